Source: an optimization exercise on an open RTL-to-GDS flow (aim: small area, a short achievable clock period and few clock cycles per item). Production flows keep margins and buffers that such runs may drop. RTL that was checked went through simulation tests only; none was proved equivalent to the original. Order is by start time. A run may have started before the one above it ended, and the first run may already hold edits. Not every run is shown, and edits may drop behaviour that the tests do not exercise. For run 2, only the layout was checked, not whether the RTL still works.

<file path="config.mk">
export PLATFORM = sky130hd
export DESIGN_NAME = seq_alu_hs
export DESIGN_NICKNAME = seq_alu_hs
export VERILOG_FILES = /design/flow/design.v
export SDC_FILE = /design/flow/constraint.sdc
export NUM_CORES = 4
export LEC_CHECK = 0
export CAP_MARGIN = 20
export CORE_MARGIN = 2
export CORE_UTILIZATION = 40
export SLEW_MARGIN = 20
</file>
<file path="constraint.sdc">
create_clock -name core_clock -period 10.0 [get_ports {clk}]
set_input_delay 2.0000 -clock core_clock [delete_from_list [all_inputs] [get_ports {clk}]]
set_output_delay 2.0000 -clock core_clock [all_outputs]
set_load 0.01 [all_outputs]
</file>
<file path="design.v">
package alu_pkg;
   typedef enum logic [2:0] {add, sub, mul, div, sl, sr} opcode_t;
   typedef enum logic {sign, unsign} operand_type_t;
   typedef enum logic [2:0] {IDLE, MUL, DNORM, DIV, DFIXQ, DFIXR} state_t;
   typedef enum logic [1:0] {XB, XA, XLO, XHI} xsel_t;
   typedef enum logic [1:0] {ACC0, ACCA, ACCM, ACCD} accsel_t;
endpackage
module seq_bitlen #(
   parameter int WIDTH = 32
) (
   input  logic [WIDTH-1:0]       v,
   output logic [$clog2(WIDTH):0] len
);
   always_comb begin
      len = '0;
      for (int i = 0; i < WIDTH; i++)
         if (v[i]) len = ($clog2(WIDTH)+1)'(i + 1);
   end
endmodule
module seq_alu_hs #(
   parameter int WIDTH = 32
) (
   input  logic                 clk,
   input  logic                 rst_n,
   input  logic                 in_valid,
   output logic                 in_ready,
   input  logic [2:0]           in_opc,
   input  logic                 in_op_type,
   input  logic [WIDTH-1:0]     in_op_a,
   input  logic [WIDTH-1:0]     in_op_b,
   output logic                 out_valid,
   input  logic                 out_ready,
   output logic [2*WIDTH-1:0]   out_result,
   output logic                 out_dz,
   output logic                 busy
);
   alu_pkg::state_t  state, state_nx;
   logic        v1;                 
   logic [2:0]  opc;
   logic        sgn;
   logic [31:0] oa, ob;             
   logic        sa, sb, accept, idle, start, fin, dz;
   logic [63:0] p;                  
   logic [1:0]  mcnt;
   logic [4:0]  dcnt;
   logic        q_neg, r_neg;
   logic        ds;                 
   logic        norm_go;
   assign norm_go = c_norm && (start || state == alu_pkg::DNORM);
   assign sa       = sgn & oa[31];
   assign sb       = sgn & ob[31];
   assign idle     = state == alu_pkg::IDLE;
   assign start    = v1 && idle && (!out_valid || out_ready);
   assign in_ready = !v1 || fin;
   assign accept   = in_valid && in_ready;
   assign busy     = v1;
   assign dz       = ob == '0;
   assign out_result = p;
   alu_pkg::xsel_t   c_xsel, n_xsel;
   alu_pkg::accsel_t c_accsel, n_accsel;
   logic             c_mul, n_mul;       
   logic             c_neg, n_neg;       
   logic             c_xs, n_xs;         
   logic             c_norm, n_norm;     
   alu_pkg::state_t  f_state;            
   logic [2:0]       f_opc;
   logic             f_sgn, f_sa, f_sb, f_dz;
   always_comb begin
      f_state = state_nx;
      if (accept) begin
         f_opc = in_opc;
         f_sgn = in_op_type == alu_pkg::sign;
         f_sa  = f_sgn & in_op_a[31];
         f_sb  = f_sgn & in_op_b[31];
         f_dz  = in_op_b == '0;
      end else begin
         f_opc = opc;
         f_sgn = sgn;
         f_sa  = sa;
         f_sb  = sb;
         f_dz  = dz;
      end
      n_xsel   = alu_pkg::XB;
      n_accsel = alu_pkg::ACC0;
      n_mul    = 1'b0;
      n_neg    = 1'b1;
      n_xs     = f_sb;
      n_norm   = 1'b0;
      case (f_state)
         alu_pkg::IDLE:
            case (f_opc)
               alu_pkg::add: begin n_accsel = alu_pkg::ACCA; n_neg = 1'b0; end
               alu_pkg::sub: n_accsel = alu_pkg::ACCA;
               alu_pkg::mul: n_mul = 1'b1;
               alu_pkg::div: begin
                  n_xsel = alu_pkg::XA;    
                  n_xs   = 1'b0;
                  n_norm = !f_sa && !f_dz;   
               end
               default: ;
            endcase
         alu_pkg::MUL: begin n_accsel = alu_pkg::ACCM; n_mul = 1'b1; end
         alu_pkg::DNORM: n_norm = 1'b1;
         alu_pkg::DIV: begin n_accsel = alu_pkg::ACCD; n_neg = !(start ? sb : ds); n_xs = 1'b1; end
         alu_pkg::DFIXQ: begin n_xsel = alu_pkg::XLO; n_xs = 1'b0; end
         default:        begin n_xsel = alu_pkg::XHI; n_xs = 1'b0; end
      endcase
   end
   logic [33:0] m_acc;
   logic [31:0] m_xv;
   logic [32:0] m_x;
   logic        pb;                 
   logic [45:0] y;
   always_comb begin
      case (c_accsel)
         alu_pkg::ACC0: m_acc = '0;
         alu_pkg::ACCA: m_acc = {sa, sa, oa};
         alu_pkg::ACCM: m_acc = p[63:30];
         default:       m_acc = {2'b00, p[63:32]};
      endcase
      case (c_xsel)
         alu_pkg::XB:  m_xv = ob;
         alu_pkg::XA:  m_xv = oa;
         alu_pkg::XLO: m_xv = p[31:0];
         default:      m_xv = p[63:32];
      endcase
   end
   assign m_x = {c_xs & (c_accsel == alu_pkg::ACCD ? ds : m_xv[31]), m_xv};
   logic [5:0]  bs_one, bs_two, bs_neg;
   logic [45:0] rows [6];
   logic [45:0] negs;
   always_comb begin
      for (int j = 0; j < 6; j++) begin
         logic b2, b1, b0;
         b2 = oa[2*j+1];
         b1 = oa[2*j];
         b0 = (j == 0) ? pb : oa[2*j-1];
         bs_one[j] = c_mul & (b1 ^ b0);
         bs_two[j] = c_mul & ((b2 & ~b1 & ~b0) | (~b2 & b1 & b0));
         bs_neg[j] = c_mul & b2 & ~(b1 & b0);
      end
      if (!c_mul) begin
         bs_one[0] = 1'b1;
         bs_neg[0] = c_neg;
      end
      negs = '0;
      for (int j = 0; j < 6; j++) begin
         logic [34:0] sel;
         sel = bs_one[j] ? {{2{m_x[32]}}, m_x} : bs_two[j] ? {m_x[32], m_x, 1'b0} : 35'd0;
         sel = sel ^ {35{bs_neg[j]}};
         rows[j] = 46'($signed(sel)) << (2*j);
         negs[2*j] = bs_neg[j];
      end
   end
   assign y = {{12{m_acc[33]}}, m_acc} + rows[0] + rows[1] + rows[2] + rows[3] + rows[4] + rows[5] + negs;
   logic [31:0] sh_in, sh_w, sh_rev, oa_rev, ob_rev;
   logic [4:0]  sh_amt, dm;
   logic        sh_ar;
   logic [5:0]  la, lb, lbn;
   always_comb
      for (int i = 0; i < 32; i++) begin
         oa_rev[i] = oa[31-i];
         ob_rev[i] = ob[31-i];
         sh_rev[i] = sh_w[31-i];
      end
   assign sh_in  = c_norm ? ob_rev : (opc == alu_pkg::sl) ? oa_rev : oa;
   assign sh_amt = c_norm ? dm : ob[4:0];
   assign sh_ar  = !c_norm && opc == alu_pkg::sr && sa;
   assign sh_w   = 32'({{32{sh_ar}}, sh_in} >> sh_amt);
   seq_bitlen #(.WIDTH(32)) u_la (.v(oa),                .len(la));
   seq_bitlen #(.WIDTH(32)) u_lb (.v(sb ? ~ob : ob),     .len(lbn));
   assign lb = (lbn == '0) ? 6'd1 : lbn;
   assign dm = la > lb ? 5'(la - lb) : 5'd0;
   always_comb begin
      state_nx = state;
      fin      = 1'b0;
      case (state)
         alu_pkg::IDLE:
            if (start) begin
               if (opc == alu_pkg::mul) state_nx = alu_pkg::MUL;
               else if (opc == alu_pkg::div && !dz)
                  state_nx = sa ? alu_pkg::DNORM : alu_pkg::DIV;
               else fin = 1'b1;
            end
         alu_pkg::MUL:
            if (mcnt == 2'd2) begin
               state_nx = alu_pkg::IDLE;
               fin      = 1'b1;
            end
         alu_pkg::DNORM: state_nx = alu_pkg::DIV;
         alu_pkg::DIV:
            if (dcnt == '0) begin
               if (q_neg)      state_nx = alu_pkg::DFIXQ;
               else if (r_neg) state_nx = alu_pkg::DFIXR;
               else begin
                  state_nx = alu_pkg::IDLE;
                  fin      = 1'b1;
               end
            end
         alu_pkg::DFIXQ:
            if (r_neg) state_nx = alu_pkg::DFIXR;
            else begin
               state_nx = alu_pkg::IDLE;
               fin      = 1'b1;
            end
         default: begin
            state_nx = alu_pkg::IDLE;
            fin      = 1'b1;
         end
      endcase
   end
   always_ff @(posedge clk or negedge rst_n)
      if (!rst_n) begin
         state     <= alu_pkg::IDLE;
         v1        <= 1'b0;
         out_valid <= 1'b0;
      end else begin
         state <= state_nx;
         if (accept)   v1 <= 1'b1;
         else if (fin) v1 <= 1'b0;
         if (fin)            out_valid <= 1'b1;
         else if (out_ready) out_valid <= 1'b0;
      end
   logic [63:0] p_nx;
   logic        p_lo_en, p_mid_en, p_top_en, p_hi_en;    
   logic        mul_step;
   logic        mul_last;
   assign mul_step = (idle && opc == alu_pkg::mul) || state == alu_pkg::MUL;
   assign mul_last = state == alu_pkg::MUL && mcnt == 2'd2;
   always_comb begin
      p_nx = p;
      if (mul_step) begin
         p_nx[11:0]  = y[11:0];
         p_nx[23:12] = y[11:0];
         p_nx[29:24] = y[5:0];
         p_nx[63:30] = mul_last ? y[39:6] : y[45:12];
      end else if (c_norm)
         p_nx = {oa, 32'd0};
      else
         case (state)
            alu_pkg::IDLE:
               case (opc)
                  alu_pkg::add, alu_pkg::sub: p_nx = {{30{y[33]}}, y[33:0]};
                  alu_pkg::sl:                p_nx = {{32{sgn & sh_rev[31]}}, sh_rev};
                  alu_pkg::sr:                p_nx = {{32{sgn & sh_w[31]}}, sh_w};
                  default:                    p_nx = {oa, 32'hFFFF_FFFF};
               endcase
            alu_pkg::DIV:   p_nx = {y[33] ? p[63:32] : y[31:0], p[30:0], ~y[33]};
            alu_pkg::DFIXQ: p_nx[31:0] = y[31:0];
            default:        p_nx[63:32] = y[31:0];
         endcase
   end
   always_comb begin
      p_lo_en  = 1'b0;
      p_mid_en = 1'b0;
      p_top_en = 1'b0;
      p_hi_en  = 1'b0;
      if (start) begin
         p_lo_en  = !(opc == alu_pkg::div && !dz && sa);
         p_mid_en = p_lo_en && opc != alu_pkg::mul;
         p_top_en = p_mid_en;
         p_hi_en  = p_lo_en;
      end else if (state == alu_pkg::MUL) begin
         p_mid_en = !mul_last;
         p_top_en = mul_last;
         p_hi_en  = 1'b1;
      end else if (!idle) begin
         p_lo_en  = 1'b1;
         p_mid_en = 1'b1;
         p_top_en = 1'b1;
         p_hi_en  = 1'b1;
      end
   end
   always_ff @(posedge clk) begin
      if (p_lo_en)  p[11:0]  <= p_nx[11:0];
      if (p_mid_en) p[23:12] <= p_nx[23:12];
      if (p_top_en) p[29:24] <= p_nx[29:24];
      if (p_hi_en)  p[63:30] <= p_nx[63:30];
      c_xsel   <= n_xsel;
      c_accsel <= n_accsel;
      c_mul    <= n_mul;
      c_neg    <= n_neg;
      c_xs     <= n_xs;
      c_norm   <= n_norm;
      if (start) begin
         out_dz <= opc == alu_pkg::div && dz;
         q_neg  <= sa ^ sb;
         r_neg  <= sa;
         mcnt   <= 2'd1;
      end else if (state == alu_pkg::MUL) mcnt <= mcnt + 2'd1;
      pb <= ((start && opc == alu_pkg::mul) || (state == alu_pkg::MUL && !mul_last)) && oa[11];
      if (norm_go) dcnt <= dm;
      else if (state == alu_pkg::DIV) dcnt <= dcnt - 5'd1;
      if (accept) begin
         opc <= in_opc;
         sgn <= in_op_type == alu_pkg::sign;
         oa  <= in_op_a;
         ob  <= in_op_b;
      end else if ((start && opc == alu_pkg::mul) || state == alu_pkg::MUL)
         oa <= {{12{sa}}, oa[31:12]};
      else if (start && opc == alu_pkg::div && sa)
         oa <= y[31:0];
      if (!accept) begin
         if (norm_go) ob <= sh_rev;
         else if (state == alu_pkg::DIV) ob <= {ds, ob[31:1]};
      end
      if (start) ds <= sb;
   end
endmodule
</file>
<file path="run.sh">
#!/bin/bash
# synth_recipe.tcl (not shown) runs the flow's synth.tcl, then flattens the netlist and writes it again
# the make line also repeats each setting of config.mk as NAME=value (left out here)
make -C /OpenROAD-flow-scripts/flow DESIGN_CONFIG=/design/flow/config.mk WORK_HOME=/design/flow/orfs CLKGATE_MAP_FILE= SYNTH_SCRIPT=/design/flow/synth_recipe.tcl finish
</file>
==> run notes, run 1 <==
- Status: complete, no violations
- TritonCTS buffer count: 17
- CTS Root Buffer Type: clkbuf_16
- Setup crit start kind: register
- Critical path endpoint category: register
- Setup CP Type: reg2reg
- Iter 0 DRT Violations: 4,758
- CP most frequent cell: fa_1
- DR vias: 27,400
- Minimum clock period: 8590 ps
- Die W: 261 um
- Row cnt: 94
- Skew-Pair Late Insertion Delay: 500 ps
- Post-synthesis mux area share: 9.16%
- HP Class: reg2reg
- Worst slew pin tran: 1280 ps
- Final Hold Vio Count: 0
- H-tree levels: 4
- Layout Nets: 3,603
- CTS tree: built
- Vias in the first global route: 24,900
- Largest family of logic cells by synthesized area: compound AO/OA/AOI/OAI gates
- Die H: 261 um
- Vias per inst: 6.64
- Max Root-Sink Buffers: 2
- Syn_area_per_cell: 8.03 um2
- # fillers: 6,591
- P&R area growth vs syn: 10.6%
- Post-synthesis register bit count: 157
- Register area share after synthesis: 16.0%
- Largest area contributor in the netlist: fa_1
- Slowest Stage Delay on Critical Path: 940 ps
- Final cycle utilization of the critical path: 85.9%
- Hold_buf cts: 0
- Crit path cell chain: inv_1 -> a21oi_2 -> buf_4 -> and3_1 -> a21oi_1 -> xnor2_1 -> fa_1 -> fa_1 -> fa_1 -> inv_1 -> fa_1 -> ha_1 -> a21oi_1 -> o21ai_0 -> or4_1 -> nand2b_1 -> o32ai_1 -> nor3_1 -> a311o_1 -> a2bb2oi_4 -> nor2_2 -> a2bb2oi_1 -> a21oi_1
- Yosys Warn Count: 3
- Die area: 0.0681 mm2
- Largest net degree at the start of global routing: 78
- Post-synth EDFFs: 105
- Max Cap Violations: 0
- Drt pass-1 iters: 7
- Async S/R FF share, synth: 3.18%
- Post-CTS sizing: 0
- Worst R2R Setup Slack: 1410 ps
- Drt drc: 0
- Mapped Nets: 3,649
- Slowest cell on crit path: a21oi_2
- Data required, critical path: 10,250 ps
- Starting Density: 40.3%
- Adder-cell share of the synthesized area: 19.1%
- Simple-gate share of the synthesized area: 14.5%
- Grt total ovfl: 0
- First-pass GRT wire length: 178,000 um
- Reg2reg end: p[57]
- Share of post-route cells with drive strength above 1: 9.59%
- Synth cell types: 92
- Total track usage: 36.0%
- Reg clk slew, reported paths: 90 ps
- Top-count cell post-synth: nand2_1
- Worst setup path startpoint: c_mul
- Cells after Synth: 3,285
- Final-report max-slew violation count: 0
- Layout Cells excl Fill: 4,124
- RR Startpoint: c_mul
- Most frequent cells after synthesis: 353 x nand2_1, 269 x a21oi_1, 260 x clkbuf_1, 236 x o21ai_0, 223 x inv_1
- Maximum clock rate: 116 MHz
- Crit path to: p[57]
- Final Skew: 19.4 ps
- Port buffer count: 139
- DRT Wirelength: 124,000 um
- Dpl ws: 1410 ps
- Setup WS post-layout: 1410 ps
- Clock sinks: 157
- Area contributors post-synth: fa_1 14%, edfxtp_1 12%, xnor2_1 7.2%, a22oi_1 5.6%, ha_1 5.1%
- Placed insts: 4,084
- Ys flop type: edfxtp_1
- # Post-CTS Setup Buffers: 0
- Complex-gate fraction of the synthesized area: 25.0%
- Initial antenna violation count: 10
- ANT nets after route: 0
- HPWL Detailed: 93,200 um
- Synth top area share: 14.0%
- XOR/XNOR Fraction of Synth Area: 8.33%
- Setup violations, final: 0
- I/O pin count: 140
- Gpl congestion: 1.04
- Setup TNS: 0 ps
- Mapped Area: 0.0264 mm2
- Crit path max fanout: 18
- Rel. slew slack: 14.2%
- Worst Path Arrival: 8830 ps
- Wire per inst: 30.1 um
- RSZ-0062 raised after global routing: false
- Core area: 0.0655 mm2
- R2R depth: 23
worst min path at each step:
stage	start	end	slack [ps]	depth (start not counted)
final	mcnt[0]	mcnt[0]	500	2
after global routing	out_valid	out_valid	540	2
after floorplan	mcnt[0]	mcnt[0]	470	2
after global placement	mcnt[0]	mcnt[0]	480	2
after CTS	mcnt[0]	mcnt[0]	500	2
after detailed placement	mcnt[0]	mcnt[0]	480	2
critical path: cells and delay by family (launching register included):
| family | cells | cell delay, ps |
|---|---|---|
| simple gates | 5 | 1900 |
| xor+xnor | 1 | 170 |
| fa+ha+maj | 5 | 2250 |
| flops | 1 | 600 |
| buf+inv | 3 | 850 |
| compound gates | 9 | 2540 |
layer usage:
layer  vias up  GRT usage [%]  wire length, um
met4        12           15.2             6230
met1     13200           50.0            50000
met3       396           14.1            19000
li1      11600              -                -
met2      2155           49.1            48900
met5         -              0               77
final cells by class:
| cell class | instances | area [um2] | area share, % |
|---|---|---|---|
| multi-input combinational | 2590 | 20300 | 69.4 |
| tap | 864 | 1080 | 3.70 |
| antenna | 8 | 20.0 | 0.0686 |
| clock inverter | 12 | 108 | 0.369 |
| sequential | 157 | 4230 | 14.5 |
| timing repair buffer | 244 | 2180 | 7.47 |
| clock buffer | 20 | 447 | 1.53 |
| inverter | 229 | 861 | 2.95 |
flip-flops by register name, summed over array words and instances (netlist names), 2 cells and up:
signal / count
dcnt: 5
oa: 32
state: 3
opc: 3
mcnt: 2
p: 64
c_accsel: 2
ob: 32
c_xsel: 2
cells in the final DEF, fill, tap and decap left out, drive strengths merged, types with 108 or more instances in the layout:
| master | instances |
|---|---|
| fa | 184 |
| inv | 230 |
| xnor2 | 217 |
| ha | 108 |
| a21oi | 269 |
| o21ai | 237 |
| nor2 | 180 |
| clkdlybuf4s50 | 139 |
| a22oi | 196 |
| nand2 | 353 |
cell families after synthesis:
group / after synthesis
buf+inv: 538
compound gates: 1016
fa+ha+maj: 292
flops: 157
mux: 189
xor+xnor: 251
simple gates: 842
per-stage QoR:
| step | hold slack [ps] | instance area (um2) | utilization [%] |
|---|---|---|---|
| finish | 499 | 29200 | 44.5 |
| global route | 542 | 29200 | 44.5 |
| CTS | 503 | 29100 | 44.5 |
| detailed placement | 480 | 28600 | 43.6 |
| global placement | 479 | 28600 | 43.6 |
| floorplan | 465 | 26400 | - |
Testbench counts, summed over its fixed seeds: cycles 21,639, items 12,000.
Power of run 1 is left out: the tool's default activity adds up to more than one toggle a clock period on the data nets, which glitch-free logic cannot reach.
==> run 2, diff against run 1 <==
==> design.v (replaced) <==
package alu_pkg;
   typedef enum logic [2:0] {add, sub, mul, div, sl, sr} opcode_t;
   typedef enum logic {sign, unsign} operand_type_t;
   typedef enum logic [2:0] {IDLE, MUL, DNORM, DIV, DFIXQ, DFIXR} state_t;
   typedef enum logic [1:0] {U0, UA, UHI} usel_t;
   typedef enum logic [2:0] {WB, WD, WA, WLO, WHI} wsel_t;
endpackage
module seq_bitlen #(
   parameter int WIDTH = 32
) (
   input  logic [WIDTH-1:0]       v,
   output logic [$clog2(WIDTH):0] len
);
   always_comb begin
      len = '0;
      for (int i = 0; i < WIDTH; i++)
         if (v[i]) len = ($clog2(WIDTH)+1)'(i + 1);
   end
endmodule
module seq_alu_hs #(
   parameter int WIDTH = 32
) (
   input  logic                 clk,
   input  logic                 rst_n,
   input  logic                 in_valid,
   output logic                 in_ready,
   input  logic [2:0]           in_opc,
   input  logic                 in_op_type,
   input  logic [WIDTH-1:0]     in_op_a,
   input  logic [WIDTH-1:0]     in_op_b,
   output logic                 out_valid,
   input  logic                 out_ready,
   output logic [2*WIDTH-1:0]   out_result,
   output logic                 out_dz,
   output logic                 busy
);
   alu_pkg::state_t  state, state_nx;
   logic        v1;                 
   logic [2:0]  opc;
   logic        sgn;
   logic [31:0] oa, ob;             
   logic        sa, sb, accept, idle, start, fin, dz;
   logic [63:0] p;                  
   logic [1:0]  mcnt;
   logic [4:0]  dcnt;
   logic        q_neg, r_neg;
   logic        ds;                 
   logic        norm_go;
   assign sa       = sgn & oa[31];
   assign sb       = sgn & ob[31];
   assign idle     = state == alu_pkg::IDLE;
   assign start    = v1 && idle && (!out_valid || out_ready);
   logic        single, fin_m, m_early, one_step;
   assign m_early  = oa[31:11] == {21{sa}};
   assign one_step = single || (opc == alu_pkg::mul && m_early);
   assign in_ready = !v1 || fin_m || (idle && one_step && (!out_valid || out_ready));
   assign accept   = in_valid && in_ready;
   assign busy     = v1;
   assign dz       = ob == '0;
   assign out_result = p;
   alu_pkg::usel_t   c_usel, n_usel;
   alu_pkg::wsel_t   c_wsel, n_wsel;
   logic             c_inv, n_inv;       
   logic             c_m0, n_m0;         
   logic             c_norm, n_norm;     
   alu_pkg::state_t  f_state;            
   logic [2:0]       f_opc;
   logic             f_sgn, f_sa, f_sb, f_dz;
   always_comb begin
      f_state = state_nx;
      if (accept) begin
         f_opc = in_opc;
         f_sgn = in_op_type == alu_pkg::sign;
         f_sa  = f_sgn & in_op_a[31];
         f_sb  = f_sgn & in_op_b[31];
         f_dz  = in_op_b == '0;
      end else begin
         f_opc = opc;
         f_sgn = sgn;
         f_sa  = sa;
         f_sb  = sb;
         f_dz  = dz;
      end
      n_usel = alu_pkg::U0;
      n_wsel = alu_pkg::WB;
      n_inv  = 1'b1;
      n_m0   = f_state == alu_pkg::IDLE;
      n_norm = 1'b0;
      case (f_state)
         alu_pkg::IDLE:
            case (f_opc)
               alu_pkg::add: begin n_usel = alu_pkg::UA; n_inv = 1'b0; end
               alu_pkg::sub: n_usel = alu_pkg::UA;
               alu_pkg::div: begin
                  n_wsel = alu_pkg::WA;    
                  n_norm = !f_sa && !f_dz;  
               end
               default: ;
            endcase
         alu_pkg::DNORM: n_norm = 1'b1;
         alu_pkg::DIV: begin
            n_usel = alu_pkg::UHI;
            n_wsel = alu_pkg::WD;
            n_inv  = !(start ? sb : ds);
         end
         alu_pkg::DFIXQ: n_wsel = alu_pkg::WLO;
         alu_pkg::DFIXR: n_wsel = alu_pkg::WHI;
         default: ;
      endcase
   end
   logic [33:0] ad_u, ad_w, z;
   always_comb begin
      case (c_usel)
         alu_pkg::UA:  ad_u = {sa, sa, oa};
         alu_pkg::UHI: ad_u = {2'b00, p[63:32]};
         default:      ad_u = '0;
      endcase
      case (c_wsel)
         alu_pkg::WB:  ad_w = {sb, sb, ob};
         alu_pkg::WD:  ad_w = {ds, ds, ob};
         alu_pkg::WA:  ad_w = {2'b00, oa};
         alu_pkg::WLO: ad_w = {2'b00, p[31:0]};
         default:      ad_w = {2'b00, p[63:32]};
      endcase
   end
   assign z = ad_u + (ad_w ^ {34{c_inv}}) + {33'd0, c_inv};
   logic [32:0] m_x;
   logic [33:0] m_acc;
   logic [45:0] y;
   assign m_x   = {sb, ob};
   assign m_acc = c_m0 ? 34'd0 : p[63:30];
   logic [5:0]  bs_one, bs_two, bs_neg;
   logic [5:0]  e_one, e_two, e_neg;
   logic [11:0] e_bits;
   logic        e_low;
   assign e_bits = accept ? in_op_a[11:0] : oa[23:12];
   assign e_low  = accept ? 1'b0 : oa[11];
   always_comb
      for (int j = 0; j < 6; j++) begin
         logic b2, b1, b0;
         b2 = e_bits[2*j+1];
         b1 = e_bits[2*j];
         b0 = (j == 0) ? e_low : e_bits[2*j-1];
         e_one[j] = b1 ^ b0;
         e_two[j] = (b2 & ~b1 & ~b0) | (~b2 & b1 & b0);
         e_neg[j] = b2 & ~(b1 & b0);
      end
   localparam logic [45:0] K = 46'h2AAA_0000_0000;
   logic [45:0] rows [6];
   logic [45:0] negs;
   always_comb begin
      negs = '0;
      for (int j = 0; j < 6; j++) begin
         logic [34:0] sel;
         sel = bs_one[j] ? {{2{m_x[32]}}, m_x} : bs_two[j] ? {m_x[32], m_x, 1'b0} : 35'd0;
         sel = sel ^ {35{bs_neg[j]}};
         rows[j] = {11'd0, ~sel[34], sel[33:0]} << (2*j);
         negs[2*j] = bs_neg[j];
      end
   end
   assign y = {12'd0, ~m_acc[33], m_acc[32:0]} + rows[0] + rows[1] + rows[2] + rows[3] + rows[4] + rows[5]
              + negs + K;
   logic [31:0] sh_in, sh_w, sh_rev, oa_rev, ob_rev;
   logic [4:0]  sh_amt, dm;
   logic        sh_ar;
   always_comb
      for (int i = 0; i < 32; i++) begin
         oa_rev[i] = oa[31-i];
         ob_rev[i] = ob[31-i];
         sh_rev[i] = sh_w[31-i];
      end
   assign sh_in  = c_norm ? ob_rev : (opc == alu_pkg::sl) ? oa_rev : oa;
   assign sh_amt = c_norm ? dm : ob[4:0];
   assign sh_ar  = !c_norm && opc == alu_pkg::sr && sa;
   assign sh_w   = 32'({{32{sh_ar}}, sh_in} >> sh_amt);
   logic [5:0]  la_in, lbn_in, la_r, lb_r;
   logic [31:0] la_v, lb_v;
   logic        in_sb;
   assign in_sb = in_op_type == alu_pkg::sign && in_op_b[31];
   assign la_v  = accept ? in_op_a : z[31:0];
   assign lb_v  = in_sb ? ~in_op_b : in_op_b;
   seq_bitlen #(.WIDTH(32)) u_la (.v(la_v), .len(la_in));
   seq_bitlen #(.WIDTH(32)) u_lb (.v(lb_v), .len(lbn_in));
   always_ff @(posedge clk) begin
      if (accept || (start && opc == alu_pkg::div && sa)) la_r <= la_in;
      if (accept) lb_r <= (lbn_in == '0) ? 6'd1 : lbn_in;
   end
   assign dm = la_r > lb_r ? 5'(la_r - lb_r) : 5'd0;
   assign norm_go = c_norm && (start || state == alu_pkg::DNORM);
   always_comb begin
      state_nx = state;
      fin_m    = 1'b0;
      case (state)
         alu_pkg::IDLE:
            if (start) begin
               if (opc == alu_pkg::mul) begin
                  if (!m_early) state_nx = alu_pkg::MUL;
               end else if (!single) state_nx = sa ? alu_pkg::DNORM : alu_pkg::DIV;
            end
         alu_pkg::MUL:
            if (mcnt == 2'd2 || m_early) begin
               state_nx = alu_pkg::IDLE;
               fin_m    = 1'b1;
            end
         alu_pkg::DNORM: state_nx = alu_pkg::DIV;
         alu_pkg::DIV:
            if (dcnt == '0) begin
               if (q_neg)      state_nx = alu_pkg::DFIXQ;
               else if (r_neg) state_nx = alu_pkg::DFIXR;
               else begin
                  state_nx = alu_pkg::IDLE;
                  fin_m    = 1'b1;
               end
            end
         alu_pkg::DFIXQ:
            if (r_neg) state_nx = alu_pkg::DFIXR;
            else begin
               state_nx = alu_pkg::IDLE;
               fin_m    = 1'b1;
            end
         default: begin
            state_nx = alu_pkg::IDLE;
            fin_m    = 1'b1;
         end
      endcase
   end
   assign fin = fin_m || (start && one_step);
   always_ff @(posedge clk or negedge rst_n)
      if (!rst_n) begin
         state     <= alu_pkg::IDLE;
         v1        <= 1'b0;
         out_valid <= 1'b0;
      end else begin
         state <= state_nx;
         if (accept)   v1 <= 1'b1;
         else if (fin) v1 <= 1'b0;
         if (fin)            out_valid <= 1'b1;
         else if (out_ready) out_valid <= 1'b0;
      end
   logic [63:0] p_nx;
   logic        p_lo_en, p_mid_en, p_top_en, p_hi_en;    
   logic        mul_step, mul_sel, mul_last;
   assign mul_sel  = (idle && opc == alu_pkg::mul) || state == alu_pkg::MUL;
   assign mul_step = (start && opc == alu_pkg::mul) || state == alu_pkg::MUL;
   assign mul_last = state == alu_pkg::MUL && mcnt == 2'd2;
   always_comb begin
      p_nx = p;
      if (c_norm)
         p_nx = {oa, 32'd0};
      else
         case (state)
            alu_pkg::IDLE:
               case (opc)
                  alu_pkg::add, alu_pkg::sub: p_nx = {{30{z[33]}}, z};
                  alu_pkg::sl:                p_nx = {{32{sgn & sh_rev[31]}}, sh_rev};
                  alu_pkg::sr:                p_nx = {{32{sgn & sh_w[31]}}, sh_w};
                  default:                    p_nx = {oa, 32'hFFFF_FFFF};
               endcase
            alu_pkg::DIV:   p_nx = {z[33] ? p[63:32] : z[31:0], p[30:0], ~z[33]};
            alu_pkg::DFIXQ: p_nx[31:0] = z[31:0];
            default:        p_nx[63:32] = z[31:0];
         endcase
      if (mul_sel) begin
         p_nx[11:0]  = y[11:0];
         p_nx[23:12] = y[11:0];
         p_nx[29:24] = y[5:0];
         p_nx[63:30] = mul_last ? y[39:6] : y[45:12];
         if (m_early && !mul_last) begin
            if (idle) begin
               p_nx[23:12] = y[23:12];
               p_nx[29:24] = y[29:24];
               p_nx[63:30] = {{18{y[45]}}, y[45:30]};
            end else begin
               p_nx[29:24] = y[17:12];
               p_nx[63:30] = {{6{y[45]}}, y[45:18]};
            end
         end
      end
   end
   always_comb begin
      p_lo_en  = 1'b0;
      p_mid_en = 1'b0;
      p_top_en = 1'b0;
      p_hi_en  = 1'b0;
      if (start) begin
         p_lo_en  = !(opc == alu_pkg::div && !dz && sa);
         p_mid_en = p_lo_en && (opc != alu_pkg::mul || m_early);
         p_top_en = p_mid_en;
         p_hi_en  = p_lo_en;
      end else if (state == alu_pkg::MUL) begin
         p_mid_en = !mul_last;
         p_top_en = mul_last || m_early;
         p_hi_en  = 1'b1;
      end else if (!idle) begin
         p_lo_en  = 1'b1;
         p_mid_en = 1'b1;
         p_top_en = 1'b1;
         p_hi_en  = 1'b1;
      end
   end
   always_ff @(posedge clk) begin
      if (p_lo_en)  p[11:0]  <= p_nx[11:0];
      if (p_mid_en) p[23:12] <= p_nx[23:12];
      if (p_top_en) p[29:24] <= p_nx[29:24];
      if (p_hi_en)  p[63:30] <= p_nx[63:30];
      c_usel <= n_usel;
      c_wsel <= n_wsel;
      c_inv  <= n_inv;
      c_m0   <= n_m0;
      c_norm <= n_norm;
      if (start) begin
         out_dz <= opc == alu_pkg::div && dz;
         q_neg  <= sa ^ sb;
         r_neg  <= sa;
         ds     <= sb;
         mcnt   <= 2'd1;
      end else if (state == alu_pkg::MUL) mcnt <= mcnt + 2'd1;
      if (accept || mul_step) begin
         bs_one <= e_one;
         bs_two <= e_two;
         bs_neg <= e_neg;
      end
      if (norm_go) dcnt <= dm;
      else if (state == alu_pkg::DIV) dcnt <= dcnt - 5'd1;
      if (accept) begin
         single <= !(in_opc == alu_pkg::mul || (in_opc == alu_pkg::div && in_op_b != '0));
         opc <= in_opc;
         sgn <= in_op_type == alu_pkg::sign;
         oa  <= in_op_a;
         ob  <= in_op_b;
      end else begin
         if ((start && opc == alu_pkg::mul) || state == alu_pkg::MUL)
            oa <= {{12{sa}}, oa[31:12]};
         else if (start && opc == alu_pkg::div && sa)
            oa <= z[31:0];
         if (norm_go) ob <= sh_rev;
         else if (state == alu_pkg::DIV) ob <= {ds, ob[31:1]};
      end
   end
endmodule
--- a/config.mk
+++ b/config.mk
@@ -10,2 +10,4 @@
 export CORE_UTILIZATION = 40
+export PLACE_DENSITY = 0.45
+export SETUP_SLACK_MARGIN = 3.5
 export SLEW_MARGIN = 20
==> run notes, run 2 <==
- Layout Cells excl Fill: 5,194 (was 4,124)
- Minimum clock period: 6330 ps (was 8590 ps)
- Synth cell types: 103 (was 92)
- Row cnt: 103 (was 94)
- Max reg flops: 64 (unchanged)
- Die area: 0.0812 mm2 (was 0.0681 mm2)
- Max Cap Violations: 0 (unchanged)
- Worst R2R Setup Slack: 3670 ps (was 1410 ps)
- Post-synthesis register bit count: 187 (was 157)
- Final Hold Vio Count: 0 (unchanged)
- Final-report max-slew violation count: 0 (unchanged)
- Total track usage: 39.3% (was 36.0%)
- Crit path max-delay family: adder cells (was compound AO/OA/AOI/OAI gates)
- Setup TNS: 0 ps (unchanged)
- Data required, critical path: 10,250 ps (about the same)
- First-pass GRT wire length: 230,000 um (was 178,000 um)
- Reg2reg end: p[47] (was p[57])
- Area contributors post-synth: edfxtp_1 16%, fa_1 10%, nand2_1 8.6%, o21ai_0 6.9%, xnor2_1 6.3% (was fa_1 14%, edfxtp_1 12%, xnor2_1 7.2%, a22oi_1 5.6%, ha_1 5.1%)
- Worst slew pin tran: 1230 ps (was 1280 ps)
- Skew-Pair Late Insertion Delay: 530 ps (was 500 ps)
- Most frequent cells in the layout: 719 x nand2_1, 422 x o21ai_0, 267 x inv_1 (was 350 x nand2_1, 265 x a21oi_1, 234 x o21ai_0)
- Most frequent cells after synthesis: 720 x nand2_1, 435 x o21ai_0, 294 x clkbuf_1, 267 x inv_1, 252 x a21oi_1 (was 353 x nand2_1, 269 x a21oi_1, 260 x clkbuf_1, 236 x o21ai_0, 223 x inv_1)
- Commonest non-fill, non-tap cell in the layout: nand2_1 (unchanged)
- Largest area contributor in the netlist: edfxtp_1 (was fa_1)
- Crit path buf inv count: 2 (was 3)
- Vias in the first global route: 30,700 (was 24,900)
- I/O pin count: 140 (unchanged)
- CTS Root Buffer Type: clkbuf_16 (unchanged)
- Crit path max fanout: 33 (was 18)
- Critical path endpoint category: register (unchanged)
- Syn_area_per_cell: 7.52 um2 (was 8.03 um2)
- Port buffer count: 139 (unchanged)
- TritonCTS buffer count: 17 (unchanged)
- Reg clk slew, reported paths: 90 ps (about the same)
- Hold_sp: mcnt[0] (unchanged)
- Die H: 285 um (was 261 um)
- CP most frequent cell: fa_1 (unchanged)
- Crit path cell chain: buf_8 -> nand2_1 -> o21ai_0 -> xnor2_1 -> fa_1 -> fa_1 -> fa_1 -> inv_1 -> fa_1 -> ha_1 -> and4_1 -> o21a_1 -> o31ai_2 -> a21oi_4 -> a21oi_1 -> o21ai_1 -> xor2_2 -> a21oi_1 -> o21ai_0 -> a221oi_1 -> a311oi_1 (was inv_1 -> a21oi_2 -> buf_4 -> and3_1 -> a21oi_1 -> xnor2_1 -> fa_1 -> fa_1 -> fa_1 -> inv_1 -> fa_1 -> ha_1 -> a21oi_1 -> o21ai_0 -> or4_1 -> nand2b_1 -> o32ai_1 -> nor3_1 -> a311o_1 -> a2bb2oi_4 -> nor2_2 -> a2bb2oi_1 -> a21oi_1)
- DRT Wirelength: 162,000 um (was 124,000 um)
- Async S/R FF share, synth: 2.67% (was 3.18%)
- Rel. slew slack: 17.3% (was 14.2%)
- Final Skew: 21.8 ps (was 19.4 ps)
- Multi-input gate area: 0.0239 mm2 (was 0.0203 mm2)
- Cells after Synth: 4,200 (was 3,285)
- Status: complete, no violations (unchanged)
- HPWL Detailed: 120,000 um (was 93,200 um)
- ANT nets after route: 0 (unchanged)
- Mapped Area: 0.0316 mm2 (was 0.0264 mm2)
- H-tree levels: 4 (unchanged)
- P&R area growth vs syn: 10.8% (was 10.6%)
- Layout Nets: 4,519 (was 3,603)
- Drt drc: 0 (unchanged)
- Worst hold endpoint: mcnt[0] (unchanged)
- Max Root-Sink Buffers: 2 (unchanged)
- # fillers: 8,069 (was 6,591)
- Starting Density: 40.2% (was 40.3%)
- Synth top area share: 16.0% (was 14.0%)
- Core area: 0.0786 mm2 (was 0.0655 mm2)
- Top flop regs: p: 64 flops, oa: 32 flops, ob: 32 flops (unchanged)
- Wire per inst: 31.2 um (was 30.1 um)
- HP Class: reg2reg (unchanged)
- Die W: 285 um (was 261 um)
- Gpl congestion: 1.03 (was 1.04)
- R2R depth: 21 (was 23)
- Hold path cells: 2 (unchanged)
- Final core area utilization: 44.5% (about the same)
- Top-count cell post-synth: nand2_1 (unchanged)
- Mapped Nets: 4,590 (was 3,649)
- Setup crit start kind: register (unchanged)
- Area taken by flip-flops and latches: 0.00546 mm2 (was 0.00423 mm2)
- Slowest cell on crit path: fa_1 (was a21oi_2)
- Drt pass-1 iters: 8 (was 7)
- Yosys Warn Count: 3 (unchanged)
- Share of post-route cells with drive strength above 1: 7.65% (was 9.59%)
- DR vias: 32,500 (was 27,400)
- RR Startpoint: bs_two[2] (was c_mul)
- Largest net degree at the start of global routing: 88 (was 78)
- Slowest Stage Delay on Critical Path: 530 ps (was 940 ps)
- Setup violations, final: 0 (unchanged)
- Initial antenna violation count: 12 (was 10)
- Maximum clock rate: 158 MHz (was 116 MHz)
- Register area share after synthesis: 17.3% (was 16.0%)
- Clock sinks: 187 (was 157)
- Grt total ovfl: 0 (unchanged)
- Post-synth EDFFs: 168 (was 105)
- Iter 0 DRT Violations: 3,793 (was 4,758)
- Final cycle utilization of the critical path: 63.3% (was 85.9%)
- CTS tree: built (unchanged)
- Worst Path Arrival: 6580 ps (was 8830 ps)
- Setup CP Type: reg2reg (unchanged)
- Largest Register: p (unchanged)
- RSZ-0062 raised after global routing: true (was false)
- Ys flop type: edfxtp_1 (unchanged)
- Placed insts: 5,136 (was 4,084)
- Vias per inst: 6.25 (was 6.64)
run 2: changes by cell type after synthesis, moves of 53 or more:
| cell | change |
|---|---|
| edfxtp_1 | +63 |
| mux2i_1 | +53 |
| o21ai_0 | +199 |
| a22oi_1 | -185 |
| nand2_1 | +367 |
| nor2_1 | +60 |
run 2: kinds of logic after synthesis:
| group | synth area share [%] |
|---|---|
| buf+inv | 8.07 |
| fa+ha+maj | 16.5 |
| simple gates | 18.0 |
| compound gates | 25.1 |
| mux | 6.37 |
| flops | 17.3 |
| xor+xnor | 8.66 |
run 2: metal layers:
layer | vias up | GRT usage, % | wire length (um)
met5 | - | 0 | 13
met4 | 2 | 26.3 | 13100
met3 | 437 | 9.32 | 14900
met2 | 1764 | 57.4 | 67600
met1 | 15700 | 51.7 | 66400
li1 | 14600 | - | -
run 2: worst min-delay path: stages, from the launching register on:
cell     delay [ps]
dfxtp_1         350
xnor2_1          70
nand2_1          60
run 2: what timing repair did:
item | 4_1_cts | 5_1_grt
gates resized for setup | 23 | 57
setup buffers | 19 | 2
pin swaps | 0 | 3
endpoints found under the setup margin | 41 | 39
endpoints found under the hold margin | 0 | 0
hold buffers | 0 | 0
run 2: how the worst max path moves through the flow:
stage / from / end / slack [ps] / depth (start not counted)
after CTS: bs_two[2] / p[32] / 3500 / 21
after floorplan: bs_neg[4] / p[61] / 4040 / 20
after global placement: bs_one[3] / p[32] / 2820 / 20
after detailed placement: bs_one[3] / p[32] / 2830 / 20
after global routing: ob[5] / p[52] / 3410 / 23
final: bs_two[2] / p[47] / 3670 / 21
run 2: metrics by stage:
step / area [um2] / hold WS [ps] / worst slack [ps]
finish: 35000 / 510 / 3670
global route: 35000 / 552 / 3410
floorplan: 31600 / 465 / 4040
global placement: 33800 / 483 / 2820
detailed placement: 33800 / 494 / 2830
CTS: 34700 / 512 / 3500
run 2: layout make-up:
class	instances	area share (%)
diodes	2	0.0143
multi-input cells	3367	68.2
inverters	273	2.94
flip-flops and latches	187	15.6
clock buffers	18	1.23
clock inverters	14	0.544
well taps	1050	3.76
repair buffers	283	7.67
Power of run 2 is left out for the same reason.
==> run 3, diff against run 2 <==
--- a/design.v
+++ b/design.v
@@ -3,3 +3,3 @@
    typedef enum logic {sign, unsign} operand_type_t;
-   typedef enum logic [2:0] {IDLE, MUL, DNORM, DIV, DFIXQ, DFIXR} state_t;
+   typedef enum logic [2:0] {IDLE, MUL, DIV, DFIXQ, DFIXR} state_t;
    typedef enum logic [1:0] {U0, UA, UHI} usel_t;
@@ -95,3 +95,3 @@
                   n_wsel = alu_pkg::WA;    
-                  n_norm = !f_sa && !f_dz;  
+                  n_norm = !f_dz;           
                end
@@ -99,3 +99,2 @@
             endcase
-         alu_pkg::DNORM: n_norm = 1'b1;
          alu_pkg::DIV: begin
@@ -177,5 +176,7 @@
    logic [31:0] la_v, lb_v;
-   logic        in_sb;
+   logic        in_sa, in_sb, in_pw;
+   assign in_sa = in_op_type == alu_pkg::sign && in_op_a[31];
    assign in_sb = in_op_type == alu_pkg::sign && in_op_b[31];
-   assign la_v  = accept ? in_op_a : z[31:0];
+   assign in_pw = ((~in_op_a >> 1) & in_op_a) == '0;
+   assign la_v  = in_sa ? ~in_op_a : in_op_a;
    assign lb_v  = in_sb ? ~in_op_b : in_op_b;
@@ -184,3 +185,3 @@
    always_ff @(posedge clk) begin
-      if (accept || (start && opc == alu_pkg::div && sa)) la_r <= la_in;
+      if (accept) la_r <= la_in + {5'd0, in_sa & in_pw};
       if (accept) lb_r <= (lbn_in == '0) ? 6'd1 : lbn_in;
@@ -188,3 +189,3 @@
    assign dm = la_r > lb_r ? 5'(la_r - lb_r) : 5'd0;
-   assign norm_go = c_norm && (start || state == alu_pkg::DNORM);
+   assign norm_go = c_norm && start;
    always_comb begin
@@ -197,3 +198,3 @@
                   if (!m_early) state_nx = alu_pkg::MUL;
-               end else if (!single) state_nx = sa ? alu_pkg::DNORM : alu_pkg::DIV;
+               end else if (!single) state_nx = alu_pkg::DIV;
             end
@@ -204,3 +205,2 @@
             end
-         alu_pkg::DNORM: state_nx = alu_pkg::DIV;
          alu_pkg::DIV:
@@ -248,3 +248,3 @@
       if (c_norm)
-         p_nx = {oa, 32'd0};
+         p_nx = {sa ? z[31:0] : oa, 32'd0};
       else
@@ -285,3 +285,3 @@
       if (start) begin
-         p_lo_en  = !(opc == alu_pkg::div && !dz && sa);
+         p_lo_en  = 1'b1;
          p_mid_en = p_lo_en && (opc != alu_pkg::mul || m_early);
@@ -333,4 +333,2 @@
             oa <= {{12{sa}}, oa[31:12]};
-         else if (start && opc == alu_pkg::div && sa)
-            oa <= z[31:0];
          if (norm_go) ob <= sh_rev;
==> run notes, run 3 <==
- Yosys Warn Count: 3 (unchanged)
- Adder-cell share of the synthesized area: 16.7% (was 16.5%)
- Grt total ovfl: 0 (unchanged)
- Die H: 284 um (was 285 um)
- ANT nets after route: 0 (unchanged)
- Rel. slew slack: 20.6% (was 17.3%)
- Max Root-Sink Buffers: 2 (unchanged)
- Top flop regs: p: 64 flops, oa: 32 flops, ob: 32 flops (unchanged)
- Most frequent cells after synthesis: 596 x nand2_1, 365 x o21ai_0, 309 x clkbuf_1, 298 x a21oi_1, 279 x inv_1 (was 720 x nand2_1, 435 x o21ai_0, 294 x clkbuf_1, 267 x inv_1, 252 x a21oi_1)
- Worst Path Arrival: 6760 ps (was 6580 ps)
- Commonest non-fill, non-tap cell in the layout: nand2_1 (unchanged)
- Die area: 0.0806 mm2 (was 0.0812 mm2)
- RR Startpoint: ob[12] (was bs_two[2])
- Hold_sp: mcnt[1] (was mcnt[0])
- Placed insts: 5,083 (was 5,136)
- Most frequent cells in the layout: 594 x nand2_1, 346 x o21ai_0, 294 x a21oi_1 (was 719 x nand2_1, 422 x o21ai_0, 267 x inv_1)
- Reg clk slew, reported paths: 100 ps (was 90 ps)
- Top-count cell post-synth: nand2_1 (unchanged)
- Hold_buf cts: 0 (unchanged)
- Worst R2R Setup Slack: 3600 ps (was 3670 ps)
- Cells after Synth: 4,148 (was 4,200)
- Mapped Nets: 4,539 (was 4,590)
- Crit path buf inv count: 4 (was 2)
- Setup TNS: 0 ps (unchanged)
- Post-synthesis mux area share: 5.40% (was 6.37%)
- RSZ-0062 raised after global routing: true (unchanged)
- CTS tree: built (unchanged)
- P&R area growth vs syn: 13.6% (was 10.8%)
- Drt pass-1 iters: 9 (was 8)
- Area contributors post-synth: edfxtp_1 16%, fa_1 11%, nand2_1 7.1%, xnor2_1 6.6%, ha_1 6.1% (was edfxtp_1 16%, fa_1 10%, nand2_1 8.6%, o21ai_0 6.9%, xnor2_1 6.3%)
- Layout Nets: 4,542 (was 4,519)
- TritonCTS buffer count: 17 (unchanged)
- Final Skew: 15.9 ps (was 21.8 ps)
- First-pass GRT wire length: 243,000 um (was 230,000 um)
- Minimum clock period: 6400 ps (was 6330 ps)
- Starting Density: 40.5% (was 40.2%)
- Crit path max fanout: 7 (was 33)
- Final cycle utilization of the critical path: 64.0% (was 63.3%)
- Post-synthesis register bit count: 187 (unchanged)
- Hold path cells: 2 (unchanged)
- Iter 0 DRT Violations: 4,798 (was 3,793)
- Largest net degree at the start of global routing: 66 (was 88)
- I/O pin count: 140 (unchanged)
- Wire per inst: 33.6 um (was 31.2 um)
- Worst setup path startpoint: ob[12] (was bs_two[2])
- Setup crit start kind: register (unchanged)
- Vias in the first global route: 31,900 (was 30,700)
- Synth top area share: 16.1% (was 16.0%)
- XOR/XNOR Fraction of Synth Area: 8.77% (was 8.66%)
- Clock sinks: 187 (unchanged)
- Crit path cell chain: buf_4 -> buf_4 -> nand2_1 -> o21ai_0 -> xor2_1 -> fa_1 -> inv_1 -> fa_1 -> fa_1 -> inv_1 -> fa_1 -> ha_2 -> nand2_1 -> o31a_1 -> or3_1 -> nand3b_1 -> a21oi_1 -> xnor2_1 -> nand2_1 -> a21oi_1 -> nor2_1 -> a21oi_1 (was buf_8 -> nand2_1 -> o21ai_0 -> xnor2_1 -> fa_1 -> fa_1 -> fa_1 -> inv_1 -> fa_1 -> ha_1 -> and4_1 -> o21a_1 -> o31ai_2 -> a21oi_4 -> a21oi_1 -> o21ai_1 -> xor2_2 -> a21oi_1 -> o21ai_0 -> a221oi_1 -> a311oi_1)
- Row cnt: 102 (was 103)
- Initial antenna violation count: 14 (was 12)
- Maximum clock rate: 156 MHz (was 158 MHz)
- Port buffer count: 139 (unchanged)
- Slowest Stage Delay on Critical Path: 630 ps (was 530 ps)
- Vias per inst: 6.62 (was 6.25)
- H-tree levels: 4 (unchanged)
- Register area share after synthesis: 17.4% (was 17.3%)
- Data required, critical path: 10,360 ps (was 10,250 ps)
- Gpl congestion: 1.07 (was 1.03)
- Core area: 0.0775 mm2 (was 0.0786 mm2)
- Crit path max-delay family: adder cells (unchanged)
- Worst hold endpoint: mcnt[1] (was mcnt[0])
- Complex-gate fraction of the synthesized area: 26.2% (was 25.1%)
- Largest Register: p (unchanged)
- Share of post-route cells with drive strength above 1: 9.44% (was 7.65%)
- Slowest cell on crit path: edfxtp_1 (was fa_1)
- HPWL Detailed: 128,000 um (was 120,000 um)
- Max Cap Violations: 0 (unchanged)
- Simple-gate share of the synthesized area: 17.5% (was 18.0%)
- CTS Root Buffer Type: clkbuf_16 (unchanged)
- Post-synth EDFFs: 168 (unchanged)
- Syn_area_per_cell: 7.56 um2 (was 7.52 um2)
- Worst slew pin tran: 1190 ps (was 1230 ps)
- CP most frequent cell: fa_1 (unchanged)
- # fillers: 7,801 (was 8,069)
- Setup CP Type: reg2reg (unchanged)
- HP Class: reg2reg (unchanged)
- Mapped Area: 0.0313 mm2 (was 0.0316 mm2)
- Status: complete, no violations (unchanged)
- Ys flop type: edfxtp_1 (unchanged)
- Reg2reg end: p[34] (was p[47])
- Final Hold Vio Count: 0 (unchanged)
- Final core area utilization: 46.0% (was 44.5%)
- Final-report max-slew violation count: 0 (unchanged)
- Total track usage: 41.8% (was 39.3%)
- Largest family of logic cells by synthesized area: compound AO/OA/AOI/OAI gates (unchanged)
- Largest area contributor in the netlist: edfxtp_1 (unchanged)
- Critical path endpoint category: register (unchanged)
- DRT Wirelength: 175,000 um (was 162,000 um)
- Layout Cells excl Fill: 5,213 (was 5,194)
- Max reg flops: 64 (unchanged)
- R2R depth: 22 (was 21)
- Skew-Pair Late Insertion Delay: 520 ps (was 530 ps)
- Async S/R FF share, synth: 2.67% (unchanged)
- Setup violations, final: 0 (unchanged)
- Drt drc: 0 (unchanged)
- Synth cell types: 90 (was 103)
- Die W: 284 um (was 285 um)
- DR vias: 34,500 (was 32,500)
## run 3: cell count changes in the layout (fill, tap and decap cells not counted), moves of 26 or more
cell     delta
a21o_1     +26
a21oi_1    +46
a22oi_1    +54
buf_4      +60
nand2_1   -125
nor2_1     +38
o21ai_0    -76
## run 3: area by class of cell
cell class	count	area [um2]	share of cell area, %
multi-input cells	3313	23900	67.2
clock buffers	17	425	1.19
inverters	284	1070	3.02
clock inverters	15	208	0.583
well taps	1040	1300	3.65
diodes	9	22.5	0.0632
repair buffers	348	3190	8.95
flip-flops and latches	187	5460	15.3
## run 3: worst max-delay path by stage
| stage | endpoint | slack, ps | cells past startpoint |
|---|---|---|---|
| final | p[34] | 3600 | 22 |
| after global routing | p[61] | 3430 | 21 |
| after CTS | p[42] | 3440 | 22 |
| after detailed placement | p[42] | 2490 | 22 |
| after global placement | p[42] | 2550 | 22 |
| after floorplan | p[48] | 3670 | 24 |
## run 3: metal layers
metal / global-route usage (%) / share of wire (%) / up-vias
li1: - / - / 14600
met1: 56.8 / 40 / 16900
met2: 59.3 / 41 / 2490
met3: 11.3 / 12 / 542
met4: 24.4 / 6.9 / 10
met5: 0 / 0.037 / -
## run 3: kinds of logic after synthesis
group / count (synthesis)
AOI/OAI and AO/OA: 1279
and+or+nand+nor: 1237
buffers and inverters: 649
adders and majority gates: 319
xor gates and xnor gates: 314
DFF: 187
muxes: 163
## run 3: through the flow
stage	worst slack, ps	hold WS, ps	cell area, um2
after floorplan	3670	459	31300
after global placement	2550	474	33600
after detailed placement	2490	484	33600
after CTS	3440	503	35000
after global routing	3430	539	35600
final	3600	498	35600
## run 3: timing repair
item,4_1_cts,5_1_grt
pin swaps,1,14
setup buffers,71,17
gates cloned,0,1
gates resized for setup,39,93
setup endpoints to repair,49,43
## run 3: tightest hold or removal path, cell delays in order, from the launching register on
cell and delay, ps:
dfxtp_1 340, a21oi_1 60, nor2_1 70
Testbench counts for the RTL of run 3, summed over its fixed seeds: cycles 20,080, items 12,000.
Power of run 3 is left out for the same reason.
==> run 4, diff against run 3 <==
==> flow/run.sh (new file) <==
#!/bin/bash
set -e
echo 'export BUFFER_PORTS_ARGS = -buffer_cell sky130_fd_sc_hd__buf_1' >> config.mk
bash standard.sh > standard.log 2>&1
==> standard.sh (new file) <==
#!/bin/bash
# synth_recipe.tcl (not shown) runs the flow's synth.tcl, then flattens the netlist and writes it again
# the make line also repeats each setting of config.mk as NAME=value (left out here)
make -C /OpenROAD-flow-scripts/flow DESIGN_CONFIG=/design/flow/config.mk WORK_HOME=/design/flow/orfs CLKGATE_MAP_FILE= SYNTH_SCRIPT=/design/flow/synth_recipe.tcl "${@:-finish}"
--- a/config.mk
+++ b/config.mk
@@ -13 +13,2 @@
 export SLEW_MARGIN = 20
+export BUFFER_PORTS_ARGS = -buffer_cell sky130_fd_sc_hd__buf_1
removed: run.sh
==> run notes, run 4 <==
- Clock sinks: 187 (unchanged)
- RSZ-0062 raised after global routing: true (unchanged)
- Row cnt: 102 (unchanged)
- Drt drc: 0 (unchanged)
- Adder-cell share of the synthesized area: 16.7% (unchanged)
- Grt total ovfl: 0 (unchanged)
- Iter 0 DRT Violations: 5,077 (was 4,798)
- P&R area growth vs syn: 9.72% (was 13.6%)
- Commonest non-fill, non-tap cell in the layout: nand2_1 (unchanged)
- Multi-input gate area: 0.0238 mm2 (was 0.0239 mm2)
- Cells after Synth: 4,148 (unchanged)
- Setup crit start kind: register (unchanged)
- Crit path buf inv count: 4 (unchanged)
- HPWL Detailed: 126,000 um (was 128,000 um)
- Post-synthesis mux area share: 5.40% (unchanged)
- Hold path cells: 2 (unchanged)
- Mapped Nets: 4,539 (unchanged)
- CP most frequent cell: fa_1 (unchanged)
- Worst hold endpoint: mcnt[1] (unchanged)
- Core area: 0.0775 mm2 (unchanged)
- TritonCTS buffer count: 17 (unchanged)
- Total track usage: 40.5% (was 41.8%)
- Vias in the first global route: 31,500 (was 31,900)
- First-pass GRT wire length: 237,000 um (was 243,000 um)
- Skew-Pair Late Insertion Delay: 530 ps (was 520 ps)
- Setup violations, final: 0 (unchanged)
- Slowest Stage Delay on Critical Path: 560 ps (was 630 ps)
- Synth cell types: 90 (unchanged)
- Drt pass-1 iters: 7 (was 9)
- Post-synth EDFFs: 168 (unchanged)
- Initial antenna violation count: 8 (was 14)
- Mapped Area: 0.0313 mm2 (unchanged)
- Final cycle utilization of the critical path: 64.2% (was 64.0%)
- Yosys Warn Count: 3 (unchanged)
- Data required, critical path: 10,270 ps (was 10,360 ps)
- Starting Density: 40.5% (unchanged)
- ANT nets after route: 0 (unchanged)
- Largest family of logic cells by synthesized area: compound AO/OA/AOI/OAI gates (unchanged)
- CTS Root Buffer Type: clkbuf_16 (unchanged)
- I/O pin count: 140 (unchanged)
- DR vias: 33,900 (was 34,500)
- Syn_area_per_cell: 7.56 um2 (unchanged)
- Minimum clock period: 6420 ps (was 6400 ps)
- Layout Nets: 4,500 (was 4,542)
- # fillers: 7,988 (was 7,801)
- Die area: 0.0806 mm2 (unchanged)
- Worst Path Arrival: 6690 ps (was 6760 ps)
- Hold_sp: mcnt[1] (unchanged)
- Maximum clock rate: 156 MHz (about the same)
- Ys flop type: edfxtp_1 (unchanged)
- Post-synthesis register bit count: 187 (unchanged)
- Final Hold Vio Count: 0 (unchanged)
- Largest Register: p (unchanged)
- Status: complete, no violations (unchanged)
- Area taken by flip-flops and latches: 0.00546 mm2 (unchanged)
- Die H: 284 um (unchanged)
- Most frequent cells in the layout: 595 x nand2_1, 349 x o21ai_0, 292 x a21oi_1 (was 594 x nand2_1, 346 x o21ai_0, 294 x a21oi_1)
- Synth top area share: 16.1% (unchanged)
- Final Instance Area: 0.0344 mm2 (was 0.0356 mm2)
- Placed Area: 0.0327 mm2 (was 0.0336 mm2)
- Area contributors post-synth: edfxtp_1 16%, fa_1 11%, nand2_1 7.1%, xnor2_1 6.6%, ha_1 6.1% (unchanged)
- Final-report max-slew violation count: 0 (unchanged)
- H-tree levels: 4 (unchanged)
- Worst R2R Setup Slack: 3580 ps (was 3600 ps)
- Crit path cell chain: buf_4 -> buf_12 -> o21ai_0 -> xor2_1 -> fa_1 -> inv_1 -> fa_1 -> fa_1 -> inv_1 -> fa_1 -> ha_1 -> nand3_1 -> nor2_1 -> a211o_1 -> a221oi_4 -> nand2_1 -> o2111ai_1 -> nand2b_1 -> xnor2_1 -> nor2_1 -> a21oi_1 -> o221ai_1 -> a211o_1 (was buf_4 -> buf_4 -> nand2_1 -> o21ai_0 -> xor2_1 -> fa_1 -> inv_1 -> fa_1 -> fa_1 -> inv_1 -> fa_1 -> ha_2 -> nand2_1 -> o31a_1 -> or3_1 -> nand3b_1 -> a21oi_1 -> xnor2_1 -> nand2_1 -> a21oi_1 -> nor2_1 -> a21oi_1)
- Simple-gate share of the synthesized area: 17.5% (unchanged)
- Port buffer count: 139 (unchanged)
- Crit path max-delay family: adder cells (unchanged)
- Max reg flops: 64 (unchanged)
- Reg clk slew, reported paths: 110 ps (was 100 ps)
- CTS tree: built (unchanged)
- Share of post-route cells with drive strength above 1: 8.10% (was 9.44%)
- Reg2reg end: p[44] (was p[34])
- Die W: 284 um (unchanged)
- Critical path endpoint category: register (unchanged)
- Rel. slew slack: 22.4% (was 20.6%)
- XOR/XNOR Fraction of Synth Area: 8.77% (unchanged)
- RR Startpoint: bs_one[1] (was ob[12])
- Top-count cell post-synth: nand2_1 (unchanged)
- Setup CP Type: reg2reg (unchanged)
- Max Cap Violations: 0 (unchanged)
- Largest area contributor in the netlist: edfxtp_1 (unchanged)
- Final Skew: 25.7 ps (was 15.9 ps)
- Register area share after synthesis: 17.4% (unchanged)
- Crit path max fanout: 29 (was 7)
- Wire per inst: 32.6 um (was 33.6 um)
- HP Class: reg2reg (unchanged)
- Slowest cell on crit path: fa_1 (was edfxtp_1)
- Largest net degree at the start of global routing: 76 (was 66)
- Vias per inst: 6.56 (was 6.62)
- Complex-gate fraction of the synthesized area: 26.2% (unchanged)
- R2R depth: 23 (was 22)
- Top flop regs: p: 64 flops, oa: 32 flops, ob: 32 flops (unchanged)
- Max Root-Sink Buffers: 2 (unchanged)
- Most frequent cells after synthesis: 596 x nand2_1, 365 x o21ai_0, 309 x clkbuf_1, 298 x a21oi_1, 279 x inv_1 (unchanged)
- DRT Wirelength: 169,000 um (was 175,000 um)
- Worst slew pin tran: 1160 ps (was 1190 ps)
- Gpl congestion: 1.03 (was 1.07)
- Setup TNS: 0 ps (unchanged)
- Async S/R FF share, synth: 2.67% (unchanged)
## run 4: cell counts after synthesis
Identical to the previous run, type by type.
## run 4: worst min-delay path: stages, from the launching register on
cell and delay (ps):
dfxtp_1 350, a21oi_1 60, nor2_1 70
## run 4: cells by family after synthesis
family | count (synthesis)
DFF | 187
adders and majority gates | 319
and+or+nand+nor | 1237
muxes | 163
buffers and inverters | 649
AOI/OAI and AO/OA | 1279
xor gates and xnor gates | 314
## run 4: metal layers
layer  track usage (%)  vias up  share of wire [%]
met5                 0        -             0.0065
met4              20.8        2                6.0
met3              11.2      425                 12
met2              56.3     2427                 40
met1              56.7    16500                 41
li1                  -    14500                  -
## run 4: stage by stage
step | utilization (%) | cells | hold slack [ps] | setup WS, ps
after floorplan | - | 4148 | 459 | 3670
after global placement | 42.2 | 5081 | 475 | 2630
final | 44.4 | 5166 | 518 | 3580
after detailed placement | 42.3 | 5082 | 497 | 2740
after global routing | 44.4 | 5162 | 544 | 3410
after CTS | 43.7 | 5141 | 522 | 3460
## run 4: worst max path at each step
| stage | endpoint | start | slack, ps | depth (start not counted) |
|---|---|---|---|---|
| 2_1_floorplan | p[48] | ob[1] | 3670 | 24 |
| 3_3_place_gp | p[58] | bs_two[2] | 2630 | 19 |
| 3_5_place_dp | p[54] | bs_two[1] | 2740 | 23 |
| 4_1_cts | p[54] | sgn | 3460 | 23 |
| 5_1_grt | p[59] | bs_one[1] | 3410 | 24 |
| 6_report | p[44] | bs_one[1] | 3580 | 23 |
## run 4: layout make-up
type	instances	area share (%)
tap	1040	3.78
timing repair buffer	307	6.18
antenna	4	0.0291
inverter	284	3.12
sequential	187	15.9
clock buffer	17	1.24
clock inverter	15	0.669
multi-input combinational	3312	69.1
## run 4: timing repair
action	4_1_cts	5_1_grt
hold endpoints to repair	0	0
resized for setup	45	94
setup endpoints to repair	44	41
setup buffers	27	19
pin swaps	1	25
cloned	0	1
hold buffers	0	0
Power of run 4 is left out for the same reason.
==> run 5, diff against run 4 <==
--- a/config.mk
+++ b/config.mk
@@ -7,2 +7,3 @@
 export LEC_CHECK = 0
+export ABC_AREA = 1
 export CAP_MARGIN = 20
==> run notes, run 5 <==
- Worst Path Arrival: 6710 ps (was 6690 ps)
- Maximum clock rate: 155 MHz (was 156 MHz)
- Yosys Warn Count: 3 (unchanged)
- DRT Wirelength: 170,000 um (was 169,000 um)
- Final Skew: 38.4 ps (was 25.7 ps)
- Ys flop type: edfxtp_1 (unchanged)
- CTS tree: built (unchanged)
- P&R area growth vs syn: 11.4% (was 9.72%)
- DR vias: 34,200 (was 33,900)
- Async S/R FF share, synth: 2.67% (unchanged)
- Setup violations, final: 0 (unchanged)
- Simple-gate share of the synthesized area: 17.7% (was 17.5%)
- Minimum clock period: 6450 ps (was 6420 ps)
- Syn_area_per_cell: 6.77 um2 (was 7.56 um2)
- Post-synthesis mux area share: 0% (was 5.40%)
- # fillers: 8,104 (was 7,988)
- Wire per inst: 30.0 um (was 32.6 um)
- Reg clk slew, reported paths: 110 ps (about the same)
- Cells after Synth: 4,533 (was 4,148)
- Row cnt: 101 (was 102)
- Total track usage: 41.9% (was 40.5%)
- Adder-cell share of the synthesized area: 17.0% (was 16.7%)
- Status: complete, no violations (unchanged)
- Critical path endpoint category: register (unchanged)
- Data required, critical path: 10,250 ps (was 10,270 ps)
- Max Cap Violations: 0 (unchanged)
- Core area: 0.0759 mm2 (was 0.0775 mm2)
- Largest family of logic cells by synthesized area: compound AO/OA/AOI/OAI gates (unchanged)
- Area contributors post-synth: edfxtp_1 16%, o21ai_0 11%, fa_1 11%, nand2_1 9.8%, xor2_1 9.5% (was edfxtp_1 16%, fa_1 11%, nand2_1 7.1%, xnor2_1 6.6%, ha_1 6.1%)
- ANT nets after route: 0 (unchanged)
- Post-synth EDFFs: 168 (unchanged)
- CTS Root Buffer Type: clkbuf_16 (unchanged)
- TritonCTS buffer count: 17 (unchanged)
- Most frequent cells in the layout: 795 x nand2_1, 679 x inv_1, 650 x o21ai_0 (was 595 x nand2_1, 349 x o21ai_0, 292 x a21oi_1)
- Skew-Pair Late Insertion Delay: 520 ps (was 530 ps)
- Top-count cell post-synth: nand2_1 (unchanged)
- Rel. slew slack: 21.8% (was 22.4%)
- Vias per inst: 6.04 (was 6.56)
- Iter 0 DRT Violations: 4,440 (was 5,077)
- HPWL Detailed: 131,000 um (was 126,000 um)
- Setup CP Type: reg2reg (unchanged)
- Gpl congestion: 1.12 (was 1.03)
- Port buffer count: 139 (unchanged)
- Most frequent cells after synthesis: 803 x nand2_1, 698 x inv_1, 676 x o21ai_0, 334 x xor2_1, 326 x a21oi_1 (was 596 x nand2_1, 365 x o21ai_0, 309 x clkbuf_1, 298 x a21oi_1, 279 x inv_1)
- Complex-gate fraction of the synthesized area: 25.0% (was 26.2%)
- Clock sinks: 187 (unchanged)
- Synth top area share: 16.4% (was 16.1%)
- HP Class: reg2reg (unchanged)
- Setup TNS: 0 ps (unchanged)
- Max reg flops: 64 (unchanged)
- Die H: 281 um (was 284 um)
- Die area: 0.0790 mm2 (was 0.0806 mm2)
- H-tree levels: 4 (unchanged)
- Mapped Area: 0.0307 mm2 (was 0.0313 mm2)
- Crit path max fanout: 31 (was 29)
- Grt total ovfl: 0 (unchanged)
- RSZ-0062 raised after global routing: true (unchanged)
- XOR/XNOR Fraction of Synth Area: 10.2% (was 8.77%)
- Vias in the first global route: 31,600 (was 31,500)
- Die W: 281 um (was 284 um)
- Final cycle utilization of the critical path: 64.5% (was 64.2%)
- Top flop regs: p: 64 flops, oa: 32 flops, ob: 32 flops (unchanged)
- Mapped Nets: 4,924 (was 4,539)
- Drt pass-1 iters: 9 (was 7)
- Drt drc: 0 (unchanged)
- Largest area contributor in the netlist: edfxtp_1 (unchanged)
- Largest net degree at the start of global routing: 64 (was 76)
- Post-synthesis register bit count: 187 (unchanged)
- Final-report max-slew violation count: 0 (unchanged)
- Worst slew pin tran: 1160 ps (about the same)
- Largest Register: p (unchanged)
- Setup crit start kind: register (unchanged)
- Commonest non-fill, non-tap cell in the layout: nand2_1 (unchanged)
- Initial antenna violation count: 9 (was 8)
- First-pass GRT wire length: 234,000 um (was 237,000 um)
- Max Root-Sink Buffers: 2 (unchanged)
- Starting Density: 40.4% (was 40.5%)
- Share of post-route cells with drive strength above 1: 8.14% (was 8.10%)
- Synth cell types: 66 (was 90)
- Register area share after synthesis: 17.7% (was 17.4%)
- I/O pin count: 140 (unchanged)
- Layout Nets: 5,007 (was 4,500)
- Final Hold Vio Count: 0 (unchanged)
## run 5: layout make-up
cell class                 instances  area [um2]  share of cell area, %
timing repair buffer             316        2100                   6.13
timing repair inverter             7        50.0                  0.146
tap                             1030        1290                   3.77
multi-input combinational       3365       21900                   64.1
clock inverter                    15         188                  0.549
clock buffer                      17         425                   1.24
inverter                         722        2770                   8.09
sequential                       187        5450                   15.9
antenna                            5        12.5                 0.0366
## run 5: worst paths after layout
check / endpoint / from / slack, ps / cells after the start
max in group asynchronous: state[0] / rst_n / 8450 / 1
min reg2reg: mcnt[0] / mcnt[0] / 490 / 2
min in group asynchronous: state[1] / rst_n / 1310 / 1
min: mcnt[0] / mcnt[0] / 490 / 2
max: p[37] / bs_one[0] / 3550 / 27
max reg2reg: p[37] / bs_one[0] / 3550 / 27
## run 5: cell families after synthesis
family	count (synthesis)
AOI/OAI and AO/OA	1379
and+or+nand+nor	1309
buffers and inverters	982
xor gates and xnor gates	357
adders and majority gates	319
DFF	187
## run 5: per-layer routing
layer | global-route usage (%) | vias to the layer above | routed length [um]
met5 | 0 | - | 50
met2 | 61.6 | 2239 | 70100
met1 | 53.7 | 16300 | 66700
met4 | 25.6 | 6 | 13000
met3 | 12.6 | 511 | 20100
li1 | - | 15200 | -
## run 5: critical path, cell delays in order, from the launching register on
cell and delay (ps):
edfxtp_1 430, clkinvlp_4 180, buf_4 200, clkbuf_16 200, o21ai_0 220, xor2_1 170, inv_1 70, fa_1 510
inv_1 50, fa_1 450, fa_1 500, inv_1 60, fa_1 530, ha_4 240, a21oi_1 150, inv_1 70
nor2_1 220, o21ai_4 110, a21boi_4 230, o21ai_2 100, a21boi_2 270, buf_4 200, o21ai_2 70, xor2_1 180
inv_1 130, nand2_1 80, a31oi_2 460, a21oi_1 100
## run 5: stage by stage
stage	cell area, um2	utilization, %	setup WS, ps	cells	hold slack (ps)
2_1_floorplan	30700	-	3990	4533	444
6_report	34200	45.0	3550	5664	494
4_1_cts	33500	44.1	3450	5622	490
3_5_place_dp	32100	42.2	2660	5525	464
3_3_place_gp	32100	42.2	2740	5525	456
5_1_grt	34200	45.0	3400	5659	510
## run 5: what timing repair did
| action | 4_1_cts | 5_1_grt |
|---|---|---|
| hold buffers | 0 | 0 |
| setup buffers | 59 | 33 |
| gates cloned | 6 | 4 |
| setup endpoints to repair | 50 | 38 |
| pin swaps | 2 | 23 |
| resized for setup | 51 | 105 |
Power of run 5 is left out for the same reason.
==> run 6, diff against run 5 <==
--- a/design.v
+++ b/design.v
@@ -60,2 +60,13 @@
    assign out_result = p;
+   logic [31:0] in_a, in_b;
+   logic [1:0]  steps_a, steps_b;
+   logic        in_swap;
+   function automatic logic [1:0] mul_steps(input logic [31:0] v, input logic s);
+      mul_steps = v[31:11] == {21{s}} ? 2'd1 : v[31:23] == {9{s}} ? 2'd2 : 2'd3;
+   endfunction
+   assign steps_a = mul_steps(in_op_a, in_op_type == alu_pkg::sign && in_op_a[31]);
+   assign steps_b = mul_steps(in_op_b, in_op_type == alu_pkg::sign && in_op_b[31]);
+   assign in_swap = in_opc == alu_pkg::mul && steps_b < steps_a;
+   assign in_a    = in_swap ? in_op_b : in_op_a;
+   assign in_b    = in_swap ? in_op_a : in_op_b;
    alu_pkg::usel_t   c_usel, n_usel;
@@ -134,3 +145,3 @@
    logic        e_low;
-   assign e_bits = accept ? in_op_a[11:0] : oa[23:12];
+   assign e_bits = accept ? in_a[11:0] : oa[23:12];
    assign e_low  = accept ? 1'b0 : oa[11];
@@ -328,4 +339,4 @@
          sgn <= in_op_type == alu_pkg::sign;
-         oa  <= in_op_a;
-         ob  <= in_op_b;
+         oa  <= in_a;
+         ob  <= in_b;
       end else begin
==> run notes, run 6 <==
- Share of post-route cells with drive strength above 1: 9.53% (was 8.14%)
- R2R depth: 27 (unchanged)
- Core area: 0.0776 mm2 (was 0.0759 mm2)
- Top-count cell post-synth: nand2_1 (unchanged)
- CTS tree: built (unchanged)
- Async S/R FF share, synth: 2.67% (unchanged)
- Most frequent cells after synthesis: 809 x nand2_1, 665 x o21ai_0, 661 x inv_1, 348 x nor2_1, 325 x xor2_1 (was 803 x nand2_1, 698 x inv_1, 676 x o21ai_0, 334 x xor2_1, 326 x a21oi_1)
- Wire per inst: 31.8 um (was 30.0 um)
- Minimum clock period: 6440 ps (was 6450 ps)
- Row cnt: 102 (was 101)
- Post-synthesis register bit count: 187 (unchanged)
- Maximum clock rate: 155 MHz (about the same)
- Skew-Pair Late Insertion Delay: 540 ps (was 520 ps)
- RR Startpoint: ob[30] (was bs_one[0])
- Cells after Synth: 4,669 (was 4,533)
- Worst hold endpoint: mcnt[0] (unchanged)
- CTS Root Buffer Type: clkbuf_16 (unchanged)
- # fillers: 8,451 (was 8,104)
- Critical path endpoint category: register (unchanged)
- DRT Wirelength: 185,000 um (was 170,000 um)
- Area contributors post-synth: edfxtp_1 16%, o21ai_0 11%, fa_1 11%, nand2_1 9.7%, xor2_1 9.0% (was edfxtp_1 16%, o21ai_0 11%, fa_1 11%, nand2_1 9.8%, xor2_1 9.5%)
- Top flop regs: p: 64 flops, oa: 32 flops, ob: 32 flops (unchanged)
- Reg clk slew, reported paths: 80 ps (was 110 ps)
- Final Skew: 25.4 ps (was 38.4 ps)
- Initial antenna violation count: 15 (was 9)
- H-tree levels: 4 (unchanged)
- Max Root-Sink Buffers: 2 (unchanged)
- First-pass GRT wire length: 252,000 um (was 234,000 um)
- Hold_sp: mcnt[0] (unchanged)
- I/O pin count: 140 (unchanged)
- Setup TNS: 0 ps (unchanged)
- Setup violations, final: 0 (unchanged)
- Data required, critical path: 10,280 ps (was 10,250 ps)
- Synth top area share: 16.0% (was 16.4%)
- Yosys Warn Count: 3 (unchanged)
- Final Hold Vio Count: 0 (unchanged)
- Post-synth EDFFs: 168 (unchanged)
- Worst slew pin tran: 1190 ps (was 1160 ps)
- TritonCTS buffer count: 17 (unchanged)
- ANT nets after route: 0 (unchanged)
- Worst R2R Setup Slack: 3560 ps (was 3550 ps)
- Grt total ovfl: 0 (unchanged)
- Final cycle utilization of the critical path: 64.4% (was 64.5%)
- Iter 0 DRT Violations: 5,232 (was 4,440)
- RSZ-0062 raised after global routing: true (unchanged)
- Syn_area_per_cell: 6.74 um2 (was 6.77 um2)
- DR vias: 35,900 (was 34,200)
- Largest Register: p (unchanged)
- Status: complete, no violations (unchanged)
- Drt pass-1 iters: 8 (was 9)
- Mapped Area: 0.0315 mm2 (was 0.0307 mm2)
- Port buffer count: 139 (unchanged)
- Synth cell types: 75 (was 66)
- Reg2reg end: p[47] (was p[37])
- Die W: 284 um (was 281 um)
- P&R area growth vs syn: 11.6% (was 11.4%)
- Total track usage: 44.2% (was 41.9%)
- Die H: 284 um (was 281 um)
- Layout Nets: 5,144 (was 5,007)
- Vias in the first global route: 33,200 (was 31,600)
- Drt drc: 0 (unchanged)
- Worst Path Arrival: 6720 ps (was 6710 ps)
- Setup crit start kind: register (unchanged)
- Vias per inst: 6.17 (was 6.04)
- Largest net degree at the start of global routing: 90 (was 64)
- Largest area contributor in the netlist: edfxtp_1 (unchanged)
- Max Cap Violations: 0 (unchanged)
- Mapped Nets: 5,061 (was 4,924)
- Hold_buf cts: 0 (unchanged)
- Clock sinks: 187 (unchanged)
- Most frequent cells in the layout: 800 x nand2_1, 633 x o21ai_0, 627 x inv_1 (was 795 x nand2_1, 679 x inv_1, 650 x o21ai_0)
- Gpl congestion: 1.09 (was 1.12)
- Final-report max-slew violation count: 0 (unchanged)
- Hold path cells: 2 (unchanged)
- Die area: 0.0809 mm2 (was 0.0790 mm2)
- HP Class: reg2reg (unchanged)
- Starting Density: 40.5% (was 40.4%)
- Crit path max fanout: 9 (was 31)
- Max reg flops: 64 (unchanged)
- Setup CP Type: reg2reg (unchanged)
- Rel. slew slack: 20.7% (was 21.8%)
- HPWL Detailed: 139,000 um (was 131,000 um)
- Worst setup path startpoint: ob[30] (was bs_one[0])
- Register area share after synthesis: 17.3% (was 17.7%)
- Ys flop type: edfxtp_1 (unchanged)
- Commonest non-fill, non-tap cell in the layout: nand2_1 (unchanged)
## run 6: cell count changes in the layout (fill, tap and decap cells not counted), sizes merged, moves of 12 or more
| cell | previous run | this run |
|---|---|---|
| buf | 314 | 335 |
| o211ai | 69 | 55 |
| nor2 | 237 | 351 |
| a22oi | 7 | 19 |
| o21ai | 776 | 817 |
| o221ai | 32 | 13 |
| nand3 | 145 | 161 |
| o22ai | 40 | 54 |
| a21oi | 329 | 297 |
| inv | 707 | 658 |
## run 6: stage by stage
| stage | cells | hold WS [ps] | worst slack, ps | utilization [%] | cell area [um2] |
|---|---|---|---|---|---|
| finish | 5817 | 479 | 3560 | 45.2 | 35100 |
| global route | 5805 | 502 | 3410 | 45.2 | 35100 |
| CTS | 5743 | 479 | 3510 | 43.8 | 34000 |
| detailed placement | 5639 | 459 | 2430 | 42.0 | 32600 |
| global placement | 5639 | 454 | 2580 | 42.0 | 32600 |
| floorplan | 4669 | 444 | 4070 | - | 31500 |
## run 6: worst max path at each step
| stage | slack [ps] | cells after the start | endpoint |
|---|---|---|---|
| finish | 3560 | 27 | p[47] |
| floorplan | 4070 | 31 | p[47] |
| CTS | 3510 | 16 | bs_one[5] |
| detailed placement | 2430 | 31 | p[62] |
| global route | 3410 | 33 | p[56] |
| global placement | 2580 | 31 | p[62] |
## run 6: per-layer routing
| layer | up-vias | part of all wire (%) | global-route usage, % |
|---|---|---|---|
| met4 | 8 | 9.6 | 36.2 |
| met1 | 17200 | 37 | 54.0 |
| met3 | 602 | 12 | 13.9 |
| li1 | 15600 | - | - |
| met5 | - | 0.098 | 1.31 |
| met2 | 2438 | 41 | 63.4 |
## run 6: logic make-up after synthesis
kind of cell	count (synthesis)	share of synthesized area, %
AOI/OAI and AO/OA	1384	24.6
adders and majority gates	320	16.7
buffers and inverters	971	12.4
xor gates and xnor gates	357	9.94
muxes	3	0.0955
and+or+nand+nor	1447	19.0
DFF	187	17.3
## run 6: cell type report
type	instances	area (um2)	area share [%]
well taps	1040	1300	3.71
repair buffers	340	2260	6.45
repair inverters	8	60.1	0.171
flip-flops and latches	187	5450	15.5
clock inverters	15	195	0.556
diodes	12	30.0	0.0856
multi-input cells	3512	22700	64.6
inverters	686	2690	7.66
clock buffers	17	425	1.21
## run 6: worst max-delay path: stages (launching register included)
cell and delay, ps:
edfxtp_1 370, buf_4 220, inv_1 530, o21ai_0 170, o21ai_0 160, xor2_1 170, inv_1 70, fa_1 530
inv_1 60, fa_1 460, fa_1 500, inv_1 50, fa_1 550, ha_1 450, a21oi_1 190, inv_1 60
a31oi_1 140, inv_1 100, a21oi_1 150, a21boi_4 240, o21ai_4 90, xor2_4 210, nand2_4 140, o21ai_0 130
nand2_1 90, o221ai_1 120, nand2_2 150, nand2_1 60
## run 6: timing repair
item                       4_1_cts  5_1_grt
gates cloned                     6        8
pin swaps                        4       32
setup endpoints to repair       46       85
setup buffers                   66       53
resized for setup               61      149
Testbench counts for the RTL of run 6, summed over its fixed seeds: cycles 19,184, items 12,000.
Power of run 6 is left out for the same reason.
==> run 7, diff against run 6 <==
--- a/design.v
+++ b/design.v
@@ -4,4 +4,3 @@
    typedef enum logic [2:0] {IDLE, MUL, DIV, DFIXQ, DFIXR} state_t;
-   typedef enum logic [1:0] {U0, UA, UHI} usel_t;
-   typedef enum logic [2:0] {WB, WD, WA, WLO, WHI} wsel_t;
+   typedef enum logic [2:0] {U0, UA, UHI, UM, UNA, UNLO, UNHI} usel_t;
 endpackage
@@ -72,5 +71,5 @@
    alu_pkg::usel_t   c_usel, n_usel;
-   alu_pkg::wsel_t   c_wsel, n_wsel;
-   logic             c_inv, n_inv;       
-   logic             c_m0, n_m0;         
+   logic             c_xds, n_xds;       
+   logic             c_cin, n_cin;
+   logic             n_one, n_neg;       
    logic             c_norm, n_norm;     
@@ -95,5 +94,6 @@
       n_usel = alu_pkg::U0;
-      n_wsel = alu_pkg::WB;
-      n_inv  = 1'b1;
-      n_m0   = f_state == alu_pkg::IDLE;
+      n_xds  = 1'b0;
+      n_cin  = 1'b0;
+      n_one  = 1'b0;
+      n_neg  = 1'b0;
       n_norm = 1'b0;
@@ -102,6 +102,7 @@
             case (f_opc)
-               alu_pkg::add: begin n_usel = alu_pkg::UA; n_inv = 1'b0; end
-               alu_pkg::sub: n_usel = alu_pkg::UA;
+               alu_pkg::add: begin n_usel = alu_pkg::UA; n_one = 1'b1; end
+               alu_pkg::sub: begin n_usel = alu_pkg::UA; n_one = 1'b1; n_neg = 1'b1; end
                alu_pkg::div: begin
-                  n_wsel = alu_pkg::WA;    
+                  n_usel = alu_pkg::UNA;    
+                  n_cin  = 1'b1;
                   n_norm = !f_dz;           
@@ -110,28 +111,13 @@
             endcase
+         alu_pkg::MUL: n_usel = alu_pkg::UM;
          alu_pkg::DIV: begin
             n_usel = alu_pkg::UHI;
-            n_wsel = alu_pkg::WD;
-            n_inv  = !(start ? sb : ds);
+            n_xds  = 1'b1;
+            n_one  = 1'b1;
+            n_neg  = !(start ? sb : ds);
          end
-         alu_pkg::DFIXQ: n_wsel = alu_pkg::WLO;
-         alu_pkg::DFIXR: n_wsel = alu_pkg::WHI;
-         default: ;
+         alu_pkg::DFIXQ: begin n_usel = alu_pkg::UNLO; n_cin = 1'b1; end
+         default:        begin n_usel = alu_pkg::UNHI; n_cin = 1'b1; end
       endcase
    end
-   logic [33:0] ad_u, ad_w, z;
-   always_comb begin
-      case (c_usel)
-         alu_pkg::UA:  ad_u = {sa, sa, oa};
-         alu_pkg::UHI: ad_u = {2'b00, p[63:32]};
-         default:      ad_u = '0;
-      endcase
-      case (c_wsel)
-         alu_pkg::WB:  ad_w = {sb, sb, ob};
-         alu_pkg::WD:  ad_w = {ds, ds, ob};
-         alu_pkg::WA:  ad_w = {2'b00, oa};
-         alu_pkg::WLO: ad_w = {2'b00, p[31:0]};
-         default:      ad_w = {2'b00, p[63:32]};
-      endcase
-   end
-   assign z = ad_u + (ad_w ^ {34{c_inv}}) + {33'd0, c_inv};
    logic [32:0] m_x;
@@ -139,4 +125,15 @@
    logic [45:0] y;
-   assign m_x   = {sb, ob};
-   assign m_acc = c_m0 ? 34'd0 : p[63:30];
+   logic [33:0] z;
+   always_comb
+      case (c_usel)
+         alu_pkg::UA:   m_acc = {sa, sa, oa};
+         alu_pkg::UHI:  m_acc = {2'b00, p[63:32]};
+         alu_pkg::UM:   m_acc = p[63:30];
+         alu_pkg::UNA:  m_acc = ~{2'b00, oa};
+         alu_pkg::UNLO: m_acc = ~{2'b00, p[31:0]};
+         alu_pkg::UNHI: m_acc = ~{2'b00, p[63:32]};
+         default:       m_acc = '0;
+      endcase
+   assign m_x = {c_xds ? ds : sb, ob};
+   assign z   = y[33:0];
    logic [5:0]  bs_one, bs_two, bs_neg;
@@ -145,4 +142,6 @@
    logic        e_low;
-   assign e_bits = accept ? in_a[11:0] : oa[23:12];
-   assign e_low  = accept ? 1'b0 : oa[11];
+   logic        f_mstep;            
+   assign f_mstep = f_state == alu_pkg::MUL || (f_state == alu_pkg::IDLE && f_opc == alu_pkg::mul);
+   assign e_bits  = f_state == alu_pkg::MUL ? oa[23:12] : accept ? in_a[11:0] : oa[11:0];
+   assign e_low   = f_state == alu_pkg::MUL && oa[11];
    always_comb
@@ -157,3 +156,3 @@
       end
-   localparam logic [45:0] K = 46'h2AAA_0000_0000;
+   localparam logic [45:0] K = 46'h2AAA_0000_0000;    
    logic [45:0] rows [6];
@@ -171,3 +170,3 @@
    assign y = {12'd0, ~m_acc[33], m_acc[32:0]} + rows[0] + rows[1] + rows[2] + rows[3] + rows[4] + rows[5]
-              + negs + K;
+              + negs + {K[45:1], c_cin};
    logic [31:0] sh_in, sh_w, sh_rev, oa_rev, ob_rev;
@@ -317,5 +316,4 @@
       c_usel <= n_usel;
-      c_wsel <= n_wsel;
-      c_inv  <= n_inv;
-      c_m0   <= n_m0;
+      c_xds  <= n_xds;
+      c_cin  <= n_cin;
       c_norm <= n_norm;
@@ -328,3 +326,3 @@
       end else if (state == alu_pkg::MUL) mcnt <= mcnt + 2'd1;
-      if (accept || mul_step) begin
+      if (f_mstep) begin
          bs_one <= e_one;
@@ -332,2 +330,6 @@
          bs_neg <= e_neg;
+      end else begin
+         bs_one <= {5'b00000, n_one};
+         bs_two <= 6'b000000;
+         bs_neg <= {5'b00000, n_neg};
       end
==> run notes, run 7 <==
- Final Skew: 21.6 ps (was 25.4 ps)
- Met2 wire len: 67,300 um (was 76,400 um)
- XOR/XNOR Fraction of Synth Area: 8.69% (was 9.94%)
- Commonest non-fill, non-tap cell in the layout: nand2_1 (unchanged)
- Top layer in use: met5 (unchanged)
- RSZ-0062 raised after global routing: true (unchanged)
- First-pass GRT wire length: 230,000 um (was 252,000 um)
- CTS Root Buffer Type: clkbuf_16 (unchanged)
- Setup WS post-layout: 3580 ps (was 3560 ps)
- Max Cap Violations: 0 (unchanged)
- Die area: 0.0749 mm2 (was 0.0809 mm2)
- Most frequent cells after synthesis: 725 x o21ai_0, 710 x nand2_1, 602 x inv_1, 287 x a21oi_1, 268 x xor2_1 (was 809 x nand2_1, 665 x o21ai_0, 661 x inv_1, 348 x nor2_1, 325 x xor2_1)
- Worst slew pin tran: 1190 ps (about the same)
- Register area share after synthesis: 18.0% (was 17.3%)
- I/O pin count: 140 (unchanged)
- Slowest cell on crit path: fa_1 (unchanged)
- Rel. slew slack: 20.6% (was 20.7%)
- Die W: 274 um (was 284 um)
- Complex-gate fraction of the synthesized area: 26.4% (was 24.6%)
- Simple-gate share of the synthesized area: 18.0% (was 19.0%)
- Gpl congestion: 1.04 (was 1.09)
- Mapped Nets: 4,657 (was 5,061)
- Metal3 WL: 18,600 um (was 22,100 um)
- Final-report max-slew violation count: 0 (unchanged)
- P&R area growth vs syn: 15.2% (was 11.6%)
- Mapped Area: 0.0291 mm2 (was 0.0315 mm2)
- Wire per inst: 30.4 um (was 31.8 um)
- Setup violations, final: 0 (unchanged)
- CTS tree: built (unchanged)
- DRT Wirelength: 164,000 um (was 185,000 um)
- HPWL Detailed: 124,000 um (was 139,000 um)
- Vias in the first global route: 31,400 (was 33,200)
- Cells after Synth: 4,295 (was 4,669)
- Worst Path Arrival: 6690 ps (was 6720 ps)
- CP most frequent cell: fa_1 (was inv_1)
- Vias per inst: 6.19 (was 6.17)
- Slowest Stage Delay on Critical Path: 510 ps (was 550 ps)
- Critical path endpoint category: register (unchanged)
- Maximum clock rate: 156 MHz (was 155 MHz)
- H-tree levels: 4 (unchanged)
- Starting Density: 40.6% (was 40.5%)
- Async S/R FF share, synth: 2.70% (was 2.67%)
- HP Class: reg2reg (unchanged)
- Minimum clock period: 6420 ps (was 6440 ps)
- Ys flop type: edfxtp_1 (unchanged)
- Total track usage: 43.1% (was 44.2%)
- DR vias: 33,400 (was 35,900)
- Final cycle utilization of the critical path: 64.2% (was 64.4%)
- Crit path max fanout: 13 (was 9)
- Adder-cell share of the synthesized area: 16.7% (about the same)
- Worst setup path startpoint: c_usel[2] (was ob[30])
- Skew-Pair Late Insertion Delay: 520 ps (was 540 ps)
- Die H: 274 um (was 284 um)
- Synth cell types: 67 (was 75)
- Port buffer count: 139 (unchanged)
- Synth top area share: 15.5% (was 16.0%)
- Wire length on met1: 62,600 um (was 68,800 um)
- Top-count cell post-synth: o21ai_0 (was nand2_1)
- Grt total ovfl: 0 (unchanged)
- Largest area contributor in the netlist: edfxtp_1 (unchanged)
- Reg clk slew, reported paths: 90 ps (was 80 ps)
- Iter 0 DRT Violations: 4,468 (was 5,232)
- Drt pass-1 iters: 8 (unchanged)
- Initial antenna violation count: 8 (was 15)
- RR Startpoint: c_usel[2] (was ob[30])
- Largest Register: p (unchanged)
- Setup CP Type: reg2reg (unchanged)
- Setup crit start kind: register (unchanged)
- Clock sinks: 185 (was 187)
- Core area: 0.0717 mm2 (was 0.0776 mm2)
- Share of post-route cells with drive strength above 1: 12.3% (was 9.53%)
- Top flop regs: p: 64 flops, oa: 32 flops, ob: 32 flops (unchanged)
- TritonCTS buffer count: 17 (unchanged)
- Yosys Warn Count: 3 (unchanged)
- Largest net degree at the start of global routing: 71 (was 90)
- ANT nets after route: 0 (unchanged)
- Data required, critical path: 10,270 ps (was 10,280 ps)
- Final Hold Vio Count: 0 (unchanged)
- Setup TNS: 0 ps (unchanged)
- Max reg flops: 64 (unchanged)
- Hold_buf cts: 0 (unchanged)
- Layout Nets: 4,784 (was 5,144)
- Max Root-Sink Buffers: 2 (unchanged)
- Status: complete, no violations (unchanged)
- Hold_sp: mcnt[0] (unchanged)
- Post-synthesis register bit count: 185 (was 187)
- Post-synthesis mux area share: 0.0688% (was 0.0955%)
- Dpl ws: 2230 ps (was 2430 ps)
- Most frequent cells in the layout: 700 x nand2_1, 698 x o21ai_0, 566 x inv_1 (was 800 x nand2_1, 633 x o21ai_0, 627 x inv_1)
- Syn_area_per_cell: 6.78 um2 (was 6.74 um2)
- Post-synth EDFFs: 150 (was 168)
- Largest family of logic cells by synthesized area: compound AO/OA/AOI/OAI gates (unchanged)
- Area contributors post-synth: edfxtp_1 15%, o21ai_0 12%, fa_1 11%, nand2_1 9.2%, xor2_1 8.1% (was edfxtp_1 16%, o21ai_0 11%, fa_1 11%, nand2_1 9.7%, xor2_1 9.0%)
- Row cnt: 98 (was 102)
- Drt drc: 0 (unchanged)
[run 7: changes by cell type after synthesis, moves of 16 or more]
cell / previous run / this run
nor2_1: 348 / 245
o21ai_0: 665 / 725
o22ai_1: 51 / 119
nor3_1: 19 / 40
dfxtp_1: 14 / 30
inv_1: 661 / 602
xor2_1: 325 / 268
buf_2: 41 / 23
edfxtp_1: 168 / 150
ha_1: 155 / 125
nand2_1: 809 / 710
nand3_1: 157 / 126
o21ai_1: 135 / 98
[run 7: worst max-delay path: cells and delay by family, from the launching register on]
family | cells | cell delay [ps]
simple gates | 6 | 1150
compound gates | 10 | 1360
flops | 1 | 400
buf+inv | 6 | 950
fa+ha+maj | 5 | 2280
[run 7: cell families (layout without fill, tap and decap cells)]
group,Yosys count,in the layout
AO/OA/AOI/OAI,1395,1395
AND/OR/NAND/NOR,1244,1245
buffers and inverters,892,1031
adder cells (fa/ha/maj),290,290
XOR/XNOR,287,287
flip-flops,185,185
multiplexers,2,2
other,0,5
[run 7: path summary, 6_finish.rpt]
check / cells past startpoint / end / slack [ps]
max: 27 / p[28] / 3580
min: 2 / mcnt[0] / 490
max reg2reg: 27 / p[28] / 3580
min reg2reg: 2 / mcnt[0] / 490
max in group asynchronous: 1 / v1 / 8470
min in group asynchronous: 1 / state[2] / 1320
[run 7: stage by stage]
stage	utilization, %	hold WS, ps	area [um2]	cells
finish	46.7	485	33500	5390
global route	46.7	526	33500	5385
CTS	44.7	489	32100	5320
detailed placement	42.3	468	30300	5209
global placement	42.3	455	30300	5209
floorplan	-	444	29100	4295
[run 7: final cells by class]
type | count | area [um2]
flip-flops and latches | 185 | 5270
diodes | 5 | 12.5
well taps | 950 | 1190
fillers | 7657 | 38200
multi-input cells | 3219 | 21400
repair inverters | 10 | 70.1
inverters | 632 | 2520
repair buffers | 357 | 2430
clock inverters | 14 | 158
clock buffers | 18 | 439
[run 7: repair_timing]
item | in CTS | in global routing
gates resized for setup | 122 | 219
pin swaps | 14 | 53
setup endpoints to repair | 82 | 78
setup buffers | 69 | 62
hold endpoints to repair | 0 | 0
gates cloned | 10 | 2
[run 7: metal layers]
| metal | global-route usage, % | vias to the layer above |
|---|---|---|
| li1 | - | 14700 |
| met1 | 55.0 | 16000 |
| met2 | 62.5 | 2188 |
| met3 | 10.6 | 578 |
| met4 | 33.0 | 6 |
| met5 | 0 | - |
Testbench counts for the RTL of run 7, summed over its fixed seeds: cycles 19,184, items 12,000.
Power of run 7 is left out for the same reason.
==> run 8, diff against run 7 <==
--- a/config.mk
+++ b/config.mk
@@ -14,2 +14,3 @@
 export SLEW_MARGIN = 20
+export TNS_END_PERCENT = 0
 export BUFFER_PORTS_ARGS = -buffer_cell sky130_fd_sc_hd__buf_1
==> run notes, run 8 <==
- Max reg flops: 64 (unchanged)
- First-pass GRT wire length: 229,000 um (was 230,000 um)
- Mapped Nets: 4,657 (unchanged)
- Die W: 274 um (unchanged)
- Worst slew pin tran: 1230 ps (was 1190 ps)
- Final Skew: 25.2 ps (was 21.6 ps)
- Core area: 0.0717 mm2 (unchanged)
- Data required, critical path: 10,280 ps (was 10,270 ps)
- DR vias: 33,700 (was 33,400)
- Synth cell types: 67 (unchanged)
- RSZ-0062 raised after global routing: true (unchanged)
- # fillers: 7,645 (was 7,657)
- Placed Area: 0.0303 mm2 (unchanged)
- Reg clk slew, reported paths: 100 ps (was 90 ps)
- Gr busiest metal: met2 (unchanged)
- Iter 0 DRT Violations: 4,638 (was 4,468)
- Cells after Synth: 4,295 (unchanged)
- Top-count cell post-synth: o21ai_0 (unchanged)
- HP Class: reg2reg (unchanged)
- Share of post-route cells with drive strength above 1: 12.4% (was 12.3%)
- Skew-Pair Late Insertion Delay: 530 ps (was 520 ps)
- Mapped Area: 0.0291 mm2 (unchanged)
- Hold path cells: 2 (unchanged)
- Final cycle utilization of the critical path: 65.3% (was 64.2%)
- Syn_area_per_cell: 6.78 um2 (unchanged)
- Slowest cell on crit path: fa_1 (unchanged)
- Top flop regs: p: 64 flops, oa: 32 flops, ob: 32 flops (unchanged)
- Vias in the first global route: 31,300 (was 31,400)
- Clock sinks: 185 (unchanged)
- Met2 Resource Use GR: 62.4% (was 62.5%)
- Post-synthesis register bit count: 185 (unchanged)
- Final Instance Area: 0.0336 mm2 (was 0.0335 mm2)
- Largest net degree at the start of global routing: 71 (unchanged)
- Setup CP Type: reg2reg (unchanged)
- Post-synth EDFFs: 150 (unchanged)
- Grt total ovfl: 0 (unchanged)
- P&R area growth vs syn: 15.5% (was 15.2%)
- Drt drc: 0 (unchanged)
- Rel. slew slack: 17.9% (was 20.6%)
- Commonest non-fill, non-tap cell in the layout: nand2_1 (unchanged)
- CTS Root Buffer Type: clkbuf_16 (unchanged)
- Vias per inst: 6.24 (was 6.19)
- Initial antenna violation count: 10 (was 8)
- Layout Nets: 4,791 (was 4,784)
- Grt met1 use: 55.3% (was 55.0%)
- Maximum clock rate: 153 MHz (was 156 MHz)
- Minimum clock period: 6530 ps (was 6420 ps)
- I/O pin count: 140 (unchanged)
- M3 GR Usage: 9.50% (was 10.6%)
- Yosys Warn Count: 3 (unchanged)
- TritonCTS buffer count: 17 (unchanged)
- Setup crit start kind: register (unchanged)
- Die H: 274 um (unchanged)
- H-tree levels: 4 (unchanged)
- Final-report max-slew violation count: 0 (unchanged)
- Ys flop type: edfxtp_1 (unchanged)
- Max Cap Violations: 0 (unchanged)
- CTS tree: built (unchanged)
- Crit path max fanout: 6 (was 13)
- Status: complete, no violations (unchanged)
- Setup TNS: 0 ps (unchanged)
- CP most frequent cell: fa_1 (unchanged)
- R2R depth: 29 (was 27)
- Wire per inst: 30.4 um (about the same)
- Largest area contributor in the netlist: edfxtp_1 (unchanged)
- Register area share after synthesis: 18.0% (unchanged)
- ANT nets after route: 0 (unchanged)
- Max Root-Sink Buffers: 2 (unchanged)
- Row cnt: 98 (unchanged)
- Die area: 0.0749 mm2 (unchanged)
- Hold_buf cts: 0 (unchanged)
- Most frequent cells in the layout: 698 x nand2_1, 696 x o21ai_0, 567 x inv_1 (was 700 x nand2_1, 698 x o21ai_0, 566 x inv_1)
- Final hold slack: 485 ps (about the same)
- Final core area utilization: 46.9% (was 46.7%)
- Largest Register: p (unchanged)
- Most frequent cells after synthesis: 725 x o21ai_0, 710 x nand2_1, 602 x inv_1, 287 x a21oi_1, 268 x xor2_1 (unchanged)
- Starting Density: 40.6% (unchanged)
- Final Hold Vio Count: 0 (unchanged)
- Port buffer count: 139 (unchanged)
- Area contributors post-synth: edfxtp_1 15%, o21ai_0 12%, fa_1 11%, nand2_1 9.2%, xor2_1 8.1% (unchanged)
- Setup violations, final: 0 (unchanged)
- Gpl congestion: 1.04 (unchanged)
- Slowest Stage Delay on Critical Path: 520 ps (was 510 ps)
- Drt pass-1 iters: 7 (was 8)
- Total track usage: 42.9% (was 43.1%)
- HPWL Detailed: 124,000 um (unchanged)
- Worst Path Arrival: 6800 ps (was 6690 ps)
- Synth top area share: 15.5% (unchanged)
- Critical path endpoint category: register (unchanged)
- Async S/R FF share, synth: 2.70% (unchanged)
- DRT Wirelength: 164,000 um (about the same)
==> run 8: cell counts after synthesis <==
No cell type changed its count.
==> run 8: metrics by stage <==
stage / worst slack (ps) / cells
floorplan: 3770 / 4295
global placement: 2300 / 5209
detailed placement: 2230 / 5209
CTS: 3300 / 5301
global route: 3290 / 5392
finish: 3470 / 5403
==> run 8: worst max-delay path: cells and delay by family (launching register included) <==
family,cells,cell delay [ps]
buffers and inverters,7,1080
xor gates and xnor gates,1,180
adders and majority gates,5,2280
and+or+nand+nor,9,1190
AOI/OAI and AO/OA,7,1200
DFF,1,370
==> run 8: repair_timing <==
item / in CTS / in global routing
resized for setup: 93 / 253
setup endpoints to repair: 82 / 82
pin swaps: 8 / 63
gates cloned: 10 / 3
setup buffers: 50 / 87
==> run 8: kinds of logic (layout without fill, tap and decap cells) <==
family	Yosys count	in the layout	share of synthesized area (%)
mux	2	2	0.0688
xor+xnor	287	287	8.69
flops	185	185	18.0
other cells	0	11	0
simple gates	1244	1245	18.0
buf+inv	892	1038	12.1
compound gates	1395	1395	26.4
fa+ha+maj	290	290	16.7
==> run 8: path summary, 6_finish.rpt <==
kind	to	start	slack [ps]
max	p[43]	oa[21]	3470
min	mcnt[0]	mcnt[0]	490
max reg2reg	p[43]	oa[21]	3470
min reg2reg	mcnt[0]	mcnt[0]	490
max in group asynchronous	v1	rst_n	8460
min in group asynchronous	state[2]	rst_n	1320
==> run 8: layout make-up <==
class,count,area (um2),share of cell area (%)
Multi-Input combinational cell,3219,21500,63.8
Sequential cell,185,5270,15.7
Timing Repair Buffer,364,2510,7.48
Inverter,632,2510,7.47
Tap cell,950,1190,3.53
Clock buffer,18,439,1.31
Clock inverter,14,158,0.469
Timing Repair inverter,10,70.1,0.208
Antenna cell,11,27.5,0.0818
==> run 8: per-layer routing <==
layer	share of wire, %	vias to the layer above
met2	41	2258
met4	9.1	8
met3	11	566
met1	39	16200
met5	0.030	-
li1	-	14700
Power of run 8 is left out for the same reason.
==> run 9, diff against run 8 <==
--- a/config.mk
+++ b/config.mk
@@ -10,7 +10,6 @@
 export CORE_MARGIN = 2
-export CORE_UTILIZATION = 40
-export PLACE_DENSITY = 0.45
+export CORE_UTILIZATION = 50
+export PLACE_DENSITY = 0.6
 export SETUP_SLACK_MARGIN = 3.5
 export SLEW_MARGIN = 20
-export TNS_END_PERCENT = 0
 export BUFFER_PORTS_ARGS = -buffer_cell sky130_fd_sc_hd__buf_1
==> run notes, run 9 <==
- Drt drc: 0 (unchanged)
- RR Startpoint: oa[24] (was oa[21])
- Setup TNS: 0 ps (unchanged)
- Die area: 0.0602 mm2 (was 0.0749 mm2)
- Wire per inst: 30.0 um (was 30.4 um)
- Largest net degree at the start of global routing: 71 (unchanged)
- Share of post-route cells with drive strength above 1: 11.7% (was 12.4%)
- Row cnt: 88 (was 98)
- Hold path cells: 2 (unchanged)
- Ys flop type: edfxtp_1 (unchanged)
- CTS tree: built (unchanged)
- Grt total ovfl: 0 (unchanged)
- Critical path endpoint category: register (unchanged)
- H-tree levels: 4 (unchanged)
- DR vias: 33,800 (was 33,700)
- Final cycle utilization of the critical path: 65.0% (was 65.3%)
- Data required, critical path: 10,250 ps (was 10,280 ps)
- Max Root-Sink Buffers: 2 (unchanged)
- Clock sinks: 185 (unchanged)
- Rel. slew slack: 23.4% (was 17.9%)
- Starting Density: 50.5% (was 40.6%)
- Dpl ws: 2150 ps (was 2230 ps)
- CTS Root Buffer Type: clkbuf_16 (unchanged)
- Largest Register: p (unchanged)
- Setup WS post-layout: 3500 ps (was 3470 ps)
- Max reg flops: 64 (unchanged)
- Worst slew pin tran: 1150 ps (was 1230 ps)
- I/O pin count: 140 (unchanged)
- Largest area contributor in the netlist: edfxtp_1 (unchanged)
- Area contributors post-synth: edfxtp_1 15%, o21ai_0 12%, fa_1 11%, nand2_1 9.2%, xor2_1 8.1% (unchanged)
- Reg clk slew, reported paths: 80 ps (was 100 ps)
- Post-synthesis register bit count: 185 (unchanged)
- Setup CP Type: reg2reg (unchanged)
- Setup violations, final: 0 (unchanged)
- Worst setup path startpoint: oa[24] (was oa[21])
- Cells after Synth: 4,295 (unchanged)
- Setup crit start kind: register (unchanged)
- Mapped Area: 0.0291 mm2 (unchanged)
- Vias in the first global route: 31,100 (was 31,300)
- Synth top area share: 15.5% (unchanged)
- Iter 0 DRT Violations: 5,239 (was 4,638)
- Die H: 245 um (was 274 um)
- Gpl congestion: 1.11 (was 1.04)
- Top flop regs: p: 64 flops, oa: 32 flops, ob: 32 flops (unchanged)
- Crit path max fanout: 7 (was 6)
- ANT nets after route: 0 (unchanged)
- Initial antenna violation count: 11 (was 10)
- Skew-Pair Late Insertion Delay: 510 ps (was 530 ps)
- Maximum clock rate: 154 MHz (was 153 MHz)
- Async S/R FF share, synth: 2.70% (unchanged)
- R2R depth: 25 (was 29)
- Commonest non-fill, non-tap cell in the layout: nand2_1 (unchanged)
- Port buffer count: 139 (unchanged)
- Final Hold Vio Count: 0 (unchanged)
- Most frequent cells in the layout: 700 x nand2_1, 692 x o21ai_0, 566 x inv_1 (was 698 x nand2_1, 696 x o21ai_0, 567 x inv_1)
- Vias per inst: 6.54 (was 6.24)
- Most frequent cells after synthesis: 725 x o21ai_0, 710 x nand2_1, 602 x inv_1, 287 x a21oi_1, 268 x xor2_1 (unchanged)
- Layout Nets: 4,744 (was 4,791)
- Minimum clock period: 6500 ps (was 6530 ps)
- Final Skew: 21.2 ps (was 25.2 ps)
- Drt pass-1 iters: 8 (was 7)
- P&R area growth vs syn: 12.7% (was 15.5%)
- Worst Path Arrival: 6750 ps (was 6800 ps)
- # fillers: 5,756 (was 7,645)
- Syn_area_per_cell: 6.78 um2 (unchanged)
- HP Class: reg2reg (unchanged)
- Core area: 0.0576 mm2 (was 0.0717 mm2)
- Final-report max-slew violation count: 0 (unchanged)
- Mapped Nets: 4,657 (unchanged)
- Final hold slack: 489 ps (was 485 ps)
- Top-count cell post-synth: o21ai_0 (unchanged)
- Yosys Warn Count: 3 (unchanged)
- Hold_buf cts: 0 (unchanged)
- Die W: 245 um (was 274 um)
- Register area share after synthesis: 18.0% (unchanged)
- DRT Wirelength: 155,000 um (was 164,000 um)
- Post-synth EDFFs: 150 (unchanged)
- Max Cap Violations: 0 (unchanged)
- Total track usage: 50.9% (was 42.9%)
- First-pass GRT wire length: 220,000 um (was 229,000 um)
- RSZ-0062 raised after global routing: true (unchanged)
- Synth cell types: 67 (unchanged)
- Hold_sp: mcnt[0] (unchanged)
- TritonCTS buffer count: 17 (unchanged)
- Status: complete, no violations (unchanged)
- HPWL Detailed: 117,000 um (was 124,000 um)
[run 9: final cells by class]
| cell class | count | area [um2] | area share [%] |
|---|---|---|---|
| Antenna cell | 8 | 20.0 | 0.0610 |
| Sequential cell | 185 | 5280 | 16.1 |
| Multi-Input combinational cell | 3218 | 21300 | 65.0 |
| Tap cell | 765 | 957 | 2.92 |
| Clock inverter | 14 | 141 | 0.431 |
| Timing Repair inverter | 7 | 50.0 | 0.153 |
| Inverter | 632 | 2490 | 7.58 |
| Timing Repair Buffer | 321 | 2120 | 6.45 |
| Clock buffer | 18 | 439 | 1.34 |
[run 9: logic make-up after synthesis]
family	share of synthesized area (%)
AO/OA/AOI/OAI	26.4
multiplexers	0.0688
XOR/XNOR	8.69
AND/OR/NAND/NOR	18.0
adder cells (fa/ha/maj)	16.7
buffers and inverters	12.1
flip-flops	18.0
[run 9: stage by stage]
stage                     cells  utilization, %  area (um2)
after global placement     5017            52.2       30000
after detailed placement   5017            52.2       30000
after floorplan            4295               -       29100
final                      5168            57.0       32800
after CTS                  5105            54.9       31600
after global routing       5160            56.9       32800
[run 9: critical path, stage by stage, from the launching register on]
cell and delay (ps):
edfxtp_1 820, inv_1 330, o22ai_2 280, nor3_2 100, fa_2 420, fa_1 650
fa_2 510, fa_1 520, inv_1 50, ha_2 300, nand2_1 120, nor2_1 60
inv_1 80, nor2_1 60, nor3_2 130, nand2_1 120, a21oi_4 170, inv_1 70
a21oi_2 160, inv_1 90, a21oi_4 160, buf_4 140, xor2_2 360, nor2_1 100
a2111oi_2 370, a21oi_1 70
[run 9: what timing repair did]
item | in CTS | in global routing
gates cloned | 7 | 1
setup buffers | 49 | 54
setup endpoints to repair | 83 | 86
pin swaps | 11 | 51
resized for setup | 131 | 204
[run 9: worst paths after layout]
path | end | slack [ps]
min in group asynchronous | out_valid | 1330
setup reg to reg | p[35] | 3500
max in group asynchronous | v1 | 8470
setup / recovery | p[35] | 3500
hold / removal | mcnt[0] | 490
hold reg to reg | mcnt[0] | 490
[run 9: metal layers]
layer  vias to the layer above  GRT usage (%)  share of wire, %
li1                      14600              -                 -
met1                     15700           60.8                35
met2                      2770           72.3                40
met3                       755           19.8                15
met4                        12           40.9                10
met5                         -              0             0.053
Power of run 9 is left out for the same reason.
==> run 10, diff against run 9 <==
--- a/design.v
+++ b/design.v
@@ -70,3 +70,4 @@
    assign in_b    = in_swap ? in_op_a : in_op_b;
-   alu_pkg::usel_t   c_usel, n_usel;
+   alu_pkg::usel_t   n_usel;
+   logic [6:0]       c_uoh;              
    logic             c_xds, n_xds;       
@@ -126,12 +127,8 @@
    logic [33:0] z;
-   always_comb
-      case (c_usel)
-         alu_pkg::UA:   m_acc = {sa, sa, oa};
-         alu_pkg::UHI:  m_acc = {2'b00, p[63:32]};
-         alu_pkg::UM:   m_acc = p[63:30];
-         alu_pkg::UNA:  m_acc = ~{2'b00, oa};
-         alu_pkg::UNLO: m_acc = ~{2'b00, p[31:0]};
-         alu_pkg::UNHI: m_acc = ~{2'b00, p[63:32]};
-         default:       m_acc = '0;
-      endcase
+   assign m_acc = ({34{c_uoh[alu_pkg::UA]}}   & {sa, sa, oa})
+                | ({34{c_uoh[alu_pkg::UHI]}}  & {2'b00, p[63:32]})
+                | ({34{c_uoh[alu_pkg::UM]}}   & p[63:30])
+                | ({34{c_uoh[alu_pkg::UNA]}}  & ~{2'b00, oa})
+                | ({34{c_uoh[alu_pkg::UNLO]}} & ~{2'b00, p[31:0]})
+                | ({34{c_uoh[alu_pkg::UNHI]}} & ~{2'b00, p[63:32]});
    assign m_x = {c_xds ? ds : sb, ob};
@@ -140,18 +137,24 @@
    logic [5:0]  e_one, e_two, e_neg;
-   logic [11:0] e_bits;
-   logic        e_low;
    logic        f_mstep;            
    assign f_mstep = f_state == alu_pkg::MUL || (f_state == alu_pkg::IDLE && f_opc == alu_pkg::mul);
-   assign e_bits  = f_state == alu_pkg::MUL ? oa[23:12] : accept ? in_a[11:0] : oa[11:0];
-   assign e_low   = f_state == alu_pkg::MUL && oa[11];
-   always_comb
+   function automatic logic [17:0] booth12(input logic [11:0] b, input logic low);
+      logic b2, b1, b0;
       for (int j = 0; j < 6; j++) begin
-         logic b2, b1, b0;
-         b2 = e_bits[2*j+1];
-         b1 = e_bits[2*j];
-         b0 = (j == 0) ? e_low : e_bits[2*j-1];
-         e_one[j] = b1 ^ b0;
-         e_two[j] = (b2 & ~b1 & ~b0) | (~b2 & b1 & b0);
-         e_neg[j] = b2 & ~(b1 & b0);
-      end
+         b2 = b[2*j+1];
+         b1 = b[2*j];
+         b0 = (j == 0) ? low : b[2*j-1];
+         booth12[j]      = b1 ^ b0;
+         booth12[6 + j]  = (b2 & ~b1 & ~b0) | (~b2 & b1 & b0);
+         booth12[12 + j] = b2 & ~(b1 & b0);
+      end
+   endfunction
+   logic [17:0] e_in_a, e_in_b, e_reg, e_sel;
+   assign e_in_a = booth12(in_op_a[11:0], 1'b0);
+   assign e_in_b = booth12(in_op_b[11:0], 1'b0);
+   assign e_reg  = booth12(f_state == alu_pkg::MUL ? oa[23:12] : oa[11:0],
+                           f_state == alu_pkg::MUL && oa[11]);
+   assign e_sel  = f_state != alu_pkg::MUL && accept ? (in_swap ? e_in_b : e_in_a) : e_reg;
+   assign e_one  = e_sel[5:0];
+   assign e_two  = e_sel[11:6];
+   assign e_neg  = e_sel[17:12];
    localparam logic [45:0] K = 46'h2AAA_0000_0000;    
@@ -315,3 +318,3 @@
       if (p_hi_en)  p[63:30] <= p_nx[63:30];
-      c_usel <= n_usel;
+      c_uoh  <= 7'b1 << n_usel;
       c_xds  <= n_xds;
--- a/config.mk
+++ b/config.mk
@@ -10,4 +10,4 @@
 export CORE_MARGIN = 2
-export CORE_UTILIZATION = 50
-export PLACE_DENSITY = 0.6
+export CORE_UTILIZATION = 40
+export PLACE_DENSITY = 0.45
 export SETUP_SLACK_MARGIN = 3.5
==> run notes, run 10 <==
- Status: complete, no violations (unchanged)
- Die area: 0.0759 mm2 (was 0.0602 mm2)
- HP Class: reg2reg (unchanged)
- Slowest Stage Delay on Critical Path: 690 ps (was 820 ps)
- HPWL Detailed: 131,000 um (was 117,000 um)
- Synth top area share: 15.3% (was 15.5%)
- Met2 Resource Use GR: 64.9% (was 72.3%)
- Largest net degree at the start of global routing: 94 (was 71)
- Final core area utilization: 46.4% (was 57.0%)
- Drt pass-1 iters: 6 (was 8)
- DRT Wirelength: 174,000 um (was 155,000 um)
- Final Skew: 13.6 ps (was 21.2 ps)
- Setup crit start kind: register (unchanged)
- Ys flop type: edfxtp_1 (unchanged)
- Final-report max-slew violation count: 0 (unchanged)
- Crit path max fanout: 5 (was 7)
- Setup CP Type: reg2reg (unchanged)
- Final hold slack: 484 ps (was 489 ps)
- Row cnt: 99 (was 88)
- Die H: 275 um (was 245 um)
- Vias per inst: 6.28 (was 6.54)
- Starting Density: 40.4% (was 50.5%)
- Largest Register: p (unchanged)
- Total track usage: 45.2% (was 50.9%)
- Setup TNS: 0 ps (unchanged)
- Post-synthesis register bit count: 188 (was 185)
- Final cycle utilization of the critical path: 65.6% (was 65.0%)
- Setup violations, final: 0 (unchanged)
- Critical path endpoint category: register (unchanged)
- Layout Nets: 4,830 (was 4,744)
- Skew-Pair Late Insertion Delay: 520 ps (was 510 ps)
- P&R area growth vs syn: 15.0% (was 12.7%)
- Iter 0 DRT Violations: 5,001 (was 5,239)
- Most frequent cells in the layout: 805 x nand2_1, 691 x o21ai_0, 509 x inv_1 (was 700 x nand2_1, 692 x o21ai_0, 566 x inv_1)
- I/O pin count: 140 (unchanged)
- Final Hold Vio Count: 0 (unchanged)
- Largest area contributor in the netlist: edfxtp_1 (unchanged)
- ANT nets after route: 0 (unchanged)
- Async S/R FF share, synth: 2.66% (was 2.70%)
- Synth cell types: 65 (was 67)
- Grt total ovfl: 0 (unchanged)
- # fillers: 7,771 (was 5,756)
- CP most frequent cell: fa_1 (was inv_1)
- Slowest cell on crit path: fa_1 (was edfxtp_1)
- H-tree levels: 4 (unchanged)
- Vias in the first global route: 31,500 (was 31,100)
- Minimum clock period: 6560 ps (was 6500 ps)
- Drt drc: 0 (unchanged)
- Cells after Synth: 4,320 (was 4,295)
- Commonest non-fill, non-tap cell in the layout: nand2_1 (unchanged)
- Top-count cell post-synth: nand2_1 (was o21ai_0)
- Yosys Warn Count: 3 (unchanged)
- Crit path cell chain: inv_2 -> o22ai_1 -> a21oi_1 -> o2111ai_2 -> fa_1 -> inv_1 -> fa_1 -> fa_1 -> inv_1 -> fa_1 -> ha_1 -> nand2_1 -> nor2_1 -> inv_1 -> o221ai_4 -> a21oi_4 -> xor2_4 -> buf_12 -> nand3_4 -> nand4_1 -> o211ai_1 -> a21oi_1
- Mapped Nets: 4,692 (was 4,657)
- DR vias: 34,100 (was 33,800)
- Gr busiest metal: met2 (unchanged)
- Reg clk slew, reported paths: 90 ps (was 80 ps)
- Syn_area_per_cell: 6.82 um2 (was 6.78 um2)
- Post-synth EDFFs: 150 (unchanged)
- Core area: 0.0730 mm2 (was 0.0576 mm2)
- Port buffer count: 139 (unchanged)
- Worst Path Arrival: 6810 ps (was 6750 ps)
- Maximum clock rate: 152 MHz (was 154 MHz)
- Rel. slew slack: 14.8% (was 23.4%)
- Mapped Area: 0.0295 mm2 (was 0.0291 mm2)
- Initial antenna violation count: 17 (was 11)
- M3 GR Usage: 12.6% (was 19.8%)
- Grt met1 use: 58.0% (was 60.8%)
- TritonCTS buffer count: 17 (unchanged)
- Register area share after synthesis: 17.9% (was 18.0%)
- Worst slew pin tran: 1270 ps (was 1150 ps)
- Gpl congestion: 1.05 (was 1.11)
- Max reg flops: 64 (unchanged)
- CTS tree: built (unchanged)
- Most frequent cells after synthesis: 814 x nand2_1, 721 x o21ai_0, 549 x inv_1, 277 x xor2_1, 263 x a21oi_1 (was 725 x o21ai_0, 710 x nand2_1, 602 x inv_1, 287 x a21oi_1, 268 x xor2_1)
- First-pass GRT wire length: 241,000 um (was 220,000 um)
- CTS Root Buffer Type: clkbuf_16 (unchanged)
- Max Root-Sink Buffers: 2 (unchanged)
- RSZ-0062 raised after global routing: true (unchanged)
- Data required, critical path: 10,250 ps (about the same)
- Area contributors post-synth: edfxtp_1 15%, o21ai_0 12%, fa_1 11%, nand2_1 10%, xor2_1 8.2% (was edfxtp_1 15%, o21ai_0 12%, fa_1 11%, nand2_1 9.2%, xor2_1 8.1%)
- Share of post-route cells with drive strength above 1: 12.6% (was 11.7%)
- Max Cap Violations: 0 (unchanged)
- Wire per inst: 32.0 um (was 30.0 um)
- Die W: 275 um (was 245 um)
- Top flop regs: p: 64 flops, oa: 32 flops, ob: 32 flops (unchanged)
- Clock sinks: 188 (was 185)
[run 10: cell count changes in the layout (fill, tap and decap cells not counted), sizes merged, moves of 24 or more]
cell,delta
o21ai,+37
inv,-51
buf,+47
o22ai,-78
nor2,-49
nand2,+106
nor3,-24
o211ai,+37
[run 10: critical path, delay by kind of cell (launching register included)]
family	cells	cell delay [ps]
and+or+nand+nor	4	800
DFF	1	660
adders and majority gates	5	2640
AOI/OAI and AO/OA	7	1370
buffers and inverters	5	700
xor gates and xnor gates	1	110
[run 10: path summary, 6_finish.rpt]
check                        start        end  slack (ps)  cells after the start
max                         oa[30]      p[43]        3440                     22
max reg2reg                 oa[30]      p[43]        3440                     22
min in group asynchronous    rst_n  out_valid        1320                      1
max in group asynchronous    rst_n   state[0]        8460                      1
min reg2reg                mcnt[0]    mcnt[0]         480                      2
min                        mcnt[0]    mcnt[0]         480                      2
[run 10: routing by layer]
| layer | vias to the layer above | routed length [um] |
|---|---|---|
| met1 | 16300 | 66500 |
| met4 | 10 | 15800 |
| met2 | 2383 | 70200 |
| li1 | 14800 | - |
| met3 | 585 | 21500 |
| met5 | - | 67 |
[run 10: timing repair]
item                       4_1_cts  5_1_grt
gates resized for setup        123      166
cloned                           9        4
setup endpoints to repair       80       76
pin swaps                        5       41
hold buffers                     0        0
setup buffers                   88       69
[run 10: logic make-up after synthesis]
logic type | synth area share (%)
compound gates | 27.0
xor+xnor | 8.88
fa+ha+maj | 16.9
buf+inv | 11.4
flops | 17.9
mux | 0.0679
simple gates | 17.7
[run 10: area by class of cell]
cell class	instances	area, um2	share of cell area (%)
Multi-Input combinational cell	3283	21900	64.5
Timing Repair Buffer	370	2430	7.17
Clock buffer	17	425	1.26
Sequential cell	188	5320	15.7
Clock inverter	15	203	0.598
Antenna cell	8	20.0	0.0591
Tap cell	959	1200	3.54
Inverter	590	2360	6.97
Timing Repair inverter	8	52.6	0.155
[run 10: per-stage QoR]
| stage | setup WS [ps] | instances | cell area (um2) |
|---|---|---|---|
| 6_report | 3440 | 5438 | 33900 |
| 2_1_floorplan | 4070 | 4320 | 29500 |
| 5_1_grt | 3440 | 5430 | 33900 |
| 4_1_cts | 3430 | 5357 | 32600 |
| 3_5_place_dp | 2070 | 5228 | 30700 |
| 3_3_place_gp | 1930 | 5227 | 30700 |
Testbench counts for the RTL of run 10, summed over its fixed seeds: cycles 19,184, items 12,000.
Power of run 10 is left out for the same reason.
==> run 11, diff against run 10 <==
--- a/design.v
+++ b/design.v
@@ -51,5 +51,5 @@
    assign start    = v1 && idle && (!out_valid || out_ready);
-   logic        single, fin_m, m_early, one_step;
+   logic        single, fin_m, m_early, one_step, d_small;
    assign m_early  = oa[31:11] == {21{sa}};
-   assign one_step = single || (opc == alu_pkg::mul && m_early);
+   assign one_step = single || (opc == alu_pkg::mul && m_early) || (opc == alu_pkg::div && d_small);
    assign in_ready = !v1 || fin_m || (idle && one_step && (!out_valid || out_ready));
@@ -70,4 +70,3 @@
    assign in_b    = in_swap ? in_op_a : in_op_b;
-   alu_pkg::usel_t   n_usel;
-   logic [6:0]       c_uoh;              
+   alu_pkg::usel_t   c_usel, n_usel;
    logic             c_xds, n_xds;       
@@ -127,8 +126,12 @@
    logic [33:0] z;
-   assign m_acc = ({34{c_uoh[alu_pkg::UA]}}   & {sa, sa, oa})
-                | ({34{c_uoh[alu_pkg::UHI]}}  & {2'b00, p[63:32]})
-                | ({34{c_uoh[alu_pkg::UM]}}   & p[63:30])
-                | ({34{c_uoh[alu_pkg::UNA]}}  & ~{2'b00, oa})
-                | ({34{c_uoh[alu_pkg::UNLO]}} & ~{2'b00, p[31:0]})
-                | ({34{c_uoh[alu_pkg::UNHI]}} & ~{2'b00, p[63:32]});
+   always_comb
+      case (c_usel)
+         alu_pkg::UA:   m_acc = {sa, sa, oa};
+         alu_pkg::UHI:  m_acc = {2'b00, p[63:32]};
+         alu_pkg::UM:   m_acc = p[63:30];
+         alu_pkg::UNA:  m_acc = ~{2'b00, oa};
+         alu_pkg::UNLO: m_acc = ~{2'b00, p[31:0]};
+         alu_pkg::UNHI: m_acc = ~{2'b00, p[63:32]};
+         default:       m_acc = '0;
+      endcase
    assign m_x = {c_xds ? ds : sb, ob};
@@ -137,24 +140,18 @@
    logic [5:0]  e_one, e_two, e_neg;
+   logic [11:0] e_bits;
+   logic        e_low;
    logic        f_mstep;            
    assign f_mstep = f_state == alu_pkg::MUL || (f_state == alu_pkg::IDLE && f_opc == alu_pkg::mul);
-   function automatic logic [17:0] booth12(input logic [11:0] b, input logic low);
-      logic b2, b1, b0;
+   assign e_bits  = f_state == alu_pkg::MUL ? oa[23:12] : accept ? in_a[11:0] : oa[11:0];
+   assign e_low   = f_state == alu_pkg::MUL && oa[11];
+   always_comb
       for (int j = 0; j < 6; j++) begin
-         b2 = b[2*j+1];
-         b1 = b[2*j];
-         b0 = (j == 0) ? low : b[2*j-1];
-         booth12[j]      = b1 ^ b0;
-         booth12[6 + j]  = (b2 & ~b1 & ~b0) | (~b2 & b1 & b0);
-         booth12[12 + j] = b2 & ~(b1 & b0);
+         logic b2, b1, b0;
+         b2 = e_bits[2*j+1];
+         b1 = e_bits[2*j];
+         b0 = (j == 0) ? e_low : e_bits[2*j-1];
+         e_one[j] = b1 ^ b0;
+         e_two[j] = (b2 & ~b1 & ~b0) | (~b2 & b1 & b0);
+         e_neg[j] = b2 & ~(b1 & b0);
       end
-   endfunction
-   logic [17:0] e_in_a, e_in_b, e_reg, e_sel;
-   assign e_in_a = booth12(in_op_a[11:0], 1'b0);
-   assign e_in_b = booth12(in_op_b[11:0], 1'b0);
-   assign e_reg  = booth12(f_state == alu_pkg::MUL ? oa[23:12] : oa[11:0],
-                           f_state == alu_pkg::MUL && oa[11]);
-   assign e_sel  = f_state != alu_pkg::MUL && accept ? (in_swap ? e_in_b : e_in_a) : e_reg;
-   assign e_one  = e_sel[5:0];
-   assign e_two  = e_sel[11:6];
-   assign e_neg  = e_sel[17:12];
    localparam logic [45:0] K = 46'h2AAA_0000_0000;    
@@ -202,3 +199,4 @@
    assign dm = la_r > lb_r ? 5'(la_r - lb_r) : 5'd0;
-   assign norm_go = c_norm && start;
+   assign d_small = la_r < lb_r;
+   assign norm_go = c_norm && start && !d_small;
    always_comb begin
@@ -211,3 +209,3 @@
                   if (!m_early) state_nx = alu_pkg::MUL;
-               end else if (!single) state_nx = alu_pkg::DIV;
+               end else if (!one_step) state_nx = alu_pkg::DIV;
             end
@@ -260,3 +258,3 @@
       p_nx = p;
-      if (c_norm)
+      if (c_norm && !d_small)
          p_nx = {sa ? z[31:0] : oa, 32'd0};
@@ -269,3 +267,3 @@
                   alu_pkg::sr:                p_nx = {{32{sgn & sh_w[31]}}, sh_w};
-                  default:                    p_nx = {oa, 32'hFFFF_FFFF};
+                  default:                    p_nx = {oa, {32{dz}}};
                endcase
@@ -318,3 +316,3 @@
       if (p_hi_en)  p[63:30] <= p_nx[63:30];
-      c_uoh  <= 7'b1 << n_usel;
+      c_usel <= n_usel;
       c_xds  <= n_xds;
--- a/config.mk
+++ b/config.mk
@@ -10,4 +10,4 @@
 export CORE_MARGIN = 2
-export CORE_UTILIZATION = 40
-export PLACE_DENSITY = 0.45
+export CORE_UTILIZATION = 50
+export PLACE_DENSITY = 0.6
 export SETUP_SLACK_MARGIN = 3.5
==> run notes, run 11 <==
- Wire per inst: 29.4 um (was 32.0 um)
- Setup CP Type: reg2reg (unchanged)
- Crit path buf inv count: 2 (was 5)
- Post-synthesis register bit count: 185 (was 188)
- Mapped Area: 0.0294 mm2 (was 0.0295 mm2)
- Crit path max fanout: 5 (unchanged)
- Drt pass-1 iters: 22 (was 6)
- Mapped Nets: 4,741 (was 4,692)
- Clock sinks: 185 (was 188)
- Vias per inst: 6.56 (was 6.28)
- Gpl congestion: 1.10 (was 1.05)
- RSZ-0062 raised after global routing: true (unchanged)
- Most frequent cells in the layout: 814 x nand2_1, 674 x o21ai_0, 528 x inv_1 (was 805 x nand2_1, 691 x o21ai_0, 509 x inv_1)
- Worst Path Arrival: 6850 ps (was 6810 ps)
- Maximum clock rate: 152 MHz (about the same)
- Cells after Synth: 4,379 (was 4,320)
- # fillers: 5,859 (was 7,771)
- P&R area growth vs syn: 12.6% (was 15.0%)
- Setup crit start kind: register (unchanged)
- Setup TNS: 0 ps (unchanged)
- Final-report max-slew violation count: 0 (unchanged)
- Grt total ovfl: 0 (unchanged)
- Share of post-route cells with drive strength above 1: 11.6% (was 12.6%)
- Slowest cell on crit path: edfxtp_1 (was fa_1)
- Row cnt: 88 (was 99)
- Synth cell types: 64 (was 65)
- Port buffer count: 139 (unchanged)
- Status: complete, no violations (unchanged)
- CTS Root Buffer Type: clkbuf_16 (unchanged)
- Async S/R FF share, synth: 2.70% (was 2.66%)
- Top-count cell post-synth: nand2_1 (unchanged)
- Yosys Warn Count: 3 (unchanged)
- Largest Register: p (unchanged)
- Layout Nets: 4,832 (was 4,830)
- Syn_area_per_cell: 6.72 um2 (was 6.82 um2)
- Drt drc: 0 (unchanged)
- Skew-Pair Late Insertion Delay: 530 ps (was 520 ps)
- I/O pin count: 140 (unchanged)
- Data required, critical path: 10,280 ps (was 10,250 ps)
- Largest area contributor in the netlist: edfxtp_1 (unchanged)
- H-tree levels: 4 (unchanged)
- Max reg flops: 64 (unchanged)
- Core area: 0.0579 mm2 (was 0.0730 mm2)
- Critical path endpoint category: register (unchanged)
- Final cycle utilization of the critical path: 65.7% (was 65.6%)
- CP most frequent cell: fa_1 (unchanged)
- Hold_buf cts: 0 (unchanged)
- CTS tree: built (unchanged)
- Reg clk slew, reported paths: 90 ps (about the same)
- Initial antenna violation count: 9 (was 17)
- Post-synth EDFFs: 150 (unchanged)
- Worst R2R Setup Slack: 3430 ps (was 3440 ps)
- Rel. slew slack: 15.9% (was 14.8%)
- Minimum clock period: 6570 ps (was 6560 ps)
- DRT Wirelength: 155,000 um (was 174,000 um)
- Synth top area share: 15.3% (about the same)
- Largest net degree at the start of global routing: 69 (was 94)
- Register area share after synthesis: 17.8% (was 17.9%)
- Max Cap Violations: 0 (unchanged)
- Final Hold Vio Count: 0 (unchanged)
- ANT nets after route: 0 (unchanged)
- Starting Density: 50.8% (was 40.4%)
- DR vias: 34,500 (was 34,100)
- First-pass GRT wire length: 216,000 um (was 241,000 um)
- Top flop regs: p: 64 flops, oa: 32 flops, ob: 32 flops (unchanged)
- Setup violations, final: 0 (unchanged)
- Most frequent cells after synthesis: 830 x nand2_1, 694 x o21ai_0, 551 x inv_1, 272 x xor2_1, 242 x a21oi_1 (was 814 x nand2_1, 721 x o21ai_0, 549 x inv_1, 277 x xor2_1, 263 x a21oi_1)
- Vias in the first global route: 31,300 (was 31,500)
- Area contributors post-synth: edfxtp_1 15%, o21ai_0 12%, fa_1 11%, nand2_1 11%, xor2_1 8.1% (was edfxtp_1 15%, o21ai_0 12%, fa_1 11%, nand2_1 10%, xor2_1 8.2%)
- Crit path cell chain: clkinvlp_4 -> o22ai_1 -> nor3_4 -> fa_1 -> fa_1 -> fa_1 -> fa_1 -> inv_1 -> ha_1 -> a21oi_2 -> nor2_1 -> a211oi_4 -> nor2_1 -> a211oi_2 -> nand3_1 -> xor2_2 -> o21ai_0 -> nand2_1 -> o221ai_1 -> a32oi_1 -> nand2_1 (was inv_2 -> o22ai_1 -> a21oi_1 -> o2111ai_2 -> fa_1 -> inv_1 -> fa_1 -> fa_1 -> inv_1 -> fa_1 -> ha_1 -> nand2_1 -> nor2_1 -> inv_1 -> o221ai_4 -> a21oi_4 -> xor2_4 -> buf_12 -> nand3_4 -> nand4_1 -> o211ai_1 -> a21oi_1)
- Die W: 247 um (was 275 um)
- Final Skew: 24.0 ps (was 13.6 ps)
- Slowest Stage Delay on Critical Path: 880 ps (was 690 ps)
- Crit path max-delay family: adder cells (unchanged)
- Worst slew pin tran: 1250 ps (was 1270 ps)
- Commonest non-fill, non-tap cell in the layout: nand2_1 (unchanged)
- Die H: 247 um (was 275 um)
- Iter 0 DRT Violations: 6,195 (was 5,001)
- TritonCTS buffer count: 17 (unchanged)
- HPWL Detailed: 114,000 um (was 131,000 um)
- Max Root-Sink Buffers: 2 (unchanged)
- Ys flop type: edfxtp_1 (unchanged)
- HP Class: reg2reg (unchanged)
- Die area: 0.0608 mm2 (was 0.0759 mm2)
- Total track usage: 49.7% (was 45.2%)
## run 11: cells by family after synthesis
kind of cell | after synthesis | share of synthesized area [%]
buffers and inverters | 870 | 11.8
xor gates and xnor gates | 290 | 8.63
muxes | 6 | 0.204
and+or+nand+nor | 1382 | 19.8
AOI/OAI and AO/OA | 1356 | 25.3
DFF | 185 | 17.8
adders and majority gates | 290 | 16.5
## run 11: path summary, 6_finish.rpt
kind	to	start	cells after the start
min in group asynchronous	out_valid	rst_n	1
worst min-delay path	mcnt[0]	mcnt[0]	2
worst max register to register	p[41]	oa[30]	21
worst min register to register	mcnt[0]	mcnt[0]	2
worst max-delay path	p[41]	oa[30]	21
max in group asynchronous	state[2]	rst_n	1
## run 11: worst register-to-register path: stages (launching register included)
cell        delay (ps)
edfxtp_1           880
clkinvlp_4         490
o22ai_1            370
nor3_4             130
fa_1               520
fa_1               430
fa_1               460
fa_1               560
inv_1               60
ha_1               350
a21oi_2            180
nor2_1              80
a211oi_4           280
nor2_1             100
a211oi_2           160
nand3_1            210
xor2_2             360
o21ai_0            180
nand2_1            140
o221ai_1           110
a32oi_1            210
nand2_1             80
## run 11: cell type report
class,instances,area (um2),share of cell area [%]
clock buffers,18,429,1.29
repair buffers,343,2220,6.69
diodes,4,10.0,0.0302
clock inverters,14,179,0.539
inverters,586,2290,6.91
repair inverters,10,75.1,0.226
flip-flops and latches,185,5270,15.9
multi-input cells,3327,21700,65.6
well taps,765,957,2.89
## run 11: repair_timing
action,in CTS,in global routing
pin swaps,4,35
gates cloned,9,5
gates resized for setup,117,162
setup endpoints to repair,105,99
setup buffers,68,68
endpoints found under the hold margin,0,0
## run 11: metrics by stage
stage / cells / utilization (%) / worst slack (ps) / instance area [um2] / hold slack [ps]
2_1_floorplan: 4379 / - / 3560 / 29400 / 444
3_3_place_gp: 5065 / 52.2 / 2260 / 30200 / 452
3_5_place_dp: 5066 / 52.2 / 2080 / 30200 / 458
4_1_cts: 5175 / 55.2 / 3420 / 32000 / 479
5_1_grt: 5248 / 57.3 / 3300 / 33200 / 532
6_report: 5252 / 57.3 / 3430 / 33200 / 476
## run 11: metal layers
layer | share of wire (%) | vias to the layer above | global-route usage, %
li1 | - | 14800 | -
met1 | 35 | 15900 | 60.1
met2 | 40 | 2841 | 70.0
met3 | 15 | 855 | 19.4
met4 | 10 | 20 | 39.0
met5 | 0.15 | - | 2.12
Testbench counts for the RTL of run 11, summed over its fixed seeds: cycles 18,716, items 12,000.
Power of run 11 is left out for the same reason.
==> run 12, diff against run 11 <==
--- a/config.mk
+++ b/config.mk
@@ -10,4 +10,4 @@
 export CORE_MARGIN = 2
-export CORE_UTILIZATION = 50
-export PLACE_DENSITY = 0.6
+export CORE_UTILIZATION = 40
+export PLACE_DENSITY = 0.45
 export SETUP_SLACK_MARGIN = 3.5
==> run notes, run 12 <==
- Status: complete, no violations (unchanged)
- ANT nets after route: 0 (unchanged)
- Layout Cells excl Fill: 5,436 (was 5,252)
- Iter 0 DRT Violations: 5,169 (was 6,195)
- Synth top area share: 15.3% (unchanged)
- Die H: 275 um (was 247 um)
- Worst Path Arrival: 6680 ps (was 6850 ps)
- Largest area contributor in the netlist: edfxtp_1 (unchanged)
- Final Hold Vio Count: 0 (unchanged)
- Maximum clock rate: 155 MHz (was 152 MHz)
- CTS tree: built (unchanged)
- Top flop regs: p: 64 flops, oa: 32 flops, ob: 32 flops (unchanged)
- Gpl congestion: 1.01 (was 1.10)
- Row cnt: 99 (was 88)
- Register area share after synthesis: 17.8% (unchanged)
- Die W: 275 um (was 247 um)
- Share of post-route cells with drive strength above 1: 12.7% (was 11.6%)
- Setup CP Type: reg2reg (unchanged)
- Area taken by flip-flops and latches: 0.00526 mm2 (was 0.00527 mm2)
- Post-synthesis register bit count: 185 (unchanged)
- Critical path endpoint category: register (unchanged)
- HPWL Detailed: 127,000 um (was 114,000 um)
- HP Class: reg2reg (unchanged)
- Setup TNS: 0 ps (unchanged)
- Worst setup path startpoint: oa[30] (unchanged)
- Largest net degree at the start of global routing: 71 (was 69)
- Async S/R FF share, synth: 2.70% (unchanged)
- Commonest non-fill, non-tap cell in the layout: nand2_1 (unchanged)
- Max reg flops: 64 (unchanged)
- DR vias: 33,800 (was 34,500)
- Drt pass-1 iters: 6 (was 22)
- Largest Register: p (unchanged)
- RR Startpoint: oa[30] (unchanged)
- Vias per inst: 6.23 (was 6.56)
- Final-report max-slew violation count: 0 (unchanged)
- First-pass GRT wire length: 232,000 um (was 216,000 um)
- Worst slew pin tran: 1230 ps (was 1250 ps)
- Grt total ovfl: 0 (unchanged)
- Minimum clock period: 6440 ps (was 6570 ps)
- Syn_area_per_cell: 6.72 um2 (unchanged)
- H-tree levels: 4 (unchanged)
- Most frequent cells in the layout: 812 x nand2_1, 674 x o21ai_0, 523 x inv_1 (was 814 x nand2_1, 674 x o21ai_0, 528 x inv_1)
- Final Skew: 23.3 ps (was 24.0 ps)
- Ys flop type: edfxtp_1 (unchanged)
- TritonCTS buffer count: 17 (unchanged)
- Post-synth EDFFs: 150 (unchanged)
- Crit path max fanout: 6 (was 5)
- Reg2reg end: p[35] (was p[41])
- Layout Nets: 4,822 (was 4,832)
- Yosys Warn Count: 3 (unchanged)
- Wire per inst: 30.8 um (was 29.4 um)
- Multi-input gate area: 0.0221 mm2 (was 0.0217 mm2)
- Data required, critical path: 10,240 ps (was 10,280 ps)
- Most frequent cells after synthesis: 830 x nand2_1, 694 x o21ai_0, 551 x inv_1, 272 x xor2_1, 242 x a21oi_1 (unchanged)
- Vias in the first global route: 31,900 (was 31,300)
- Total track usage: 43.3% (was 49.7%)
- DRT Wirelength: 167,000 um (was 155,000 um)
- Starting Density: 40.4% (was 50.8%)
- Core area: 0.0730 mm2 (was 0.0579 mm2)
- R2R depth: 18 (was 21)
- CTS Root Buffer Type: clkbuf_16 (unchanged)
- Die area: 0.0758 mm2 (was 0.0608 mm2)
- Drt drc: 0 (unchanged)
- RSZ-0062 raised after global routing: true (unchanged)
- Rel. slew slack: 17.4% (was 15.9%)
- Setup crit start kind: register (unchanged)
- Setup violations, final: 0 (unchanged)
- Mapped Nets: 4,741 (unchanged)
- Max Cap Violations: 0 (unchanged)
- Final core area utilization: 46.2% (was 57.3%)
- I/O pin count: 140 (unchanged)
- Max Root-Sink Buffers: 2 (unchanged)
- Port buffer count: 139 (unchanged)
- # fillers: 7,914 (was 5,859)
- Area contributors post-synth: edfxtp_1 15%, o21ai_0 12%, fa_1 11%, nand2_1 11%, xor2_1 8.1% (unchanged)
- Initial antenna violation count: 11 (was 9)
- Worst R2R Setup Slack: 3560 ps (was 3430 ps)
- Cells after Synth: 4,379 (unchanged)
- Clock sinks: 185 (unchanged)
- Final cycle utilization of the critical path: 64.4% (was 65.7%)
- P&R area growth vs syn: 14.5% (was 12.6%)
- Synth cell types: 64 (unchanged)
- Mapped Area: 0.0294 mm2 (unchanged)
- Skew-Pair Late Insertion Delay: 510 ps (was 530 ps)
- Hold_buf cts: 0 (unchanged)
- Top-count cell post-synth: nand2_1 (unchanged)
- Reg clk slew, reported paths: 80 ps (was 90 ps)
- Placed insts: 5,269 (was 5,066)
- Crit path to: p[35] (was p[41])
[run 12: cell families (layout without fill, tap and decap cells)]
kind of cell	Yosys count	after routing	synth area share (%)
simple gates	1382	1382	19.8
compound gates	1356	1356	25.3
buf+inv	870	964	11.8
fa+ha+maj	290	290	16.5
xor+xnor	290	290	8.63
flops	185	185	17.8
mux	6	6	0.204
other cells	0	4	0
[run 12: worst min-delay path by stage]
stage	from	end	slack, ps	cells after the start
floorplan	mcnt[0]	mcnt[0]	440	2
finish	mcnt[0]	mcnt[0]	480	2
CTS	mcnt[0]	mcnt[0]	490	2
global placement	mcnt[0]	mcnt[0]	450	2
global route	mcnt[0]	mcnt[0]	530	2
detailed placement	mcnt[0]	mcnt[0]	460	2
[run 12: worst max-delay path, stage by stage (launching register included)]
cell      delay (ps)
edfxtp_1         810
inv_1            370
o22ai_2          310
nor3_4           100
fa_1             610
fa_1             440
fa_1             480
fa_2             680
inv_1             90
ha_4             300
nand2_2           90
o21ai_0          270
nand2_1           90
o211ai_1         200
a21oi_4           60
xor2_2           370
o21ai_0          300
a21oi_1          500
a21oi_1           80
[run 12: layout make-up]
cell class	instances	area share (%)
inverter	586	6.77
clock buffer	17	1.26
timing repair inverter	12	0.260
tap	959	3.56
sequential	185	15.6
timing repair buffer	334	6.43
clock inverter	15	0.564
multi-input combinational	3324	65.5
antenna	4	0.0297
[run 12: metrics by stage]
stage	setup WS, ps	cell area [um2]	hold WS, ps
global placement	1860	30500	455
CTS	3420	32200	487
global route	3430	33700	532
floorplan	3560	29400	444
finish	3560	33700	482
detailed placement	2060	30600	464
[run 12: what timing repair did]
item | CTS | global route
gates resized for setup | 120 | 220
setup endpoints to repair | 102 | 99
hold endpoints to repair | 0 | 0
gates cloned | 8 | 4
pin swaps | 6 | 41
setup buffers | 67 | 50
[run 12: metal layers]
metal | share of wire, % | global-route usage, % | up-vias | wire, um
met5 | 0.053 | 0.313 | - | 89
met4 | 8.9 | 32.6 | 12 | 14900
met3 | 11 | 12.4 | 588 | 18800
met2 | 42 | 63.5 | 2162 | 69500
met1 | 38 | 53.7 | 16300 | 64000
li1 | - | - | 14800 | -
Power of run 12 is left out for the same reason.

what the ideal ports hide:
No port has a modelled driver above. Below, the same layouts with a new extraction and two added sets of constraints.
Step 1 sets driving cells, clkbuf_16 on the clock port and buf_2 on the other inputs (assumed; they add their load-dependent delay and slew).
Step 2 moves the port delays by t, midway between the first and last clock arrival at a register: inputs arrive t later, outputs are due t later. That takes back most of the time a late clock gives input paths.
a / b / c = ideal / step 1 / step 2; a / b = the first two.
run	t, ns	setup slack, ns	worst setup path at the end	latest minus earliest clock arrival (ns)	worst data-port slew with drivers (ns)
run 1	0.536	1.414 / 1.414 / 1.414	register to register	0.020 / 0.019	0.05
run 2	0.587	3.666 / 3.666 / 3.666	register to register	0.022 / 0.022	0.04
run 3	0.576	3.598 / 3.598 / 3.598	register to register	0.016 / 0.016	0.10
run 4	0.582	3.579 / 3.579 / 3.579	register to register	0.026 / 0.026	0.08
run 5	0.571	3.547 / 3.547 / 3.547	register to register	0.038 / 0.038	0.03
run 6	0.595	3.560 / 3.560 / 3.150	input to register	0.026 / 0.026	0.05
run 7	0.567	3.579 / 3.579 / 3.210	input to register	0.021 / 0.021	0.06
run 8	0.575	3.472 / 3.472 / 3.163	input to register	0.025 / 0.025	0.06
run 9	0.560	3.496 / 3.496 / 3.428	input to register	0.021 / 0.022	0.05
run 10	0.571	3.441 / 3.441 / 3.385	input to register	0.014 / 0.013	0.05
run 11	0.575	3.431 / 3.431 / 3.243	input to register	0.024 / 0.024	0.03
run 12	0.567	3.555 / 3.555 / 3.232	input to register	0.024 / 0.023	0.04
After both steps setup and hold are still met in every run listed. For run 6, which loses most, drivers alone change the setup slack by 0.000 ns; drivers and shift together by -0.410 ns.
